Source: an optimization exercise on an open RTL-to-GDS flow (aim: a short achievable clock period and few clock cycles per item). Production flows keep margins and buffers that such runs may drop. Only simulation tests tie the RTL to the original design; equivalence was not proved. The runs stand in the order in which they began. Some may have run side by side, so a run need not build on the results above it, and the first need not be the original design. Not every run is shown, and edits may drop behaviour that the tests do not exercise. Power figures rest on the tool's default switching activity, not on a simulated workload.

### flow/run.sh
#!/bin/bash
# synth_recipe.tcl (not shown) runs the flow's synth.tcl, then flattens the netlist and writes it again
# the make line also repeats each setting of config.mk as NAME=value (left out here)
make -C /OpenROAD-flow-scripts/flow DESIGN_CONFIG=/design/flow/config.mk WORK_HOME=/design/flow/orfs CLKGATE_MAP_FILE= SYNTH_SCRIPT=/design/flow/synth_recipe.tcl finish
### flow/config.mk
export PLATFORM = sky130hd
export DESIGN_NAME = rv_core
export DESIGN_NICKNAME = rv_core
export VERILOG_FILES = /design/flow/design.v
export SDC_FILE = /design/flow/constraint.sdc
export NUM_CORES = 4
export LEC_CHECK = 0
export CAP_MARGIN = 20
export CORE_MARGIN = 2
export CORE_UTILIZATION = 25
export PLACE_DENSITY = 0.35
export SLEW_MARGIN = 20
### flow/constraint.sdc
create_clock -name core_clock -period 12.0 [get_ports {clk}]
set_input_delay 2.4000 -clock core_clock [delete_from_list [all_inputs] [get_ports {clk}]]
set_output_delay 2.4000 -clock core_clock [all_outputs]
set_load 0.01 [all_outputs]
### flow/design.v
package rv_pkg;
    localparam int xlen = 32;
    localparam int dmem_words = 64;
    typedef logic [xlen-1:0] word_t;           
    typedef logic [4:0] reg_addr_t;
    typedef logic [6:0] opcode_t;
    typedef logic [3:0] alu_ctrl_t;
    typedef logic [2:0] imm_sel_t;
    typedef logic [1:0] result_sel_t;
    typedef logic [1:0] pc_sel_t;
    typedef logic [1:0] alu_op_t;              
    typedef logic [$clog2(dmem_words)-1:0] dmem_addr_t;
    localparam opcode_t op_load   = 7'b0000011;
    localparam opcode_t op_store  = 7'b0100011;
    localparam opcode_t op_reg    = 7'b0110011;
    localparam opcode_t op_branch = 7'b1100011;
    localparam opcode_t op_imm    = 7'b0010011;
    localparam opcode_t op_jal    = 7'b1101111;
    localparam opcode_t op_jalr   = 7'b1100111;
    localparam opcode_t op_lui    = 7'b0110111;
    localparam alu_ctrl_t alu_add  = 4'd0;
    localparam alu_ctrl_t alu_sub  = 4'd1;
    localparam alu_ctrl_t alu_and  = 4'd2;
    localparam alu_ctrl_t alu_or   = 4'd3;
    localparam alu_ctrl_t alu_slt  = 4'd4;
    localparam alu_ctrl_t alu_xor  = 4'd5;
    localparam alu_ctrl_t alu_sltu = 4'd6;
    localparam alu_ctrl_t alu_sll  = 4'd7;
    localparam alu_ctrl_t alu_srl  = 4'd8;
    localparam alu_ctrl_t alu_sra  = 4'd9;
    localparam alu_op_t aluop_add    = 2'd0;
    localparam alu_op_t aluop_sub    = 2'd1;
    localparam alu_op_t aluop_func   = 2'd2;   
    localparam alu_op_t aluop_branch = 2'd3;
    localparam imm_sel_t imm_i = 3'd0;
    localparam imm_sel_t imm_s = 3'd1;
    localparam imm_sel_t imm_b = 3'd2;
    localparam imm_sel_t imm_j = 3'd3;
    localparam imm_sel_t imm_u = 3'd4;
    localparam result_sel_t res_alu = 2'd0;
    localparam result_sel_t res_mem = 2'd1;
    localparam result_sel_t res_pc4 = 2'd2;
    localparam result_sel_t res_imm = 2'd3;
    localparam pc_sel_t pc_plus4  = 2'd0;
    localparam pc_sel_t pc_branch = 2'd1;      
    localparam pc_sel_t pc_jalr   = 2'd2;      
endpackage
`timescale 1ns/1ps
module rv_controller (
    input  rv_pkg::opcode_t     opcode,
    input  logic [2:0]          funct3,
    input  logic [6:0]          funct7,
    input  logic                alu_zero,
    output logic                alu_src,
    output logic                memwrite,
    output logic                regwrite,
    output rv_pkg::alu_ctrl_t   alu_control,
    output rv_pkg::pc_sel_t     pc_src,
    output rv_pkg::imm_sel_t    imm_sel,
    output rv_pkg::result_sel_t result_src
);
    rv_pkg::alu_op_t alu_op;
    logic            is_reg;
    logic            alt_funct;    
    assign is_reg    = (opcode == rv_pkg::op_reg);
    assign alt_funct = (funct7 == 7'b0100000);
    always_comb begin
        alu_src    = 1'b0;
        memwrite   = 1'b0;
        regwrite   = 1'b0;
        imm_sel    = rv_pkg::imm_i;
        result_src = rv_pkg::res_alu;
        pc_src     = rv_pkg::pc_plus4;
        alu_op     = rv_pkg::aluop_add;
        case (opcode)
            rv_pkg::op_load: begin
                regwrite   = 1'b1;
                alu_src    = 1'b1;                  
                result_src = rv_pkg::res_mem;
            end
            rv_pkg::op_store: begin
                imm_sel  = rv_pkg::imm_s;
                alu_src  = 1'b1;
                memwrite = 1'b1;
            end
            rv_pkg::op_reg: begin
                regwrite = 1'b1;
                alu_op   = rv_pkg::aluop_func;
            end
            rv_pkg::op_imm: begin
                regwrite = 1'b1;
                alu_src  = 1'b1;
                alu_op   = rv_pkg::aluop_func;
            end
            rv_pkg::op_branch: begin
                imm_sel = rv_pkg::imm_b;
                alu_op  = rv_pkg::aluop_branch;
                case (funct3)
                    3'b000:         pc_src = alu_zero ? rv_pkg::pc_branch : rv_pkg::pc_plus4;
                    3'b001:         pc_src = alu_zero ? rv_pkg::pc_plus4 : rv_pkg::pc_branch;
                    3'b100, 3'b110: pc_src = alu_zero ? rv_pkg::pc_plus4 : rv_pkg::pc_branch;
                    3'b101, 3'b111: pc_src = alu_zero ? rv_pkg::pc_branch : rv_pkg::pc_plus4;
                    default:        pc_src = rv_pkg::pc_plus4;
                endcase
            end
            rv_pkg::op_jal: begin
                regwrite   = 1'b1;
                imm_sel    = rv_pkg::imm_j;
                result_src = rv_pkg::res_pc4;
                pc_src     = rv_pkg::pc_branch;
            end
            rv_pkg::op_jalr: begin
                regwrite   = 1'b1;
                result_src = rv_pkg::res_pc4;
                pc_src     = rv_pkg::pc_jalr;
            end
            rv_pkg::op_lui: begin
                regwrite   = 1'b1;
                imm_sel    = rv_pkg::imm_u;
                result_src = rv_pkg::res_imm;
            end
            default: ;                              
        endcase
    end
    always_comb begin
        alu_control = rv_pkg::alu_add;
        case (alu_op)
            rv_pkg::aluop_add: alu_control = rv_pkg::alu_add;
            rv_pkg::aluop_sub: alu_control = rv_pkg::alu_sub;
            rv_pkg::aluop_func: begin
                case (funct3)
                    3'b000: alu_control = (is_reg && alt_funct) ? rv_pkg::alu_sub
                                                                : rv_pkg::alu_add;
                    3'b001: alu_control = rv_pkg::alu_sll;
                    3'b010: alu_control = rv_pkg::alu_slt;
                    3'b011: alu_control = rv_pkg::alu_sltu;
                    3'b100: alu_control = rv_pkg::alu_xor;
                    3'b101: alu_control = alt_funct ? rv_pkg::alu_sra : rv_pkg::alu_srl;
                    3'b110: alu_control = rv_pkg::alu_or;
                    default: alu_control = rv_pkg::alu_and;
                endcase
            end
            default: begin
                case (funct3)
                    3'b100, 3'b101: alu_control = rv_pkg::alu_slt;    
                    3'b110, 3'b111: alu_control = rv_pkg::alu_sltu;   
                    default:        alu_control = rv_pkg::alu_xor;    
                endcase
            end
        endcase
    end
endmodule
`timescale 1ns/1ps
module rv_imm_gen (
    input  rv_pkg::word_t    instr,
    input  rv_pkg::imm_sel_t imm_sel,
    output rv_pkg::word_t    imm
);
    logic sign;
    assign sign = instr[31];
    always_comb begin
        case (imm_sel)
            rv_pkg::imm_i: imm = {{20{sign}}, instr[31:20]};
            rv_pkg::imm_s: imm = {{20{sign}}, instr[31:25], instr[11:7]};
            rv_pkg::imm_b: imm = {{19{sign}}, sign, instr[7], instr[30:25],
                                  instr[11:8], 1'b0};
            rv_pkg::imm_j: imm = {{11{sign}}, sign, instr[19:12], instr[20],
                                  instr[30:21], 1'b0};
            rv_pkg::imm_u: imm = {instr[31:12], 12'b0};      
            default:       imm = '0;
        endcase
    end
endmodule
`timescale 1ns/1ps
module rv_regfile (
    input  logic              clk,
    input  logic              reset,
    input  rv_pkg::reg_addr_t rs1,
    input  rv_pkg::reg_addr_t rs2,
    input  rv_pkg::reg_addr_t rd,
    input  logic              we,
    input  rv_pkg::word_t     wdata,
    output rv_pkg::word_t     rdata1,
    output rv_pkg::word_t     rdata2
);
    rv_pkg::word_t regs [32];
    always_ff @(posedge clk) begin
        if (reset) begin
            for (int i = 0; i < 32; i++) begin
                regs[i] <= '0;
            end
        end else if (we && (rd != 5'd0)) begin    
            regs[rd] <= wdata;
        end
    end
    assign rdata1 = regs[rs1];
    assign rdata2 = regs[rs2];
endmodule
`timescale 1ns/1ps
module rv_alu (
    input  rv_pkg::word_t     a,
    input  rv_pkg::word_t     b,
    input  rv_pkg::alu_ctrl_t alu_control,
    output rv_pkg::word_t     result,
    output logic              zero
);
    logic [4:0] shamt;
    logic       lt_signed;
    logic       lt_unsigned;
    assign shamt       = b[4:0];
    assign lt_signed   = ($signed(a) < $signed(b));
    assign lt_unsigned = (a < b);
    always_comb begin
        case (alu_control)
            rv_pkg::alu_add:  result = a + b;
            rv_pkg::alu_sub:  result = a - b;
            rv_pkg::alu_and:  result = a & b;
            rv_pkg::alu_or:   result = a | b;
            rv_pkg::alu_xor:  result = a ^ b;
            rv_pkg::alu_slt:  result = {31'b0, lt_signed};
            rv_pkg::alu_sltu: result = {31'b0, lt_unsigned};
            rv_pkg::alu_sll:  result = a << shamt;
            rv_pkg::alu_srl:  result = a >> shamt;
            rv_pkg::alu_sra:  result = $unsigned($signed(a) >>> shamt);   
            default:          result = '0;
        endcase
    end
    assign zero = (result == '0);
endmodule
`timescale 1ns/1ps
module rv_data_mem (
    input  logic               clk,
    input  logic               reset,
    input  rv_pkg::dmem_addr_t addr,
    input  logic               we,
    input  rv_pkg::word_t      wdata,
    output rv_pkg::word_t      rdata
);
    rv_pkg::word_t mem [rv_pkg::dmem_words];
    always_ff @(posedge clk) begin
        if (reset) begin
            for (int i = 0; i < rv_pkg::dmem_words; i++) begin
                mem[i] <= '0;
            end
        end else if (we) begin
            mem[addr] <= wdata;                   
        end
    end
    assign rdata = mem[addr];                     
endmodule
`timescale 1ns/1ps
module rv_result_select (
    input  rv_pkg::result_sel_t result_src,
    input  rv_pkg::pc_sel_t     pc_src,
    input  rv_pkg::word_t       pc,
    input  rv_pkg::word_t       imm,
    input  rv_pkg::word_t       alu_result,
    input  rv_pkg::word_t       mem_rdata,
    input  rv_pkg::word_t       rs1_data,
    output rv_pkg::word_t       wdata,
    output rv_pkg::word_t       next_pc
);
    rv_pkg::word_t pc_plus4;
    rv_pkg::word_t jalr_target;
    assign pc_plus4    = pc + 32'd4;
    assign jalr_target = (rs1_data + imm) & ~32'd1;    
    always_comb begin
        case (result_src)
            rv_pkg::res_alu: wdata = alu_result;
            rv_pkg::res_mem: wdata = mem_rdata;
            rv_pkg::res_pc4: wdata = pc_plus4;     
            default:         wdata = imm;
        endcase
    end
    always_comb begin
        case (pc_src)
            rv_pkg::pc_branch: next_pc = pc + imm;
            rv_pkg::pc_jalr:   next_pc = jalr_target;
            default:           next_pc = pc_plus4;
        endcase
    end
endmodule
`timescale 1ns/1ps
module rv_core (
    input  logic              clk,
    input  logic              reset,
    input  logic              instr_valid,
    input  rv_pkg::word_t     instr,
    output logic              instr_ready,
    output logic              res_valid,
    output rv_pkg::word_t     res_pc,
    output rv_pkg::reg_addr_t res_rd,
    output logic              res_we,
    output rv_pkg::word_t     res_data,
    output rv_pkg::word_t     res_next_pc,
    input  logic              res_ready
);
    rv_pkg::word_t       pc_q;
    logic                accept;
    rv_pkg::opcode_t     opcode;
    rv_pkg::reg_addr_t   rd;
    rv_pkg::reg_addr_t   rs1;
    rv_pkg::reg_addr_t   rs2;
    logic [2:0]          funct3;
    logic [6:0]          funct7;
    logic                alu_src;
    logic                memwrite;
    logic                regwrite;
    rv_pkg::alu_ctrl_t   alu_control;
    rv_pkg::pc_sel_t     pc_src;
    rv_pkg::imm_sel_t    imm_sel;
    rv_pkg::result_sel_t result_src;
    rv_pkg::word_t       imm;
    rv_pkg::word_t       rs1_data;
    rv_pkg::word_t       rs2_data;
    rv_pkg::word_t       alu_b;
    rv_pkg::word_t       alu_result;
    logic                alu_zero;
    rv_pkg::word_t       mem_rdata;
    rv_pkg::word_t       wdata;
    rv_pkg::word_t       next_pc;
    assign opcode = instr[6:0];
    assign rd     = instr[11:7];
    assign funct3 = instr[14:12];
    assign rs1    = instr[19:15];
    assign rs2    = instr[24:20];
    assign funct7 = instr[31:25];
    assign instr_ready = !res_valid || res_ready;
    assign accept      = instr_valid && instr_ready;
    rv_controller u_ctrl (
        .opcode(opcode), .funct3(funct3), .funct7(funct7), .alu_zero(alu_zero),
        .alu_src(alu_src), .memwrite(memwrite), .regwrite(regwrite),
        .alu_control(alu_control), .pc_src(pc_src), .imm_sel(imm_sel),
        .result_src(result_src)
    );
    rv_imm_gen u_imm (.instr(instr), .imm_sel(imm_sel), .imm(imm));
    rv_regfile u_rf (
        .clk(clk), .reset(reset), .rs1(rs1), .rs2(rs2), .rd(rd),
        .we(regwrite && accept), .wdata(wdata), .rdata1(rs1_data), .rdata2(rs2_data)
    );
    assign alu_b = alu_src ? imm : rs2_data;
    rv_alu u_alu (
        .a(rs1_data), .b(alu_b), .alu_control(alu_control),
        .result(alu_result), .zero(alu_zero)
    );
    rv_data_mem u_dmem (
        .clk(clk), .reset(reset), .addr(alu_result[7:2]),    
        .we(memwrite && accept), .wdata(rs2_data), .rdata(mem_rdata)
    );
    rv_result_select u_sel (
        .result_src(result_src), .pc_src(pc_src), .pc(pc_q), .imm(imm),
        .alu_result(alu_result), .mem_rdata(mem_rdata), .rs1_data(rs1_data),
        .wdata(wdata), .next_pc(next_pc)
    );
    always_ff @(posedge clk) begin
        if (reset) begin
            pc_q      <= '0;
            res_valid <= 1'b0;
        end else if (accept) begin
            pc_q      <= next_pc;
            res_valid <= 1'b1;
        end else if (res_ready) begin
            res_valid <= 1'b0;                    
        end
    end
    always_ff @(posedge clk) begin
        if (accept) begin
            res_pc      <= pc_q;
            res_rd      <= rd;
            res_we      <= regwrite;
            res_data    <= wdata;
            res_next_pc <= next_pc;
        end
    end
endmodule
==> results of run 1 <==
[logic make-up (layout without fill, tap and decap cells)]
group	count (synthesis)	in the layout
flops	3207	3207
fa+ha+maj	165	165
mux	1196	1196
simple gates	5040	5040
other cells	1	52
buf+inv	1540	2161
xor+xnor	104	104
compound gates	2590	2590
[worst register-to-register path, stage by stage, from the launching register on]
cell and delay, ns:
sky130_fd_sc_hd__edfxtp_1 0.40, sky130_fd_sc_hd__mux4_2 0.51, sky130_fd_sc_hd__a22o_1 0.25, sky130_fd_sc_hd__a221oi_1 0.60, sky130_fd_sc_hd__and3_4 0.32, sky130_fd_sc_hd__a21o_2 0.15
sky130_fd_sc_hd__buf_4 0.34, sky130_fd_sc_hd__buf_4 0.57, sky130_fd_sc_hd__nand2_1 0.52, sky130_fd_sc_hd__o221ai_1 0.57, sky130_fd_sc_hd__o32a_1 0.65, sky130_fd_sc_hd__nand3_1 0.28
sky130_fd_sc_hd__nand2_4 0.47, sky130_fd_sc_hd__nand3_2 0.35, sky130_fd_sc_hd__nand4bb_1 0.29, sky130_fd_sc_hd__nor4_1 0.34, sky130_fd_sc_hd__buf_4 0.23, sky130_fd_sc_hd__nand4_1 0.21
sky130_fd_sc_hd__a211o_1 0.38, sky130_fd_sc_hd__nand3_1 0.10, sky130_fd_sc_hd__ha_2 0.28, sky130_fd_sc_hd__inv_1 0.11, sky130_fd_sc_hd__or4_1 0.48, sky130_fd_sc_hd__mux2i_1 0.15
sky130_fd_sc_hd__a2111oi_0 0.09, sky130_fd_sc_hd__a21oi_1 0.21, sky130_fd_sc_hd__a21o_1 0.14
[state kept, by name, indices dropped and copies added (netlist names)]
name	count
u_rf.regs	1024
res_pc	32
res_rd	5
res_we	1
res_next_pc	32
u_dmem.mem	2048
res_valid	1
pc_q	32
res_data	32
[metrics by stage]
step / setup WS (ns) / utilization, % / hold WS, ns / setup TNS, ns
2_1_floorplan: 0.905 / - / 0.458 / 0
4_1_cts: 1.14 / 30.0 / 0.500 / 0
3_3_place_gp: -0.00415 / 28.2 / 0.515 / -0.00415
5_1_grt: 0.745 / 30.0 / 0.527 / 0
3_5_place_dp: 0.0894 / 28.2 / 0.487 / 0
6_report: 0.804 / 30.0 / 0.496 / 0
[final cells by class]
class / count / area share [%]
clock buffers: 490 / 5.26
multi-input cells: 9127 / 32.2
diodes: 20 / 0.0256
well taps: 8642 / 5.54
flip-flops and latches: 3207 / 49.1
inverters: 169 / 0.330
clock inverters: 209 / 0.875
repair buffers: 1293 / 6.64
[synth_stat cells, types with 57 or more instances]
master,count
sky130_fd_sc_hd__a211oi_1,207
sky130_fd_sc_hd__o221ai_1,132
sky130_fd_sc_hd__nor2_1,3043
sky130_fd_sc_hd__edfxtp_1,3174
sky130_fd_sc_hd__ha_1,161
sky130_fd_sc_hd__mux2_2,160
sky130_fd_sc_hd__nand2b_1,115
sky130_fd_sc_hd__mux2i_1,599
sky130_fd_sc_hd__o21ai_0,301
sky130_fd_sc_hd__xnor2_1,75
sky130_fd_sc_hd__a21o_1,73
sky130_fd_sc_hd__inv_1,157
sky130_fd_sc_hd__or3_1,57
sky130_fd_sc_hd__buf_1,89
sky130_fd_sc_hd__a22oi_1,240
sky130_fd_sc_hd__mux4_2,435
sky130_fd_sc_hd__nor2b_1,174
sky130_fd_sc_hd__o211ai_1,68
sky130_fd_sc_hd__a22o_1,67
sky130_fd_sc_hd__a221oi_1,60
sky130_fd_sc_hd__o22ai_1,210
sky130_fd_sc_hd__nor3_1,233
sky130_fd_sc_hd__buf_2,350
sky130_fd_sc_hd__clkbuf_1,856
sky130_fd_sc_hd__nand3_1,443
sky130_fd_sc_hd__a21oi_1,470
sky130_fd_sc_hd__a31oi_1,133
sky130_fd_sc_hd__nand2_1,632
sky130_fd_sc_hd__nand4_1,59
sky130_fd_sc_hd__and3_1,90
[routing by layer]
metal | wire length [um] | vias to the layer above
met2 | 413000 | 6909
met4 | 39800 | 16
li1 | - | 52600
met1 | 423000 | 70400
met3 | 79400 | 1214
met5 | 115 | -
[placed cells by master (no fill, tap or decap), drive strengths merged, types with 74 or more instances in the layout]
master / count
a211oi: 210
a21o: 74
a21oi: 470
a22oi: 240
a31oi: 135
and3: 90
buf: 1161
clkbuf: 490
clkdlybuf4s50: 132
clkinv: 170
edfxtp: 3174
ha: 161
inv: 179
mux2: 160
mux2i: 601
mux4: 435
nand2: 633
nand2b: 115
nand3: 447
nor2: 3075
nor2b: 174
nor3: 236
o21ai: 311
o221ai: 132
o22ai: 211
xnor2: 75
[worst min-delay path by stage]
stage | start | endpoint | slack, ns
5_1_grt | pc_q[2] | pc_q[2] | 0.53
3_3_place_gp | pc_q[2] | pc_q[2] | 0.52
2_1_floorplan | pc_q[24] | res_pc[24] | 0.46
4_1_cts | pc_q[2] | pc_q[2] | 0.50
3_5_place_dp | pc_q[2] | pc_q[2] | 0.49
6_report | pc_q[2] | pc_q[2] | 0.50
[power breakdown]
| group | total (mW) | internal (mW) | leakage [nW] | switching, mW |
|---|---|---|---|---|
| clock network | 11.7 | 6.46 | 5.84 | 5.24 |
| logic | 15.3 | 4.24 | 31.1 | 11.0 |
| registers | 12.9 | 12.7 | 33.0 | 0.176 |
| total | 39.8 | 23.4 | 69.9 | 16.4 |
==> impl_metrics.prom, run 1 <==
# TYPE chip_impl_metric gauge
chip_impl_info{name="outcome",value="timing/DRC/antenna clean"} 1
chip_impl_metric{name="drt-initial-drc-count",unit=""} 18800
chip_impl_metric{name="dieArea",unit="sq mm"} 0.660
chip_impl_metric{name="tritoncts.num_buffers",unit=""} 389
chip_impl_info{name="end_kind",value="flop"} 1
chip_impl_metric{name="worst-endpoint-required",unit="ns"} 12.97
chip_impl_metric{name="sequential_cell_area",unit="sq mm"} 0.0960
chip_impl_metric{name="yosysWarnings",unit=""} 7
chip_impl_info{name="cts_root_buffer",value="sky130_fd_sc_hd__clkbuf_16"} 1
chip_impl_metric{name="finalSetupViolations",unit=""} 0
chip_impl_metric{name="fraction_of_the_mapped_netlist_area_in_simple_logic_gates",unit="%"} 13.3
chip_impl_metric{name="syn-cell-area",unit="sq mm"} 0.163
chip_impl_metric{name="post_cts_resized",unit=""} 0
chip_impl_metric{name="power_density",unit="mW/mm^2"} 204
chip_impl_metric{name="met3_grt_util",unit="%"} 5.28
chip_impl_metric{name="synth.area.mux_share",unit="%"} 10.8
chip_impl_metric{name="worstPathArrival",unit="ns"} 12.17
chip_impl_metric{name="postSynthAreaPerCell",unit="sq um"} 11.8
chip_impl_info{name="r2r_start",value="u_rf.regs[30][2]"} 1
chip_impl_metric{name="cellLeakagePower",unit="nW"} 69.9
chip_impl_metric{name="globalRouteOverflowTotal",unit=""} 0
chip_impl_metric{name="wire_length_of_the_first_global_routing_pass",unit="mm"} 1250
chip_impl_metric{name="clock_skew",unit="ns"} 0.0840
chip_impl_info{name="synth_flop_cell",value="sky130_fd_sc_hd__edfxtp_1"} 1
chip_impl_metric{name="synth-compound-area-share",unit="%"} 11.2
chip_impl_metric{name="grt_start_max_net_pins",unit=""} 69
chip_impl_metric{name="largest_driver_fanout_on_the_critical_path",unit=""} 22
chip_impl_info{name="worst_hold_path_type",value="flop to flop"} 1
chip_impl_info{name="critical_path_most_common_cell",value="sky130_fd_sc_hd__nand3_1"} 1
chip_impl_metric{name="gr-usage-all-layers",unit="%"} 27.9
chip_impl_metric{name="detailedRoute.firstPassIterationCount",unit=""} 6
chip_impl_metric{name="finish.cell_count_without_fillers",unit=""} 23200
chip_impl_metric{name="final_layout_fill_cell_count",unit=""} 66300
chip_impl_info{name="regToRegEndpoint",value="pc_q[31]"} 1
chip_impl_metric{name="portBuffers",unit=""} 139
chip_impl_metric{name="yosysTopAreaCellShare",unit="%"} 58.3
chip_impl_metric{name="seq_area_frac_synth",unit="%"} 58.7
chip_impl_info{name="gr-max-usage-layer",value="met2"} 1
chip_impl_info{name="synth_comb_area_leader",value="simple AND/OR/NAND/NOR gates"} 1
chip_impl_metric{name="synth_cells",unit=""} 13800
chip_impl_metric{name="avgViaCountPerCell",unit=""} 5.66
chip_impl_metric{name="final.min_clock_period",unit="ns"} 11.20
chip_impl_metric{name="grt_use_met1",unit="%"} 40.1
chip_impl_metric{name="fmax",unit="GHz"} 0.0893
chip_impl_info{name="rsz0062_at_grt",value="no"} 1
chip_impl_metric{name="grt.met2_usage",unit="%"} 41.9
chip_impl_metric{name="floorplan.core_area",unit="sq mm"} 0.650
chip_impl_metric{name="post-place-cells",unit=""} 22400
chip_impl_metric{name="finalNetCount",unit=""} 14400
chip_impl_metric{name="antenna_violating_nets_post_route",unit=""} 0
chip_impl_metric{name="worst_slew_pin_slew",unit="ns"} 1.25
chip_impl_metric{name="async_reset_ff_share",unit="%"} 0
chip_impl_metric{name="dp_hpwl",unit="mm"} 637
chip_impl_metric{name="relSlewSlack",unit="%"} 16.4
chip_impl_metric{name="critical-path-max-stage-delay",unit="ns"} 0.89
chip_impl_metric{name="pin_count",unit=""} 140
chip_impl_metric{name="worst_ir_drop_vdd",unit="uV"} 158
chip_impl_info{name="netlist.top_cell.by_area",value="sky130_fd_sc_hd__edfxtp_1"} 1
chip_impl_metric{name="post_dp_cell_area",unit="sq mm"} 0.183
chip_impl_metric{name="synth_xor_xnor_area_share",unit="%"} 0.557
chip_impl_info{name="crit_slowest_cell",value="sky130_fd_sc_hd__ha_1"} 1
chip_impl_metric{name="fp.dieW",unit="um"} 813
chip_impl_metric{name="floorplan.initialDensity",unit="%"} 25.1
chip_impl_metric{name="cts-htree-levels",unit=""} 5
chip_impl_info{name="top_area_cells_in_the_synthesized_netlist",value="sky130_fd_sc_hd__edfxtp_1 (58%), sky130_fd_sc_hd__nor2_1 (7.0%), sky130_fd_sc_hd__mux4_2 (6.0%)"} 1
chip_impl_metric{name="maximum_root_to_sink_buffer_count",unit=""} 4
chip_impl_metric{name="first_global_vias",unit=""} 124000
chip_impl_metric{name="placement_rows",unit=""} 296
chip_impl_metric{name="worst_hold_path.num_cells",unit=""} 2
chip_impl_info{name="setup.worst_path.start",value="instr[19]"} 1
chip_impl_metric{name="floorplan.die.height",unit="um"} 813
chip_impl_metric{name="timing.max_cap.violations",unit=""} 0
chip_impl_info{name="worst_setup_path_start_kind",value="input pin"} 1
chip_impl_metric{name="wl_per_cell",unit="um"} 41.2
chip_impl_metric{name="reg2reg_setup_slack",unit="ns"} 2.93
chip_impl_metric{name="cts_setup_buffers",unit=""} 0
chip_impl_info{name="cts_tree",value="done"} 1
chip_impl_metric{name="yosys.area_share.adder",unit="%"} 1.28
chip_impl_metric{name="antenna_found_initial",unit=""} 87
chip_impl_metric{name="crit_buf_inv",unit=""} 4
chip_impl_metric{name="final-max-slew-violation-count",unit=""} 0
chip_impl_info{name="critical_path.top_delay_family",value="compound AO/OA/AOI/OAI gates"} 1
chip_impl_metric{name="synth_enable_flop_cells",unit=""} 3174
chip_impl_metric{name="final_worst_path_cycle_share",unit="%"} 93.3
chip_impl_metric{name="num_vias",unit=""} 131000
chip_impl_info{name="criticalPathCategory",value="input pin to flop"} 1
chip_impl_metric{name="clk_pin_slew",unit="ns"} 0.06
chip_impl_metric{name="multi_input_area",unit="sq mm"} 0.0629
chip_impl_metric{name="yosysUniqueCellTypes",unit=""} 117
chip_impl_metric{name="worstSetupPathDepth",unit=""} 28
chip_impl_metric{name="wire_length_after_detailed_routing",unit="mm"} 955
chip_impl_metric{name="detail_route.drc_violations",unit=""} 0
chip_impl_metric{name="r2r.worst_path.cells",unit=""} 26
chip_impl_metric{name="layout.cell_area.non_filler",unit="sq mm"} 0.195
chip_impl_metric{name="place_congestion",unit=""} 0.952
chip_impl_info{name="endpoint",value="pc_q[31]"} 1
chip_impl_metric{name="clkLatencyLatePin",unit="ns"} 1.08
chip_impl_metric{name="p_total",unit="mW"} 39.8
chip_impl_metric{name="syn_to_final_growth",unit="%"} 19.5
chip_impl_metric{name="clock_sink_count",unit=""} 3207
chip_impl_metric{name="hold_viol",unit=""} 0
chip_impl_metric{name="holdBufCountCts",unit=""} 0
chip_impl_metric{name="drive_gt1_share",unit="%"} 19.0
chip_impl_metric{name="flop_and_latch_count_out_of_synthesis",unit=""} 3207
Testbench counts, summed over its fixed seeds: cycles 32,008, items 32,000.
==> run 2: changes to the inputs <==
--- a/flow/design.v
+++ b/flow/design.v
@@ -295,81 +295,238 @@
     output rv_pkg::word_t     res_next_pc,
     input  logic              res_ready
 );
-    rv_pkg::word_t       pc_q;
-    logic                accept;
-    rv_pkg::opcode_t     opcode;
-    rv_pkg::reg_addr_t   rd;
-    rv_pkg::reg_addr_t   rs1;
-    rv_pkg::reg_addr_t   rs2;
-    logic [2:0]          funct3;
-    logic [6:0]          funct7;
-    logic                alu_src;
-    logic                memwrite;
-    logic                regwrite;
-    rv_pkg::alu_ctrl_t   alu_control;
-    rv_pkg::pc_sel_t     pc_src;
-    rv_pkg::imm_sel_t    imm_sel;
-    rv_pkg::result_sel_t result_src;
-    rv_pkg::word_t       imm;
-    rv_pkg::word_t       rs1_data;
-    rv_pkg::word_t       rs2_data;
-    rv_pkg::word_t       alu_b;
-    rv_pkg::word_t       alu_result;
-    logic                alu_zero;
-    rv_pkg::word_t       mem_rdata;
-    rv_pkg::word_t       wdata;
-    rv_pkg::word_t       next_pc;
-    assign opcode = instr[6:0];
-    assign rd     = instr[11:7];
-    assign funct3 = instr[14:12];
-    assign rs1    = instr[19:15];
-    assign rs2    = instr[24:20];
-    assign funct7 = instr[31:25];
-    assign instr_ready = !res_valid || res_ready;
-    assign accept      = instr_valid && instr_ready;
-    rv_controller u_ctrl (
-        .opcode(opcode), .funct3(funct3), .funct7(funct7), .alu_zero(alu_zero),
-        .alu_src(alu_src), .memwrite(memwrite), .regwrite(regwrite),
-        .alu_control(alu_control), .pc_src(pc_src), .imm_sel(imm_sel),
-        .result_src(result_src)
-    );
-    rv_imm_gen u_imm (.instr(instr), .imm_sel(imm_sel), .imm(imm));
-    rv_regfile u_rf (
-        .clk(clk), .reset(reset), .rs1(rs1), .rs2(rs2), .rd(rd),
-        .we(regwrite && accept), .wdata(wdata), .rdata1(rs1_data), .rdata2(rs2_data)
-    );
-    assign alu_b = alu_src ? imm : rs2_data;
-    rv_alu u_alu (
-        .a(rs1_data), .b(alu_b), .alu_control(alu_control),
-        .result(alu_result), .zero(alu_zero)
-    );
-    rv_data_mem u_dmem (
-        .clk(clk), .reset(reset), .addr(alu_result[7:2]),    
-        .we(memwrite && accept), .wdata(rs2_data), .rdata(mem_rdata)
-    );
-    rv_result_select u_sel (
-        .result_src(result_src), .pc_src(pc_src), .pc(pc_q), .imm(imm),
-        .alu_result(alu_result), .mem_rdata(mem_rdata), .rs1_data(rs1_data),
-        .wdata(wdata), .next_pc(next_pc)
-    );
+    localparam int FD  = 4;           
+    localparam int CAP = FD + 1;      
+    logic       rst_q;                
+    logic       ready_q;
+    logic [3:0] inflight_q;
+    logic       accept;
+    logic       take;
+    logic [3:0] inflight_d;
+    assign instr_ready = ready_q;
+    assign accept      = instr_valid && ready_q;
+    assign take        = res_valid && res_ready;
+    assign inflight_d  = inflight_q + {3'b0, accept} - {3'b0, take};
     always_ff @(posedge clk) begin
+        rst_q <= reset;
         if (reset) begin
-            pc_q      <= '0;
-            res_valid <= 1'b0;
-        end else if (accept) begin
-            pc_q      <= next_pc;
-            res_valid <= 1'b1;
-        end else if (res_ready) begin
-            res_valid <= 1'b0;                    
+            inflight_q <= '0;
+            ready_q    <= 1'b1;
+        end else begin
+            inflight_q <= inflight_d;
+            ready_q    <= (inflight_d < 4'(CAP));
         end
     end
+    logic        iv;
+    logic [31:0] iq;
+    always_ff @(posedge clk) begin
+        iq <= instr;
+        if (reset) iv <= 1'b0;
+        else       iv <= accept;
+    end
+    logic [31:1][31:0] regs;          
+    logic [63:0][31:0] mem;
+    logic [31:0]       pc_q;          
+    logic        ev;
+    logic [31:0] e_a, e_b, e_alub, e_imm;
+    logic        e_bypa, e_bypb, e_bypb_alu;
+    logic [4:0]  e_rd;
+    logic        e_writes, e_wen, e_store, e_load;
+    logic        e_sub, e_sra;
+    logic        s_sum, s_sll, s_sr, s_slt, s_sltu, s_xor, s_or, s_and, s_mem, s_link, s_imm;
+    logic        t_eq, t_ne, t_lt, t_ge, t_ltu, t_geu;
+    logic        e_jal, e_jalr;
+    logic        wv;
+    logic        w_we, w_wen;
+    logic [4:0]  w_rd;
+    logic [31:0] w_res, w_pc, w_next;
+    logic [6:0] d_op;
+    logic [4:0] d_rd, d_rs1, d_rs2;
+    logic [2:0] d_f3;
+    logic       d_alt;
+    logic       d_is_op, d_is_opimm, d_is_load, d_is_store, d_is_br, d_is_jal, d_is_jalr, d_is_lui;
+    logic       d_writes, d_alusrc;
+    logic [31:0] d_immi, d_imms, d_immb, d_immj, d_immu, d_imm;
+    logic [31:0] d_ra, d_rb;
+    assign d_op  = iq[6:0];
+    assign d_rd  = iq[11:7];
+    assign d_f3  = iq[14:12];
+    assign d_rs1 = iq[19:15];
+    assign d_rs2 = iq[24:20];
+    assign d_alt = (iq[31:25] == 7'b0100000);
+    assign d_is_op    = (d_op == 7'b0110011);
+    assign d_is_opimm = (d_op == 7'b0010011);
+    assign d_is_load  = (d_op == 7'b0000011);
+    assign d_is_store = (d_op == 7'b0100011);
+    assign d_is_br    = (d_op == 7'b1100011);
+    assign d_is_jal   = (d_op == 7'b1101111);
+    assign d_is_jalr  = (d_op == 7'b1100111);
+    assign d_is_lui   = (d_op == 7'b0110111);
+    assign d_writes = d_is_op | d_is_opimm | d_is_load | d_is_jal | d_is_jalr | d_is_lui;
+    assign d_alusrc = d_is_opimm | d_is_jalr;
+    assign d_immi = {{20{iq[31]}}, iq[31:20]};
+    assign d_imms = {{20{iq[31]}}, iq[31:25], iq[11:7]};
+    assign d_immb = {{20{iq[31]}}, iq[7], iq[30:25], iq[11:8], 1'b0};
+    assign d_immj = {{12{iq[31]}}, iq[19:12], iq[20], iq[30:21], 1'b0};
+    assign d_immu = {iq[31:12], 12'b0};
+    always_comb begin
+        if (d_is_store)    d_imm = d_imms;
+        else if (d_is_br)  d_imm = d_immb;
+        else if (d_is_jal) d_imm = d_immj;
+        else if (d_is_lui) d_imm = d_immu;
+        else               d_imm = d_immi;
+    end
+    always_comb begin
+        if (wv && w_wen && (w_rd == d_rs1)) d_ra = w_res;
+        else if (d_rs1 == 5'd0)             d_ra = '0;
+        else                                d_ra = regs[d_rs1];
+        if (wv && w_wen && (w_rd == d_rs2)) d_rb = w_res;
+        else if (d_rs2 == 5'd0)             d_rb = '0;
+        else                                d_rb = regs[d_rs2];
+    end
+    logic d_bypa, d_bypb;
+    assign d_bypa = ev && e_wen && (e_rd == d_rs1);
+    assign d_bypb = ev && e_wen && (e_rd == d_rs2);
+    logic d_opf;     
+    assign d_opf = d_is_op | d_is_opimm;
     always_ff @(posedge clk) begin
-        if (accept) begin
-            res_pc      <= pc_q;
-            res_rd      <= rd;
-            res_we      <= regwrite;
-            res_data    <= wdata;
-            res_next_pc <= next_pc;
+        if (reset) ev <= 1'b0;
+        else       ev <= iv;
+        e_a        <= d_ra;
+        e_b        <= d_rb;
+        e_alub     <= d_alusrc ? d_immi : d_rb;
+        e_imm      <= d_imm;
+        e_bypa     <= d_bypa;
+        e_bypb     <= d_bypb;
+        e_bypb_alu <= d_bypb && !d_alusrc;
+        e_rd       <= d_rd;
+        e_writes   <= d_writes;
+        e_wen      <= d_writes && (d_rd != 5'd0);
+        e_store    <= d_is_store;
+        e_load     <= d_is_load;
+        e_jal      <= d_is_jal;
+        e_jalr     <= d_is_jalr;
+        e_sub      <= d_is_op && (d_f3 == 3'd0) && d_alt;
+        e_sra      <= d_alt;
+        s_sum      <= d_opf && (d_f3 == 3'd0);
+        s_sll      <= d_opf && (d_f3 == 3'd1);
+        s_slt      <= d_opf && (d_f3 == 3'd2);
+        s_sltu     <= d_opf && (d_f3 == 3'd3);
+        s_xor      <= d_opf && (d_f3 == 3'd4);
+        s_sr       <= d_opf && (d_f3 == 3'd5);
+        s_or       <= d_opf && (d_f3 == 3'd6);
+        s_and      <= d_opf && (d_f3 == 3'd7);
+        s_mem      <= d_is_load;
+        s_link     <= d_is_jal || d_is_jalr;
+        s_imm      <= d_is_lui;
+        t_eq       <= d_is_br && (d_f3 == 3'd0);
+        t_ne       <= d_is_br && (d_f3 == 3'd1);
+        t_lt       <= d_is_br && (d_f3 == 3'd4);
+        t_ge       <= d_is_br && (d_f3 == 3'd5);
+        t_ltu      <= d_is_br && (d_f3 == 3'd6);
+        t_geu      <= d_is_br && (d_f3 == 3'd7);
+    end
+    logic [31:0] a, alub, bval;
+    assign a    = e_bypa     ? w_res : e_a;
+    assign alub = e_bypb_alu ? w_res : e_alub;
+    assign bval = e_bypb     ? w_res : e_b;
+    logic [31:0] sum, sll_r, sr_r;
+    logic        eq, lt, ltu;
+    assign sum   = e_sub ? (a - alub) : (a + alub);
+    assign sll_r = a << alub[4:0];
+    assign sr_r  = 32'($signed({e_sra & a[31], a}) >>> alub[4:0]);
+    assign eq    = (a == alub);
+    assign lt    = ($signed(a) < $signed(alub));
+    assign ltu   = (a < alub);
+    logic [7:0]  maddr_full;
+    logic [5:0]  maddr;
+    logic [31:0] mrd;
+    assign maddr_full = a[7:0] + e_imm[7:0];
+    assign maddr      = maddr_full[7:2];
+    assign mrd        = mem[maddr];
+    logic [31:0] pc4, pcimm;
+    assign pc4   = pc_q + 32'd4;
+    assign pcimm = pc_q + e_imm;
+    logic [31:0] result;
+    assign result = ({32{s_sum}}  & sum)
+                  | ({32{s_sll}}  & sll_r)
+                  | ({32{s_sr}}   & sr_r)
+                  | ({32{s_slt}}  & {31'b0, lt})
+                  | ({32{s_sltu}} & {31'b0, ltu})
+                  | ({32{s_xor}}  & (a ^ alub))
+                  | ({32{s_or}}   & (a | alub))
+                  | ({32{s_and}}  & (a & alub))
+                  | ({32{s_mem}}  & mrd)
+                  | ({32{s_link}} & pc4)
+                  | ({32{s_imm}}  & e_imm);
+    logic taken;
+    assign taken = (t_eq & eq) | (t_ne & ~eq) | (t_lt & lt) | (t_ge & ~lt)
+                 | (t_ltu & ltu) | (t_geu & ~ltu);
+    logic [31:0] next_pc;
+    always_comb begin
+        if (e_jal || taken) next_pc = pcimm;
+        else if (e_jalr)    next_pc = {sum[31:1], 1'b0};
+        else                next_pc = pc4;
+    end
+    always_ff @(posedge clk) begin
+        if (reset) wv <= 1'b0;
+        else       wv <= ev;
+        w_we   <= e_writes;
+        w_wen  <= e_wen;
+        w_rd   <= e_rd;
+        w_res  <= result;
+        w_pc   <= pc_q;
+        w_next <= next_pc;
+        if (rst_q)   pc_q <= '0;
+        else if (ev) pc_q <= next_pc;
+    end
+    always_ff @(posedge clk) begin
+        for (int i = 0; i < 64; i++) begin
+            if (rst_q)                                  mem[i] <= '0;
+            else if (ev && e_store && (maddr == 6'(i))) mem[i] <= bval;
+        end
+    end
+    always_ff @(posedge clk) begin
+        for (int i = 1; i < 32; i++) begin
+            if (rst_q)                                     regs[i] <= '0;
+            else if (wv && w_wen && (w_rd == 5'(i)))       regs[i] <= w_res;
+        end
+    end
+    localparam int RW = 102;
+    logic [RW-1:0]      w_rec;
+    logic [RW-1:0]      out_q;
+    logic [FD-1:0][RW-1:0] fifo;
+    logic [RW-1:0]      fifo_head;
+    logic [1:0]         rp, wp;
+    logic [2:0]         fc;
+    logic               out_free;
+    logic               fpush;
+    assign w_rec     = {w_pc, w_rd, w_we, w_res, w_next};
+    assign out_free  = !res_valid || res_ready;
+    assign fifo_head = fifo[rp];
+    assign fpush     = wv && !(out_free && (fc == 3'd0));
+    always_ff @(posedge clk) begin
+        for (int i = 0; i < FD; i++) begin
+            if (fpush && (wp == 2'(i))) fifo[i] <= w_rec;
+        end
+        if (out_free) out_q <= (fc != 3'd0) ? fifo_head : w_rec;
+    end
+    always_ff @(posedge clk) begin
+        if (reset) begin
+            res_valid <= 1'b0;
+            rp <= '0;
+            wp <= '0;
+            fc <= '0;
+        end else begin
+            if (out_free) res_valid <= (fc != 3'd0) || wv;
+            if (fpush) wp <= wp + 2'd1;
+            if (out_free && (fc != 3'd0)) rp <= rp + 2'd1;
+            fc <= fc + {2'b0, fpush} - {2'b0, out_free && (fc != 3'd0)};
         end
     end
+    assign res_pc      = out_q[101:70];
+    assign res_rd      = out_q[69:65];
+    assign res_we      = out_q[64];
+    assign res_data    = out_q[63:32];
+    assign res_next_pc = out_q[31:0];
 endmodule
==> run 2 against run 1 <==
  * Still clean
  * Register-to-register slack better by 2.1 ns
  * Non-clock buffer count down 695
  * Combinational power is 59% lower
  * Area after synthesis is 6.1% higher
  * Wire length down 15%
  * Sequential share of layout area is 7.4 points lower
  * Core utilization shrank 1.2 points
  * Final cell count grew 16%
  * Power shrank 13%
  * Setup slack gained 4.2 ns
  * Critical endpoint is now w_res[8]
  * Largest cell class is now multi-input gates
  * Largest power group is now clock
==> impl_metrics.prom, run 2 <==
# TYPE chip_impl_metric gauge
chip_impl_metric{name="finalSetupViolations",unit=""} 0
chip_impl_info{name="end_kind",value="flop"} 1
chip_impl_metric{name="fmax",unit="GHz"} 0.143
chip_impl_metric{name="placement_rows",unit=""} 305
chip_impl_metric{name="switching_power",unit="mW"} 10.5
chip_impl_metric{name="swShare",unit="%"} 30.2
chip_impl_info{name="criticalPathCategory",value="flop to flop"} 1
chip_impl_metric{name="r2r.worst_path.cells",unit=""} 16
chip_impl_metric{name="largest_register_ff_count",unit=""} 2048
chip_impl_info{name="biggestRegsByFlops",value="mem: 2048 flops, regs: 992 flops, fifo: 408 flops"} 1
chip_impl_metric{name="clk_pin_slew",unit="ns"} 0.07
chip_impl_metric{name="antenna_violating_nets_post_route",unit=""} 0
chip_impl_metric{name="clock_sink_count",unit=""} 3894
chip_impl_metric{name="final.min_clock_period",unit="ns"} 7.01
chip_impl_metric{name="cts_setup_buffers",unit=""} 0
chip_impl_metric{name="grt_start_max_net_pins",unit=""} 190
chip_impl_metric{name="num_vias",unit=""} 141000
chip_impl_metric{name="worst-endpoint-required",unit="ns"} 13.00
chip_impl_info{name="worst_setup_path_start_kind",value="flop"} 1
chip_impl_info{name="synth_commonest_cells",value="sky130_fd_sc_hd__dfxtp_1 (3384), sky130_fd_sc_hd__nor2_1 (2429), sky130_fd_sc_hd__nand2_1 (2385), sky130_fd_sc_hd__a211oi_1 (2075), sky130_fd_sc_hd__clkbuf_1 (1367)"} 1
chip_impl_metric{name="worst_hold_path.num_cells",unit=""} 0
chip_impl_metric{name="yosys.area_share.adder",unit="%"} 1.15
chip_impl_info{name="top_area_cells_in_the_synthesized_netlist",value="sky130_fd_sc_hd__dfxtp_1 (39%), sky130_fd_sc_hd__a211oi_1 (9.0%), sky130_fd_sc_hd__edfxtp_1 (8.8%)"} 1
chip_impl_metric{name="synth-compound-area-share",unit="%"} 22.1
chip_impl_info{name="regToRegEndpoint",value="w_res[8]"} 1
chip_impl_metric{name="final_worst_path_cycle_share",unit="%"} 58.4
chip_impl_metric{name="floorplan.core_area",unit="sq mm"} 0.690
chip_impl_metric{name="antenna_found_initial",unit=""} 46
chip_impl_info{name="cts_tree",value="done"} 1
chip_impl_metric{name="comb_power_share",unit="%"} 18.3
chip_impl_info{name="synth_comb_area_leader",value="compound AO/OA/AOI/OAI gates"} 1
chip_impl_metric{name="portBuffers",unit=""} 139
chip_impl_info{name="layout_common_cells",value="sky130_fd_sc_hd__dfxtp_1 (3339), sky130_fd_sc_hd__nor2_1 (2399), sky130_fd_sc_hd__nand2_1 (2359)"} 1
chip_impl_info{name="mostFrequentLayoutCell",value="sky130_fd_sc_hd__dfxtp_1"} 1
chip_impl_metric{name="async_reset_ff_share",unit="%"} 0
chip_impl_metric{name="cts-htree-levels",unit=""} 5
chip_impl_metric{name="timing.max_cap.violations",unit=""} 0
chip_impl_info{name="critical_path.top_delay_family",value="buffers and inverters"} 1
chip_impl_metric{name="yosysUniqueCellTypes",unit=""} 95
chip_impl_metric{name="synth.area.mux_share",unit="%"} 11.1
chip_impl_info{name="most_common_cell_in_the_netlist",value="sky130_fd_sc_hd__dfxtp_1"} 1
chip_impl_metric{name="clock_skew",unit="ns"} 0.0733
chip_impl_metric{name="worstPathArrival",unit="ns"} 8.01
chip_impl_metric{name="multi_input_area",unit="sq mm"} 0.0833
chip_impl_metric{name="synth_cells",unit=""} 18000
chip_impl_metric{name="detailedRoute.firstPassIterationCount",unit=""} 6
chip_impl_metric{name="syn_to_final_growth",unit="%"} 14.8
chip_impl_metric{name="fraction_of_the_mapped_netlist_area_in_simple_logic_gates",unit="%"} 12.2
chip_impl_metric{name="drt-initial-drc-count",unit=""} 13100
chip_impl_metric{name="wire_length_after_detailed_routing",unit="mm"} 809
chip_impl_metric{name="holdBufCountCts",unit=""} 0
chip_impl_metric{name="crit_buf_inv",unit=""} 5
chip_impl_info{name="registers.top_by_ff_count",value="mem"} 1
chip_impl_metric{name="layout.cell_area.non_filler",unit="sq mm"} 0.199
chip_impl_metric{name="seqPwrFrac",unit="%"} 40.0
chip_impl_metric{name="pin_count",unit=""} 140
chip_impl_metric{name="post_dp_cell_area",unit="sq mm"} 0.184
chip_impl_metric{name="cellLeakagePower",unit="nW"} 62.2
chip_impl_metric{name="reg2reg_setup_slack",unit="ns"} 4.99
chip_impl_info{name="worst_hold_path_type",value="flop to flop"} 1
chip_impl_metric{name="place_congestion",unit=""} 0.935
chip_impl_metric{name="dieArea",unit="sq mm"} 0.700
chip_impl_metric{name="finish.cell_count_without_fillers",unit=""} 26800
chip_impl_metric{name="final_layout_fill_cell_count",unit=""} 71900
chip_impl_metric{name="power_density",unit="mW/mm^2"} 174
chip_impl_metric{name="maximum_root_to_sink_buffer_count",unit=""} 4
chip_impl_metric{name="globalRouteOverflowTotal",unit=""} 0
chip_impl_metric{name="syn-cell-area",unit="sq mm"} 0.173
chip_impl_metric{name="clock_power_share",unit="%"} 41.7
chip_impl_metric{name="relSlewSlack",unit="%"} 13.1
chip_impl_info{name="r2r_start",value="w_res[1]"} 1
chip_impl_metric{name="tritoncts.num_buffers",unit=""} 465
chip_impl_info{name="netlist.top_cell.by_area",value="sky130_fd_sc_hd__dfxtp_1"} 1
chip_impl_metric{name="post-place-cells",unit=""} 25900
chip_impl_metric{name="wire_length_of_the_first_global_routing_pass",unit="mm"} 1130
chip_impl_metric{name="detail_route.drc_violations",unit=""} 0
chip_impl_metric{name="finalNetCount",unit=""} 17300
chip_impl_metric{name="sequential_cell_area",unit="sq mm"} 0.0831
chip_impl_metric{name="dp_hpwl",unit="mm"} 486
chip_impl_metric{name="finish.utilization",unit="%"} 28.8
chip_impl_metric{name="postSynthAreaPerCell",unit="sq um"} 9.62
chip_impl_metric{name="hold_viol",unit=""} 0
chip_impl_info{name="crit_slowest_cell",value="sky130_fd_sc_hd__nor4_1"} 1
chip_impl_metric{name="worst_ir_drop_vdd",unit="uV"} 141
chip_impl_metric{name="yosysTopAreaCellShare",unit="%"} 39.1
chip_impl_metric{name="post_cts_resized",unit=""} 0
chip_impl_metric{name="final-max-slew-violation-count",unit=""} 0
chip_impl_metric{name="yosysWarnings",unit=""} 1
chip_impl_info{name="endpoint",value="w_res[8]"} 1
chip_impl_info{name="setup.worst_path.start",value="w_res[1]"} 1
chip_impl_metric{name="seq_area_frac_synth",unit="%"} 47.9
chip_impl_info{name="cts_root_buffer",value="sky130_fd_sc_hd__clkbuf_16"} 1
chip_impl_metric{name="fp.dieW",unit="um"} 837
chip_impl_metric{name="avgViaCountPerCell",unit=""} 5.25
chip_impl_metric{name="clkLatencyLatePin",unit="ns"} 1.08
chip_impl_metric{name="flop_and_latch_count_out_of_synthesis",unit=""} 3894
chip_impl_metric{name="largest_driver_fanout_on_the_critical_path",unit=""} 94
chip_impl_metric{name="wl_per_cell",unit="um"} 30.2
chip_impl_metric{name="synth_enable_flop_cells",unit=""} 510
chip_impl_metric{name="worst_slew_pin_slew",unit="ns"} 1.30
chip_impl_metric{name="critical-path-max-stage-delay",unit="ns"} 0.95
chip_impl_metric{name="gr-usage-all-layers",unit="%"} 22.2
chip_impl_metric{name="first_global_vias",unit=""} 136000
chip_impl_metric{name="drive_gt1_share",unit="%"} 13.1
chip_impl_metric{name="hold_ws",unit="ns"} 0.325
chip_impl_info{name="outcome",value="timing/DRC/antenna clean"} 1
chip_impl_metric{name="worstSetupPathDepth",unit=""} 16
chip_impl_metric{name="floorplan.initialDensity",unit="%"} 25.1
chip_impl_info{name="synth_flop_cell",value="sky130_fd_sc_hd__dfxtp_1"} 1
chip_impl_metric{name="floorplan.die.height",unit="um"} 837
chip_impl_metric{name="synth_xor_xnor_area_share",unit="%"} 0.652
chip_impl_info{name="critical_path.cell_chain",value="buf_4 -> mux2i_1 -> inv_1 -> ha_1 -> and2_1 -> a21oi_4 -> mux2i_1 -> o22a_4 -> buf_12 -> buf_12 -> o221ai_1 -> a22oi_1 -> a21oi_1 -> buf_4 -> nor4_1 -> a211o_1"} 1
chip_impl_metric{name="final.setup.tns",unit="ns"} 0
chip_impl_info{name="rsz0062_at_grt",value="no"} 1
chip_impl_metric{name="p_int",unit="mW"} 24.1
==> run 2: cell types whose count changed after synthesis, sizes merged, moves of 175 or more <==
cell	delta
o22a	+445
a211oi	+1874
a21oi	+846
nand3	-371
o221ai	+359
mux4	+217
clkbuf	+510
nor2	-587
mux2i	-320
edfxtp	-2664
dfxtp	+3351
nand2	+1755
nor3	-185
o22ai	-175
==> run 2: power groups by stage <==
stage / Clock (mW) / Sequential, mW / Combinational [mW]
floorplan: 0 / 14.0 / 3.53
global placement: 0 / 14.1 / 6.38
detailed placement: 0 / 14.1 / 6.35
CTS: 14.8 / 13.8 / 6.38
global route: 15.3 / 13.8 / 6.63
finish: 14.4 / 13.8 / 6.32
==> run 2: kinds of logic after synthesis <==
logic type,count (synthesis)
buffers and inverters,2063
XOR/XNOR,129
AND/OR/NAND/NOR,5259
multiplexers,1081
AO/OA/AOI/OAI,5433
adder cells (fa/ha/maj),156
flip-flops,3894
==> run 2: how the worst min path moves through the flow <==
stage | to | start | slack (ns)
3_3_place_gp | w_we | e_writes | 0.32
3_5_place_dp | w_we | e_writes | 0.33
2_1_floorplan | w_we | e_writes | 0.31
6_report | w_we | e_writes | 0.32
5_1_grt | w_we | e_writes | 0.34
4_1_cts | w_we | e_writes | 0.32
==> run 2: layout make-up <==
cell class                      instances  area share, %
Timing Repair Buffer                  598           2.65
Inverter                              126          0.238
Multi-Input combinational cell      12100           41.8
Tap cell                             9210           5.79
Clock inverter                        120          0.671
Sequential cell                      3894           41.8
Clock buffer                          729           7.03
Antenna cell                           16         0.0201
==> run 2: per-stage QoR <==
stage	worst slack (ns)	total power, mW
2_1_floorplan	4.24	17.6
3_3_place_gp	4.46	20.5
3_5_place_dp	5.09	20.5
4_1_cts	5.06	35.0
5_1_grt	4.76	35.8
6_report	4.99	34.6
==> run 2: layer usage <==
metal | vias to the layer above | routed length (um) | GRT usage, %
li1 | 64400 | - | -
met4 | 8 | 27900 | 6.74
met3 | 969 | 36500 | 2.44
met5 | - | 49 | 0
met2 | 3830 | 371000 | 35.8
met1 | 71400 | 374000 | 31.2
==> run 2: worst register-to-register path: cells and delay by family (launching register included) <==
family | cells | cell delay [ns]
compound gates | 6 | 1.90
simple gates | 2 | 1.16
fa+ha+maj | 1 | 0.33
buf+inv | 5 | 2.45
mux | 2 | 0.78
flops | 1 | 0.32
Testbench counts for the RTL of run 2, summed over its fixed seeds: cycles 32,032, items 32,000.
==> run 3: changes to the inputs <==
--- a/flow/config.mk
+++ b/flow/config.mk
@@ -7,6 +7,6 @@
 export LEC_CHECK = 0
 export CAP_MARGIN = 20
 export CORE_MARGIN = 2
-export CORE_UTILIZATION = 25
-export PLACE_DENSITY = 0.35
+export CORE_UTILIZATION = 55
+export PLACE_DENSITY = 0.65
 export SLEW_MARGIN = 20
==> run 3 against run 2 <==
  * Count of clock-buffer cells in the layout fell by 157
  * Clock skew up 0.00081 ns
  * Sequential cell count is the same
  * Critical path type unchanged
  * Largest cell class is now flip-flops and latches
  * Largest power group is now registers
==> impl_metrics.prom, run 3 <==
# TYPE chip_impl_metric gauge
chip_impl_info{name="outcome",value="timing/DRC/antenna clean"} 1
chip_impl_metric{name="antenna_violating_nets_post_route",unit=""} 0
chip_impl_metric{name="portBuffers",unit=""} 139
chip_impl_metric{name="finalNetCount",unit=""} 17200
chip_impl_metric{name="cts-htree-levels",unit=""} 5
chip_impl_metric{name="largest_register_ff_count",unit=""} 2048
chip_impl_metric{name="finish.cell_count_without_fillers",unit=""} 21600
chip_impl_metric{name="worst-endpoint-required",unit="ns"} 12.92
chip_impl_metric{name="synth_enable_flop_cells",unit=""} 510
chip_impl_metric{name="floorplan.core_area",unit="sq mm"} 0.314
chip_impl_metric{name="largest_driver_fanout_on_the_critical_path",unit=""} 74
chip_impl_metric{name="synth_xor_xnor_area_share",unit="%"} 0.652
chip_impl_metric{name="worst_ir_drop_vdd",unit="uV"} 193
chip_impl_metric{name="syn-cell-area",unit="sq mm"} 0.173
chip_impl_metric{name="yosysUniqueCellTypes",unit=""} 95
chip_impl_info{name="synth_commonest_cells",value="sky130_fd_sc_hd__dfxtp_1 (3384), sky130_fd_sc_hd__nor2_1 (2429), sky130_fd_sc_hd__nand2_1 (2385), sky130_fd_sc_hd__a211oi_1 (2075), sky130_fd_sc_hd__clkbuf_1 (1367)"} 1
chip_impl_metric{name="syn_to_final_growth",unit="%"} 9.77
chip_impl_metric{name="hold_ws",unit="ns"} 0.380
chip_impl_metric{name="worstPathArrival",unit="ns"} 7.88
chip_impl_metric{name="async_reset_ff_share",unit="%"} 0
chip_impl_metric{name="final.setup.tns",unit="ns"} 0
chip_impl_metric{name="clock_sink_count",unit=""} 3894
chip_impl_metric{name="met3_grt_util",unit="%"} 9.32
chip_impl_metric{name="timing.max_cap.violations",unit=""} 0
chip_impl_metric{name="clkLatencyLatePin",unit="ns"} 1.03
chip_impl_info{name="r2r_start",value="e_bypa"} 1
chip_impl_metric{name="dieArea",unit="sq mm"} 0.320
chip_impl_info{name="criticalPathCategory",value="flop to flop"} 1
chip_impl_metric{name="post-place-cells",unit=""} 20700
chip_impl_info{name="gr-max-usage-layer",value="met2"} 1
chip_impl_metric{name="final.min_clock_period",unit="ns"} 6.96
chip_impl_metric{name="finalSetupViolations",unit=""} 0
chip_impl_metric{name="gr-usage-all-layers",unit="%"} 38.9
chip_impl_info{name="worst_setup_path_start_kind",value="flop"} 1
chip_impl_info{name="layout_common_cells",value="sky130_fd_sc_hd__dfxtp_1 (3339), sky130_fd_sc_hd__nor2_1 (2399), sky130_fd_sc_hd__nand2_1 (2370)"} 1
chip_impl_metric{name="drt-initial-drc-count",unit=""} 20000
chip_impl_metric{name="worst_slew_pin_slew",unit="ns"} 1.29
chip_impl_metric{name="post_cts_resized",unit=""} 0
chip_impl_metric{name="maximum_root_to_sink_buffer_count",unit=""} 4
chip_impl_metric{name="avgViaCountPerCell",unit=""} 6.68
chip_impl_metric{name="final_worst_path_cycle_share",unit="%"} 58.0
chip_impl_metric{name="r2r.worst_path.cells",unit=""} 15
chip_impl_metric{name="floorplan.die.height",unit="um"} 565
chip_impl_metric{name="num_vias",unit=""} 144000
chip_impl_metric{name="pin_count",unit=""} 140
chip_impl_info{name="regToRegEndpoint",value="w_res[10]"} 1
chip_impl_metric{name="post_dp_cell_area",unit="sq mm"} 0.176
chip_impl_metric{name="layout.cell_area.non_filler",unit="sq mm"} 0.190
chip_impl_metric{name="hold_viol",unit=""} 0
chip_impl_metric{name="fmax",unit="GHz"} 0.144
chip_impl_metric{name="dp_hpwl",unit="mm"} 379
chip_impl_info{name="top_area_cells_in_the_synthesized_netlist",value="sky130_fd_sc_hd__dfxtp_1 (39%), sky130_fd_sc_hd__a211oi_1 (9.0%), sky130_fd_sc_hd__edfxtp_1 (8.8%)"} 1
chip_impl_metric{name="place_congestion",unit=""} 1.08
chip_impl_metric{name="detail_route.drc_violations",unit=""} 0
chip_impl_metric{name="relSlewSlack",unit="%"} 14.1
chip_impl_info{name="cts_root_buffer",value="sky130_fd_sc_hd__clkbuf_16"} 1
chip_impl_metric{name="yosysWarnings",unit=""} 1
chip_impl_info{name="rsz0062_at_grt",value="no"} 1
chip_impl_metric{name="synth_cells",unit=""} 18000
chip_impl_metric{name="clk_pin_slew",unit="ns"} 0.07
chip_impl_info{name="setup.worst_path.start",value="e_bypa"} 1
chip_impl_info{name="crit_slowest_cell",value="sky130_fd_sc_hd__a221oi_1"} 1
chip_impl_info{name="synth_comb_area_leader",value="compound AO/OA/AOI/OAI gates"} 1
chip_impl_metric{name="synth-compound-area-share",unit="%"} 22.1
chip_impl_metric{name="postSynthAreaPerCell",unit="sq um"} 9.62
chip_impl_metric{name="antenna_found_initial",unit=""} 43
chip_impl_metric{name="holdBufCountCts",unit=""} 0
chip_impl_metric{name="globalRouteOverflowTotal",unit=""} 0
chip_impl_metric{name="drive_gt1_share",unit="%"} 12.2
chip_impl_metric{name="clock_skew",unit="ns"} 0.0742
chip_impl_metric{name="tritoncts.num_buffers",unit=""} 406
chip_impl_metric{name="yosysTopAreaCellShare",unit="%"} 39.1
chip_impl_metric{name="yosys.area_share.adder",unit="%"} 1.15
chip_impl_metric{name="placement_rows",unit=""} 206
chip_impl_metric{name="cts_setup_buffers",unit=""} 0
chip_impl_metric{name="flop_and_latch_count_out_of_synthesis",unit=""} 3894
chip_impl_info{name="critical_path.cell_chain",value="buf_4 -> mux2i_1 -> inv_1 -> ha_1 -> and2_1 -> a21oi_4 -> mux2i_1 -> mux2_8 -> buf_4 -> buf_4 -> o221ai_1 -> a22o_1 -> a221oi_1 -> o2111ai_1 -> o221ai_1"} 1
chip_impl_info{name="cts_tree",value="done"} 1
chip_impl_info{name="endpoint",value="w_res[10]"} 1
chip_impl_metric{name="wl_per_cell",unit="um"} 29.8
chip_impl_metric{name="fraction_of_the_mapped_netlist_area_in_simple_logic_gates",unit="%"} 12.2
chip_impl_metric{name="grt_start_max_net_pins",unit=""} 243
chip_impl_info{name="worst_hold_path_type",value="flop to flop"} 1
chip_impl_info{name="netlist.top_cell.by_area",value="sky130_fd_sc_hd__dfxtp_1"} 1
chip_impl_metric{name="grt.met2_usage",unit="%"} 56.7
chip_impl_metric{name="wire_length_after_detailed_routing",unit="mm"} 642
chip_impl_info{name="most_common_cell_in_the_netlist",value="sky130_fd_sc_hd__dfxtp_1"} 1
chip_impl_metric{name="first_global_vias",unit=""} 132000
chip_impl_metric{name="reg2reg_setup_slack",unit="ns"} 5.04
chip_impl_info{name="biggestRegsByFlops",value="mem: 2048 flops, regs: 992 flops, fifo: 408 flops"} 1
chip_impl_metric{name="critical-path-max-stage-delay",unit="ns"} 0.96
chip_impl_metric{name="detailedRoute.firstPassIterationCount",unit=""} 9
chip_impl_info{name="registers.top_by_ff_count",value="mem"} 1
chip_impl_metric{name="final-max-slew-violation-count",unit=""} 0
chip_impl_metric{name="power_density",unit="mW/mm^2"} 173
chip_impl_info{name="mostFrequentLayoutCell",value="sky130_fd_sc_hd__dfxtp_1"} 1
chip_impl_metric{name="cellLeakagePower",unit="nW"} 60.9
chip_impl_metric{name="wire_length_of_the_first_global_routing_pass",unit="mm"} 927
chip_impl_metric{name="synth.area.mux_share",unit="%"} 11.1
chip_impl_info{name="critical_path_most_common_cell",value="sky130_fd_sc_hd__buf_4"} 1
chip_impl_metric{name="fp.dieW",unit="um"} 565
chip_impl_metric{name="seq_area_frac_synth",unit="%"} 47.9
chip_impl_info{name="synth_flop_cell",value="sky130_fd_sc_hd__dfxtp_1"} 1
chip_impl_metric{name="pre_cts_ws",unit="ns"} 5.36
chip_impl_metric{name="floorplan.initialDensity",unit="%"} 55.2
chip_impl_info{name="end_kind",value="flop"} 1
chip_impl_metric{name="finalWorstSetupSlack",unit="ns"} 5.04
chip_impl_metric{name="grt_use_met1",unit="%"} 53.7
==> run 3: critical path, delay by kind of cell, from the launching register on <==
| family | cells | cell delay (ns) |
|---|---|---|
| AOI/OAI and AO/OA | 6 | 2.39 |
| buffers and inverters | 4 | 2.03 |
| muxes | 3 | 1.53 |
| adders and majority gates | 1 | 0.32 |
| DFF | 1 | 0.31 |
| and+or+nand+nor | 1 | 0.18 |
==> run 3: per-stage QoR <==
stage	total power [mW]	utilization, %
floorplan	17.6	-
global placement	19.9	56.1
detailed placement	19.9	56.1
CTS	32.8	60.5
global route	33.7	60.6
finish	32.9	60.6
==> run 3: routing by layer <==
layer	vias up	wire length (um)
li1	64000	-
met1	70100	259000
met2	8242	274000
met3	1527	72400
met4	20	36200
met5	-	120
==> run 3: power by group <==
group	switching (mW)	total (mW)	internal [mW]
logic	3.86	6.01	2.15
clock network	5.51	13.1	7.54
registers	0.277	13.8	13.6
==> run 3: cell type report <==
cell class	instances	area, sq um
sequential	3894	83100
inverter	126	473
tap	4160	5200
multi-input combinational	12100	83000
clock buffer	572	11700
timing repair buffer	508	4530
fill	26600	124000
clock inverter	175	2040
antenna	67	168
==> run 3: cells by family (layout without fill, tap and decap cells) <==
| logic type | after synthesis | in the layout |
|---|---|---|
| fa+ha+maj | 156 | 156 |
| other cells | 0 | 67 |
| mux | 1081 | 1081 |
| simple gates | 5259 | 5259 |
| flops | 3894 | 3894 |
| compound gates | 5433 | 5433 |
| buf+inv | 2063 | 1381 |
| xor+xnor | 129 | 129 |
==> run 3: worst min-delay path by stage <==
stage | start | endpoint | depth (start not counted)
after floorplan | e_writes | w_we | 0
after global placement | e_rd[2] | w_rd[2] | 0
after detailed placement | e_rd[4] | w_rd[4] | 0
after CTS | e_rd[1] | w_rd[1] | 0
after global routing | e_rd[1] | w_rd[1] | 0
final | e_rd[1] | w_rd[1] | 0
==> run 4: changes to the inputs <==
--- a/flow/design.v
+++ b/flow/design.v
@@ -500,14 +500,14 @@
     logic [1:0]         rp, wp;
     logic [2:0]         fc;
     logic               out_free;
-    logic               fpush;
+    logic               out_load;
     assign w_rec     = {w_pc, w_rd, w_we, w_res, w_next};
     assign out_free  = !res_valid || res_ready;
     assign fifo_head = fifo[rp];
-    assign fpush     = wv && !(out_free && (fc == 3'd0));
+    assign out_load  = out_free && ((fc != 3'd0) || wv);
     always_ff @(posedge clk) begin
         for (int i = 0; i < FD; i++) begin
-            if (fpush && (wp == 2'(i))) fifo[i] <= w_rec;
+            if (wv && (wp == 2'(i))) fifo[i] <= w_rec;
         end
         if (out_free) out_q <= (fc != 3'd0) ? fifo_head : w_rec;
     end
@@ -519,9 +519,9 @@
             fc <= '0;
         end else begin
             if (out_free) res_valid <= (fc != 3'd0) || wv;
-            if (fpush) wp <= wp + 2'd1;
-            if (out_free && (fc != 3'd0)) rp <= rp + 2'd1;
-            fc <= fc + {2'b0, fpush} - {2'b0, out_free && (fc != 3'd0)};
+            if (wv) wp <= wp + 2'd1;
+            if (out_load) rp <= rp + 2'd1;
+            fc <= fc + {2'b0, wv} - {2'b0, out_load};
         end
     end
     assign res_pc      = out_q[101:70];
==> flow/flow/run.sh (new file) <==
#!/bin/bash
# Standard ORFS layout, with timing repair aiming at a setup slack margin
# well beyond the (loose) clock period so the resizer works the real paths.
set -euo pipefail
MARGIN=${MARGIN:-7.5}
bash standard.sh SETUP_SLACK_MARGIN=$MARGIN finish > orfs_make.log 2>&1
==> flow/standard.sh (new file) <==
#!/bin/bash
# synth_recipe.tcl (not shown) runs the flow's synth.tcl, then flattens the netlist and writes it again
# the make line also repeats each setting of config.mk as NAME=value (left out here)
make -C /OpenROAD-flow-scripts/flow DESIGN_CONFIG=/design/flow/config.mk WORK_HOME=/design/flow/orfs CLKGATE_MAP_FILE= SYNTH_SCRIPT=/design/flow/synth_recipe.tcl "${@:-finish}"
--- a/flow/config.mk
+++ b/flow/config.mk
@@ -7,6 +7,6 @@
 export LEC_CHECK = 0
 export CAP_MARGIN = 20
 export CORE_MARGIN = 2
-export CORE_UTILIZATION = 55
-export PLACE_DENSITY = 0.65
+export CORE_UTILIZATION = 45
+export PLACE_DENSITY = 0.6
 export SLEW_MARGIN = 20
removed: flow/run.sh
==> run 4 against run 3 <==
  * Via count up 2.2%
  * Register-to-register slack better by 2.3 ns
  * Still clean on timing, DRC and antenna
  * Largest power group unchanged
  * Largest cell class is now multi-input gates
  * Core utilization down 8.6 points
  * Sequential power about the same
==> impl_metrics.prom, run 4 <==
# TYPE chip_impl_metric gauge
chip_impl_metric{name="r2r.worst_path.cells",unit=""} 17
chip_impl_metric{name="cellLeakagePower",unit="nW"} 63.8
chip_impl_metric{name="largest_register_ff_count",unit=""} 2048
chip_impl_info{name="r2r_start",value="w_res[0]"} 1
chip_impl_metric{name="hold_ws",unit="ns"} 0.338
chip_impl_metric{name="drt-initial-drc-count",unit=""} 20000
chip_impl_metric{name="dp_hpwl",unit="mm"} 407
chip_impl_metric{name="synth_cells",unit=""} 18000
chip_impl_info{name="regToRegEndpoint",value="pc_q[8]"} 1
chip_impl_metric{name="final.min_clock_period",unit="ns"} 4.69
chip_impl_metric{name="hold_viol",unit=""} 0
chip_impl_metric{name="power_density",unit="mW/mm^2"} 170
chip_impl_metric{name="finalNetCount",unit=""} 17400
chip_impl_metric{name="finalSetupViolations",unit=""} 0
chip_impl_metric{name="switching_power",unit="mW"} 9.95
chip_impl_info{name="outcome",value="timing/DRC/antenna clean"} 1
chip_impl_metric{name="syn-cell-area",unit="sq mm"} 0.173
chip_impl_info{name="setup.worst_path.start",value="w_res[0]"} 1
chip_impl_metric{name="dieArea",unit="sq mm"} 0.389
chip_impl_metric{name="relSlewSlack",unit="%"} 15.5
chip_impl_metric{name="fmax",unit="GHz"} 0.213
chip_impl_metric{name="largest_driver_fanout_on_the_critical_path",unit=""} 6
chip_impl_metric{name="yosysUniqueCellTypes",unit=""} 91
chip_impl_metric{name="globalRouteOverflowTotal",unit=""} 0
chip_impl_metric{name="seq_area_frac_synth",unit="%"} 48.1
chip_impl_metric{name="wire_length_of_the_first_global_routing_pass",unit="mm"} 1010
chip_impl_metric{name="maximum_root_to_sink_buffer_count",unit=""} 4
chip_impl_metric{name="fp.dieW",unit="um"} 623
chip_impl_metric{name="layout.cell_area.non_filler",unit="sq mm"} 0.199
chip_impl_metric{name="portBuffers",unit=""} 139
chip_impl_metric{name="yosysWarnings",unit=""} 1
chip_impl_metric{name="async_reset_ff_share",unit="%"} 0
chip_impl_info{name="registers.top_by_ff_count",value="mem"} 1
chip_impl_info{name="synth_commonest_cells",value="sky130_fd_sc_hd__dfxtp_1 (3384), sky130_fd_sc_hd__nor2_1 (2463), sky130_fd_sc_hd__nand2_1 (2378), sky130_fd_sc_hd__a211oi_1 (2104), sky130_fd_sc_hd__clkbuf_1 (1437)"} 1
chip_impl_info{name="cts_tree",value="done"} 1
chip_impl_metric{name="cts-htree-levels",unit=""} 5
chip_impl_metric{name="antenna_found_initial",unit=""} 61
chip_impl_metric{name="multi_input_area",unit="sq mm"} 0.0852
chip_impl_metric{name="synth_enable_flop_cells",unit=""} 510
chip_impl_info{name="most_common_cell_in_the_netlist",value="sky130_fd_sc_hd__dfxtp_1"} 1
chip_impl_info{name="top_area_cells_in_the_synthesized_netlist",value="sky130_fd_sc_hd__dfxtp_1 (39%), sky130_fd_sc_hd__a211oi_1 (9.2%), sky130_fd_sc_hd__edfxtp_1 (8.9%)"} 1
chip_impl_metric{name="reg2reg_setup_slack",unit="ns"} 7.31
chip_impl_metric{name="pin_count",unit=""} 140
chip_impl_metric{name="avgViaCountPerCell",unit=""} 6.49
chip_impl_metric{name="floorplan.die.height",unit="um"} 623
chip_impl_metric{name="syn_to_final_growth",unit="%"} 15.0
chip_impl_info{name="worst_hold_path_type",value="flop to flop"} 1
chip_impl_metric{name="final.setup.tns",unit="ns"} 0
chip_impl_info{name="mostFrequentLayoutCell",value="sky130_fd_sc_hd__dfxtp_1"} 1
chip_impl_metric{name="clock_skew",unit="ns"} 0.116
chip_impl_metric{name="worst-endpoint-required",unit="ns"} 12.81
chip_impl_metric{name="drive_gt1_share",unit="%"} 15.1
chip_impl_metric{name="sequential_cell_area",unit="sq mm"} 0.0832
chip_impl_info{name="worst_hold_startpoint",value="e_rd[0]"} 1
chip_impl_info{name="synth_flop_cell",value="sky130_fd_sc_hd__dfxtp_1"} 1
chip_impl_info{name="layout_common_cells",value="sky130_fd_sc_hd__dfxtp_1 (3340), sky130_fd_sc_hd__nor2_1 (2381), sky130_fd_sc_hd__nand2_1 (2350)"} 1
chip_impl_info{name="end_kind",value="flop"} 1
chip_impl_metric{name="final_worst_path_cycle_share",unit="%"} 39.1
chip_impl_info{name="cts_root_buffer",value="sky130_fd_sc_hd__clkbuf_16"} 1
chip_impl_metric{name="grt_start_max_net_pins",unit=""} 225
chip_impl_metric{name="wire_length_after_detailed_routing",unit="mm"} 721
chip_impl_metric{name="finish.utilization",unit="%"} 52.0
chip_impl_metric{name="gr-usage-all-layers",unit="%"} 35.2
chip_impl_metric{name="flop_and_latch_count_out_of_synthesis",unit=""} 3894
chip_impl_metric{name="comb_power_share",unit="%"} 19.7
chip_impl_metric{name="post_dp_cell_area",unit="sq mm"} 0.177
chip_impl_metric{name="clock_sink_count",unit=""} 3894
chip_impl_metric{name="tritoncts.num_buffers",unit=""} 410
chip_impl_metric{name="place_congestion",unit=""} 1.04
chip_impl_metric{name="worst_slew_pin_slew",unit="ns"} 1.27
chip_impl_metric{name="num_vias",unit=""} 147000
chip_impl_metric{name="postSynthAreaPerCell",unit="sq um"} 9.60
chip_impl_metric{name="seqPwrFrac",unit="%"} 41.0
chip_impl_metric{name="antenna_violating_nets_post_route",unit=""} 0
chip_impl_metric{name="worst_ir_drop_vdd",unit="uV"} 226
chip_impl_info{name="criticalPathCategory",value="flop to flop"} 1
chip_impl_metric{name="placement_rows",unit=""} 227
chip_impl_metric{name="holdBufCountCts",unit=""} 0
chip_impl_metric{name="worstPathArrival",unit="ns"} 5.51
chip_impl_metric{name="floorplan.core_area",unit="sq mm"} 0.382
chip_impl_metric{name="swShare",unit="%"} 29.5
chip_impl_metric{name="clkLatencyLatePin",unit="ns"} 1.07
chip_impl_metric{name="detailedRoute.firstPassIterationCount",unit=""} 6
chip_impl_metric{name="detail_route.drc_violations",unit=""} 0
chip_impl_metric{name="timing.max_cap.violations",unit=""} 0
chip_impl_metric{name="final-max-slew-violation-count",unit=""} 0
chip_impl_metric{name="p_int",unit="mW"} 23.8
chip_impl_info{name="rsz0062_at_grt",value="yes"} 1
chip_impl_metric{name="yosysTopAreaCellShare",unit="%"} 39.2
chip_impl_info{name="biggestRegsByFlops",value="mem: 2048 flops, regs: 992 flops, fifo: 408 flops"} 1
chip_impl_metric{name="wl_per_cell",unit="um"} 31.8
chip_impl_metric{name="clk_pin_slew",unit="ns"} 0.06
chip_impl_info{name="endpoint",value="pc_q[8]"} 1
chip_impl_info{name="worst_setup_path_start_kind",value="flop"} 1
chip_impl_metric{name="floorplan.initialDensity",unit="%"} 45.2
chip_impl_metric{name="final_layout_fill_cell_count",unit=""} 34200
chip_impl_metric{name="clock_power_share",unit="%"} 39.4
chip_impl_info{name="netlist.top_cell.by_area",value="sky130_fd_sc_hd__dfxtp_1"} 1
chip_impl_metric{name="first_global_vias",unit=""} 134000
run 4: cell types whose count changed after synthesis, sizes merged, moves of 11 or more:
cell	before	now
o221ai	491	509
mux2i	281	267
nor2b	36	55
buf	570	492
clkbuf	1367	1437
mux2	148	132
a22oi	226	215
a211oi	2084	2104
mux4	652	663
nor3	51	80
o211ai	113	80
a221oi	35	46
run 4: worst max-delay path, stage by stage, from the launching register on:
cell and delay (ns):
sky130_fd_sc_hd__dfxtp_4 0.41, sky130_fd_sc_hd__buf_12 0.16, sky130_fd_sc_hd__buf_4 0.16, sky130_fd_sc_hd__mux2i_4 0.24, sky130_fd_sc_hd__buf_4 0.18, sky130_fd_sc_hd__inv_4 0.06, sky130_fd_sc_hd__ha_1 0.22, sky130_fd_sc_hd__fa_2 0.42
sky130_fd_sc_hd__a21o_1 0.21, sky130_fd_sc_hd__a221oi_2 0.25, sky130_fd_sc_hd__buf_4 0.19, sky130_fd_sc_hd__o21ai_4 0.09, sky130_fd_sc_hd__mux2i_1 0.27, sky130_fd_sc_hd__xor2_1 0.78, sky130_fd_sc_hd__a21oi_1 0.33, sky130_fd_sc_hd__mux2_2 0.36
sky130_fd_sc_hd__nor2_1 0.09, sky130_fd_sc_hd__nor3_1 0.05
run 4: area by class of cell:
type / instances / area share (%)
Antenna cell: 60 / 0.0756
Clock buffer: 596 / 6.03
Clock inverter: 163 / 1.01
Inverter: 121 / 0.238
Multi-Input combinational cell: 12000 / 42.9
Sequential cell: 3894 / 41.9
Tap cell: 5038 / 3.18
Timing Repair Buffer: 753 / 4.70
run 4: timing repair:
action | 4_1_cts | 5_1_grt
gates cloned | 50 | 21
setup endpoints to repair | 2225 | 1838
setup buffers | 98 | 82
resized for setup | 556 | 259
pin swaps | 43 | 39
run 4: logic make-up (layout without fill, tap and decap cells):
logic type / count (synthesis) / after routing / share of synthesized area [%]
AOI/OAI and AO/OA: 5418 / 5422 / 22.2
and+or+nand+nor: 5261 / 5274 / 12.0
DFF: 3894 / 3894 / 48.1
buffers and inverters: 2050 / 1633 / 4.83
muxes: 1062 / 1066 / 11.1
adders and majority gates: 156 / 156 / 1.15
xor gates and xnor gates: 131 / 131 / 0.669
other: 0 / 60 / 0
run 4: power groups by stage:
stage / Sequential [mW] / Clock [mW] / Combinational, mW
floorplan: 14.0 / 0 / 3.42
global placement: 14.1 / 0 / 5.67
detailed placement: 14.1 / 0 / 5.66
CTS: 13.8 / 13.3 / 6.27
global route: 13.8 / 13.9 / 6.80
finish: 13.8 / 13.3 / 6.63
run 4: stage by stage:
stage	setup WS (ns)	std cells	power, mW
floorplan	7.53	18000	17.4
global placement	4.88	21600	19.8
detailed placement	5.13	21600	19.8
CTS	7.43	22500	33.4
global route	7.36	22600	34.5
finish	7.31	22700	33.7
run 4: how the worst min path moves through the flow:
stage | slack (ns) | cells after the start | end
6_report | 0.34 | 0 | w_rd[0]
4_1_cts | 0.36 | 0 | w_rd[0]
2_1_floorplan | 0.31 | 0 | w_we
3_3_place_gp | 0.38 | 0 | w_rd[0]
3_5_place_dp | 0.38 | 0 | w_rd[0]
5_1_grt | 0.36 | 0 | w_rd[0]
run 4: per-layer routing:
layer,vias to the layer above,global-route usage (%),part of all wire [%]
met3,1927,7.97,11
met1,72200,47.6,40
met5,-,0,0.024
met4,26,21.2,7.2
li1,64500,-,-
met2,8427,51.3,42
Testbench counts for the RTL of run 4, summed over its fixed seeds: cycles 32,032, items 32,000.
==> run 5: changes to the inputs <==
--- a/flow/design.v
+++ b/flow/design.v
@@ -295,7 +295,7 @@
     output rv_pkg::word_t     res_next_pc,
     input  logic              res_ready
 );
-    localparam int FD  = 4;           
+    localparam int FD  = 5;           
     localparam int CAP = FD + 1;      
     logic       rst_q;                
     logic       ready_q;
@@ -307,22 +307,26 @@
     assign accept      = instr_valid && ready_q;
     assign take        = res_valid && res_ready;
     assign inflight_d  = inflight_q + {3'b0, accept} - {3'b0, take};
+    logic        iv, sv;
+    logic [31:0] iq, sq;
+    logic        stall;
+    logic        sv_d;
+    assign sv_d = stall ? (sv || accept) : (sv && accept);
     always_ff @(posedge clk) begin
         rst_q <= reset;
         if (reset) begin
             inflight_q <= '0;
             ready_q    <= 1'b1;
+            iv         <= 1'b0;
+            sv         <= 1'b0;
         end else begin
             inflight_q <= inflight_d;
-            ready_q    <= (inflight_d < 4'(CAP));
+            ready_q    <= (inflight_d < 4'(CAP)) && !sv_d;
+            if (!stall) iv <= sv || accept;
+            sv <= sv_d;
         end
-    end
-    logic        iv;
-    logic [31:0] iq;
-    always_ff @(posedge clk) begin
-        iq <= instr;
-        if (reset) iv <= 1'b0;
-        else       iv <= accept;
+        if (!stall) iq <= sv ? sq : instr;
+        if (stall ? !sv : sv) sq <= instr;
     end
     logic [31:1][31:0] regs;          
     logic [63:0][31:0] mem;
@@ -331,7 +335,7 @@
     logic [31:0] e_a, e_b, e_alub, e_imm;
     logic        e_bypa, e_bypb, e_bypb_alu;
     logic [4:0]  e_rd;
-    logic        e_writes, e_wen, e_store, e_load;
+    logic        e_writes, e_wen, e_store;
     logic        e_sub, e_sra;
     logic        s_sum, s_sll, s_sr, s_slt, s_sltu, s_xor, s_or, s_and, s_mem, s_link, s_imm;
     logic        t_eq, t_ne, t_lt, t_ge, t_ltu, t_geu;
@@ -363,7 +367,7 @@
     assign d_is_jalr  = (d_op == 7'b1100111);
     assign d_is_lui   = (d_op == 7'b0110111);
     assign d_writes = d_is_op | d_is_opimm | d_is_load | d_is_jal | d_is_jalr | d_is_lui;
-    assign d_alusrc = d_is_opimm | d_is_jalr;
+    assign d_alusrc = d_is_opimm;
     assign d_immi = {{20{iq[31]}}, iq[31:20]};
     assign d_imms = {{20{iq[31]}}, iq[31:25], iq[11:7]};
     assign d_immb = {{20{iq[31]}}, iq[7], iq[30:25], iq[11:8], 1'b0};
@@ -387,11 +391,13 @@
     logic d_bypa, d_bypb;
     assign d_bypa = ev && e_wen && (e_rd == d_rs1);
     assign d_bypb = ev && e_wen && (e_rd == d_rs2);
+    assign stall  = iv && ((d_bypa && (d_is_br || d_is_load || d_is_store || d_is_jalr))
+                        || (d_bypb && d_is_br));
     logic d_opf;     
     assign d_opf = d_is_op | d_is_opimm;
     always_ff @(posedge clk) begin
         if (reset) ev <= 1'b0;
-        else       ev <= iv;
+        else       ev <= iv && !stall;
         e_a        <= d_ra;
         e_b        <= d_rb;
         e_alub     <= d_alusrc ? d_immi : d_rb;
@@ -403,7 +409,6 @@
         e_writes   <= d_writes;
         e_wen      <= d_writes && (d_rd != 5'd0);
         e_store    <= d_is_store;
-        e_load     <= d_is_load;
         e_jal      <= d_is_jal;
         e_jalr     <= d_is_jalr;
         e_sub      <= d_is_op && (d_f3 == 3'd0) && d_alt;
@@ -431,22 +436,26 @@
     assign alub = e_bypb_alu ? w_res : e_alub;
     assign bval = e_bypb     ? w_res : e_b;
     logic [31:0] sum, sll_r, sr_r;
-    logic        eq, lt, ltu;
+    logic        lt, ltu;
     assign sum   = e_sub ? (a - alub) : (a + alub);
     assign sll_r = a << alub[4:0];
     assign sr_r  = 32'($signed({e_sra & a[31], a}) >>> alub[4:0]);
-    assign eq    = (a == alub);
     assign lt    = ($signed(a) < $signed(alub));
     assign ltu   = (a < alub);
+    logic        beq, blt, bltu;
+    assign beq  = (e_a == e_b);
+    assign blt  = ($signed(e_a) < $signed(e_b));
+    assign bltu = (e_a < e_b);
     logic [7:0]  maddr_full;
     logic [5:0]  maddr;
     logic [31:0] mrd;
-    assign maddr_full = a[7:0] + e_imm[7:0];
+    assign maddr_full = e_a[7:0] + e_imm[7:0];
     assign maddr      = maddr_full[7:2];
     assign mrd        = mem[maddr];
-    logic [31:0] pc4, pcimm;
-    assign pc4   = pc_q + 32'd4;
-    assign pcimm = pc_q + e_imm;
+    logic [31:0] pc4, pcimm, jtarget;
+    assign pc4     = pc_q + 32'd4;
+    assign pcimm   = pc_q + e_imm;
+    assign jtarget = e_a + e_imm;
     logic [31:0] result;
     assign result = ({32{s_sum}}  & sum)
                   | ({32{s_sll}}  & sll_r)
@@ -460,12 +469,12 @@
                   | ({32{s_link}} & pc4)
                   | ({32{s_imm}}  & e_imm);
     logic taken;
-    assign taken = (t_eq & eq) | (t_ne & ~eq) | (t_lt & lt) | (t_ge & ~lt)
-                 | (t_ltu & ltu) | (t_geu & ~ltu);
+    assign taken = (t_eq & beq) | (t_ne & ~beq) | (t_lt & blt) | (t_ge & ~blt)
+                 | (t_ltu & bltu) | (t_geu & ~bltu);
     logic [31:0] next_pc;
     always_comb begin
         if (e_jal || taken) next_pc = pcimm;
-        else if (e_jalr)    next_pc = {sum[31:1], 1'b0};
+        else if (e_jalr)    next_pc = {jtarget[31:1], 1'b0};
         else                next_pc = pc4;
     end
     always_ff @(posedge clk) begin
@@ -497,7 +506,7 @@
     logic [RW-1:0]      out_q;
     logic [FD-1:0][RW-1:0] fifo;
     logic [RW-1:0]      fifo_head;
-    logic [1:0]         rp, wp;
+    logic [2:0]         rp, wp;
     logic [2:0]         fc;
     logic               out_free;
     logic               out_load;
@@ -507,7 +516,7 @@
     assign out_load  = out_free && ((fc != 3'd0) || wv);
     always_ff @(posedge clk) begin
         for (int i = 0; i < FD; i++) begin
-            if (wv && (wp == 2'(i))) fifo[i] <= w_rec;
+            if (wv && (wp == 3'(i))) fifo[i] <= w_rec;
         end
         if (out_free) out_q <= (fc != 3'd0) ? fifo_head : w_rec;
     end
@@ -519,8 +528,8 @@
             fc <= '0;
         end else begin
             if (out_free) res_valid <= (fc != 3'd0) || wv;
-            if (wv) wp <= wp + 2'd1;
-            if (out_load) rp <= rp + 2'd1;
+            if (wv) wp <= (wp == 3'(FD - 1)) ? 3'd0 : wp + 3'd1;
+            if (out_load) rp <= (rp == 3'(FD - 1)) ? 3'd0 : rp + 3'd1;
             fc <= fc + {2'b0, wv} - {2'b0, out_load};
         end
     end
==> flow/flow/run.sh (replaced) <==
#!/bin/bash
# Standard ORFS layout, with timing repair aiming at a setup slack margin
# well beyond the (loose) clock period so the resizer works the real paths.
set -euo pipefail
MARGIN=${MARGIN:-8}
bash standard.sh SETUP_SLACK_MARGIN=$MARGIN finish > orfs_make.log 2>&1
--- a/flow/config.mk
+++ b/flow/config.mk
@@ -7,6 +7,6 @@
 export LEC_CHECK = 0
 export CAP_MARGIN = 20
 export CORE_MARGIN = 2
-export CORE_UTILIZATION = 45
-export PLACE_DENSITY = 0.6
+export CORE_UTILIZATION = 40
+export PLACE_DENSITY = 0.55
 export SLEW_MARGIN = 20
==> run 5 against run 4 <==
  * Still clean
  * Clock skew fell by 0.050 ns
  * Count of clock-buffer cells in the layout fell by 18
  * Area after synthesis rose by 6.2%
  * Register-to-register slack improved by 0.51 ns
  * Combinational power fell by 52%
  * Die area rose by 19%
  * Global-route usage fell by 5.5 points
  * Sequential share of layout area fell by 0.33 points
==> impl_metrics.prom, run 5 <==
# TYPE chip_impl_metric gauge
chip_impl_metric{name="floorplan.initialDensity",unit="%"} 40.2
chip_impl_metric{name="clkLatencyLatePin",unit="ns"} 1.07
chip_impl_metric{name="worstPathArrival",unit="ns"} 5.00
chip_impl_metric{name="wire_length_of_the_first_global_routing_pass",unit="mm"} 1010
chip_impl_metric{name="drt-initial-drc-count",unit=""} 17900
chip_impl_metric{name="final_worst_path_cycle_share",unit="%"} 34.9
chip_impl_metric{name="placement_rows",unit=""} 248
chip_impl_metric{name="yosysTopAreaCellShare",unit="%"} 36.7
chip_impl_metric{name="synth_cells",unit=""} 18300
chip_impl_metric{name="place_congestion",unit=""} 0.996
chip_impl_metric{name="gr-usage-all-layers",unit="%"} 29.7
chip_impl_metric{name="async_reset_ff_share",unit="%"} 0
chip_impl_metric{name="worst_ir_drop_vdd",unit="uV"} 154
chip_impl_metric{name="finalNetCount",unit=""} 17900
chip_impl_metric{name="clk_pin_slew",unit="ns"} 0.07
chip_impl_metric{name="hold_viol",unit=""} 0
chip_impl_metric{name="power_density",unit="mW/mm^2"} 149
chip_impl_info{name="biggestRegsByFlops",value="mem: 2048 flops, regs: 992 flops, fifo: 510 flops"} 1
chip_impl_metric{name="antenna_found_initial",unit=""} 37
chip_impl_info{name="dr.max_layer_used",value="met5"} 1
chip_impl_metric{name="synth_enable_flop_cells",unit=""} 676
chip_impl_info{name="cts_root_buffer",value="sky130_fd_sc_hd__clkbuf_16"} 1
chip_impl_info{name="registers.top_by_ff_count",value="mem"} 1
chip_impl_metric{name="final.setup.tns",unit="ns"} 0
chip_impl_metric{name="dieArea",unit="sq mm"} 0.464
chip_impl_metric{name="tritoncts.num_buffers",unit=""} 419
chip_impl_info{name="setup.worst_path.start",value="e_imm[2]"} 1
chip_impl_metric{name="maximum_root_to_sink_buffer_count",unit=""} 4
chip_impl_info{name="criticalPathCategory",value="flop to flop"} 1
chip_impl_info{name="outcome",value="timing/DRC/antenna clean"} 1
chip_impl_metric{name="post-place-cells",unit=""} 23000
chip_impl_info{name="rsz0062_at_grt",value="yes"} 1
chip_impl_metric{name="flop_and_latch_count_out_of_synthesis",unit=""} 4031
chip_impl_metric{name="clock_sink_count",unit=""} 4031
chip_impl_metric{name="syn_to_final_growth",unit="%"} 15.0
chip_impl_metric{name="hold_ws",unit="ns"} 0.328
chip_impl_metric{name="seq_area_frac_synth",unit="%"} 47.7
chip_impl_metric{name="cts-htree-levels",unit=""} 5
chip_impl_metric{name="wl_met1",unit="mm"} 292
chip_impl_metric{name="wire_length_after_detailed_routing",unit="mm"} 718
chip_impl_info{name="synth_commonest_cells",value="sky130_fd_sc_hd__dfxtp_1 (3355), sky130_fd_sc_hd__nand2_1 (2831), sky130_fd_sc_hd__nor2_1 (2468), sky130_fd_sc_hd__a211oi_1 (2091), sky130_fd_sc_hd__clkbuf_1 (1383)"} 1
chip_impl_metric{name="relSlewSlack",unit="%"} 10.4
chip_impl_metric{name="postSynthAreaPerCell",unit="sq um"} 9.99
chip_impl_metric{name="avgViaCountPerCell",unit=""} 6.07
chip_impl_metric{name="num_vias",unit=""} 146000
chip_impl_metric{name="r2r.worst_path.cells",unit=""} 12
chip_impl_metric{name="post_dp_cell_area",unit="sq mm"} 0.189
chip_impl_metric{name="yosysWarnings",unit=""} 1
chip_impl_metric{name="layout.cell_area.non_filler",unit="sq mm"} 0.211
chip_impl_metric{name="pin_count",unit=""} 140
chip_impl_info{name="layout_common_cells",value="sky130_fd_sc_hd__dfxtp_1 (3287), sky130_fd_sc_hd__nand2_1 (2806), sky130_fd_sc_hd__nor2_1 (2423)"} 1
chip_impl_info{name="r2r_start",value="e_imm[2]"} 1
chip_impl_info{name="synth_flop_cell",value="sky130_fd_sc_hd__dfxtp_1"} 1
chip_impl_info{name="netlist.top_cell.by_area",value="sky130_fd_sc_hd__dfxtp_1"} 1
chip_impl_metric{name="antenna_violating_nets_post_route",unit=""} 0
chip_impl_metric{name="drive_gt1_share",unit="%"} 17.9
chip_impl_metric{name="timing.max_cap.violations",unit=""} 0
chip_impl_metric{name="final-max-slew-violation-count",unit=""} 0
chip_impl_info{name="mostFrequentLayoutCell",value="sky130_fd_sc_hd__dfxtp_1"} 1
chip_impl_metric{name="finalSetupViolations",unit=""} 0
chip_impl_metric{name="reg2reg_setup_slack",unit="ns"} 7.81
chip_impl_metric{name="fmax",unit="GHz"} 0.239
chip_impl_metric{name="globalRouteOverflowTotal",unit=""} 0
chip_impl_metric{name="worst-endpoint-required",unit="ns"} 12.82
chip_impl_metric{name="largest_register_ff_count",unit=""} 2048
chip_impl_metric{name="portBuffers",unit=""} 139
chip_impl_metric{name="routed-wl-met3",unit="mm"} 71.5
chip_impl_metric{name="grt_start_max_net_pins",unit=""} 225
chip_impl_metric{name="floorplan.die.height",unit="um"} 681
chip_impl_metric{name="dp_hpwl",unit="mm"} 398
chip_impl_metric{name="finish.cell_count_without_fillers",unit=""} 24100
chip_impl_info{name="most_common_cell_in_the_netlist",value="sky130_fd_sc_hd__dfxtp_1"} 1
chip_impl_metric{name="cellLeakagePower",unit="nW"} 67.5
chip_impl_metric{name="p_total",unit="mW"} 31.4
chip_impl_metric{name="syn-cell-area",unit="sq mm"} 0.183
chip_impl_info{name="endpoint",value="w_res[3]"} 1
chip_impl_metric{name="first_global_vias",unit=""} 136000
chip_impl_metric{name="fp.dieW",unit="um"} 681
chip_impl_info{name="worst_setup_path_start_kind",value="flop"} 1
chip_impl_metric{name="final.min_clock_period",unit="ns"} 4.19
chip_impl_metric{name="detailedRoute.firstPassIterationCount",unit=""} 6
chip_impl_info{name="worst_hold_path_type",value="flop to flop"} 1
chip_impl_metric{name="worst_slew_pin_slew",unit="ns"} 1.34
chip_impl_metric{name="yosysUniqueCellTypes",unit=""} 93
chip_impl_metric{name="detail_route.drc_violations",unit=""} 0
chip_impl_info{name="top_area_cells_in_the_synthesized_netlist",value="sky130_fd_sc_hd__dfxtp_1 (37%), sky130_fd_sc_hd__mux4_2 (14%), sky130_fd_sc_hd__edfxtp_1 (11%)"} 1
chip_impl_info{name="regToRegEndpoint",value="w_res[3]"} 1
chip_impl_metric{name="largest_driver_fanout_on_the_critical_path",unit=""} 18
chip_impl_info{name="cts_tree",value="done"} 1
chip_impl_metric{name="wl_per_cell",unit="um"} 29.9
chip_impl_metric{name="route.met2.wl",unit="mm"} 313
chip_impl_metric{name="floorplan.core_area",unit="sq mm"} 0.456
chip_impl_metric{name="clock_skew",unit="ns"} 0.0661
chip_impl_info{name="end_kind",value="flop"} 1
## run 5: worst min path at each step
| stage | start | end | slack, ns | cells after the start |
|---|---|---|---|---|
| CTS | e_writes | w_we | 0.33 | 0 |
| detailed placement | e_writes | w_we | 0.32 | 0 |
| global placement | e_writes | w_we | 0.31 | 0 |
| global route | e_writes | w_we | 0.33 | 0 |
| finish | e_writes | w_we | 0.33 | 0 |
| floorplan | e_writes | w_we | 0.31 | 0 |
## run 5: area by class of cell
class	instances	area, sq um
fillers	42300	245000
multi-input cells	12300	90900
flip-flops and latches	4031	87600
clock buffers	578	12000
repair buffers	762	9440
well taps	6000	7510
clock inverters	197	2680
inverters	173	658
diodes	17	42.5
## run 5: kinds of logic (layout without fill, tap and decap cells)
| logic type | Yosys count | in the layout | share of synthesized area (%) |
|---|---|---|---|
| multiplexers | 1623 | 1624 | 16.9 |
| XOR/XNOR | 141 | 141 | 0.703 |
| flip-flops | 4031 | 4031 | 47.7 |
| other | 0 | 17 | 0 |
| AND/OR/NAND/NOR | 5961 | 5967 | 13.1 |
| buffers and inverters | 2023 | 1710 | 4.45 |
| AO/OA/AOI/OAI | 4344 | 4344 | 15.7 |
| adder cells (fa/ha/maj) | 216 | 216 | 1.50 |
## run 5: metrics by stage
stage | utilization [%] | setup slack [ns]
6_report | 46.2 | 7.81
5_1_grt | 46.2 | 7.85
4_1_cts | 45.8 | 7.83
3_5_place_dp | 41.5 | 5.87
3_3_place_gp | 41.5 | 5.89
2_1_floorplan | - | 7.35
## run 5: per-layer routing
layer	global-route usage, %	vias up
li1	-	65200
met1	40.1	72300
met2	44.9	6975
met3	6.70	1492
met4	14.5	12
met5	0	-
## run 5: timing repair
| item | 4_1_cts | 5_1_grt |
|---|---|---|
| endpoints found under the setup margin | 2341 | 1631 |
| pin swaps | 59 | 68 |
| setup buffers | 120 | 61 |
| hold buffers | 0 | 0 |
| hold endpoints to repair | 0 | 0 |
| cloned | 54 | 16 |
| gates resized for setup | 1018 | 274 |
## run 5: report_power, final
| part | switching [mW] | internal [mW] |
|---|---|---|
| clock network | 5.82 | 8.15 |
| logic | 1.97 | 1.18 |
| registers | 0.235 | 14.1 |
## run 5: critical path, cell delays in order (launching register included)
cell and delay [ns]:
sky130_fd_sc_hd__dfxtp_4 0.40, sky130_fd_sc_hd__ha_4 0.34, sky130_fd_sc_hd__a21oi_4 0.08, sky130_fd_sc_hd__buf_4 0.16
sky130_fd_sc_hd__a21oi_4 0.30, sky130_fd_sc_hd__buf_6 0.16, sky130_fd_sc_hd__nor2_4 0.04, sky130_fd_sc_hd__clkbuf_16 0.21
sky130_fd_sc_hd__buf_16 0.20, sky130_fd_sc_hd__mux4_2 0.32, sky130_fd_sc_hd__mux2i_4 0.10, sky130_fd_sc_hd__mux4_2 0.56
sky130_fd_sc_hd__o211ai_1 1.03
Testbench counts for the RTL of run 5, summed over its fixed seeds: cycles 32,796, items 32,000.
==> run 6: changes to the inputs <==
--- a/flow/design.v
+++ b/flow/design.v
@@ -325,10 +325,10 @@
             if (!stall) iv <= sv || accept;
             sv <= sv_d;
         end
-        if (!stall) iq <= sv ? sq : instr;
+        iq <= ({32{!stall}} & (sv ? sq : instr)) | ({32{stall}} & iq);
         if (stall ? !sv : sv) sq <= instr;
     end
-    logic [31:1][31:0] regs;          
+    logic [31:0][31:0] regs;          
     logic [63:0][31:0] mem;
     logic [31:0]       pc_q;          
     logic        ev;
@@ -343,7 +343,7 @@
     logic        wv;
     logic        w_we, w_wen;
     logic [4:0]  w_rd;
-    logic [31:0] w_res, w_pc, w_next;
+    logic [31:0] w_res, w_next;
     logic [6:0] d_op;
     logic [4:0] d_rd, d_rs1, d_rs2;
     logic [2:0] d_f3;
@@ -382,17 +382,17 @@
     end
     always_comb begin
         if (wv && w_wen && (w_rd == d_rs1)) d_ra = w_res;
-        else if (d_rs1 == 5'd0)             d_ra = '0;
         else                                d_ra = regs[d_rs1];
         if (wv && w_wen && (w_rd == d_rs2)) d_rb = w_res;
-        else if (d_rs2 == 5'd0)             d_rb = '0;
         else                                d_rb = regs[d_rs2];
     end
     logic d_bypa, d_bypb;
     assign d_bypa = ev && e_wen && (e_rd == d_rs1);
     assign d_bypb = ev && e_wen && (e_rd == d_rs2);
-    assign stall  = iv && ((d_bypa && (d_is_br || d_is_load || d_is_store || d_is_jalr))
-                        || (d_bypb && d_is_br));
+    logic d_brlt;    
+    assign d_brlt = d_is_br && d_f3[2];
+    assign stall  = iv && ((d_bypa && (d_brlt || d_is_load || d_is_jalr))
+                        || (d_bypb && d_brlt));
     logic d_opf;     
     assign d_opf = d_is_op | d_is_opimm;
     always_ff @(posedge clk) begin
@@ -443,15 +443,17 @@
     assign lt    = ($signed(a) < $signed(alub));
     assign ltu   = (a < alub);
     logic        beq, blt, bltu;
-    assign beq  = (e_a == e_b);
+    assign beq  = (a == bval);
     assign blt  = ($signed(e_a) < $signed(e_b));
     assign bltu = (e_a < e_b);
-    logic [7:0]  maddr_full;
-    logic [5:0]  maddr;
+    logic [7:0]  laddr_full, saddr_full;
+    logic [5:0]  laddr, saddr;
     logic [31:0] mrd;
-    assign maddr_full = e_a[7:0] + e_imm[7:0];
-    assign maddr      = maddr_full[7:2];
-    assign mrd        = mem[maddr];
+    assign laddr_full = e_a[7:0] + e_imm[7:0];
+    assign laddr      = laddr_full[7:2];
+    assign saddr_full = a[7:0] + e_imm[7:0];
+    assign saddr      = saddr_full[7:2];
+    assign mrd        = mem[laddr];
     logic [31:0] pc4, pcimm, jtarget;
     assign pc4     = pc_q + 32'd4;
     assign pcimm   = pc_q + e_imm;
@@ -484,7 +486,6 @@
         w_wen  <= e_wen;
         w_rd   <= e_rd;
         w_res  <= result;
-        w_pc   <= pc_q;
         w_next <= next_pc;
         if (rst_q)   pc_q <= '0;
         else if (ev) pc_q <= next_pc;
@@ -492,33 +493,39 @@
     always_ff @(posedge clk) begin
         for (int i = 0; i < 64; i++) begin
             if (rst_q)                                  mem[i] <= '0;
-            else if (ev && e_store && (maddr == 6'(i))) mem[i] <= bval;
+            else if (ev && e_store && (saddr == 6'(i))) mem[i] <= bval;
         end
     end
+    assign regs[0] = '0;
     always_ff @(posedge clk) begin
         for (int i = 1; i < 32; i++) begin
             if (rst_q)                                     regs[i] <= '0;
             else if (wv && w_wen && (w_rd == 5'(i)))       regs[i] <= w_res;
         end
     end
-    localparam int RW = 102;
+    localparam int RW = 70;
     logic [RW-1:0]      w_rec;
     logic [RW-1:0]      out_q;
+    logic [31:0]        out_pc;
     logic [FD-1:0][RW-1:0] fifo;
     logic [RW-1:0]      fifo_head;
     logic [2:0]         rp, wp;
     logic [2:0]         fc;
     logic               out_free;
     logic               out_load;
-    assign w_rec     = {w_pc, w_rd, w_we, w_res, w_next};
+    logic [RW-1:0]      out_next;
+    assign w_rec     = {w_rd, w_we, w_res, w_next};
     assign out_free  = !res_valid || res_ready;
     assign fifo_head = fifo[rp];
     assign out_load  = out_free && ((fc != 3'd0) || wv);
+    assign out_next  = (fc != 3'd0) ? fifo_head : w_rec;
     always_ff @(posedge clk) begin
         for (int i = 0; i < FD; i++) begin
             if (wv && (wp == 3'(i))) fifo[i] <= w_rec;
         end
-        if (out_free) out_q <= (fc != 3'd0) ? fifo_head : w_rec;
+        out_pc <= ({32{out_load}} & out_q[31:0]) | ({32{!out_load}} & out_pc);
+        out_q  <= ({RW{out_load}} & out_next) | ({RW{!out_load}} & out_q);
+        if (rst_q) out_q[31:0] <= '0;
     end
     always_ff @(posedge clk) begin
         if (reset) begin
@@ -527,13 +534,13 @@
             wp <= '0;
             fc <= '0;
         end else begin
-            if (out_free) res_valid <= (fc != 3'd0) || wv;
+            res_valid <= (out_free && ((fc != 3'd0) || wv)) || (!out_free && res_valid);
             if (wv) wp <= (wp == 3'(FD - 1)) ? 3'd0 : wp + 3'd1;
             if (out_load) rp <= (rp == 3'(FD - 1)) ? 3'd0 : rp + 3'd1;
             fc <= fc + {2'b0, wv} - {2'b0, out_load};
         end
     end
-    assign res_pc      = out_q[101:70];
+    assign res_pc      = out_pc;
     assign res_rd      = out_q[69:65];
     assign res_we      = out_q[64];
     assign res_data    = out_q[63:32];
==> run 6 against run 5 <==
  * Still clean
  * Combinational power shrank 16%
  * Final area down 3.5%
  * Die area is 3.4% lower
  * Fmax shrank 0.19%
==> impl_metrics.prom, run 6 <==
# TYPE chip_impl_metric gauge
chip_impl_metric{name="cts-htree-levels",unit=""} 5
chip_impl_metric{name="wire_length_after_detailed_routing",unit="mm"} 699
chip_impl_metric{name="syn-cell-area",unit="sq mm"} 0.177
chip_impl_metric{name="drive_gt1_share",unit="%"} 19.1
chip_impl_metric{name="p_total",unit="mW"} 29.4
chip_impl_metric{name="yosysUniqueCellTypes",unit=""} 93
chip_impl_metric{name="antenna_violating_nets_post_route",unit=""} 0
chip_impl_metric{name="clock_sink_count",unit=""} 3839
chip_impl_info{name="outcome",value="timing/DRC/antenna clean"} 1
chip_impl_info{name="most_common_cell_in_the_netlist",value="sky130_fd_sc_hd__nand2_1"} 1
chip_impl_metric{name="grt_start_max_net_pins",unit=""} 217
chip_impl_metric{name="pre_cts_ws",unit="ns"} 6.13
chip_impl_info{name="cts_root_buffer",value="sky130_fd_sc_hd__clkbuf_16"} 1
chip_impl_metric{name="globalRouteOverflowTotal",unit=""} 0
chip_impl_info{name="critical_path.top_delay_family",value="flip-flops"} 1
chip_impl_info{name="crit_slowest_cell",value="sky130_fd_sc_hd__edfxtp_1"} 1
chip_impl_metric{name="placement_rows",unit=""} 244
chip_impl_metric{name="portBuffers",unit=""} 139
chip_impl_metric{name="hold_viol",unit=""} 0
chip_impl_metric{name="detail_route.drc_violations",unit=""} 0
chip_impl_info{name="mostFrequentLayoutCell",value="sky130_fd_sc_hd__nand2_1"} 1
chip_impl_metric{name="worstPathArrival",unit="ns"} 1.79
chip_impl_metric{name="detailedRoute.firstPassIterationCount",unit=""} 9
chip_impl_metric{name="antenna_found_initial",unit=""} 42
chip_impl_metric{name="final_worst_path_cycle_share",unit="%"} 34.9
chip_impl_metric{name="relSlewSlack",unit="%"} 20.6
chip_impl_metric{name="yosysWarnings",unit=""} 1
chip_impl_metric{name="dieArea",unit="sq mm"} 0.448
chip_impl_metric{name="crit_buf_inv",unit=""} 1
chip_impl_metric{name="clk_pin_slew",unit="ns"} 0.06
chip_impl_metric{name="syn_to_final_growth",unit="%"} 15.0
chip_impl_metric{name="postSynthAreaPerCell",unit="sq um"} 9.70
chip_impl_metric{name="timing.max_cap.violations",unit=""} 0
chip_impl_metric{name="worst-endpoint-required",unit="ns"} 9.60
chip_impl_metric{name="floorplan.core_area",unit="sq mm"} 0.441
chip_impl_metric{name="finish.utilization",unit="%"} 46.1
chip_impl_metric{name="avgViaCountPerCell",unit=""} 6.08
chip_impl_metric{name="worst_slew_pin_slew",unit="ns"} 1.16
chip_impl_info{name="end_kind",value="primary output"} 1
chip_impl_metric{name="finalWorstSetupSlack",unit="ns"} 7.81
chip_impl_metric{name="yosysTopAreaCellShare",unit="%"} 38.0
chip_impl_metric{name="maximum_root_to_sink_buffer_count",unit=""} 4
chip_impl_metric{name="fp.dieW",unit="um"} 669
chip_impl_metric{name="floorplan.die.height",unit="um"} 669
chip_impl_metric{name="post-place-cells",unit=""} 22800
chip_impl_info{name="registers.top_by_ff_count",value="mem"} 1
chip_impl_info{name="biggestRegsByFlops",value="mem: 2048 flops, regs: 992 flops, fifo: 350 flops"} 1
chip_impl_info{name="synth_flop_cell",value="sky130_fd_sc_hd__dfxtp_1"} 1
chip_impl_metric{name="gr-usage-all-layers",unit="%"} 29.8
chip_impl_metric{name="largest_driver_fanout_on_the_critical_path",unit=""} 1
chip_impl_info{name="layout_common_cells",value="sky130_fd_sc_hd__nand2_1 (3378), sky130_fd_sc_hd__dfxtp_1 (3275), sky130_fd_sc_hd__o21ai_0 (1748)"} 1
chip_impl_metric{name="cellLeakagePower",unit="nW"} 68.1
chip_impl_metric{name="floorplan.initialDensity",unit="%"} 40.1
chip_impl_metric{name="largest_register_ff_count",unit=""} 2048
chip_impl_metric{name="synth_enable_flop_cells",unit=""} 484
chip_impl_info{name="top_area_cells_in_the_synthesized_netlist",value="sky130_fd_sc_hd__dfxtp_1 (38%), sky130_fd_sc_hd__mux4_2 (16%), sky130_fd_sc_hd__edfxtp_1 (8.2%)"} 1
chip_impl_metric{name="worst_ir_drop_vdd",unit="uV"} 131
chip_impl_metric{name="fmax",unit="GHz"} 0.238
chip_impl_metric{name="flop_and_latch_count_out_of_synthesis",unit=""} 3839
chip_impl_metric{name="final.setup.tns",unit="ns"} 0
chip_impl_metric{name="final.min_clock_period",unit="ns"} 4.19
chip_impl_metric{name="clock_skew",unit="ns"} 0.100
chip_impl_metric{name="critical-path-max-stage-delay",unit="ns"} 0.60
chip_impl_info{name="worst_setup_path_start_kind",value="flop"} 1
chip_impl_info{name="worst_hold_path_type",value="flop to flop"} 1
chip_impl_metric{name="clkLatencyLatePin",unit="ns"} 1.04
chip_impl_metric{name="finalNetCount",unit=""} 17900
chip_impl_metric{name="first_global_vias",unit=""} 133000
chip_impl_metric{name="drt-initial-drc-count",unit=""} 19600
chip_impl_metric{name="num_vias",unit=""} 145000
chip_impl_metric{name="async_reset_ff_share",unit="%"} 0
chip_impl_metric{name="dp_hpwl",unit="mm"} 401
chip_impl_metric{name="wire_length_of_the_first_global_routing_pass",unit="mm"} 981
chip_impl_metric{name="wl_per_cell",unit="um"} 29.3
chip_impl_metric{name="finish.cell_count_without_fillers",unit=""} 23900
chip_impl_info{name="criticalPathCategory",value="flop to primary output"} 1
chip_impl_info{name="synth_commonest_cells",value="sky130_fd_sc_hd__nand2_1 (3416), sky130_fd_sc_hd__dfxtp_1 (3355), sky130_fd_sc_hd__o21ai_0 (1764), sky130_fd_sc_hd__clkbuf_1 (1526), sky130_fd_sc_hd__a21oi_1 (1334)"} 1
chip_impl_metric{name="tritoncts.num_buffers",unit=""} 410
chip_impl_info{name="cts_tree",value="done"} 1
chip_impl_info{name="rsz0062_at_grt",value="yes"} 1
chip_impl_metric{name="finalSetupViolations",unit=""} 0
chip_impl_metric{name="place_congestion",unit=""} 1.02
chip_impl_info{name="critical_path.cell_chain",value="buf_2"} 1
chip_impl_info{name="netlist.top_cell.by_area",value="sky130_fd_sc_hd__dfxtp_1"} 1
chip_impl_metric{name="final-max-slew-violation-count",unit=""} 0
chip_impl_metric{name="pin_count",unit=""} 140
chip_impl_metric{name="power_density",unit="mW/mm^2"} 144
chip_impl_metric{name="seq_area_frac_synth",unit="%"} 46.2
chip_impl_metric{name="synth_cells",unit=""} 18200
==> run 6: worst register-to-register path, stage by stage, from the launching register on <==
cell and delay [ns]:
sky130_fd_sc_hd__dfxtp_4 0.36, sky130_fd_sc_hd__buf_4 0.12, sky130_fd_sc_hd__bufbuf_16 0.32, sky130_fd_sc_hd__mux2i_1 0.61, sky130_fd_sc_hd__ha_1 0.49, sky130_fd_sc_hd__nor4_1 0.72, sky130_fd_sc_hd__and4b_1 0.40, sky130_fd_sc_hd__a2111o_1 0.21
sky130_fd_sc_hd__a31oi_4 0.11, sky130_fd_sc_hd__a221oi_2 0.27, sky130_fd_sc_hd__xnor2_1 0.12, sky130_fd_sc_hd__a221o_1 0.31
==> run 6: worst paths after layout <==
check | from | end | slack [ns] | depth (start not counted)
setup / recovery | flop | res_data[7] | 7.81 | 1
hold / removal | e_writes | w_we | 0.35 | 0
setup reg to reg | e_bypb_alu | w_res[30] | 7.83 | 11
hold reg to reg | e_writes | w_we | 0.35 | 0
==> run 6: repair_timing <==
item	CTS	global route
pin swaps	45	71
gates cloned	56	21
endpoints found under the setup margin	2624	1820
hold buffers	0	0
gates resized for setup	925	283
setup buffers	113	93
==> run 6: cells by family after synthesis <==
logic type | Yosys count | synth area share [%]
flip-flops | 3839 | 46.2
AND/OR/NAND/NOR | 5935 | 14.2
adder cells (fa/ha/maj) | 217 | 1.56
AO/OA/AOI/OAI | 4306 | 14.0
multiplexers | 1723 | 18.8
XOR/XNOR | 178 | 0.886
buffers and inverters | 2035 | 4.44
==> run 6: area by class of cell <==
| type | count | area (sq um) |
|---|---|---|
| Tap cell | 5904 | 7390 |
| Multi-Input combinational cell | 12400 | 90400 |
| Timing Repair Buffer | 794 | 9170 |
| Fill cell | 40900 | 238000 |
| Timing Repair inverter | 1 | 5.00 |
| Clock buffer | 603 | 12100 |
| Sequential cell | 3839 | 81800 |
| Clock inverter | 149 | 1750 |
| Inverter | 187 | 732 |
| Antenna cell | 22 | 55.1 |
==> run 6: per-layer routing <==
| layer | global-route usage [%] | part of all wire [%] |
|---|---|---|
| met5 | 0 | 0.035 |
| met4 | 13.9 | 5.4 |
| met3 | 6.18 | 11 |
| met2 | 44.5 | 43 |
| met1 | 41.5 | 41 |
==> run 6: power by group <==
part	total (mW)	switching [mW]	internal [mW]
clock network	13.1	5.56	7.53
registers	13.6	0.289	13.3
logic	2.64	1.68	0.961
total	29.4	7.54	21.8
==> run 6: metrics by stage <==
step                      hold slack, ns  cell area, sq um
after floorplan                    0.310            177000
after global placement             0.314            183000
after detailed placement           0.331            183000
after CTS                          0.345            201000
after global routing               0.355            203000
final                              0.352            203000
Testbench counts for the RTL of run 6, summed over its fixed seeds: cycles 32,452, items 32,000.
==> run 7: changes to the inputs <==
--- a/flow/design.v
+++ b/flow/design.v
@@ -309,9 +309,12 @@
     assign inflight_d  = inflight_q + {3'b0, accept} - {3'b0, take};
     logic        iv, sv;
     logic [31:0] iq, sq;
+    logic [31:0] i_next;
+    logic [31:0] oh1, oh2;            
     logic        stall;
     logic        sv_d;
-    assign sv_d = stall ? (sv || accept) : (sv && accept);
+    assign sv_d   = stall ? (sv || accept) : (sv && accept);
+    assign i_next = sv ? sq : instr;
     always_ff @(posedge clk) begin
         rst_q <= reset;
         if (reset) begin
@@ -325,7 +328,9 @@
             if (!stall) iv <= sv || accept;
             sv <= sv_d;
         end
-        iq <= ({32{!stall}} & (sv ? sq : instr)) | ({32{stall}} & iq);
+        iq  <= ({32{!stall}} & i_next) | ({32{stall}} & iq);
+        oh1 <= ({32{!stall}} & (32'd1 << i_next[19:15])) | ({32{stall}} & oh1);
+        oh2 <= ({32{!stall}} & (32'd1 << i_next[24:20])) | ({32{stall}} & oh2);
         if (stall ? !sv : sv) sq <= instr;
     end
     logic [31:0][31:0] regs;          
@@ -334,6 +339,9 @@
     logic        ev;
     logic [31:0] e_a, e_b, e_alub, e_imm;
     logic        e_bypa, e_bypb, e_bypb_alu;
+    logic        e_bypa_sh, e_bypb_sh;     
+    logic [4:0]  e_shamt;
+    logic [5:0]  e_laddr;                
     logic [4:0]  e_rd;
     logic        e_writes, e_wen, e_store;
     logic        e_sub, e_sra;
@@ -381,10 +389,14 @@
         else               d_imm = d_immi;
     end
     always_comb begin
+        d_ra = '0;
+        d_rb = '0;
+        for (int i = 1; i < 32; i++) begin
+            d_ra = d_ra | ({32{oh1[i]}} & regs[i]);
+            d_rb = d_rb | ({32{oh2[i]}} & regs[i]);
+        end
         if (wv && w_wen && (w_rd == d_rs1)) d_ra = w_res;
-        else                                d_ra = regs[d_rs1];
         if (wv && w_wen && (w_rd == d_rs2)) d_rb = w_res;
-        else                                d_rb = regs[d_rs2];
     end
     logic d_bypa, d_bypb;
     assign d_bypa = ev && e_wen && (e_rd == d_rs1);
@@ -393,6 +405,8 @@
     assign d_brlt = d_is_br && d_f3[2];
     assign stall  = iv && ((d_bypa && (d_brlt || d_is_load || d_is_jalr))
                         || (d_bypb && d_brlt));
+    logic [7:0] d_laddr;
+    assign d_laddr = d_ra[7:0] + d_immi[7:0];
     logic d_opf;     
     assign d_opf = d_is_op | d_is_opimm;
     always_ff @(posedge clk) begin
@@ -405,6 +419,10 @@
         e_bypa     <= d_bypa;
         e_bypb     <= d_bypb;
         e_bypb_alu <= d_bypb && !d_alusrc;
+        e_bypa_sh  <= d_bypa && d_opf && (d_f3[1:0] == 2'b01);
+        e_bypb_sh  <= d_bypb && d_is_op;
+        e_shamt    <= d_is_op ? d_rb[4:0] : d_immi[4:0];
+        e_laddr    <= d_laddr[7:2];
         e_rd       <= d_rd;
         e_writes   <= d_writes;
         e_wen      <= d_writes && (d_rd != 5'd0);
@@ -438,22 +456,24 @@
     logic [31:0] sum, sll_r, sr_r;
     logic        lt, ltu;
     assign sum   = e_sub ? (a - alub) : (a + alub);
-    assign sll_r = a << alub[4:0];
-    assign sr_r  = 32'($signed({e_sra & a[31], a}) >>> alub[4:0]);
+    logic [31:0] a_sh;
+    logic [4:0]  shamt;
+    assign a_sh  = e_bypa_sh ? w_res : e_a;
+    assign shamt = e_bypb_sh ? w_res[4:0] : e_shamt;
+    assign sll_r = a_sh << shamt;
+    assign sr_r  = 32'($signed({e_sra & a_sh[31], a_sh}) >>> shamt);
     assign lt    = ($signed(a) < $signed(alub));
     assign ltu   = (a < alub);
     logic        beq, blt, bltu;
     assign beq  = (a == bval);
     assign blt  = ($signed(e_a) < $signed(e_b));
     assign bltu = (e_a < e_b);
-    logic [7:0]  laddr_full, saddr_full;
-    logic [5:0]  laddr, saddr;
+    logic [7:0]  saddr_full;
+    logic [5:0]  saddr;
     logic [31:0] mrd;
-    assign laddr_full = e_a[7:0] + e_imm[7:0];
-    assign laddr      = laddr_full[7:2];
     assign saddr_full = a[7:0] + e_imm[7:0];
     assign saddr      = saddr_full[7:2];
-    assign mrd        = mem[laddr];
+    assign mrd        = mem[e_laddr];
     logic [31:0] pc4, pcimm, jtarget;
     assign pc4     = pc_q + 32'd4;
     assign pcimm   = pc_q + e_imm;
==> run 7 against run 6 <==
  * Still clean on timing, DRC and antenna
  * Sequential share of layout area up 0.94 points
  * Critical path depth grew 9
  * Non-clock buffer count is 63 lower
  * Clock skew grew 0.024 ns
  * Global-route usage is 4.9 points higher
  * Hold slack worse by 0.0066 ns
  * Final area rose by 0.31%
  * Power up 1.6%
  * Clock power up 4%
  * Count of clock-buffer cells in the layout rose by 21
  * Area after synthesis grew 1.1%
==> impl_metrics.prom, run 7 <==
# TYPE chip_impl_metric gauge
chip_impl_metric{name="drive_gt1_share",unit="%"} 14.6
chip_impl_metric{name="clock_skew",unit="ns"} 0.124
chip_impl_info{name="mostFrequentLayoutCell",value="sky130_fd_sc_hd__dfxtp_1"} 1
chip_impl_metric{name="clock_sink_count",unit=""} 3914
chip_impl_metric{name="holdBufCountCts",unit=""} 0
chip_impl_metric{name="yosysTopAreaCellShare",unit="%"} 37.7
chip_impl_info{name="critical_path.cell_chain",value="buf_4 -> buf_4 -> a22o_1 -> a221oi_1 -> nand4_1 -> nor3_4 -> a21oi_1 -> ha_1 -> a21boi_2 -> nor2_1"} 1
chip_impl_metric{name="floorplan.initialDensity",unit="%"} 40.2
chip_impl_metric{name="num_vias",unit=""} 159000
chip_impl_info{name="worst_setup_path_start_kind",value="flop"} 1
chip_impl_metric{name="gr-usage-all-layers",unit="%"} 34.7
chip_impl_metric{name="worstPathArrival",unit="ns"} 5.07
chip_impl_metric{name="maximum_root_to_sink_buffer_count",unit=""} 4
chip_impl_metric{name="syn-cell-area",unit="sq mm"} 0.179
chip_impl_metric{name="cts-htree-levels",unit=""} 5
chip_impl_info{name="synth_commonest_cells",value="sky130_fd_sc_hd__dfxtp_1 (3368), sky130_fd_sc_hd__nand2_1 (2952), sky130_fd_sc_hd__o21ai_0 (1748), sky130_fd_sc_hd__clkbuf_1 (1698), sky130_fd_sc_hd__a21oi_1 (1318)"} 1
chip_impl_metric{name="clkLatencyLatePin",unit="ns"} 1.10
chip_impl_info{name="synth_flop_cell",value="sky130_fd_sc_hd__dfxtp_1"} 1
chip_impl_info{name="criticalPathCategory",value="flop to flop"} 1
chip_impl_metric{name="portBuffers",unit=""} 139
chip_impl_metric{name="synth_enable_flop_cells",unit=""} 546
chip_impl_metric{name="final_worst_path_cycle_share",unit="%"} 35.4
chip_impl_metric{name="tritoncts.num_buffers",unit=""} 422
chip_impl_metric{name="antenna_found_initial",unit=""} 69
chip_impl_metric{name="hold_viol",unit=""} 0
chip_impl_metric{name="antenna_violating_nets_post_route",unit=""} 0
chip_impl_info{name="biggestRegsByFlops",value="mem: 2048 flops, regs: 992 flops, fifo: 350 flops"} 1
chip_impl_metric{name="finalNetCount",unit=""} 18400
chip_impl_info{name="top_area_cells_in_the_synthesized_netlist",value="sky130_fd_sc_hd__dfxtp_1 (38%), sky130_fd_sc_hd__mux4_2 (9.7%), sky130_fd_sc_hd__edfxtp_1 (9.2%)"} 1
chip_impl_metric{name="seq_area_frac_synth",unit="%"} 46.9
chip_impl_metric{name="relSlewSlack",unit="%"} 4.69
chip_impl_metric{name="yosysUniqueCellTypes",unit=""} 86
chip_impl_metric{name="fmax",unit="GHz"} 0.236
chip_impl_info{name="rsz0062_at_grt",value="yes"} 1
chip_impl_metric{name="yosysWarnings",unit=""} 1
chip_impl_metric{name="finish.cell_count_without_fillers",unit=""} 24500
chip_impl_metric{name="worst_slew_pin_slew",unit="ns"} 1.43
chip_impl_metric{name="drt-initial-drc-count",unit=""} 27100
chip_impl_info{name="worst_hold_path_type",value="flop to flop"} 1
chip_impl_metric{name="largest_driver_fanout_on_the_critical_path",unit=""} 20
chip_impl_metric{name="avgViaCountPerCell",unit=""} 6.50
chip_impl_metric{name="worst_ir_drop_vdd",unit="uV"} 132
chip_impl_metric{name="dieArea",unit="sq mm"} 0.452
chip_impl_info{name="outcome",value="timing/DRC/antenna clean"} 1
chip_impl_metric{name="postSynthAreaPerCell",unit="sq um"} 9.48
chip_impl_metric{name="placement_rows",unit=""} 245
chip_impl_metric{name="critical-path-max-stage-delay",unit="ns"} 0.80
chip_impl_info{name="end_kind",value="flop"} 1
chip_impl_metric{name="wl_per_cell",unit="um"} 33.6
chip_impl_metric{name="power_density",unit="mW/mm^2"} 146
chip_impl_metric{name="wire_length_of_the_first_global_routing_pass",unit="mm"} 1130
chip_impl_metric{name="dp_hpwl",unit="mm"} 440
chip_impl_info{name="crit_slowest_cell",value="sky130_fd_sc_hd__nor2_1"} 1
chip_impl_metric{name="globalRouteOverflowTotal",unit=""} 0
chip_impl_metric{name="timing.max_cap.violations",unit=""} 0
chip_impl_metric{name="worst-endpoint-required",unit="ns"} 12.83
chip_impl_info{name="cts_root_buffer",value="sky130_fd_sc_hd__clkbuf_16"} 1
chip_impl_metric{name="place_congestion",unit=""} 0.974
chip_impl_metric{name="final.min_clock_period",unit="ns"} 4.24
chip_impl_metric{name="fp.dieW",unit="um"} 673
chip_impl_metric{name="async_reset_ff_share",unit="%"} 0
chip_impl_metric{name="floorplan.die.height",unit="um"} 673
chip_impl_metric{name="first_global_vias",unit=""} 144000
chip_impl_metric{name="syn_to_final_growth",unit="%"} 14.1
chip_impl_info{name="most_common_cell_in_the_netlist",value="sky130_fd_sc_hd__dfxtp_1"} 1
chip_impl_metric{name="r2r.worst_path.cells",unit=""} 10
chip_impl_info{name="layout_common_cells",value="sky130_fd_sc_hd__dfxtp_1 (3261), sky130_fd_sc_hd__nand2_1 (2930), sky130_fd_sc_hd__o21ai_0 (1739)"} 1
chip_impl_metric{name="detail_route.drc_violations",unit=""} 0
chip_impl_metric{name="wire_length_after_detailed_routing",unit="mm"} 822
chip_impl_metric{name="cellLeakagePower",unit="nW"} 67.7
chip_impl_metric{name="pin_count",unit=""} 140
chip_impl_info{name="worst_hold_startpoint",value="e_writes"} 1
chip_impl_metric{name="floorplan.core_area",unit="sq mm"} 0.445
chip_impl_info{name="registers.top_by_ff_count",value="mem"} 1
chip_impl_metric{name="final.setup.tns",unit="ns"} 0
chip_impl_metric{name="final-max-slew-violation-count",unit=""} 0
chip_impl_metric{name="finalSetupViolations",unit=""} 0
chip_impl_info{name="netlist.top_cell.by_area",value="sky130_fd_sc_hd__dfxtp_1"} 1
chip_impl_info{name="cts_tree",value="done"} 1
chip_impl_metric{name="synth_cells",unit=""} 18900
chip_impl_metric{name="largest_register_ff_count",unit=""} 2048
chip_impl_metric{name="detailedRoute.firstPassIterationCount",unit=""} 13
chip_impl_info{name="critical_path_most_common_cell",value="sky130_fd_sc_hd__buf_4"} 1
chip_impl_metric{name="worst_hold_path.num_cells",unit=""} 0
chip_impl_metric{name="clk_pin_slew",unit="ns"} 0.06
chip_impl_metric{name="post-place-cells",unit=""} 23500
chip_impl_metric{name="grt_start_max_net_pins",unit=""} 276
chip_impl_metric{name="flop_and_latch_count_out_of_synthesis",unit=""} 3914
[run 7: report_power, final]
group | switching (mW) | internal, mW | leakage [nW] | total, mW
logic | 1.51 | 0.919 | 28.4 | 2.43
registers | 0.216 | 13.6 | 32.4 | 13.8
clock network | 5.81 | 7.76 | 7.01 | 13.6
[run 7: per-layer routing]
metal  up-vias  part of all wire, %  track usage [%]  wire (um)
li1      66900                    -                -          -
met1     77800                   39             46.0     320000
met2     11300                   41             49.6     337000
met3      3220                   13             10.7     103000
met4        32                  7.5             20.9      61600
met5         -                0.038            0.234        313
[run 7: cell type report]
class	count	area, sq um
multi-input cells	12900	89700
repair buffers	731	7700
inverters	229	872
clock inverters	158	1770
fillers	41900	241000
flip-flops and latches	3914	84000
well taps	5928	7420
diodes	54	135
clock buffers	624	12400
[run 7: kinds of logic (layout without fill, tap and decap cells)]
kind of cell,Yosys count,count (layout),synth area share [%]
and+or+nand+nor,6272,6305,17.0
AOI/OAI and AO/OA,5099,5099,17.8
DFF,3914,3914,46.9
buffers and inverters,2132,1742,4.53
muxes,1053,1053,11.3
adders and majority gates,220,220,1.56
xor gates and xnor gates,182,182,0.891
other,0,54,0
[run 7: final timing paths]
path | end | slack, ns
hold / removal | w_we | 0.35
hold reg to reg | w_we | 0.35
setup / recovery | e_laddr[1] | 7.76
setup reg to reg | e_laddr[1] | 7.76
[run 7: stage by stage]
| step | utilization [%] | area, sq um | hold slack [ns] | worst slack, ns | total power [mW] |
|---|---|---|---|---|---|
| after floorplan | - | 179000 | 0.310 | 7.72 | 15.5 |
| after global placement | 41.6 | 185000 | 0.316 | 6.68 | 16.6 |
| after detailed placement | 41.7 | 186000 | 0.338 | 6.62 | 16.6 |
| after CTS | 45.5 | 202000 | 0.352 | 7.73 | 29.8 |
| after global routing | 45.8 | 204000 | 0.356 | 7.89 | 30.6 |
| final | 45.8 | 204000 | 0.346 | 7.76 | 29.8 |
[run 7: timing repair]
action	CTS	global route
pin swaps	39	29
endpoints found under the setup margin	2292	1260
cloned	45	14
gates resized for setup	853	175
setup buffers	80	39
[run 7: critical path, delay by kind of cell (launching register included)]
kind,cells,cell delay (ns)
adders and majority gates,1,0.37
and+or+nand+nor,3,1.46
buffers and inverters,2,0.73
DFF,1,0.41
AOI/OAI and AO/OA,4,1.01
Testbench counts for the RTL of run 7, summed over its fixed seeds: cycles 32,452, items 32,000.
==> run 8: changes to the inputs <==
--- a/flow/design.v
+++ b/flow/design.v
@@ -311,10 +311,15 @@
     logic [31:0] iq, sq;
     logic [31:0] i_next;
     logic [31:0] oh1, oh2;            
+    logic [31:0] iq_h, oh1_h, oh2_h;
+    logic [31:0] oh1_n, oh2_n;
     logic        stall;
+    logic        wb1, wb2;            
     logic        sv_d;
     assign sv_d   = stall ? (sv || accept) : (sv && accept);
     assign i_next = sv ? sq : instr;
+    assign oh1_n  = 32'd1 << i_next[19:15];
+    assign oh2_n  = 32'd1 << i_next[24:20];
     always_ff @(posedge clk) begin
         rst_q <= reset;
         if (reset) begin
@@ -328,9 +333,12 @@
             if (!stall) iv <= sv || accept;
             sv <= sv_d;
         end
-        iq  <= ({32{!stall}} & i_next) | ({32{stall}} & iq);
-        oh1 <= ({32{!stall}} & (32'd1 << i_next[19:15])) | ({32{stall}} & oh1);
-        oh2 <= ({32{!stall}} & (32'd1 << i_next[24:20])) | ({32{stall}} & oh2);
+        iq    <= stall ? iq_h  : i_next;
+        iq_h  <= stall ? iq    : i_next;
+        oh1   <= stall ? oh1_h : oh1_n;
+        oh1_h <= stall ? oh1   : oh1_n;
+        oh2   <= stall ? oh2_h : oh2_n;
+        oh2_h <= stall ? oh2   : oh2_n;
         if (stall ? !sv : sv) sq <= instr;
     end
     logic [31:0][31:0] regs;          
@@ -395,16 +403,32 @@
             d_ra = d_ra | ({32{oh1[i]}} & regs[i]);
             d_rb = d_rb | ({32{oh2[i]}} & regs[i]);
         end
-        if (wv && w_wen && (w_rd == d_rs1)) d_ra = w_res;
-        if (wv && w_wen && (w_rd == d_rs2)) d_rb = w_res;
+        if (wb1) d_ra = w_res;
+        if (wb2) d_rb = w_res;
     end
     logic d_bypa, d_bypb;
     assign d_bypa = ev && e_wen && (e_rd == d_rs1);
     assign d_bypb = ev && e_wen && (e_rd == d_rs2);
     logic d_brlt;    
     assign d_brlt = d_is_br && d_f3[2];
-    assign stall  = iv && ((d_bypa && (d_brlt || d_is_load || d_is_jalr))
-                        || (d_bypb && d_brlt));
+    logic [6:0] n_op;
+    logic [4:0] n_rs1, n_rs2;
+    logic       n_brlt, n_slowa, d_wen_now, stall_d;
+    assign n_op      = i_next[6:0];
+    assign n_rs1     = stall ? d_rs1 : i_next[19:15];
+    assign n_rs2     = stall ? d_rs2 : i_next[24:20];
+    assign n_brlt    = (n_op == 7'b1100011) && i_next[14];
+    assign n_slowa   = n_brlt || (n_op == 7'b0000011) || (n_op == 7'b1100111);
+    assign d_wen_now = iv && d_writes && (d_rd != 5'd0);
+    assign stall_d   = !stall && (sv || accept) && d_wen_now
+                    && (((i_next[19:15] == d_rd) && n_slowa)
+                     || ((i_next[24:20] == d_rd) && n_brlt));
+    always_ff @(posedge clk) begin
+        if (reset) stall <= 1'b0;
+        else       stall <= stall_d;
+        wb1 <= ev && e_wen && (e_rd == n_rs1);
+        wb2 <= ev && e_wen && (e_rd == n_rs2);
+    end
     logic [7:0] d_laddr;
     assign d_laddr = d_ra[7:0] + d_immi[7:0];
     logic d_opf;     
@@ -527,6 +551,8 @@
     logic [RW-1:0]      w_rec;
     logic [RW-1:0]      out_q;
     logic [31:0]        out_pc;
+    logic [RW-1:0]      out_q_h;
+    logic [31:0]        out_pc_h;
     logic [FD-1:0][RW-1:0] fifo;
     logic [RW-1:0]      fifo_head;
     logic [2:0]         rp, wp;
@@ -543,9 +569,14 @@
         for (int i = 0; i < FD; i++) begin
             if (wv && (wp == 3'(i))) fifo[i] <= w_rec;
         end
-        out_pc <= ({32{out_load}} & out_q[31:0]) | ({32{!out_load}} & out_pc);
-        out_q  <= ({RW{out_load}} & out_next) | ({RW{!out_load}} & out_q);
-        if (rst_q) out_q[31:0] <= '0;
+        out_pc   <= out_load ? out_q[31:0] : out_pc_h;
+        out_pc_h <= out_load ? out_q[31:0] : out_pc;
+        out_q    <= out_load ? out_next : out_q_h;
+        out_q_h  <= out_load ? out_next : out_q;
+        if (rst_q) begin
+            out_q[31:0]   <= '0;
+            out_q_h[31:0] <= '0;
+        end
     end
     always_ff @(posedge clk) begin
         if (reset) begin
==> run 8 against run 7 <==
  * Critical path depth is 6 higher
  * Synthesized cell count is 5.2% higher
  * Combinational power is 23% higher
  * Setup slack better by 0.15 ns
  * Global-route usage is 0.53 points lower
  * Hold slack worse by 0.011 ns
==> impl_metrics.prom, run 8 <==
# TYPE chip_impl_metric gauge
chip_impl_metric{name="cts-htree-levels",unit=""} 5
chip_impl_metric{name="num_vias",unit=""} 165000
chip_impl_info{name="synth_commonest_cells",value="sky130_fd_sc_hd__nand2_1 (3884), sky130_fd_sc_hd__dfxtp_1 (3731), sky130_fd_sc_hd__o21ai_0 (1627), sky130_fd_sc_hd__clkbuf_1 (1561), sky130_fd_sc_hd__a21oi_1 (1437)"} 1
chip_impl_metric{name="worst_slew_pin_slew",unit="ns"} 1.36
chip_impl_metric{name="synth-compound-area-share",unit="%"} 18.9
chip_impl_metric{name="finish.cell_count_without_fillers",unit=""} 25500
chip_impl_info{name="synth_comb_area_leader",value="compound AO/OA/AOI/OAI gates"} 1
chip_impl_info{name="mostFrequentLayoutCell",value="sky130_fd_sc_hd__nand2_1"} 1
chip_impl_metric{name="wire_length_of_the_first_global_routing_pass",unit="mm"} 1140
chip_impl_metric{name="wl_per_cell",unit="um"} 32.5
chip_impl_metric{name="relSlewSlack",unit="%"} 8.98
chip_impl_metric{name="final.setup.tns",unit="ns"} 0
chip_impl_metric{name="antenna_violating_nets_post_route",unit=""} 0
chip_impl_metric{name="timing.max_cap.violations",unit=""} 0
chip_impl_metric{name="finalNetCount",unit=""} 19400
chip_impl_metric{name="drt-initial-drc-count",unit=""} 27000
chip_impl_metric{name="finalWorstSetupSlack",unit="ns"} 7.91
chip_impl_info{name="biggestRegsByFlops",value="mem: 2048 flops, regs: 992 flops, fifo: 350 flops"} 1
chip_impl_metric{name="maximum_root_to_sink_buffer_count",unit=""} 4
chip_impl_metric{name="final_worst_path_cycle_share",unit="%"} 34.1
chip_impl_metric{name="synth_cells",unit=""} 19800
chip_impl_metric{name="clock_sink_count",unit=""} 4113
chip_impl_metric{name="holdBufCountCts",unit=""} 0
chip_impl_metric{name="first_global_vias",unit=""} 147000
chip_impl_info{name="most_common_cell_in_the_netlist",value="sky130_fd_sc_hd__nand2_1"} 1
chip_impl_info{name="cts_root_buffer",value="sky130_fd_sc_hd__clkbuf_16"} 1
chip_impl_metric{name="dieArea",unit="sq mm"} 0.459
chip_impl_metric{name="syn_to_final_growth",unit="%"} 14.2
chip_impl_metric{name="gr-usage-all-layers",unit="%"} 34.2
chip_impl_metric{name="pin_count",unit=""} 140
chip_impl_metric{name="sequential_cell_area",unit="sq mm"} 0.0864
chip_impl_metric{name="largest_register_ff_count",unit=""} 2048
chip_impl_info{name="worst_hold_startpoint",value="e_writes"} 1
chip_impl_metric{name="clock_skew",unit="ns"} 0.0630
chip_impl_metric{name="worst-endpoint-required",unit="ns"} 12.91
chip_impl_metric{name="fp.dieW",unit="um"} 678
chip_impl_metric{name="p_total",unit="mW"} 31.8
chip_impl_metric{name="grt_start_max_net_pins",unit=""} 232
chip_impl_metric{name="async_reset_ff_share",unit="%"} 0
chip_impl_metric{name="placement_rows",unit=""} 247
chip_impl_metric{name="detail_route.drc_violations",unit=""} 0
chip_impl_info{name="synth_flop_cell",value="sky130_fd_sc_hd__dfxtp_1"} 1
chip_impl_metric{name="place_congestion",unit=""} 0.990
chip_impl_metric{name="fraction_of_the_mapped_netlist_area_in_simple_logic_gates",unit="%"} 15.3
chip_impl_info{name="end_kind",value="flop"} 1
chip_impl_metric{name="power_density",unit="mW/mm^2"} 153
chip_impl_metric{name="postSynthAreaPerCell",unit="sq um"} 9.15
chip_impl_metric{name="worstPathArrival",unit="ns"} 5.00
chip_impl_metric{name="portBuffers",unit=""} 139
chip_impl_metric{name="tritoncts.num_buffers",unit=""} 433
chip_impl_info{name="top_area_cells_in_the_synthesized_netlist",value="sky130_fd_sc_hd__dfxtp_1 (41%), sky130_fd_sc_hd__mux4_2 (9.5%), sky130_fd_sc_hd__nand2_1 (8.0%)"} 1
chip_impl_metric{name="yosysTopAreaCellShare",unit="%"} 41.1
chip_impl_metric{name="globalRouteOverflowTotal",unit=""} 0
chip_impl_metric{name="yosysWarnings",unit=""} 1
chip_impl_info{name="regToRegEndpoint",value="w_res[0]"} 1
chip_impl_info{name="cts_tree",value="done"} 1
chip_impl_info{name="registers.top_by_ff_count",value="mem"} 1
chip_impl_info{name="worst_setup_path_start_kind",value="flop"} 1
chip_impl_metric{name="fmax",unit="GHz"} 0.245
chip_impl_metric{name="worst_ir_drop_vdd",unit="uV"} 181
chip_impl_info{name="netlist.top_cell.by_area",value="sky130_fd_sc_hd__dfxtp_1"} 1
chip_impl_metric{name="avgViaCountPerCell",unit=""} 6.46
chip_impl_metric{name="yosysUniqueCellTypes",unit=""} 92
chip_impl_metric{name="seq_area_frac_synth",unit="%"} 47.4
chip_impl_metric{name="floorplan.core_area",unit="sq mm"} 0.452
chip_impl_info{name="rsz0062_at_grt",value="yes"} 1
chip_impl_metric{name="drive_gt1_share",unit="%"} 14.9
chip_impl_metric{name="pre_cts_ws",unit="ns"} 6.36
chip_impl_metric{name="r2r.worst_path.cells",unit=""} 16
chip_impl_metric{name="clk_pin_slew",unit="ns"} 0.07
chip_impl_info{name="outcome",value="timing/DRC/antenna clean"} 1
chip_impl_metric{name="hold_viol",unit=""} 0
chip_impl_info{name="r2r_start",value="e_bypa"} 1
chip_impl_metric{name="syn-cell-area",unit="sq mm"} 0.182
chip_impl_metric{name="synth.area.mux_share",unit="%"} 11.1
chip_impl_metric{name="detailedRoute.firstPassIterationCount",unit=""} 9
chip_impl_info{name="min_delay_worst_endpoint",value="w_we"} 1
chip_impl_metric{name="final-max-slew-violation-count",unit=""} 0
chip_impl_metric{name="wire_length_after_detailed_routing",unit="mm"} 829
chip_impl_metric{name="final_layout_fill_cell_count",unit=""} 42800
chip_impl_metric{name="worst_hold_path.num_cells",unit=""} 0
chip_impl_info{name="layout_common_cells",value="sky130_fd_sc_hd__nand2_1 (3863), sky130_fd_sc_hd__dfxtp_1 (3562), sky130_fd_sc_hd__o21ai_0 (1620)"} 1
chip_impl_metric{name="floorplan.die.height",unit="um"} 678
chip_impl_metric{name="clkLatencyLatePin",unit="ns"} 1.05
chip_impl_metric{name="multi_input_area",unit="sq mm"} 0.0892
chip_impl_metric{name="antenna_found_initial",unit=""} 85
chip_impl_metric{name="yosys.area_share.adder",unit="%"} 1.54
chip_impl_metric{name="finalSetupViolations",unit=""} 0
chip_impl_metric{name="synth_enable_flop_cells",unit=""} 382
chip_impl_metric{name="cellLeakagePower",unit="nW"} 71.0
chip_impl_metric{name="flop_and_latch_count_out_of_synthesis",unit=""} 4113
chip_impl_metric{name="synth_xor_xnor_area_share",unit="%"} 0.915
chip_impl_metric{name="post-place-cells",unit=""} 24400
chip_impl_metric{name="dp_hpwl",unit="mm"} 479
chip_impl_info{name="worst_hold_path_type",value="flop to flop"} 1
chip_impl_metric{name="final.min_clock_period",unit="ns"} 4.09
chip_impl_metric{name="reg2reg_setup_slack",unit="ns"} 7.91
chip_impl_info{name="criticalPathCategory",value="flop to flop"} 1
chip_impl_metric{name="largest_driver_fanout_on_the_critical_path",unit=""} 6
chip_impl_metric{name="floorplan.initialDensity",unit="%"} 40.1
## run 8: changes by cell type after synthesis, moves of 153 or more
cell,delta
sky130_fd_sc_hd__nand2_1,+932
sky130_fd_sc_hd__nand3_1,+998
sky130_fd_sc_hd__nand3b_1,-1050
sky130_fd_sc_hd__edfxtp_1,-164
sky130_fd_sc_hd__buf_2,+153
sky130_fd_sc_hd__dfxtp_1,+363
sky130_fd_sc_hd__nand2b_1,-563
## run 8: metrics by stage
step	cell area, sq um	util [%]	hold slack, ns
2_1_floorplan	182000	-	0.310
3_3_place_gp	188000	41.4	0.335
3_5_place_dp	188000	41.5	0.325
4_1_cts	206000	45.4	0.337
5_1_grt	207000	45.8	0.350
6_report	207000	45.8	0.334
## run 8: final cells by class
| cell class | count | area share (%) |
|---|---|---|
| Clock inverter | 171 | 1.03 |
| Clock buffer | 623 | 6.15 |
| Timing Repair Buffer | 756 | 3.92 |
| Antenna cell | 52 | 0.0627 |
| Tap cell | 5976 | 3.61 |
| Multi-Input combinational cell | 13500 | 43.0 |
| Inverter | 294 | 0.547 |
| Sequential cell | 4113 | 41.7 |
## run 8: kinds of logic after synthesis
kind of cell             after synthesis
AND/OR/NAND/NOR                     6575
AO/OA/AOI/OAI                       5446
flip-flops                          4113
buffers and inverters               2258
multiplexers                        1043
adder cells (fa/ha/maj)              220
XOR/XNOR                             189
## run 8: how the worst max path moves through the flow
| stage | startpoint | to | cells after the start |
|---|---|---|---|
| after floorplan | res_ready | fc[2] | 13 |
| after CTS | e_bypa | w_res[30] | 14 |
| after global routing | e_bypa | w_res[0] | 16 |
| after detailed placement | res_ready | fc[2] | 14 |
| final | e_bypa | w_res[0] | 16 |
| after global placement | res_ready | fc[2] | 14 |
## run 8: per-layer routing
metal | global-route usage [%] | part of all wire [%] | vias to the layer above
met5 | 0.104 | 0.053 | -
met2 | 47.9 | 40 | 11600
met1 | 45.8 | 39 | 80100
met3 | 12.4 | 14 | 2922
met4 | 18.2 | 6.6 | 54
li1 | - | - | 69900
## run 8: where the power goes
part | internal [mW] | switching, mW | leakage [nW] | total [mW]
combinational | 1.14 | 1.86 | 29.9 | 3.00
sequential | 14.3 | 0.335 | 33.7 | 14.6
clock | 8.21 | 5.97 | 7.33 | 14.2
## run 8: critical path, cell delays in order (launching register included)
cell	delay [ns]
sky130_fd_sc_hd__dfxtp_4	0.36
sky130_fd_sc_hd__buf_12	0.15
sky130_fd_sc_hd__buf_12	0.13
sky130_fd_sc_hd__buf_4	0.14
sky130_fd_sc_hd__nand2_1	0.07
sky130_fd_sc_hd__a21boi_1	0.23
sky130_fd_sc_hd__inv_1	0.15
sky130_fd_sc_hd__ha_1	0.30
sky130_fd_sc_hd__a2111o_1	0.47
sky130_fd_sc_hd__a311oi_4	0.45
sky130_fd_sc_hd__a21o_1	0.22
sky130_fd_sc_hd__o211ai_1	0.13
sky130_fd_sc_hd__a221o_1	0.39
sky130_fd_sc_hd__a21oi_2	0.19
sky130_fd_sc_hd__o21ai_2	0.09
sky130_fd_sc_hd__nor2b_1	0.15
sky130_fd_sc_hd__o41ai_1	0.35
## run 8: what timing repair did
| item | in CTS | in global routing |
|---|---|---|
| setup endpoints to repair | 2534 | 2102 |
| gates cloned | 47 | 17 |
| setup buffers | 105 | 33 |
| pin swaps | 53 | 32 |
| gates resized for setup | 808 | 201 |
Testbench counts for the RTL of run 8, summed over its fixed seeds: cycles 32,452, items 32,000.

## re-timing with driven ports
No port has a modelled driver above. Below, the same layouts with a new extraction and two added sets of constraints.
Step 1: set_driving_cell puts a clkbuf_16 on clk and a buf_2 on each other input, an assumption about the parent block.
Step 2 also shifts input and output timing later by t, the mid clock arrival at the registers, as if the neighbouring blocks saw the same clock.
a / b / c = ideal ports / drivers / drivers and shift; a / b = the first two.
| run | shift t [ns] | setup WS [ns] | latest minus earliest clock arrival (ns) | worst register clock-pin slew, ns | cell pins on the clock port's net |
|---|---|---|---|---|---|
| run 1 | 1.161 | 0.804 / 0.852 / -0.309 | 0.085 / 0.085 | 0.07 / 0.07 | 1 |
| run 2 | 1.177 | 4.989 / 4.989 / 4.989 | 0.086 / 0.085 | 0.07 / 0.07 | 1 |
| run 3 | 1.079 | 5.039 / 5.039 / 5.039 | 0.080 / 0.080 | 0.07 / 0.07 | 1 |
| run 4 | 1.120 | 7.307 / 7.307 / 7.282 | 0.124 / 0.124 | 0.08 / 0.08 | 1 |
| run 5 | 1.155 | 7.814 / 7.756 / 7.050 | 0.072 / 0.072 | 0.07 / 0.07 | 1 |
| run 6 | 1.103 | 7.806 / 7.691 / 7.129 | 0.105 / 0.105 | 0.07 / 0.07 | 1 |
| run 7 | 1.164 | 7.757 / 7.757 / 7.139 | 0.137 / 0.136 | 0.08 / 0.08 | 1 |
| run 8 | 1.131 | 7.910 / 7.910 / 7.029 | 0.072 / 0.072 | 0.07 / 0.07 | 1 |
Met with ideal ports but missed after step 2: setup timing in run 1. The setup slack of run 1, which loses most, moves by +0.048 ns with the drivers and by -1.113 ns with both steps.
